From an optimization exercise on the open Yosys and OpenROAD flow, aimed at small area, a short achievable clock period and few clock cycles; shortcuts taken in it are not production practice. Where RTL was checked, it was by simulation tests only, not by an equivalence proof against the original. Order is by start time. A run may have started before the one above it ended, and the first run may already hold edits. Some runs may be left out. An edit can pass the tests and still lose a function that they never use. No functional check of the RTL was part of runs 2, 3, 5, 6 and 8.

### design/flow/config.mk
export PLATFORM = sky130hd
export DESIGN_NAME = weight_binner
export DESIGN_NICKNAME = weight_binner
export VERILOG_FILES = /design/flow/design.v
export SDC_FILE = /design/flow/constraint.sdc
export NUM_CORES = 4
export LEC_CHECK = 0
export CAP_MARGIN = 20
export CORE_MARGIN = 2
export CORE_UTILIZATION = 30
export SLEW_MARGIN = 20
export SYNTH_MEMORY_MAX_BITS = 8192
### design/flow/constraint.sdc
create_clock -name core_clock -period 8.0 [get_ports {Clk}]
set_input_delay 1.6000 -clock core_clock [delete_from_list [all_inputs] [get_ports {Clk}]]
set_output_delay 1.6000 -clock core_clock [all_outputs]
set_load 0.01 [all_outputs]
### design/flow/design.v
`timescale 1ns/1ps
`default_nettype none
package binning_pkg;
  localparam int WEIGHT_W    = 32;   
  localparam int ADDR_W      = 32;
  localparam int LEN_W       = 20;   
  localparam int BIN_FIELD_W = 8;    
  localparam int CNT_FIELD_W = 12;
  typedef enum logic {
    FLUSH_ONE_BIN,
    FLUSH_FINAL
  } flush_kind_e;
  typedef enum logic [2:0] {
    CTRL_IDLE, CTRL_RECEIVE, CTRL_SORT, CTRL_FLUSH_ONE, CTRL_FLUSH_ALL, CTRL_FINISH
  } ctrl_state_e;
  typedef enum logic [2:0] {
    WR_IDLE, WR_REQUEST, WR_WAIT_ACK, WR_SEND_BEATS, WR_WAIT_CMPLT, WR_NEXT_BIN
  } writer_state_e;
  typedef struct packed {
    logic                   valid;
    flush_kind_e            kind;
    logic [BIN_FIELD_W-1:0] bin;
    logic [CNT_FIELD_W-1:0] count;   
  } bin_cmd_t;
  typedef struct packed {
    logic              req;
    logic [ADDR_W-1:0] addr;
    logic [LEN_W-1:0]  len;
  } bus_cmd_t;
  typedef struct packed {
    logic [WEIGHT_W-1:0] data;
    logic                sof_n;
    logic                eof_n;
    logic                src_rdy_n;
  } wr_beat_t;
endpackage
`default_nettype wire
`timescale 1ns/1ps
`default_nettype none
module dual_port_ram #(
  parameter int DEPTH = 64,
  parameter int WIDTH = 32
) (
  input  wire                     Clk,
  input  wire                     wr_en,
  input  wire [$clog2(DEPTH)-1:0] wr_addr,
  input  wire [WIDTH-1:0]         wr_data,
  input  wire                     rd_en,
  input  wire [$clog2(DEPTH)-1:0] rd_addr,
  output logic [WIDTH-1:0]        rd_data
);
  logic [WIDTH-1:0] mem [DEPTH];
  always_ff @(posedge Clk) begin
    if (wr_en) begin
      mem[wr_addr] <= wr_data;
    end
    if (rd_en) begin
      rd_data <= mem[rd_addr];   
    end
  end
endmodule
`default_nettype wire
`timescale 1ns/1ps
`default_nettype none
module weight_buffer #(
  parameter int BLOCK_WEIGHTS = 64
) (
  input  wire                              Clk,
  input  wire                              arst_n,
  input  wire                              rx_enable,
  input  wire                              stream_valid,
  input  wire [binning_pkg::WEIGHT_W-1:0]  stream_data,
  output logic                             stream_ready,
  output logic                             block_received,
  input  wire                              rd_en,
  input  wire [$clog2(BLOCK_WEIGHTS)-1:0]  rd_addr,
  output logic [binning_pkg::WEIGHT_W-1:0] rd_data
);
  localparam int AW = $clog2(BLOCK_WEIGHTS);
  logic          rx_enable_q;
  logic [AW-1:0] wr_ptr;
  logic          accept;
  assign accept = stream_valid && stream_ready;
  always_ff @(posedge Clk or negedge arst_n) begin
    if (!arst_n) begin
      rx_enable_q    <= 1'b0;
      wr_ptr         <= '0;
      stream_ready   <= 1'b0;
      block_received <= 1'b0;
    end else begin
      rx_enable_q    <= rx_enable;
      block_received <= 1'b0;
      if (rx_enable && !rx_enable_q) begin   
        wr_ptr       <= '0;
        stream_ready <= 1'b1;
      end else if (accept) begin
        wr_ptr <= wr_ptr + 1'b1;
        if (wr_ptr == AW'(BLOCK_WEIGHTS - 1)) begin
          stream_ready   <= 1'b0;   
          block_received <= 1'b1;
        end
      end
    end
  end
  dual_port_ram #(
    .DEPTH (BLOCK_WEIGHTS),
    .WIDTH (binning_pkg::WEIGHT_W)
  ) ram_i (
    .Clk     (Clk),
    .wr_en   (accept),
    .wr_addr (wr_ptr),
    .wr_data (stream_data),
    .rd_en   (rd_en),
    .rd_addr (rd_addr),
    .rd_data (rd_data)
  );
endmodule
`default_nettype wire
`timescale 1ns/1ps
`default_nettype none
module bin_sorter #(
  parameter int NUM_BINS      = 16,
  parameter int BIN_DEPTH     = 8,
  parameter int BLOCK_WEIGHTS = 64
) (
  input  wire                                   Clk,
  input  wire                                   arst_n,
  input  wire                                   sort_enable,
  output logic                                  buf_rd_en,
  output logic [$clog2(BLOCK_WEIGHTS)-1:0]      buf_rd_addr,
  input  wire [binning_pkg::WEIGHT_W-1:0]       buf_rd_data,
  input  wire                                   flush_done,
  input  wire                                   final_flush,
  output binning_pkg::bin_cmd_t                 bin_cmd,
  output logic                                  sort_finished,
  input  wire [$clog2(NUM_BINS*BIN_DEPTH)-1:0]  bin_rd_addr,
  output logic [binning_pkg::WEIGHT_W-1:0]      bin_rd_data
);
  localparam int BIN_W  = $clog2(NUM_BINS);
  localparam int CNT_W  = $clog2(BIN_DEPTH + 1);
  localparam int PTR_W  = $clog2(BLOCK_WEIGHTS + 1);
  localparam int BUF_AW = $clog2(BLOCK_WEIGHTS);
  localparam int MEM_AW = $clog2(NUM_BINS * BIN_DEPTH);
  localparam int BF_W   = binning_pkg::BIN_FIELD_W;
  localparam int CF_W   = binning_pkg::CNT_FIELD_W;
  logic [CNT_W-1:0]  bin_cnt [NUM_BINS];   
  logic [PTR_W-1:0]  rd_ptr;
  logic              rd_valid;             
  logic              sort_done;
  logic              all_issued;
  logic [BIN_W:0]    scan_bin;             
  logic [BIN_W-1:0]  w_bin;
  logic [CNT_W-1:0]  w_cnt;
  logic [MEM_AW-1:0] bin_wr_addr;
  assign buf_rd_en = sort_enable && !bin_cmd.valid && !rd_valid &&
                     (rd_ptr < PTR_W'(BLOCK_WEIGHTS));
  assign buf_rd_addr = rd_ptr[BUF_AW-1:0];
  assign w_bin       = buf_rd_data[binning_pkg::WEIGHT_W-1 -: BIN_W];   
  assign w_cnt       = bin_cnt[w_bin];
  assign bin_wr_addr = MEM_AW'(w_bin) * MEM_AW'(BIN_DEPTH) + MEM_AW'(w_cnt);
  always_ff @(posedge Clk or negedge arst_n) begin
    if (!arst_n) begin
      for (int b = 0; b < NUM_BINS; b++) begin
        bin_cnt[b] <= '0;
      end
      rd_ptr        <= '0;
      rd_valid      <= 1'b0;
      sort_done     <= 1'b0;
      sort_finished <= 1'b0;
      all_issued    <= 1'b0;
      scan_bin      <= '0;
      bin_cmd       <= '0;
    end else begin
      rd_valid      <= buf_rd_en;
      sort_finished <= 1'b0;
      if (buf_rd_en) begin
        rd_ptr <= rd_ptr + 1'b1;
      end
      if (rd_valid) begin
        bin_cnt[w_bin] <= w_cnt + 1'b1;
        if (w_cnt == CNT_W'(BIN_DEPTH - 1)) begin   
          bin_cmd.valid <= 1'b1;
          bin_cmd.kind  <= binning_pkg::FLUSH_ONE_BIN;
          bin_cmd.bin   <= BF_W'(w_bin);
          bin_cmd.count <= CF_W'(BIN_DEPTH);
        end
      end
      if (sort_enable && !sort_done && !rd_valid && !bin_cmd.valid &&
          rd_ptr == PTR_W'(BLOCK_WEIGHTS)) begin
        sort_done     <= 1'b1;
        sort_finished <= 1'b1;
      end
      if (flush_done) begin
        bin_cnt[bin_cmd.bin[BIN_W-1:0]] <= '0;
        bin_cmd.valid                   <= 1'b0;
        if (bin_cmd.kind == binning_pkg::FLUSH_FINAL) begin
          scan_bin <= scan_bin + 1'b1;
        end
      end
      if (bin_cmd.valid && bin_cmd.count == '0) begin
        bin_cmd.valid <= 1'b0;   
      end
      if (!final_flush) begin
        all_issued <= 1'b0;
      end else if (!bin_cmd.valid && !all_issued) begin
        if (scan_bin == (BIN_W + 1)'(NUM_BINS)) begin
          bin_cmd.valid <= 1'b1;
          bin_cmd.kind  <= binning_pkg::FLUSH_FINAL;
          bin_cmd.bin   <= '0;
          bin_cmd.count <= '0;
          all_issued <= 1'b1;
          scan_bin   <= '0;
          rd_ptr     <= '0;   
          sort_done  <= 1'b0;
        end else if (bin_cnt[scan_bin[BIN_W-1:0]] != '0) begin
          bin_cmd.valid <= 1'b1;
          bin_cmd.kind  <= binning_pkg::FLUSH_FINAL;
          bin_cmd.bin   <= BF_W'(scan_bin[BIN_W-1:0]);
          bin_cmd.count <= CF_W'(bin_cnt[scan_bin[BIN_W-1:0]]);
        end else begin
          scan_bin <= scan_bin + 1'b1;   
        end
      end
    end
  end
  dual_port_ram #(
    .DEPTH (NUM_BINS * BIN_DEPTH),
    .WIDTH (binning_pkg::WEIGHT_W)
  ) bin_mem_i (
    .Clk     (Clk),
    .wr_en   (rd_valid),
    .wr_addr (bin_wr_addr),
    .wr_data (buf_rd_data),
    .rd_en   (1'b1),
    .rd_addr (bin_rd_addr),
    .rd_data (bin_rd_data)
  );
endmodule
`default_nettype wire
`timescale 1ns/1ps
`default_nettype none
module burst_writer #(
  parameter int                             NUM_BINS         = 16,
  parameter int                             BIN_DEPTH        = 8,
  parameter logic [binning_pkg::ADDR_W-1:0] DRAM_BASE        = 32'h8000_0000,
  parameter int                             BIN_REGION_BYTES = 1024
) (
  input  wire                                   Clk,
  input  wire                                   arst_n,
  input  wire binning_pkg::bin_cmd_t            bin_cmd,
  output logic [$clog2(NUM_BINS*BIN_DEPTH)-1:0] bin_rd_addr,
  input  wire [binning_pkg::WEIGHT_W-1:0]       bin_rd_data,
  output binning_pkg::bus_cmd_t                 bus_cmd,
  output binning_pkg::wr_beat_t                 wr_beat,
  input  wire                                   cmd_ack,
  input  wire                                   cmd_cmplt,
  input  wire                                   dst_rdy_n,
  output logic                                  flush_done,
  output logic                                  all_flushed
);
  localparam int BIN_W  = $clog2(NUM_BINS);
  localparam int CNT_W  = $clog2(BIN_DEPTH + 1);
  localparam int MEM_AW = $clog2(NUM_BINS * BIN_DEPTH);
  localparam int EXT_W  = $clog2(BIN_REGION_BYTES);   
  localparam int AW     = binning_pkg::ADDR_W;
  localparam int LW     = binning_pkg::LEN_W;
  binning_pkg::writer_state_e state;
  logic [BIN_W-1:0] cur_bin;
  logic [CNT_W-1:0] cur_cnt;
  logic [CNT_W-1:0] rd_idx;              
  logic [EXT_W-1:0] ext_cnt [NUM_BINS];
  logic             beat_xfer;
  logic             load_beat;
  logic [AW-1:0]    burst_addr;
  assign beat_xfer = (state == binning_pkg::WR_SEND_BEATS) && !wr_beat.src_rdy_n && !dst_rdy_n;
  assign load_beat = ((state == binning_pkg::WR_WAIT_ACK) && cmd_ack) ||
                     (beat_xfer && wr_beat.eof_n);
  assign bin_rd_addr = MEM_AW'(cur_bin) * MEM_AW'(BIN_DEPTH) +
                       MEM_AW'(load_beat ? rd_idx + 1'b1 : rd_idx);
  assign burst_addr = DRAM_BASE + AW'(cur_bin) * AW'(BIN_REGION_BYTES) +
                      AW'({ext_cnt[cur_bin], 2'b00});
  assign flush_done = (state == binning_pkg::WR_NEXT_BIN);
  always_ff @(posedge Clk or negedge arst_n) begin
    if (!arst_n) begin
      state   <= binning_pkg::WR_IDLE;
      cur_bin <= '0;
      cur_cnt <= '0;
      rd_idx  <= '0;
      for (int b = 0; b < NUM_BINS; b++) begin
        ext_cnt[b] <= '0;
      end
      bus_cmd     <= '0;
      wr_beat.data      <= '0;
      wr_beat.sof_n     <= 1'b1;
      wr_beat.eof_n     <= 1'b1;
      wr_beat.src_rdy_n <= 1'b1;
      all_flushed <= 1'b0;
    end else begin
      all_flushed <= 1'b0;
      if (load_beat) begin
        rd_idx            <= rd_idx + 1'b1;
        wr_beat.data      <= bin_rd_data;
        wr_beat.sof_n     <= (state == binning_pkg::WR_SEND_BEATS);   
        wr_beat.eof_n     <= (rd_idx != cur_cnt - 1'b1);
        wr_beat.src_rdy_n <= 1'b0;
      end
      case (state)
        binning_pkg::WR_IDLE: begin
          rd_idx <= '0;
          if (bin_cmd.valid) begin
            if (bin_cmd.count == '0) begin   
              all_flushed <= 1'b1;
              for (int b = 0; b < NUM_BINS; b++) begin
                ext_cnt[b] <= '0;
              end
            end else begin
              cur_bin <= bin_cmd.bin[BIN_W-1:0];
              cur_cnt <= bin_cmd.count[CNT_W-1:0];
              state   <= binning_pkg::WR_REQUEST;
            end
          end
        end
        binning_pkg::WR_REQUEST: begin
          bus_cmd.req  <= 1'b1;
          bus_cmd.addr <= burst_addr;
          bus_cmd.len  <= LW'({cur_cnt, 2'b00});
          state   <= binning_pkg::WR_WAIT_ACK;
        end
        binning_pkg::WR_WAIT_ACK: begin
          if (cmd_ack) begin
            bus_cmd.req <= 1'b0;
            state       <= binning_pkg::WR_SEND_BEATS;
          end
        end
        binning_pkg::WR_SEND_BEATS: begin
          if (beat_xfer && !wr_beat.eof_n) begin
            wr_beat.sof_n     <= 1'b1;
            wr_beat.eof_n     <= 1'b1;
            wr_beat.src_rdy_n <= 1'b1;
            state             <= binning_pkg::WR_WAIT_CMPLT;
          end
        end
        binning_pkg::WR_WAIT_CMPLT: begin
          if (cmd_cmplt) begin
            ext_cnt[cur_bin] <= ext_cnt[cur_bin] + EXT_W'(cur_cnt);
            state            <= binning_pkg::WR_NEXT_BIN;
          end
        end
        binning_pkg::WR_NEXT_BIN: begin
          state <= binning_pkg::WR_IDLE;
        end
        default: begin
          state <= binning_pkg::WR_IDLE;
        end
      endcase
    end
  end
endmodule
`default_nettype wire
`timescale 1ns/1ps
`default_nettype none
module binning_ctrl (
  input  wire  Clk,
  input  wire  arst_n,
  input  wire  start,
  input  wire  block_received,
  input  wire  sort_finished,
  input  wire  bin_full,         
  input  wire  flush_done,
  input  wire  all_flushed,
  output logic rx_enable,
  output logic sort_enable,
  output logic final_flush,
  output logic done
);
  binning_pkg::ctrl_state_e state;
  binning_pkg::ctrl_state_e state_nxt;
  always_comb begin
    state_nxt = state;
    case (state)
      binning_pkg::CTRL_IDLE: begin
        if (start) begin
          state_nxt = binning_pkg::CTRL_RECEIVE;
        end
      end
      binning_pkg::CTRL_RECEIVE: begin
        if (block_received) begin
          state_nxt = binning_pkg::CTRL_SORT;
        end
      end
      binning_pkg::CTRL_SORT: begin
        if (sort_finished) begin
          state_nxt = binning_pkg::CTRL_FLUSH_ALL;
        end else if (bin_full) begin
          state_nxt = binning_pkg::CTRL_FLUSH_ONE;
        end
      end
      binning_pkg::CTRL_FLUSH_ONE: begin
        if (flush_done) begin
          state_nxt = binning_pkg::CTRL_SORT;   
        end
      end
      binning_pkg::CTRL_FLUSH_ALL: begin
        if (all_flushed) begin
          state_nxt = binning_pkg::CTRL_FINISH;
        end
      end
      default: state_nxt = binning_pkg::CTRL_IDLE;
    endcase
  end
  always_ff @(posedge Clk or negedge arst_n) begin
    if (!arst_n) begin
      state <= binning_pkg::CTRL_IDLE;
    end else begin
      state <= state_nxt;
    end
  end
  assign rx_enable   = (state == binning_pkg::CTRL_RECEIVE);
  assign sort_enable = (state == binning_pkg::CTRL_SORT);
  assign final_flush = (state == binning_pkg::CTRL_FLUSH_ALL);
  assign done        = (state == binning_pkg::CTRL_FINISH);   
endmodule
`default_nettype wire
`timescale 1ns/1ps
`default_nettype none
module weight_binner #(
  parameter int                             NUM_BINS         = 16,   
  parameter int                             BIN_DEPTH        = 8,
  parameter int                             BLOCK_WEIGHTS    = 64,
  parameter logic [binning_pkg::ADDR_W-1:0] DRAM_BASE        = 32'h8000_0000,
  parameter int                             BIN_REGION_BYTES = 1024
) (
  input  wire                             Clk,
  input  wire                             arst_n,
  input  wire                             stream_valid,
  input  wire [binning_pkg::WEIGHT_W-1:0] stream_data,
  output logic                            stream_ready,
  input  wire                             start,
  output logic                            done,
  output logic                            bus_cmd_req,
  output logic [binning_pkg::ADDR_W-1:0]  bus_cmd_addr,
  output logic [binning_pkg::LEN_W-1:0]   bus_cmd_len,
  output logic [binning_pkg::WEIGHT_W-1:0] wr_beat_data,
  output logic                            wr_beat_sof_n,
  output logic                            wr_beat_eof_n,
  output logic                            wr_beat_src_rdy_n,
  input  wire                             cmd_ack,
  input  wire                             cmd_cmplt,
  input  wire                             dst_rdy_n
);
  logic                                   rx_enable;
  logic                                   block_received;
  logic                                   buf_rd_en;
  logic [$clog2(BLOCK_WEIGHTS)-1:0]       buf_rd_addr;
  logic [binning_pkg::WEIGHT_W-1:0]       buf_rd_data;
  logic                                   sort_enable;
  logic                                   sort_finished;
  logic                                   final_flush;
  logic                                   flush_done;
  logic                                   all_flushed;
  binning_pkg::bin_cmd_t                  bin_cmd;
  logic [$clog2(NUM_BINS*BIN_DEPTH)-1:0]  bin_rd_addr;
  logic [binning_pkg::WEIGHT_W-1:0]       bin_rd_data;
  binning_pkg::bus_cmd_t                  bus_cmd;
  binning_pkg::wr_beat_t                  wr_beat;
  assign bus_cmd_req       = bus_cmd.req;
  assign bus_cmd_addr      = bus_cmd.addr;
  assign bus_cmd_len       = bus_cmd.len;
  assign wr_beat_data      = wr_beat.data;
  assign wr_beat_sof_n     = wr_beat.sof_n;
  assign wr_beat_eof_n     = wr_beat.eof_n;
  assign wr_beat_src_rdy_n = wr_beat.src_rdy_n;
  weight_buffer #(
    .BLOCK_WEIGHTS (BLOCK_WEIGHTS)
  ) weight_buffer_i (
    .Clk            (Clk),
    .arst_n         (arst_n),
    .rx_enable      (rx_enable),
    .stream_valid   (stream_valid),
    .stream_data    (stream_data),
    .stream_ready   (stream_ready),
    .block_received (block_received),
    .rd_en          (buf_rd_en),
    .rd_addr        (buf_rd_addr),
    .rd_data        (buf_rd_data)
  );
  bin_sorter #(
    .NUM_BINS      (NUM_BINS),
    .BIN_DEPTH     (BIN_DEPTH),
    .BLOCK_WEIGHTS (BLOCK_WEIGHTS)
  ) bin_sorter_i (
    .Clk           (Clk),
    .arst_n        (arst_n),
    .sort_enable   (sort_enable),
    .buf_rd_en     (buf_rd_en),
    .buf_rd_addr   (buf_rd_addr),
    .buf_rd_data   (buf_rd_data),
    .flush_done    (flush_done),
    .final_flush   (final_flush),
    .bin_cmd       (bin_cmd),
    .sort_finished (sort_finished),
    .bin_rd_addr   (bin_rd_addr),
    .bin_rd_data   (bin_rd_data)
  );
  burst_writer #(
    .NUM_BINS         (NUM_BINS),
    .BIN_DEPTH        (BIN_DEPTH),
    .DRAM_BASE        (DRAM_BASE),
    .BIN_REGION_BYTES (BIN_REGION_BYTES)
  ) burst_writer_i (
    .Clk         (Clk),
    .arst_n      (arst_n),
    .bin_cmd     (bin_cmd),
    .bin_rd_addr (bin_rd_addr),
    .bin_rd_data (bin_rd_data),
    .bus_cmd     (bus_cmd),
    .wr_beat     (wr_beat),
    .cmd_ack     (cmd_ack),
    .cmd_cmplt   (cmd_cmplt),
    .dst_rdy_n   (dst_rdy_n),
    .flush_done  (flush_done),
    .all_flushed (all_flushed)
  );
  binning_ctrl binning_ctrl_i (
    .Clk            (Clk),
    .arst_n         (arst_n),
    .start          (start),
    .block_received (block_received),
    .sort_finished  (sort_finished),
    .bin_full       (bin_cmd.valid && (bin_cmd.kind == binning_pkg::FLUSH_ONE_BIN)),
    .flush_done     (flush_done),
    .all_flushed    (all_flushed),
    .rx_enable      (rx_enable),
    .sort_enable    (sort_enable),
    .final_flush    (final_flush),
    .done           (done)
  );
endmodule
`default_nettype wire
### design/flow/run.sh
#!/bin/bash
# synth_recipe.tcl (not shown) runs the flow's synth.tcl, then flattens the netlist and writes it again
# the make line also repeats each setting of config.mk as NAME=value (left out here)
make -C /OpenROAD-flow-scripts/flow DESIGN_CONFIG=/design/flow/config.mk WORK_HOME=/design/flow/orfs CLKGATE_MAP_FILE= SYNTH_SCRIPT=/design/flow/synth_recipe.tcl finish
==> notes.md, run 1 <==
# hold bufs at CTS = 0
Classification of the worst setup path = in2reg
First-pass GRT wire length = 1060 mm
Final net count = 17100
Buffer count from post-CTS setup fixing = 0
Mean number of vias per cell = 5.19
Synthesis-to-layout area growth = 15.2%
Aggregate routed wire length = 740 mm
Highest-count cells in the layout ignoring fill and taps = sky130_fd_sc_hd__edfxtp_1 (6176), sky130_fd_sc_hd__nand2_1 (4039), sky130_fd_sc_hd__nand3_1 (1396), sky130_fd_sc_hd__clkbuf_16 (667), sky130_fd_sc_hd__buf_4 (544)
Number of buffers added by the clock tree synthesis step = 656
Share of the clock period used by the worst path = 0.831
Detailed placement HPWL = 425 mm
Required time of the critical path = 8.97 ns
Total via count in the routed design = 150000
Reg clk slew, reported paths = 0.06 ns
RSZ-0062 raised after global routing = no
Final number of max-transition violations = 0
Total of buffers placed on input and output ports = 94
Wire length on met3 = 61.7 mm
Final hold viol count = 0
Core Area = 847000 µm²
Largest net degree at the start of global routing = 160
Synth Flop Type = sky130_fd_sc_hd__edfxtp_1
Worst path setup slack after routing = 1.35 ns
Sink Count = 6548
Highest routed layer = met5
Row count = 338
Final GP Congestion = 0.846
Worst Setup Start Kind = primary input
Met2 Routed Length = 345 mm
Status = no timing/DRC/antenna violations
Fill cell total of the finished layout = 79900
Post-synth EDFFs = 6176
Count of mapped cells out of synthesis = 16800
Initial core utilization = 0.301
CP Data Arrival Time = 7.62 ns
Slew at the pin with the worst max-slew slack = 1.28 ns
Congestion Overflow GR = 0
Antenna violations before repair = 44
Setup_tns = 0 ns
All-Layer GR Usage = 0.165
Clock root buffer = sky130_fd_sc_hd__clkbuf_16
Number of setup violations in the final report = 0
Share of layout cells above drive strength 1 = 0.135
Async SR Flop Fraction = 0.0519
Hold/Removal Path Class = reg2reg
Die span in y = 926 µm
DIE AREA = 858000 µm²
Most common cell after layout, fill and taps aside = sky130_fd_sc_hd__edfxtp_1
Yosys warns = 8
Placement Setup Slack = 0.201 ns
Syn avg cell area = 15.2 µm²
Post-CTS sizing = 0
FMAX = 0.150 GHz
Critical path capture point type = register
Count of nets left with antenna violations after detail routing = 0
Final period demand of the worst path = 6.65 ns
Unique cell type count in the Yosys netlist = 93
Biggest fanout along the worst timing path = 32
Placed Area = 273000 µm²
Portion of the post-synthesis area used by sequential elements = 0.763
Via count of the first global-routing pass = 144000
Clock Tree Buf Depth = 4
Design Area, Final = 294000 µm²
Average detailed-routed wire length per instance = 25.7 µm
Overall die width = 926 µm
Detailed Routing Iterations Pass 1 = 7
Detailed-routing wirelength on met1 = 304 mm
Ports placed on the boundary = 129
Number of violations of the max-capacitance limit = 0
Post-detailed-route DRC marker count = 0
Cell area after synthesis = 255000 µm²
H-tree levels = 6
Clock network latency to the later pin of the worst-skew pair = 1.16 ns
#FFs+latches synth = 6548
Clock tree from TritonCTS = done
Relative slew margins = 0.135
Violation count after the first detailed-route iteration = 18800
Core Util, Final = 0.347
Worst-case clock skew = 0.153 ns
[kinds of logic (layout without fill, tap and decap cells)]
family	after synthesis	in the layout	synth area share
simple gates	6596	6596	0.112
flops	6548	6548	0.763
compound gates	1392	1392	0.0373
buf+inv	1123	1944	0.0197
mux	1033	1033	0.0656
xor+xnor	36	36	0.00124
fa+ha+maj	23	23	0.00122
other cells	1	48	0.0000147
[stage by stage]
step | instances | hold slack, ns
6_report | 28800 | 0.471
3_3_place_gp | 27600 | 0.450
2_1_floorplan | 16800 | 0.403
4_1_cts | 28800 | 0.454
3_5_place_dp | 27600 | 0.458
5_1_grt | 28800 | 0.485
[flip-flops by register name, indices dropped and copies added, names as in the netlist, 18 cells and up]
signal and cells:
bin_sorter_i.bin_cnt 64, bin_sorter_i.bin_mem_i.mem 4096, burst_writer_i.ext_cnt 160, burst_writer_i.bus_cmd 19, bin_sorter_i.bin_cmd 18, weight_buffer_i.ram_i.rd_data 32
weight_buffer_i.ram_i.mem 2048, burst_writer_i.wr_beat 35, bin_sorter_i.bin_mem_i.rd_data 32
[cell type report]
cell class | instances | area, µm² | share of cell area
antenna | 14 | 35.0 | 0.000119
sequential | 6548 | 195000 | 0.663
multi-input combinational | 9114 | 57200 | 0.195
tap | 11200 | 14000 | 0.0478
clock buffer | 842 | 17500 | 0.0597
timing repair buffer | 719 | 6910 | 0.0235
inverter | 34 | 136 | 0.000464
clock inverter | 349 | 3160 | 0.0108
[metal layers]
layer / up-vias / track usage
met4: 10 / 0.0593
met2: 6875 / 0.266
met3: 1225 / 0.0263
met5: - / 0
met1: 77300 / 0.228
li1: 64300 / -
[cells in the mapped netlist (all sizes together) (12+ instances only)]
cell / instances / area (µm²)
a32oi: 251 / 2200
edfxtp: 6176 / 185000
nand4: 489 / 3060
buf: 544 / 2820
o211ai: 54 / 405
nand2b: 21 / 139
a22o: 15 / 131
a221oi: 21 / 190
o22ai: 59 / 369
a211oi: 62 / 465
ha: 20 / 250
o221ai: 98 / 858
or3: 12 / 75.1
dfrtp: 337 / 8430
nor3: 54 / 270
clkbuf: 541 / 2030
nand2: 4047 / 15200
nand3: 1397 / 6990
nor2b: 20 / 125
a21oi: 170 / 855
and2: 20 / 126
inv: 34 / 128
a22oi: 23 / 173
o21ai: 337 / 1740
and3: 19 / 119
nor2: 405 / 1520
nand3b: 16 / 120
mux4: 508 / 11400
nor4: 20 / 125
nand4b: 46 / 403
xnor2: 26 / 228
mux2: 26 / 293
dfxtp: 32 / 641
mux2i: 499 / 4990
a31oi: 228 / 1440
[worst paths after layout]
path,start,to,slack (ns),cells after the start
min in group asynchronous,arst_n,weight_buffer_i.wr_ptr[5],0.51,1
min,burst_writer_i.wr_beat[22],burst_writer_i.wr_beat[22],0.47,2
max in group asynchronous,arst_n,burst_writer_i.cur_cnt[1],5.62,3
max reg2reg,weight_buffer_i.ram_i.rd_data[28],bin_sorter_i.bin_mem_i.mem[36][22],1.37,13
max,cmd_ack,bin_sorter_i.bin_mem_i.rd_data[16],1.35,16
min reg2reg,burst_writer_i.wr_beat[22],burst_writer_i.wr_beat[22],0.47,2
[worst max-delay path, stage by stage]
cell and delay, ns:
sky130_fd_sc_hd__clkdlybuf4s50_1 0.49, sky130_fd_sc_hd__nand4bb_1 0.39, sky130_fd_sc_hd__o21ai_4 0.34, sky130_fd_sc_hd__nand4_1 0.17
sky130_fd_sc_hd__xnor2_1 0.89, sky130_fd_sc_hd__ha_4 0.26, sky130_fd_sc_hd__fa_4 0.76, sky130_fd_sc_hd__nand2_1 0.17
sky130_fd_sc_hd__or3_1 0.17, sky130_fd_sc_hd__buf_12 0.26, sky130_fd_sc_hd__a31oi_1 0.07, sky130_fd_sc_hd__nand4_1 0.18
sky130_fd_sc_hd__nand4_1 0.49, sky130_fd_sc_hd__a2111oi_1 0.98, sky130_fd_sc_hd__buf_4 0.24, sky130_fd_sc_hd__o211ai_1 0.07
Testbench counts, summed over its fixed seeds: cycles 88,155.
Power of run 1 is not shown: the default activity estimate is doubtful for this run.
==> inputs of run 2 (changes only) <==
==> design/flow/design.v (replaced) <==
`timescale 1ns/1ps
`default_nettype none
package binning_pkg;
  localparam int WEIGHT_W    = 32;   
  localparam int ADDR_W      = 32;
  localparam int LEN_W       = 20;   
  localparam int BIN_FIELD_W = 8;    
  localparam int CNT_FIELD_W = 12;
  typedef enum logic {
    FLUSH_ONE_BIN,
    FLUSH_FINAL
  } flush_kind_e;
  typedef enum logic [2:0] {
    CTRL_IDLE, CTRL_RECEIVE, CTRL_SORT, CTRL_FLUSH_ONE, CTRL_FLUSH_ALL, CTRL_FINISH
  } ctrl_state_e;
  typedef enum logic [2:0] {
    WR_IDLE, WR_REQUEST, WR_WAIT_ACK, WR_SEND_BEATS, WR_WAIT_CMPLT, WR_NEXT_BIN
  } writer_state_e;
  typedef struct packed {
    logic                   valid;
    flush_kind_e            kind;
    logic [BIN_FIELD_W-1:0] bin;
    logic [CNT_FIELD_W-1:0] count;   
  } bin_cmd_t;
  typedef struct packed {
    logic              req;
    logic [ADDR_W-1:0] addr;
    logic [LEN_W-1:0]  len;
  } bus_cmd_t;
  typedef struct packed {
    logic [WEIGHT_W-1:0] data;
    logic                sof_n;
    logic                eof_n;
    logic                src_rdy_n;
  } wr_beat_t;
endpackage
`default_nettype wire
`timescale 1ns/1ps
`default_nettype none
module weight_binner #(
  parameter int                             NUM_BINS         = 16,   
  parameter int                             BIN_DEPTH        = 8,
  parameter int                             BLOCK_WEIGHTS    = 64,
  parameter logic [binning_pkg::ADDR_W-1:0] DRAM_BASE        = 32'h8000_0000,
  parameter int                             BIN_REGION_BYTES = 1024
) (
  input  wire                             Clk,
  input  wire                             arst_n,
  input  wire                             stream_valid,
  input  wire [binning_pkg::WEIGHT_W-1:0] stream_data,
  output logic                            stream_ready,
  input  wire                             start,
  output logic                            done,
  output logic                            bus_cmd_req,
  output logic [binning_pkg::ADDR_W-1:0]  bus_cmd_addr,
  output logic [binning_pkg::LEN_W-1:0]   bus_cmd_len,
  output logic [binning_pkg::WEIGHT_W-1:0] wr_beat_data,
  output logic                            wr_beat_sof_n,
  output logic                            wr_beat_eof_n,
  output logic                            wr_beat_src_rdy_n,
  input  wire                             cmd_ack,
  input  wire                             cmd_cmplt,
  input  wire                             dst_rdy_n
);
  localparam int WW    = binning_pkg::WEIGHT_W;
  localparam int AW    = binning_pkg::ADDR_W;
  localparam int LW    = binning_pkg::LEN_W;
  localparam int NS    = BLOCK_WEIGHTS;            
  localparam int SW    = $clog2(NS);
  localparam int BW    = $clog2(NUM_BINS);
  localparam int DW    = $clog2(BIN_DEPTH);        
  localparam int KW    = SW - DW;                  
  localparam int NW    = DW + 1;                   
  localparam int FQ    = 2;                        
  logic          busy;
  logic          ready_q;
  logic [SW-1:0] acnt;         
  logic [SW-1:0] wptr;         
  logic [WW-1:0] in_data_q;    
  logic          in_acc_q;     
  logic          in_vld_q;
  logic          last_seen;    
  logic          last_fired;   
  logic          last_taken;
  logic          accept;
  logic          peek;
  logic          proc;         
  logic [BW-1:0] p_bin;
  assign accept = stream_valid && ready_q;
  assign peek   = busy && in_vld_q && !in_acc_q && (acnt == SW'(NS - 1)) && !last_seen &&
                  (32'(fq_n) < FQ);
  assign proc   = in_acc_q || peek;
  assign p_bin  = in_data_q[WW-1 -: BW];
  assign stream_ready = ready_q;
  logic [SW-1:0] cnt [NUM_BINS];    
  logic [SW-1:0] p_cnt;
  logic          fill;
  assign p_cnt = cnt[p_bin];
  assign fill  = proc && (p_cnt[DW-1:0] == DW'(BIN_DEPTH - 1));
  logic [BW-1:0] fq_bin [FQ];
  logic [KW-1:0] fq_k   [FQ];
  logic [1:0]    fq_n;
  logic          req_q;
  logic [BW-1:0] cb_bin;
  logic [KW-1:0] cb_k;
  logic [NW-1:0] cb_n;
  logic          cb_taken;     
  logic          await_cmplt;
  logic [BW:0]   rb;           
  logic          rdone;        
  logic          ld_q;         
  logic          ld_fill;      
  logic          ld_res;       
  logic          res_found;
  logic [BW-1:0] res_bin;
  logic [NUM_BINS-1:0] res_mask;
  always_comb begin
    res_found = 1'b0;
    res_bin   = '0;
    for (int b = NUM_BINS - 1; b >= 0; b--) begin
      res_mask[b] = (cnt[b][DW-1:0] != '0) && ((BW+1)'(b) >= rb);
      if (res_mask[b]) begin
        res_found = 1'b1;
        res_bin   = BW'(b);
      end
    end
  end
  assign ld_q    = !req_q && (fq_n != 2'd0);
  assign ld_fill = !req_q && (fq_n == 2'd0) && fill;
  assign ld_res  = !req_q && (fq_n == 2'd0) && last_seen && !rdone && res_found;
  assign bus_cmd_req  = req_q;
  assign bus_cmd_addr = DRAM_BASE + AW'(cb_bin) * AW'(BIN_REGION_BYTES) +
                        AW'(cb_k) * AW'(BIN_DEPTH * 4);
  assign bus_cmd_len  = LW'({cb_n, 2'b00});
  logic [WW-1:0] slot  [NS-1];
  logic [NS-2:0] valid;         
  logic [NS-1:0] avail;
  logic [NS-1:0] match;
  logic          cand_found;
  logic [SW-1:0] cand;
  logic          pb_act;        
  logic [BW-1:0] pb_bin;
  logic [NW-1:0] pb_left;       
  logic          pb_first;
  logic          hv;            
  logic [SW-1:0] h_idx;
  logic          h_sof;
  logic          h_eof;
  logic          out_v;
  logic          open_q;        
  logic          src_rdy_n_q;
  logic [WW-1:0] out_data;
  logic          out_sof;
  logic          out_eof;
  logic          xfer;
  logic          out_take;
  logic          head_take;
  logic          pb_load;
  logic [WW-1:0] h_data;
  logic          open_nxt;
  logic          out_v_nxt;
  logic          cmd_xfer;
  assign avail = {last_seen && !last_fired, valid};
  always_comb begin
    cand_found = 1'b0;
    cand       = '0;
    for (int i = NS - 1; i >= 0; i--) begin
      match[i] = avail[i] && (((i == NS - 1) ? in_data_q[WW-1 -: BW] : slot[i][WW-1 -: BW]) == pb_bin);
      if (match[i]) begin
        cand_found = 1'b1;
        cand       = SW'(i);
      end
    end
  end
  assign h_data = (h_idx == SW'(NS - 1)) ? in_data_q : slot[h_idx[SW-1:0]];
  assign xfer      = !src_rdy_n_q && !dst_rdy_n;
  assign cmd_xfer  = req_q && cmd_ack;
  assign out_take  = hv && (!out_v || xfer);
  assign head_take = (pb_left != '0) && (!hv || out_take);
  assign pb_load   = (pb_left == '0) && req_q && !cb_taken;
  assign open_nxt  = (open_q && !(xfer && out_eof)) || cmd_xfer;
  assign out_v_nxt = out_take || (out_v && !xfer);
  assign wr_beat_data      = out_data;
  assign wr_beat_sof_n     = !out_sof;
  assign wr_beat_eof_n     = !out_eof;
  assign wr_beat_src_rdy_n = src_rdy_n_q;
  always_ff @(posedge Clk) begin
    in_data_q <= stream_data;
    if (in_acc_q) begin
      slot[wptr[SW-1:0]] <= in_data_q;
    end
    if (out_take) begin
      out_data <= h_data;
    end
  end
  always_ff @(posedge Clk or negedge arst_n) begin
    if (!arst_n) begin
      busy        <= 1'b0;
      ready_q     <= 1'b0;
      acnt        <= '0;
      wptr        <= '0;
      in_acc_q    <= 1'b0;
      in_vld_q    <= 1'b0;
      last_seen   <= 1'b0;
      last_fired  <= 1'b0;
      last_taken  <= 1'b0;
      for (int b = 0; b < NUM_BINS; b++) cnt[b] <= '0;
      for (int q = 0; q < FQ; q++) begin
        fq_bin[q] <= '0;
        fq_k[q]   <= '0;
      end
      fq_n        <= '0;
      req_q       <= 1'b0;
      cb_bin      <= '0;
      cb_k        <= '0;
      cb_n        <= '0;
      cb_taken    <= 1'b0;
      await_cmplt <= 1'b0;
      rb          <= '0;
      rdone       <= 1'b0;
      valid       <= '0;
      pb_act      <= 1'b0;
      pb_bin      <= '0;
      pb_left     <= '0;
      pb_first    <= 1'b0;
      hv          <= 1'b0;
      h_idx       <= '0;
      h_sof       <= 1'b0;
      h_eof       <= 1'b0;
      out_v       <= 1'b0;
      out_sof     <= 1'b0;
      out_eof     <= 1'b0;
      open_q      <= 1'b0;
      src_rdy_n_q <= 1'b1;
      done        <= 1'b0;
    end else begin
      in_vld_q <= stream_valid;
      in_acc_q <= accept && (acnt != SW'(NS - 1));
      done     <= 1'b0;
      if (start && !busy) begin
        busy    <= 1'b1;
        ready_q <= 1'b1;
        acnt    <= '0;
        wptr    <= '0;
        rb      <= '0;
        rdone   <= 1'b0;
        for (int b = 0; b < NUM_BINS; b++) cnt[b] <= '0;
      end else begin
        if (accept) begin
          if (acnt != SW'(NS - 1)) acnt <= acnt + 1'b1;
        end
        if (acnt == SW'(NS - 1)) begin
          ready_q <= last_fired && !last_taken && !ready_q &&
                     !(hv && h_idx == SW'(NS - 1));
        end else begin
          ready_q <= busy && !(accept && acnt == SW'(NS - 2)) &&
                     (32'(fq_n) + 32'(fill && !ld_fill) - 32'(ld_q) + 32'(accept) < FQ);
        end
        if (accept && acnt == SW'(NS - 1)) begin
          last_taken <= 1'b1;
        end
        if (in_acc_q) begin
          wptr        <= wptr + 1'b1;
          valid[wptr] <= 1'b1;
        end
        if (proc) begin
          cnt[p_bin] <= p_cnt + 1'b1;
        end
        if (peek) begin
          last_seen <= 1'b1;
        end
      end
      for (int q = 0; q < FQ; q++) begin
        if (fill && !ld_fill && 32'(fq_n) - 32'(ld_q) == q) begin
          fq_bin[q] <= p_bin;
          fq_k[q]   <= p_cnt[SW-1:DW];
        end else if (ld_q && q < FQ - 1) begin
          fq_bin[q] <= fq_bin[q+1];
          fq_k[q]   <= fq_k[q+1];
        end
      end
      fq_n <= fq_n + 2'(fill && !ld_fill) - 2'(ld_q);
      if (cmd_xfer) begin
        req_q       <= 1'b0;
        await_cmplt <= 1'b1;
      end
      if (cmd_cmplt) begin
        await_cmplt <= 1'b0;
      end
      if (ld_q) begin
        req_q    <= 1'b1;
        cb_bin   <= fq_bin[0];
        cb_k     <= fq_k[0];
        cb_n     <= NW'(BIN_DEPTH);
        cb_taken <= 1'b0;
      end else if (ld_fill) begin
        req_q    <= 1'b1;
        cb_bin   <= p_bin;
        cb_k     <= p_cnt[SW-1:DW];
        cb_n     <= NW'(BIN_DEPTH);
        cb_taken <= 1'b0;
      end else if (ld_res) begin
        req_q    <= 1'b1;
        cb_bin   <= res_bin;
        cb_k     <= cnt[res_bin][SW-1:DW];
        cb_n     <= NW'(cnt[res_bin][DW-1:0]);
        cb_taken <= 1'b0;
        rb       <= (BW+1)'(res_bin) + 1'b1;
      end else if (!req_q && fq_n == 2'd0 && last_seen && !rdone && !res_found) begin
        rdone <= 1'b1;
      end
      if (pb_load) begin
        cb_taken <= 1'b1;
      end
      if (busy && rdone && !req_q && await_cmplt && cmd_cmplt) begin
        done       <= 1'b1;
        busy       <= 1'b0;
        last_seen  <= 1'b0;
        last_fired <= 1'b0;
        last_taken <= 1'b0;
      end
      if (pb_load) begin
        pb_bin   <= cb_bin;
        pb_left  <= cb_n;
        pb_first <= 1'b1;
      end
      if (head_take) begin
        hv       <= 1'b1;
        h_idx    <= cand;
        h_sof    <= pb_first;
        h_eof    <= (pb_left == NW'(1));
        pb_left  <= pb_left - 1'b1;
        pb_first <= 1'b0;
        if (cand == SW'(NS - 1)) begin
          last_fired <= 1'b1;
        end else begin
          valid[cand[SW-1:0]] <= 1'b0;
        end
      end else if (out_take) begin
        hv <= 1'b0;
      end
      if (out_take) begin
        out_sof <= h_sof;
        out_eof <= h_eof;
      end
      out_v       <= out_v_nxt;
      open_q      <= open_nxt;
      src_rdy_n_q <= !(open_nxt && out_v_nxt);
    end
  end
endmodule
`default_nettype wire
==> notes.md, run 2 <==
Synthesis-to-layout area growth = 15.0%
Largest net degree at the start of global routing = 146 (-8.8%)
Cell area after synthesis = 96900 µm² (-62%)
Cell chain of the critical path = buf_4 > nand2b_1 > nor3_1 > buf_4 > a22o_1 > a221oi_1 > nand4_1 > o22ai_1 > inv_2 > ha_1 > ha_1 > nand3_1 > nand2_1 > nor2_1 > mux2_2
Depth of the worst hold-timing path = 2 (unchanged)
Fill cell total of the finished layout = 30200 (-62%)
Share of layout cells above drive strength 1 = 0.190 (+0.0546)
Number of buffers added by the clock tree synthesis step = 244 (-63%)
FMAX = 0.183 GHz (+22%)
Relative slew margins = 0.196 (+0.0612)
Ports placed on the boundary = 129 (unchanged)
Design Area, Final = 111000 µm² (-62%)
Yosys warns = 4 (-4)
Average detailed-routed wire length per instance = 27.4 µm (+6.7%)
Count of mapped cells out of synthesis = 5596 (-67%)
Portion of the post-synthesis area used by sequential elements = 0.712 (-0.0507)
Via count of the first global-routing pass = 54400 (-62%)
Top-count cell post-synth = sky130_fd_sc_hd__edfxtp_1
Clock root buffer = sky130_fd_sc_hd__clkbuf_16
Delay of the slowest critical-path stage = 0.81 ns (-0.17 ns)
Worst Setup Start Kind = register
Mean number of vias per cell = 5.28 (+1.7%)
Highest-count cells in the layout ignoring fill and taps = sky130_fd_sc_hd__edfxtp_1 (2080), sky130_fd_sc_hd__mux4_2 (424), sky130_fd_sc_hd__mux2i_1 (342), sky130_fd_sc_hd__clkbuf_16 (248), sky130_fd_sc_hd__nand2_1 (235)
DIE AREA = 328000 µm² (-62%)
Detailed placement HPWL = 157 mm (-63%)
Slew at the pin with the worst max-slew slack = 1.20 ns (-0.0874 ns)
Classification of the worst setup path = reg2reg
Required time of the critical path = 8.67 ns (-0.30 ns)
Synth top area share = 0.644 (-0.0829)
Initial core utilization = 0.302 (+0.000529)
Final net count = 5818 (-66%)
First-pass GRT wire length = 400 mm (-62%)
Main area contributors after synthesis = sky130_fd_sc_hd__edfxtp_1 (64%), sky130_fd_sc_hd__mux4_2 (9.9%), sky130_fd_sc_hd__dfrtp_1 (6.1%)
Post-detailed-route DRC marker count = 0 (unchanged)
All-Layer GR Usage = 0.168 (+0.00268)
Clock network latency to the later pin of the worst-skew pair = 0.92 ns (-0.24 ns)
Core Area = 321000 µm² (-62%)
Sink Count = 2350 (-64%)
Most common cell after layout, fill and taps aside = sky130_fd_sc_hd__edfxtp_1
Reg clk slew, reported paths = 0.06 ns (about the same)
Placed Area = 103000 µm² (-62%)
Status = no timing/DRC/antenna violations
Unique cell type count in the Yosys netlist = 94 (+1.1%)
Library cell contributing the largest single delay on the critical path = sky130_fd_sc_hd__dfxtp_2
Detailed Routing Iterations Pass 1 = 6 (-1)
Cell accounting for the most synthesized area = sky130_fd_sc_hd__edfxtp_1
Most frequent cells after synthesis = sky130_fd_sc_hd__edfxtp_1 (2080), sky130_fd_sc_hd__mux4_2 (424), sky130_fd_sc_hd__mux2i_1 (342)
End of the worst register-to-register path = cb_k[1]
Violation count after the first detailed-route iteration = 6280 (-67%)
Total via count in the routed design = 54200 (-64%)
Critical path capture point type = register
Final period demand of the worst path = 5.47 ns (-1.18 ns)
Hold path startpoint = h_eof
Final hold viol count = 0 (unchanged)
#FFs+latches synth = 2350 (-64%)
Critical path buffer and inverter count = 3 (unchanged)
Max FFs per register = 2048 (-50%)
Congestion Overflow GR = 0 (unchanged)
Antenna violations before repair = 5 (-89%)
Cell type group with the largest total delay on the critical path = simple AND/OR/NAND/NOR gates
Worst-case clock skew = 0.140 ns (-0.0129 ns)
Buffer count from post-CTS setup fixing = 0 (unchanged)
Aggregate routed wire length = 281 mm (-62%)
Clock Tree Buf Depth = 4 (unchanged)
Number of violations of the max-capacitance limit = 0 (unchanged)
Worst flop-to-flop path startpoint = in_data_q[31]
Share of the clock period used by the worst path = 0.683 (-0.148)
Count of nets left with antenna violations after detail routing = 0 (unchanged)
Filler-free cell count of the finished design = 10300 (-64%)
Async SR Flop Fraction = 0.101 (+0.0494)
Post-synth EDFFs = 2080 (-66%)
Row count = 208 (-38%)
Clock tree from TritonCTS = done
Total of buffers placed on input and output ports = 87 (-7.4%)
Instance count after placement with tap cells included = 9811 (-64%)
RSZ-0062 raised after global routing = no
# hold bufs at CTS = 0 (unchanged)
Hold/Removal Path Class = reg2reg
Number of setup violations in the final report = 0 (unchanged)
Cell depth of the worst flop-to-flop path = 15 (+2)
Setup_tns = 0 ns (unchanged)
End point of the most critical hold path = h_eof
CP Data Arrival Time = 6.14 ns (-1.48 ns)
Biggest fanout along the worst timing path = 41 (+28%)
Die span in y = 572 µm (-38%)
Syn avg cell area = 17.3 µm² (+14%)
Final GP Congestion = 0.930 (+10%)
H-tree levels = 4 (-2)
Synth Flop Type = sky130_fd_sc_hd__edfxtp_1
Final number of max-transition violations = 0 (unchanged)
Overall die width = 572 µm (-38%)
Post-CTS sizing = 0 (unchanged)
Flop-to-flop setup slack = 2.53 ns (+1.16 ns)
## run 2: cell type report
| cell class | count | area [µm²] | share of cell area |
|---|---|---|---|
| clock buffer | 302 | 6500 | 0.0583 |
| sequential | 2350 | 69200 | 0.620 |
| clock inverter | 147 | 1460 | 0.0131 |
| inverter | 43 | 161 | 0.00145 |
| multi-input combinational | 2863 | 26600 | 0.238 |
| tap | 4305 | 5390 | 0.0483 |
| antenna | 2 | 5.00 | 0.0000449 |
| timing repair buffer | 250 | 2250 | 0.0202 |
## run 2: kinds of logic (layout without fill, tap and decap cells)
kind of cell,Yosys count,after routing,synth area share
fa+ha+maj,27,27,0.00356
flops,2350,2350,0.712
mux,801,801,0.138
other cells,2,43,0.0000775
simple gates,882,882,0.0442
compound gates,835,835,0.0559
buf+inv,422,742,0.0207
xor+xnor,277,277,0.0252
## run 2: metal layers
metal | vias to the layer above | track usage | part of all wire
met5 | - | 0 | 0
met4 | 0 | 0.0533 | 0.031
met3 | 426 | 0.0273 | 0.072
met2 | 2306 | 0.271 | 0.47
met1 | 28800 | 0.232 | 0.42
li1 | 22700 | - | -
## run 2: tightest hold or removal path, cell delays in order (launching register included)
cell and delay, ns:
sky130_fd_sc_hd__dfrtp_1 0.34, sky130_fd_sc_hd__nand2_1 0.05, sky130_fd_sc_hd__nand2_1 0.05
## run 2: how the worst max path moves through the flow
stage / from / slack, ns / endpoint / cells past startpoint
floorplan: in_data_q[29] / 3.29 / ready_q / 19
global placement: pb_bin[3] / 2.66 / valid[0] / 12
detailed placement: pb_bin[3] / 2.66 / valid[0] / 12
CTS: in_data_q[31] / 2.57 / cb_k[1] / 15
global route: in_data_q[31] / 2.19 / cb_k[1] / 15
finish: in_data_q[31] / 2.53 / cb_k[1] / 15
## run 2: per-stage QoR
stage / util / worst slack [ns] / hold slack (ns)
6_report: 0.347 / 2.53 / 0.469
5_1_grt: 0.347 / 2.19 / 0.510
4_1_cts: 0.347 / 2.57 / 0.477
3_5_place_dp: 0.322 / 2.66 / 0.457
3_3_place_gp: 0.322 / 2.66 / 0.460
2_1_floorplan: - / 3.29 / 0.439
Power of run 2 is not shown: the default activity estimate is doubtful for this run.
==> inputs of run 3 (changes only) <==
--- a/design/flow/design.v
+++ b/design/flow/design.v
@@ -71,7 +71,7 @@
   localparam int DW    = $clog2(BIN_DEPTH);        
   localparam int KW    = SW - DW;                  
   localparam int NW    = DW + 1;                   
-  localparam int FQ    = 2;                        
+  localparam int FQ    = 3;                        
   logic          busy;
   logic          ready_q;
   logic [SW-1:0] acnt;         
@@ -88,7 +88,7 @@
   logic [BW-1:0] p_bin;
   assign accept = stream_valid && ready_q;
   assign peek   = busy && in_vld_q && !in_acc_q && (acnt == SW'(NS - 1)) && !last_seen &&
-                  (32'(fq_n) < FQ);
+                  (32'(fq_n) + 32'(f_v) < FQ);
   assign proc   = in_acc_q || peek;
   assign p_bin  = in_data_q[WW-1 -: BW];
   assign stream_ready = ready_q;
@@ -97,6 +97,9 @@
   logic          fill;
   assign p_cnt = cnt[p_bin];
   assign fill  = proc && (p_cnt[DW-1:0] == DW'(BIN_DEPTH - 1));
+  logic          f_v;
+  logic [BW-1:0] f_bin;
+  logic [KW-1:0] f_k;
   logic [BW-1:0] fq_bin [FQ];
   logic [KW-1:0] fq_k   [FQ];
   logic [1:0]    fq_n;
@@ -126,8 +129,8 @@
     end
   end
   assign ld_q    = !req_q && (fq_n != 2'd0);
-  assign ld_fill = !req_q && (fq_n == 2'd0) && fill;
-  assign ld_res  = !req_q && (fq_n == 2'd0) && last_seen && !rdone && res_found;
+  assign ld_fill = !req_q && (fq_n == 2'd0) && f_v;
+  assign ld_res  = !req_q && (fq_n == 2'd0) && !f_v && last_seen && !rdone && res_found;
   assign bus_cmd_req  = req_q;
   assign bus_cmd_addr = DRAM_BASE + AW'(cb_bin) * AW'(BIN_REGION_BYTES) +
                         AW'(cb_k) * AW'(BIN_DEPTH * 4);
@@ -146,6 +149,7 @@
   logic [SW-1:0] h_idx;
   logic          h_sof;
   logic          h_eof;
+  logic [BW-1:0] h_bin;
   logic          out_v;
   logic          open_q;        
   logic          src_rdy_n_q;
@@ -172,7 +176,7 @@
       end
     end
   end
-  assign h_data = (h_idx == SW'(NS - 1)) ? in_data_q : slot[h_idx[SW-1:0]];
+  assign h_data = {h_bin, (h_idx == SW'(NS - 1)) ? in_data_q[WW-BW-1:0] : slot[h_idx][WW-BW-1:0]};
   assign xfer      = !src_rdy_n_q && !dst_rdy_n;
   assign cmd_xfer  = req_q && cmd_ack;
   assign out_take  = hv && (!out_v || xfer);
@@ -210,6 +214,9 @@
         fq_k[q]   <= '0;
       end
       fq_n        <= '0;
+      f_v         <= 1'b0;
+      f_bin       <= '0;
+      f_k         <= '0;
       req_q       <= 1'b0;
       cb_bin      <= '0;
       cb_k        <= '0;
@@ -227,6 +234,7 @@
       h_idx       <= '0;
       h_sof       <= 1'b0;
       h_eof       <= 1'b0;
+      h_bin       <= '0;
       out_v       <= 1'b0;
       out_sof     <= 1'b0;
       out_eof     <= 1'b0;
@@ -254,7 +262,7 @@
                      !(hv && h_idx == SW'(NS - 1));
         end else begin
           ready_q <= busy && !(accept && acnt == SW'(NS - 2)) &&
-                     (32'(fq_n) + 32'(fill && !ld_fill) - 32'(ld_q) + 32'(accept) < FQ);
+                     (32'(fq_n) - 32'(ld_q) + 32'(f_v && !ld_fill) + 32'(fill) + 32'(accept) < FQ);
         end
         if (accept && acnt == SW'(NS - 1)) begin
           last_taken <= 1'b1;
@@ -271,15 +279,20 @@
         end
       end
       for (int q = 0; q < FQ; q++) begin
-        if (fill && !ld_fill && 32'(fq_n) - 32'(ld_q) == q) begin
-          fq_bin[q] <= p_bin;
-          fq_k[q]   <= p_cnt[SW-1:DW];
+        if (f_v && !ld_fill && 32'(fq_n) - 32'(ld_q) == q) begin
+          fq_bin[q] <= f_bin;
+          fq_k[q]   <= f_k;
         end else if (ld_q && q < FQ - 1) begin
           fq_bin[q] <= fq_bin[q+1];
           fq_k[q]   <= fq_k[q+1];
         end
       end
-      fq_n <= fq_n + 2'(fill && !ld_fill) - 2'(ld_q);
+      fq_n <= fq_n + 2'(f_v && !ld_fill) - 2'(ld_q);
+      f_v  <= fill;
+      if (fill) begin
+        f_bin <= p_bin;
+        f_k   <= p_cnt[SW-1:DW];
+      end
       if (cmd_xfer) begin
         req_q       <= 1'b0;
         await_cmplt <= 1'b1;
@@ -295,8 +308,8 @@
         cb_taken <= 1'b0;
       end else if (ld_fill) begin
         req_q    <= 1'b1;
-        cb_bin   <= p_bin;
-        cb_k     <= p_cnt[SW-1:DW];
+        cb_bin   <= f_bin;
+        cb_k     <= f_k;
         cb_n     <= NW'(BIN_DEPTH);
         cb_taken <= 1'b0;
       end else if (ld_res) begin
@@ -306,7 +319,7 @@
         cb_n     <= NW'(cnt[res_bin][DW-1:0]);
         cb_taken <= 1'b0;
         rb       <= (BW+1)'(res_bin) + 1'b1;
-      end else if (!req_q && fq_n == 2'd0 && last_seen && !rdone && !res_found) begin
+      end else if (!req_q && fq_n == 2'd0 && !f_v && last_seen && !rdone && !res_found) begin
         rdone <= 1'b1;
       end
       if (pb_load) begin
@@ -329,6 +342,7 @@
         h_idx    <= cand;
         h_sof    <= pb_first;
         h_eof    <= (pb_left == NW'(1));
+        h_bin    <= pb_bin;
         pb_left  <= pb_left - 1'b1;
         pb_first <= 1'b0;
         if (cand == SW'(NS - 1)) begin
--- a/design/flow/config.mk
+++ b/design/flow/config.mk
@@ -5,8 +5,10 @@
 export SDC_FILE = /design/flow/constraint.sdc
 export NUM_CORES = 4
 export LEC_CHECK = 0
+export ABC_CLOCK_PERIOD_IN_PS = 3000
 export CAP_MARGIN = 20
 export CORE_MARGIN = 2
-export CORE_UTILIZATION = 30
+export CORE_UTILIZATION = 50
+export SETUP_SLACK_MARGIN = 4.8
 export SLEW_MARGIN = 20
 export SYNTH_MEMORY_MAX_BITS = 8192
==> notes.md, run 3 <==
Row count = 160 (-23%)
Portion of the post-synthesis area used by sequential elements = 0.727 (+0.0151)
Aggregate routed wire length = 278 mm (-1.3%)
Area of all sequential standard cells = 69500 µm² (+0.56%)
Detailed Routing Iterations Pass 1 = 8 (+2)
Final hold viol count = 0 (unchanged)
Detailed placement HPWL = 146 mm (-7.0%)
Syn avg cell area = 17.4 µm² (+0.53%)
Die span in y = 441 µm (-23%)
Clock Tree Buf Depth = 3 (-1)
Most frequent cells after synthesis = sky130_fd_sc_hd__edfxtp_1 (2076), sky130_fd_sc_hd__mux4_2 (361), sky130_fd_sc_hd__mux2i_1 (316)
Clock network latency to the later pin of the worst-skew pair = 0.85 ns (-0.07 ns)
Hold/Removal Path Class = reg2reg
Share of the clock period used by the worst path = 0.507 (-0.176)
Setup_tns = 0 ns (unchanged)
Required time of the critical path = 8.76 ns (+0.09 ns)
Share of layout cells above drive strength 1 = 0.261 (+0.0712)
Fill cell total of the finished layout = 14000 (-54%)
Max FFs per register = 2044 (-0.20%)
Synth top area share = 0.653 (+0.00905)
Number of buffers added by the clock tree synthesis step = 234 (-4.1%)
Number of violations of the max-capacitance limit = 0 (unchanged)
Via count of the first global-routing pass = 53300 (-2.0%)
CP Data Arrival Time = 4.82 ns (-1.32 ns)
Worst-case clock skew = 0.0312 ns (-0.109 ns)
Average detailed-routed wire length per instance = 32.3 µm (+18%)
Initial core utilization = 0.502 (+0.201)
Total via count in the routed design = 54000 (-0.29%)
Synth Flop Type = sky130_fd_sc_hd__edfxtp_1
Post-synthesis compound-gate area fraction = 0.0543 (-0.00158)
Post-detailed-route DRC marker count = 0 (unchanged)
Post-synthesis mux area share = 0.124 (-0.0142)
Clock root buffer = sky130_fd_sc_hd__clkbuf_16
RSZ-0062 raised after global routing = yes
Highest-count cells in the layout ignoring fill and taps = sky130_fd_sc_hd__edfxtp_1 (2076), sky130_fd_sc_hd__mux4_2 (361), sky130_fd_sc_hd__mux2i_1 (314), sky130_fd_sc_hd__nand2_1 (248), sky130_fd_sc_hd__buf_4 (245)
Mean number of vias per cell = 6.29 (+19%)
Biggest fanout along the worst timing path = 12 (-71%)
Final GP Congestion = 0.911 (-2.0%)
Cell accounting for the most synthesized area = sky130_fd_sc_hd__edfxtp_1
Reg clk slew, reported paths = 0.06 ns (about the same)
#FFs+latches synth = 2365 (+0.64%)
Worst flop-to-flop path startpoint = pb_bin[0]
Final period demand of the worst path = 4.06 ns (-1.41 ns)
Synthesized-area fraction occupied by and/or/nand/nor cells = 0.0447 (+0.000471)
Congestion Overflow GR = 0 (unchanged)
Final number of max-transition violations = 0 (unchanged)
Count of nets left with antenna violations after detail routing = 0 (unchanged)
Core Util, Final = 0.593 (+0.246)
Total of buffers placed on input and output ports = 87 (unchanged)
Main area contributors after synthesis = sky130_fd_sc_hd__edfxtp_1 (65%), sky130_fd_sc_hd__mux4_2 (8.5%), sky130_fd_sc_hd__dfrtp_1 (6.7%)
All-Layer GR Usage = 0.285 (+0.117)
Top-count cell post-synth = sky130_fd_sc_hd__edfxtp_1
Cell area after synthesis = 95400 µm² (-1.6%)
Critical path capture point type = register
Largest net degree at the start of global routing = 107 (-27%)
Most common cell after layout, fill and taps aside = sky130_fd_sc_hd__edfxtp_1
First-pass GRT wire length = 394 mm (-1.4%)
Number of setup violations in the final report = 0 (unchanged)
Count of mapped cells out of synthesis = 5479 (-2.1%)
Post-synthesis share of cell area spent on full adders, half adders and majority gates = 0.00462 (+0.00105)
Sink Count = 2365 (+0.64%)
Post-synth EDFFs = 2076 (-0.19%)
Violation count after the first detailed-route iteration = 5871 (-6.5%)
Core Area = 190000 µm² (-41%)
DIE AREA = 194000 µm² (-41%)
Classification of the worst setup path = reg2reg
Ports placed on the boundary = 129 (unchanged)
Synthesis-to-layout area growth = 18.1%
Hold path startpoint = h_bin[0]
Overall die width = 441 µm (-23%)
Relative slew margins = 0.260 (+0.0642)
Slew at the pin with the worst max-slew slack = 1.11 ns (-0.0897 ns)
H-tree levels = 4 (unchanged)
Clock tree from TritonCTS = done
FMAX = 0.246 GHz (+35%)
Origin of the worst setup path = pb_bin[0]
Largest family of logic cells by synthesized area = multiplexers
Async SR Flop Fraction = 0.109 (+0.00739)
Status = no timing/DRC/antenna violations
Yosys warns = 4 (unchanged)
Antenna violations before repair = 7 (+2)
Final net count = 5942 (+2.1%)
Unique cell type count in the Yosys netlist = 95 (+1.1%)
Worst Setup Start Kind = register
Xor/xnor cell area share of the yosys netlist = 0.0255 (+0.000311)
Combined area of the multi-input logic cells = 27100 µm² (+2.0%)
## run 3: logic make-up after synthesis
logic type,after synthesis
buffers and inverters,378
xor gates and xnor gates,276
DFF,2365
adders and majority gates,34
muxes,723
other,2
AOI/OAI and AO/OA,807
and+or+nand+nor,894
## run 3: repair_timing
action                                  4_1_cts  5_1_grt
gates resized for setup                     456      114
cloned                                       35        4
setup buffers                               161       27
endpoints found under the setup margin      523      689
hold buffers                                  0        0
pin swaps                                   108       46
## run 3: layout make-up
cell class / count / area share
clock inverters: 129 / 0.00924
clock buffers: 308 / 0.0570
inverters: 38 / 0.00138
repair buffers: 449 / 0.0470
flip-flops and latches: 2365 / 0.617
well taps: 2511 / 0.0279
repair inverters: 1 / 0.0000444
multi-input cells: 2780 / 0.240
diodes: 4 / 0.0000888
## run 3: path summary, 6_finish.rpt
kind                                      to  slack, ns  cells after the start
worst max-delay path               valid[52]       3.94                     16
worst min-delay path            out_data[28]       0.45                      0
worst min register to register  out_data[28]       0.45                      0
min in group asynchronous         fq_k[1][0]       0.76                      1
max in group asynchronous          pb_bin[2]       5.72                      2
worst max register to register     valid[52]       3.94                     16
## run 3: stage by stage
stage                     cells  setup WS [ns]  instance area (µm²)  hold slack, ns
after CTS                  8550           4.01               112000           0.450
after global routing       8582           3.82               113000           0.464
after detailed placement   7917           2.85               100000           0.434
after floorplan            5518           4.12                96100           0.425
after global placement     7917           2.93               100000           0.433
final                      8585           3.94               113000           0.449
## run 3: critical path, stage by stage, from the launching register on
cell and delay, ns:
sky130_fd_sc_hd__dfrtp_4 0.50, sky130_fd_sc_hd__buf_12 0.16, sky130_fd_sc_hd__buf_16 0.16, sky130_fd_sc_hd__buf_4 0.14, sky130_fd_sc_hd__xor2_1 0.26, sky130_fd_sc_hd__nor4_4 0.10
sky130_fd_sc_hd__nor4_1 0.36, sky130_fd_sc_hd__o311ai_2 0.21, sky130_fd_sc_hd__a311o_1 0.32, sky130_fd_sc_hd__a211o_1 0.30, sky130_fd_sc_hd__a21oi_4 0.22, sky130_fd_sc_hd__ha_2 0.19
sky130_fd_sc_hd__nand4_1 0.12, sky130_fd_sc_hd__o21ai_2 0.26, sky130_fd_sc_hd__mux2i_4 0.16, sky130_fd_sc_hd__and3b_2 0.26, sky130_fd_sc_hd__a31oi_1 0.21
## run 3: layer usage
metal | up-vias | part of all wire | global-route usage
met5 | - | 0.000090 | 0
met1 | 28700 | 0.42 | 0.411
met4 | 4 | 0.034 | 0.0925
li1 | 22600 | - | -
met2 | 2336 | 0.48 | 0.450
met3 | 450 | 0.070 | 0.0424
Power of run 3 is not shown: the default activity estimate is doubtful for this run.
==> inputs of run 4 (changes only) <==
--- a/design/flow/design.v
+++ b/design/flow/design.v
@@ -109,23 +109,35 @@
   logic [NW-1:0] cb_n;
   logic          cb_taken;     
   logic          await_cmplt;
-  logic [BW:0]   rb;           
+  logic [NUM_BINS-1:0] rmask;  
   logic          rdone;        
   logic          ld_q;         
   logic          ld_fill;      
   logic          ld_res;       
   logic          res_found;
   logic [BW-1:0] res_bin;
+  logic [KW-1:0] res_k;
+  logic [DW-1:0] res_n;
   logic [NUM_BINS-1:0] res_mask;
+  logic [NUM_BINS-1:0] res_below;
+  logic [NUM_BINS-1:0] res_oh;
   always_comb begin
-    res_found = 1'b0;
+    for (int b = 0; b < NUM_BINS; b++) begin
+      res_mask[b] = (cnt[b][DW-1:0] != '0) && rmask[b];
+    end
+    res_below = res_mask << 1;
+    for (int d = 1; d < NUM_BINS; d = d * 2) begin
+      res_below = res_below | (res_below << d);
+    end
+    res_oh    = res_mask & ~res_below;
+    res_found = |res_mask;
     res_bin   = '0;
-    for (int b = NUM_BINS - 1; b >= 0; b--) begin
-      res_mask[b] = (cnt[b][DW-1:0] != '0) && ((BW+1)'(b) >= rb);
-      if (res_mask[b]) begin
-        res_found = 1'b1;
-        res_bin   = BW'(b);
-      end
+    res_k     = '0;
+    res_n     = '0;
+    for (int b = 0; b < NUM_BINS; b++) begin
+      res_bin = res_bin | ({BW{res_oh[b]}} & BW'(b));
+      res_k   = res_k | ({KW{res_oh[b]}} & cnt[b][SW-1:DW]);
+      res_n   = res_n | ({DW{res_oh[b]}} & cnt[b][DW-1:0]);
     end
   end
   assign ld_q    = !req_q && (fq_n != 2'd0);
@@ -139,14 +151,15 @@
   logic [NS-2:0] valid;         
   logic [NS-1:0] avail;
   logic [NS-1:0] match;
-  logic          cand_found;
-  logic [SW-1:0] cand;
-  logic          pb_act;        
+  logic [NS-1:0] below;         
+  logic [NS-1:0] cand;          
   logic [BW-1:0] pb_bin;
   logic [NW-1:0] pb_left;       
   logic          pb_first;
   logic          hv;            
-  logic [SW-1:0] h_idx;
+  logic [SW-1:0] h_idx;         
+  logic [NS-1:0] h_sel;
+  logic [SW-1:0] cand_idx;
   logic          h_sof;
   logic          h_eof;
   logic [BW-1:0] h_bin;
@@ -166,17 +179,31 @@
   logic          cmd_xfer;
   assign avail = {last_seen && !last_fired, valid};
   always_comb begin
-    cand_found = 1'b0;
-    cand       = '0;
-    for (int i = NS - 1; i >= 0; i--) begin
+    for (int i = 0; i < NS; i++) begin
       match[i] = avail[i] && (((i == NS - 1) ? in_data_q[WW-1 -: BW] : slot[i][WW-1 -: BW]) == pb_bin);
-      if (match[i]) begin
-        cand_found = 1'b1;
-        cand       = SW'(i);
-      end
+    end
+    below = match << 1;
+    for (int d = 1; d < NS; d = d * 2) begin
+      below = below | (below << d);
+    end
+    cand = match & ~below;
+    cand_idx = '0;
+    for (int i = 0; i < NS; i++) begin
+      cand_idx = cand_idx | ({SW{cand[i]}} & SW'(i));
+    end
+  end
+  always_comb begin
+    for (int i = 0; i < NS; i++) begin
+      h_sel[i] = (h_idx == SW'(i));
+    end
+  end
+  always_comb begin
+    h_data = {h_bin, {(WW-BW){1'b0}}};
+    for (int i = 0; i < NS; i++) begin
+      h_data[WW-BW-1:0] = h_data[WW-BW-1:0] |
+        ({(WW-BW){h_sel[i]}} & ((i == NS - 1) ? in_data_q[WW-BW-1:0] : slot[i][WW-BW-1:0]));
     end
   end
-  assign h_data = {h_bin, (h_idx == SW'(NS - 1)) ? in_data_q[WW-BW-1:0] : slot[h_idx][WW-BW-1:0]};
   assign xfer      = !src_rdy_n_q && !dst_rdy_n;
   assign cmd_xfer  = req_q && cmd_ack;
   assign out_take  = hv && (!out_v || xfer);
@@ -195,6 +222,43 @@
     end
     if (out_take) begin
       out_data <= h_data;
+      out_sof  <= h_sof;
+      out_eof  <= h_eof;
+    end
+    if (head_take) begin
+      h_idx <= cand_idx;
+      h_sof <= pb_first;
+      h_eof <= (pb_left == NW'(1));
+      h_bin <= pb_bin;
+    end
+    if (pb_load) begin
+      pb_bin <= cb_bin;
+    end
+    if (ld_q) begin
+      cb_bin <= fq_bin[0];
+      cb_k   <= fq_k[0];
+      cb_n   <= NW'(BIN_DEPTH);
+    end else if (ld_fill) begin
+      cb_bin <= f_bin;
+      cb_k   <= f_k;
+      cb_n   <= NW'(BIN_DEPTH);
+    end else if (ld_res) begin
+      cb_bin <= res_bin;
+      cb_k   <= res_k;
+      cb_n   <= NW'(res_n);
+    end
+    if (fill) begin
+      f_bin <= p_bin;
+      f_k   <= p_cnt[SW-1:DW];
+    end
+    for (int q = 0; q < FQ; q++) begin
+      if (f_v && !ld_fill && 32'(fq_n) - 32'(ld_q) == q) begin
+        fq_bin[q] <= f_bin;
+        fq_k[q]   <= f_k;
+      end else if (ld_q && q < FQ - 1) begin
+        fq_bin[q] <= fq_bin[q+1];
+        fq_k[q]   <= fq_k[q+1];
+      end
     end
   end
   always_ff @(posedge Clk or negedge arst_n) begin
@@ -209,35 +273,18 @@
       last_fired  <= 1'b0;
       last_taken  <= 1'b0;
       for (int b = 0; b < NUM_BINS; b++) cnt[b] <= '0;
-      for (int q = 0; q < FQ; q++) begin
-        fq_bin[q] <= '0;
-        fq_k[q]   <= '0;
-      end
       fq_n        <= '0;
       f_v         <= 1'b0;
-      f_bin       <= '0;
-      f_k         <= '0;
       req_q       <= 1'b0;
-      cb_bin      <= '0;
-      cb_k        <= '0;
-      cb_n        <= '0;
       cb_taken    <= 1'b0;
       await_cmplt <= 1'b0;
-      rb          <= '0;
+      rmask       <= '0;
       rdone       <= 1'b0;
       valid       <= '0;
-      pb_act      <= 1'b0;
-      pb_bin      <= '0;
       pb_left     <= '0;
       pb_first    <= 1'b0;
       hv          <= 1'b0;
-      h_idx       <= '0;
-      h_sof       <= 1'b0;
-      h_eof       <= 1'b0;
-      h_bin       <= '0;
       out_v       <= 1'b0;
-      out_sof     <= 1'b0;
-      out_eof     <= 1'b0;
       open_q      <= 1'b0;
       src_rdy_n_q <= 1'b1;
       done        <= 1'b0;
@@ -250,7 +297,7 @@
         ready_q <= 1'b1;
         acnt    <= '0;
         wptr    <= '0;
-        rb      <= '0;
+        rmask   <= '1;
         rdone   <= 1'b0;
         for (int b = 0; b < NUM_BINS; b++) cnt[b] <= '0;
       end else begin
@@ -262,14 +309,13 @@
                      !(hv && h_idx == SW'(NS - 1));
         end else begin
           ready_q <= busy && !(accept && acnt == SW'(NS - 2)) &&
-                     (32'(fq_n) - 32'(ld_q) + 32'(f_v && !ld_fill) + 32'(fill) + 32'(accept) < FQ);
+                     (3'(fq_n) - 3'(ld_q) + 3'(f_v && !ld_fill) + 3'(in_acc_q) + 3'(accept) < 3'(FQ));
         end
         if (accept && acnt == SW'(NS - 1)) begin
           last_taken <= 1'b1;
         end
         if (in_acc_q) begin
           wptr        <= wptr + 1'b1;
-          valid[wptr] <= 1'b1;
         end
         if (proc) begin
           cnt[p_bin] <= p_cnt + 1'b1;
@@ -278,21 +324,8 @@
           last_seen <= 1'b1;
         end
       end
-      for (int q = 0; q < FQ; q++) begin
-        if (f_v && !ld_fill && 32'(fq_n) - 32'(ld_q) == q) begin
-          fq_bin[q] <= f_bin;
-          fq_k[q]   <= f_k;
-        end else if (ld_q && q < FQ - 1) begin
-          fq_bin[q] <= fq_bin[q+1];
-          fq_k[q]   <= fq_k[q+1];
-        end
-      end
       fq_n <= fq_n + 2'(f_v && !ld_fill) - 2'(ld_q);
       f_v  <= fill;
-      if (fill) begin
-        f_bin <= p_bin;
-        f_k   <= p_cnt[SW-1:DW];
-      end
       if (cmd_xfer) begin
         req_q       <= 1'b0;
         await_cmplt <= 1'b1;
@@ -302,23 +335,14 @@
       end
       if (ld_q) begin
         req_q    <= 1'b1;
-        cb_bin   <= fq_bin[0];
-        cb_k     <= fq_k[0];
-        cb_n     <= NW'(BIN_DEPTH);
         cb_taken <= 1'b0;
       end else if (ld_fill) begin
         req_q    <= 1'b1;
-        cb_bin   <= f_bin;
-        cb_k     <= f_k;
-        cb_n     <= NW'(BIN_DEPTH);
         cb_taken <= 1'b0;
       end else if (ld_res) begin
         req_q    <= 1'b1;
-        cb_bin   <= res_bin;
-        cb_k     <= cnt[res_bin][SW-1:DW];
-        cb_n     <= NW'(cnt[res_bin][DW-1:0]);
         cb_taken <= 1'b0;
-        rb       <= (BW+1)'(res_bin) + 1'b1;
+        rmask    <= rmask & ~res_oh;
       end else if (!req_q && fq_n == 2'd0 && !f_v && last_seen && !rdone && !res_found) begin
         rdone <= 1'b1;
       end
@@ -333,31 +357,27 @@
         last_taken <= 1'b0;
       end
       if (pb_load) begin
-        pb_bin   <= cb_bin;
         pb_left  <= cb_n;
         pb_first <= 1'b1;
       end
       if (head_take) begin
         hv       <= 1'b1;
-        h_idx    <= cand;
-        h_sof    <= pb_first;
-        h_eof    <= (pb_left == NW'(1));
-        h_bin    <= pb_bin;
         pb_left  <= pb_left - 1'b1;
         pb_first <= 1'b0;
-        if (cand == SW'(NS - 1)) begin
+        if (cand[NS-1]) begin
           last_fired <= 1'b1;
-        end else begin
-          valid[cand[SW-1:0]] <= 1'b0;
         end
       end else if (out_take) begin
         hv <= 1'b0;
       end
-      if (out_take) begin
-        out_sof <= h_sof;
-        out_eof <= h_eof;
-      end
       out_v       <= out_v_nxt;
+      for (int i = 0; i < NS - 1; i++) begin
+        if (in_acc_q && wptr == SW'(i)) begin
+          valid[i] <= 1'b1;
+        end else if (head_take && cand[i]) begin
+          valid[i] <= 1'b0;
+        end
+      end
       open_q      <= open_nxt;
       src_rdy_n_q <= !(open_nxt && out_v_nxt);
     end
--- a/design/flow/config.mk
+++ b/design/flow/config.mk
@@ -8,7 +8,8 @@
 export ABC_CLOCK_PERIOD_IN_PS = 3000
 export CAP_MARGIN = 20
 export CORE_MARGIN = 2
-export CORE_UTILIZATION = 50
+export CORE_UTILIZATION = 65
+export CTS_CLUSTER_DIAMETER = 60
+export CTS_CLUSTER_SIZE = 20
 export SETUP_SLACK_MARGIN = 4.8
 export SLEW_MARGIN = 20
-export SYNTH_MEMORY_MAX_BITS = 8192
==> notes.md, run 4 <==
Antenna violations before repair = 17 (+10)
Final number of max-transition violations = 0 (unchanged)
Clock tree from TritonCTS = done
Synthesis-to-layout area growth = 14.7%
Clock network latency to the later pin of the worst-skew pair = 0.85 ns (about the same)
Max FFs per register = 2016 (-1.4%)
Mean number of vias per cell = 7.91 (+26%)
Share of layout cells above drive strength 1 = 0.187 (-0.0738)
Count of nets left with antenna violations after detail routing = 0 (unchanged)
Fill cell total of the finished layout = 8055 (-43%)
Clock Tree Buf Depth = 3 (unchanged)
Final GP Congestion = 0.927 (+1.7%)
Share of the clock period used by the worst path = 0.449 (-0.0581)
Biggest fanout along the worst timing path = 6 (-6)
Violation count after the first detailed-route iteration = 13000 (+120%)
Final period demand of the worst path = 3.59 ns (-0.465 ns)
Detailed Routing Iterations Pass 1 = 12 (+4)
Most common cell after layout, fill and taps aside = sky130_fd_sc_hd__edfxtp_1
Critical path capture point type = register
Unique cell type count in the Yosys netlist = 79 (-17%)
Aggregate routed wire length = 337 mm (+21%)
CP Data Arrival Time = 4.15 ns (-0.67 ns)
All-Layer GR Usage = 0.474 (+0.189)
Cell accounting for the most synthesized area = sky130_fd_sc_hd__edfxtp_1
Via count of the first global-routing pass = 54600 (+2.5%)
Synth top area share = 0.705 (+0.0518)
Total via count in the routed design = 60100 (+11%)
FMAX = 0.278 GHz (+13%)
Async SR Flop Fraction = 0.0899 (-0.0188)
Area of all sequential standard cells = 69100 µm² (-0.56%)
Detailed placement HPWL = 174 mm (+19%)
First-pass GRT wire length = 449 mm (+14%)
Largest net degree at the start of global routing = 128 (+20%)
Setup_tns = 0 ns (unchanged)
Ports placed on the boundary = 129 (unchanged)
Post-detailed-route DRC marker count = 0 (unchanged)
Average detailed-routed wire length per instance = 44.3 µm (+37%)
Main area contributors after synthesis = sky130_fd_sc_hd__edfxtp_1 (71%), sky130_fd_sc_hd__dfrtp_1 (5.9%), sky130_fd_sc_hd__a221oi_1 (4.1%)
Highest-count cells in the layout ignoring fill and taps = sky130_fd_sc_hd__edfxtp_1 (2101), sky130_fd_sc_hd__a221oi_1 (407), sky130_fd_sc_hd__a22o_1 (406), sky130_fd_sc_hd__buf_4 (292), sky130_fd_sc_hd__dfrtp_1 (205)
Relative slew margins = 0.227 (-0.0328)
RSZ-0062 raised after global routing = yes
Post-synth EDFFs = 2101 (+1.2%)
Core Area = 137000 µm² (-28%)
Congestion Overflow GR = 0 (unchanged)
Most frequent cells after synthesis = sky130_fd_sc_hd__edfxtp_1 (2101), sky130_fd_sc_hd__a221oi_1 (418), sky130_fd_sc_hd__a22o_1 (406)
Synth Flop Type = sky130_fd_sc_hd__edfxtp_1
Syn avg cell area = 17.0 µm² (-2.4%)
Top-count cell post-synth = sky130_fd_sc_hd__edfxtp_1
Number of setup violations in the final report = 0 (unchanged)
Combined area of the multi-input logic cells = 21600 µm² (-20%)
Worst-case clock skew = 0.0386 ns (+0.00744 ns)
Number of violations of the max-capacitance limit = 0 (unchanged)
Die span in y = 375 µm (-15%)
Classification of the worst setup path = reg2reg
Final net count = 5728 (-3.6%)
Cell area after synthesis = 89500 µm² (-6.2%)
Number of buffers added by the clock tree synthesis step = 153 (-35%)
H-tree levels = 4 (unchanged)
Final hold viol count = 0 (unchanged)
Slew at the pin with the worst max-slew slack = 1.16 ns (+0.0519 ns)
Row count = 136 (-15%)
Count of mapped cells out of synthesis = 5263 (-3.9%)
Hold/Removal Path Class = reg2reg
Worst Setup Start Kind = register
Sink Count = 2348 (-0.72%)
Portion of the post-synthesis area used by sequential elements = 0.772 (+0.0448)
DIE AREA = 141000 µm² (-28%)
#FFs+latches synth = 2348 (-0.72%)
Initial core utilization = 0.653 (+0.151)
Yosys warns = 4 (unchanged)
Reg clk slew, reported paths = 0.08 ns (+0.02 ns)
Total of buffers placed on input and output ports = 87 (unchanged)
Clock root buffer = sky130_fd_sc_hd__clkbuf_16
Status = no timing/DRC/antenna violations
Required time of the critical path = 8.55 ns (-0.21 ns)
Overall die width = 375 µm (-15%)
## run 4: cell count changes after synthesis, moves of 62 or more
cell	before	now
sky130_fd_sc_hd__nand4_1	16	153
sky130_fd_sc_hd__a221oi_1	16	418
sky130_fd_sc_hd__nand2_1	261	199
sky130_fd_sc_hd__a22oi_1	61	136
sky130_fd_sc_hd__a21oi_1	212	22
sky130_fd_sc_hd__a22o_1	7	406
sky130_fd_sc_hd__mux4_2	361	0
sky130_fd_sc_hd__mux2i_1	316	31
sky130_fd_sc_hd__a31oi_1	111	9
## run 4: timing repair
item                                     CTS  global route
pin swaps                                 75            76
endpoints found under the setup margin  1227           423
cloned                                     7             2
setup buffers                            130            67
hold buffers                               0             0
resized for setup                        264           158
## run 4: layer usage
metal / share of wire / GRT usage / routed length [µm]
met5: 0.00073 / 0.00515 / 247
met3: 0.18 / 0.184 / 61400
met4: 0.070 / 0.240 / 23500
met1: 0.33 / 0.653 / 112000
met2: 0.41 / 0.663 / 139000
## run 4: cell families after synthesis
group,after synthesis,synth area share
DFF,2348,0.772
AOI/OAI and AO/OA,1244,0.112
and+or+nand+nor,999,0.0593
buffers and inverters,290,0.0160
xor gates and xnor gates,267,0.0261
muxes,93,0.0113
adders and majority gates,20,0.00296
other,2,0.0000839
## run 4: area by class of cell
type | count | area share
inverter | 28 | 0.00107
tap | 1794 | 0.0219
clock inverter | 58 | 0.00696
multi-input combinational | 2666 | 0.211
clock buffer | 220 | 0.0422
sequential | 2348 | 0.674
antenna | 12 | 0.000293
timing repair buffer | 472 | 0.0432
## run 4: per-stage QoR
stage	setup slack [ns]	area (µm²)	hold WS, ns	std cells	utilization
finish	4.41	103000	0.422	7598	0.749
global route	4.32	103000	0.429	7586	0.749
CTS	4.48	102000	0.423	7517	0.741
detailed placement	3.39	94100	0.405	7102	0.687
global placement	3.29	94100	0.402	7097	0.687
floorplan	4.74	90000	0.400	5302	-
## run 4: worst paths after layout
check	end	startpoint	cells past startpoint	slack, ns
min reg2reg	out_data[29]	h_bin[1]	0	0.42
max reg2reg	h_idx[2]	pb_bin[2]	13	4.41
min in group asynchronous	cnt[13][4]	arst_n	1	0.75
min	out_data[29]	h_bin[1]	0	0.42
max	h_idx[2]	pb_bin[2]	13	4.41
max in group asynchronous	wptr[1]	arst_n	2	5.96
## run 4: critical path: stages (launching register included)
cell and delay [ns]:
sky130_fd_sc_hd__edfxtp_1 0.42, sky130_fd_sc_hd__buf_8 0.18, sky130_fd_sc_hd__buf_16 0.16, sky130_fd_sc_hd__buf_12 0.16
sky130_fd_sc_hd__xor2_2 0.15, sky130_fd_sc_hd__nor3_2 0.28, sky130_fd_sc_hd__and3_4 0.25, sky130_fd_sc_hd__nor4_4 0.05
sky130_fd_sc_hd__nand4_4 0.16, sky130_fd_sc_hd__nor4_4 0.09, sky130_fd_sc_hd__buf_4 0.15, sky130_fd_sc_hd__and4b_2 0.24
sky130_fd_sc_hd__or4_1 0.49, sky130_fd_sc_hd__or4_1 0.50
Testbench counts for the RTL of run 4, summed over its fixed seeds: cycles 42,130.
Power of run 4 is not shown: the default activity estimate is doubtful for this run.
==> inputs of run 5 (changes only) <==
--- a/design/flow/design.v
+++ b/design/flow/design.v
@@ -62,47 +62,46 @@
   input  wire                             cmd_cmplt,
   input  wire                             dst_rdy_n
 );
-  localparam int WW    = binning_pkg::WEIGHT_W;
-  localparam int AW    = binning_pkg::ADDR_W;
-  localparam int LW    = binning_pkg::LEN_W;
-  localparam int NS    = BLOCK_WEIGHTS;            
-  localparam int SW    = $clog2(NS);
-  localparam int BW    = $clog2(NUM_BINS);
-  localparam int DW    = $clog2(BIN_DEPTH);        
-  localparam int KW    = SW - DW;                  
-  localparam int NW    = DW + 1;                   
-  localparam int FQ    = 3;                        
+  localparam int WW = binning_pkg::WEIGHT_W;
+  localparam int AW = binning_pkg::ADDR_W;
+  localparam int LW = binning_pkg::LEN_W;
+  localparam int NS = BLOCK_WEIGHTS;       
+  localparam int SW = $clog2(NS);
+  localparam int BW = $clog2(NUM_BINS);
+  localparam int DW = $clog2(BIN_DEPTH);   
+  localparam int KW = SW - DW;             
+  localparam int NW = DW + 1;              
+  localparam int FQ = 2;                   
   logic          busy;
   logic          ready_q;
   logic [SW-1:0] acnt;         
-  logic [SW-1:0] wptr;         
-  logic [WW-1:0] in_data_q;    
-  logic          in_acc_q;     
-  logic          in_vld_q;
   logic          last_seen;    
+  logic [BW-1:0] last_bin;
   logic          last_fired;   
   logic          last_taken;
   logic          accept;
-  logic          peek;
+  logic          take;         
+  logic          peek;         
   logic          proc;         
   logic [BW-1:0] p_bin;
+  logic          f_v;          
+  logic [BW-1:0] f_bin;
+  logic [KW-1:0] f_k;
+  logic [BW-1:0] fq_bin [FQ];
+  logic [KW-1:0] fq_k   [FQ];
+  logic [1:0]    fq_n;
   assign accept = stream_valid && ready_q;
-  assign peek   = busy && in_vld_q && !in_acc_q && (acnt == SW'(NS - 1)) && !last_seen &&
-                  (32'(fq_n) + 32'(f_v) < FQ);
-  assign proc   = in_acc_q || peek;
-  assign p_bin  = in_data_q[WW-1 -: BW];
+  assign take   = accept && (acnt != SW'(NS - 1));
+  assign peek   = busy && stream_valid && (acnt == SW'(NS - 1)) && !last_seen &&
+                  (3'(fq_n) + 3'(f_v) < 3'(FQ));
+  assign proc   = take || peek;
+  assign p_bin  = stream_data[WW-1 -: BW];
   assign stream_ready = ready_q;
   logic [SW-1:0] cnt [NUM_BINS];    
   logic [SW-1:0] p_cnt;
   logic          fill;
   assign p_cnt = cnt[p_bin];
   assign fill  = proc && (p_cnt[DW-1:0] == DW'(BIN_DEPTH - 1));
-  logic          f_v;
-  logic [BW-1:0] f_bin;
-  logic [KW-1:0] f_k;
-  logic [BW-1:0] fq_bin [FQ];
-  logic [KW-1:0] fq_k   [FQ];
-  logic [1:0]    fq_n;
   logic          req_q;
   logic [BW-1:0] cb_bin;
   logic [KW-1:0] cb_k;
@@ -140,9 +139,9 @@
       res_n   = res_n | ({DW{res_oh[b]}} & cnt[b][DW-1:0]);
     end
   end
-  assign ld_q    = !req_q && (fq_n != 2'd0);
-  assign ld_fill = !req_q && (fq_n == 2'd0) && f_v;
-  assign ld_res  = !req_q && (fq_n == 2'd0) && !f_v && last_seen && !rdone && res_found;
+  assign ld_q      = !req_q && (fq_n != 2'd0);
+  assign ld_fill   = !req_q && (fq_n == 2'd0) && f_v;
+  assign ld_res    = !req_q && (fq_n == 2'd0) && !f_v && last_seen && !rdone && res_found;
   assign bus_cmd_req  = req_q;
   assign bus_cmd_addr = DRAM_BASE + AW'(cb_bin) * AW'(BIN_REGION_BYTES) +
                         AW'(cb_k) * AW'(BIN_DEPTH * 4);
@@ -150,16 +149,18 @@
   logic [WW-1:0] slot  [NS-1];
   logic [NS-2:0] valid;         
   logic [NS-1:0] avail;
-  logic [NS-1:0] match;
+  logic [NS-1:0] snap;          
+  logic [NS-1:0] match;         
+  logic          ht_q;          
   logic [NS-1:0] below;         
   logic [NS-1:0] cand;          
-  logic [BW-1:0] pb_bin;
+  logic [SW-1:0] cand_idx;
+  logic [BW-1:0] pb_bin;        
   logic [NW-1:0] pb_left;       
   logic          pb_first;
   logic          hv;            
   logic [SW-1:0] h_idx;         
   logic [NS-1:0] h_sel;
-  logic [SW-1:0] cand_idx;
   logic          h_sof;
   logic          h_eof;
   logic [BW-1:0] h_bin;
@@ -177,16 +178,16 @@
   logic          open_nxt;
   logic          out_v_nxt;
   logic          cmd_xfer;
-  assign avail = {last_seen && !last_fired, valid};
+  assign avail = {last_seen && !last_fired, valid & ~({(NS-1){ht_q}} & h_sel[NS-2:0])};
   always_comb begin
     for (int i = 0; i < NS; i++) begin
-      match[i] = avail[i] && (((i == NS - 1) ? in_data_q[WW-1 -: BW] : slot[i][WW-1 -: BW]) == pb_bin);
+      snap[i] = avail[i] && (((i == NS - 1) ? last_bin : slot[i][WW-1 -: BW]) == cb_bin);
     end
     below = match << 1;
     for (int d = 1; d < NS; d = d * 2) begin
       below = below | (below << d);
     end
-    cand = match & ~below;
+    cand     = match & ~below;
     cand_idx = '0;
     for (int i = 0; i < NS; i++) begin
       cand_idx = cand_idx | ({SW{cand[i]}} & SW'(i));
@@ -196,12 +197,10 @@
     for (int i = 0; i < NS; i++) begin
       h_sel[i] = (h_idx == SW'(i));
     end
-  end
-  always_comb begin
     h_data = {h_bin, {(WW-BW){1'b0}}};
     for (int i = 0; i < NS; i++) begin
       h_data[WW-BW-1:0] = h_data[WW-BW-1:0] |
-        ({(WW-BW){h_sel[i]}} & ((i == NS - 1) ? in_data_q[WW-BW-1:0] : slot[i][WW-BW-1:0]));
+        ({(WW-BW){h_sel[i]}} & ((i == NS - 1) ? stream_data[WW-BW-1:0] : slot[i][WW-BW-1:0]));
     end
   end
   assign xfer      = !src_rdy_n_q && !dst_rdy_n;
@@ -216,23 +215,29 @@
   assign wr_beat_eof_n     = !out_eof;
   assign wr_beat_src_rdy_n = src_rdy_n_q;
   always_ff @(posedge Clk) begin
-    in_data_q <= stream_data;
-    if (in_acc_q) begin
-      slot[wptr[SW-1:0]] <= in_data_q;
+    if (take) begin
+      slot[acnt] <= stream_data;
     end
-    if (out_take) begin
-      out_data <= h_data;
-      out_sof  <= h_sof;
-      out_eof  <= h_eof;
+    if (peek) begin
+      last_bin <= p_bin;
     end
-    if (head_take) begin
-      h_idx <= cand_idx;
-      h_sof <= pb_first;
-      h_eof <= (pb_left == NW'(1));
-      h_bin <= pb_bin;
+    if (start && !busy) begin
+      for (int b = 0; b < NUM_BINS; b++) cnt[b] <= '0;
+    end else if (proc) begin
+      cnt[p_bin] <= p_cnt + 1'b1;
     end
-    if (pb_load) begin
-      pb_bin <= cb_bin;
+    if (fill) begin
+      f_bin <= p_bin;
+      f_k   <= p_cnt[SW-1:DW];
+    end
+    for (int q = 0; q < FQ; q++) begin
+      if (f_v && !ld_fill && 32'(fq_n) - 32'(ld_q) == q) begin
+        fq_bin[q] <= f_bin;
+        fq_k[q]   <= f_k;
+      end else if (ld_q && q < FQ - 1) begin
+        fq_bin[q] <= fq_bin[q+1];
+        fq_k[q]   <= fq_k[q+1];
+      end
     end
     if (ld_q) begin
       cb_bin <= fq_bin[0];
@@ -247,18 +252,19 @@
       cb_k   <= res_k;
       cb_n   <= NW'(res_n);
     end
-    if (fill) begin
-      f_bin <= p_bin;
-      f_k   <= p_cnt[SW-1:DW];
+    if (pb_load) begin
+      pb_bin <= cb_bin;
     end
-    for (int q = 0; q < FQ; q++) begin
-      if (f_v && !ld_fill && 32'(fq_n) - 32'(ld_q) == q) begin
-        fq_bin[q] <= f_bin;
-        fq_k[q]   <= f_k;
-      end else if (ld_q && q < FQ - 1) begin
-        fq_bin[q] <= fq_bin[q+1];
-        fq_k[q]   <= fq_k[q+1];
-      end
+    if (head_take) begin
+      h_idx <= cand_idx;
+      h_sof <= pb_first;
+      h_eof <= (pb_left == NW'(1));
+      h_bin <= pb_bin;
+    end
+    if (out_take) begin
+      out_data <= h_data;
+      out_sof  <= h_sof;
+      out_eof  <= h_eof;
     end
   end
   always_ff @(posedge Clk or negedge arst_n) begin
@@ -266,21 +272,19 @@
       busy        <= 1'b0;
       ready_q     <= 1'b0;
       acnt        <= '0;
-      wptr        <= '0;
-      in_acc_q    <= 1'b0;
-      in_vld_q    <= 1'b0;
       last_seen   <= 1'b0;
       last_fired  <= 1'b0;
       last_taken  <= 1'b0;
-      for (int b = 0; b < NUM_BINS; b++) cnt[b] <= '0;
-      fq_n        <= '0;
       f_v         <= 1'b0;
+      fq_n        <= '0;
       req_q       <= 1'b0;
       cb_taken    <= 1'b0;
       await_cmplt <= 1'b0;
       rmask       <= '0;
       rdone       <= 1'b0;
       valid       <= '0;
+      match       <= '0;
+      ht_q        <= 1'b0;
       pb_left     <= '0;
       pb_first    <= 1'b0;
       hv          <= 1'b0;
@@ -289,37 +293,27 @@
       src_rdy_n_q <= 1'b1;
       done        <= 1'b0;
     end else begin
-      in_vld_q <= stream_valid;
-      in_acc_q <= accept && (acnt != SW'(NS - 1));
-      done     <= 1'b0;
+      done <= 1'b0;
       if (start && !busy) begin
         busy    <= 1'b1;
         ready_q <= 1'b1;
         acnt    <= '0;
-        wptr    <= '0;
         rmask   <= '1;
         rdone   <= 1'b0;
-        for (int b = 0; b < NUM_BINS; b++) cnt[b] <= '0;
       end else begin
-        if (accept) begin
-          if (acnt != SW'(NS - 1)) acnt <= acnt + 1'b1;
+        if (take) begin
+          acnt <= acnt + 1'b1;
         end
         if (acnt == SW'(NS - 1)) begin
           ready_q <= last_fired && !last_taken && !ready_q &&
                      !(hv && h_idx == SW'(NS - 1));
         end else begin
-          ready_q <= busy && !(accept && acnt == SW'(NS - 2)) &&
-                     (3'(fq_n) - 3'(ld_q) + 3'(f_v && !ld_fill) + 3'(in_acc_q) + 3'(accept) < 3'(FQ));
+          ready_q <= busy && !(take && acnt == SW'(NS - 2)) &&
+                     (3'(fq_n) - 3'(ld_q) + 3'(f_v && !ld_fill) + 3'(take) < 3'(FQ));
         end
         if (accept && acnt == SW'(NS - 1)) begin
           last_taken <= 1'b1;
         end
-        if (in_acc_q) begin
-          wptr        <= wptr + 1'b1;
-        end
-        if (proc) begin
-          cnt[p_bin] <= p_cnt + 1'b1;
-        end
         if (peek) begin
           last_seen <= 1'b1;
         end
@@ -333,19 +327,15 @@
       if (cmd_cmplt) begin
         await_cmplt <= 1'b0;
       end
-      if (ld_q) begin
+      if (ld_q || ld_fill || ld_res) begin
         req_q    <= 1'b1;
         cb_taken <= 1'b0;
-      end else if (ld_fill) begin
-        req_q    <= 1'b1;
-        cb_taken <= 1'b0;
-      end else if (ld_res) begin
-        req_q    <= 1'b1;
-        cb_taken <= 1'b0;
-        rmask    <= rmask & ~res_oh;
       end else if (!req_q && fq_n == 2'd0 && !f_v && last_seen && !rdone && !res_found) begin
         rdone <= 1'b1;
       end
+      if (ld_res) begin
+        rmask <= rmask & ~res_oh;
+      end
       if (pb_load) begin
         cb_taken <= 1'b1;
       end
@@ -356,9 +346,13 @@
         last_fired <= 1'b0;
         last_taken <= 1'b0;
       end
+      ht_q <= head_take;
       if (pb_load) begin
         pb_left  <= cb_n;
         pb_first <= 1'b1;
+        match    <= snap;
+      end else if (head_take) begin
+        match    <= match & ~cand;
       end
       if (head_take) begin
         hv       <= 1'b1;
@@ -370,14 +364,14 @@
       end else if (out_take) begin
         hv <= 1'b0;
       end
-      out_v       <= out_v_nxt;
       for (int i = 0; i < NS - 1; i++) begin
-        if (in_acc_q && wptr == SW'(i)) begin
+        if (take && acnt == SW'(i)) begin
           valid[i] <= 1'b1;
-        end else if (head_take && cand[i]) begin
+        end else if (ht_q && h_sel[i]) begin
           valid[i] <= 1'b0;
         end
       end
+      out_v       <= out_v_nxt;
       open_q      <= open_nxt;
       src_rdy_n_q <= !(open_nxt && out_v_nxt);
     end
==> notes.md, run 5 <==
Status = no timing/DRC/antenna violations
Setup_tns = 0 ns (unchanged)
Antenna violations before repair = 17 (unchanged)
#FFs+latches synth = 2370 (+0.94%)
Post-synthesis compound-gate area fraction = 0.105 (-0.00683)
Die span in y = 379 µm (+0.98%)
Detailed Routing Iterations Pass 1 = 9 (-3)
Reg clk slew, reported paths = 0.08 ns (about the same)
Relative slew margins = 0.249 (+0.0217)
Main area contributors after synthesis = sky130_fd_sc_hd__edfxtp_1 (72%), sky130_fd_sc_hd__a22oi_1 (6.4%), sky130_fd_sc_hd__dfrtp_1 (4.7%)
Post-synthesis share of cell area spent on full adders, half adders and majority gates = 0.00200 (-0.000963)
Final period demand of the worst path = 3.31 ns (-0.286 ns)
Number of buffers added by the clock tree synthesis step = 152 (-0.65%)
Total of buffers placed on input and output ports = 87 (unchanged)
Congestion Overflow GR = 0 (unchanged)
Critical path buffer and inverter count = 2 (-2)
Top-count cell post-synth = sky130_fd_sc_hd__edfxtp_1
Clock root buffer = sky130_fd_sc_hd__clkbuf_16
Cell type group with the largest total delay on the critical path = simple AND/OR/NAND/NOR gates
Post-detailed-route DRC marker count = 0 (unchanged)
Final GP Congestion = 0.937 (+1.1%)
Sink Count = 2370 (+0.94%)
H-tree levels = 4 (unchanged)
CP Data Arrival Time = 3.94 ns (-0.21 ns)
Clock network latency to the later pin of the worst-skew pair = 0.85 ns (about the same)
All-Layer GR Usage = 0.488 (+0.0144)
Ports placed on the boundary = 129 (unchanged)
Count of nets left with antenna violations after detail routing = 0 (unchanged)
Cell accounting for the most synthesized area = sky130_fd_sc_hd__edfxtp_1
Most common cell after layout, fill and taps aside = sky130_fd_sc_hd__edfxtp_1
Fill cell total of the finished layout = 8741 (+8.5%)
Violation count after the first detailed-route iteration = 14000 (+7.6%)
Syn avg cell area = 15.9 µm² (-6.5%)
Max FFs per register = 2016 (unchanged)
Worst Setup Start Kind = register
Total via count in the routed design = 62600 (+4.1%)
Unique cell type count in the Yosys netlist = 90 (+14%)
Largest family of logic cells by synthesized area = compound AO/OA/AOI/OAI gates
Delay of the slowest critical-path stage = 0.86 ns (+0.36 ns)
Async SR Flop Fraction = 0.0726 (-0.0173)
Detailed placement HPWL = 194 mm (+11%)
Synthesized-area fraction occupied by and/or/nand/nor cells = 0.0717 (+0.0125)
Final number of max-transition violations = 0 (unchanged)
# hold bufs at CTS = 0 (unchanged)
Overall die width = 379 µm (+0.98%)
Classification of the worst setup path = reg2reg
Cell area after synthesis = 91300 µm² (+2.0%)
Initial core utilization = 0.655 (+0.00169)
Portion of the post-synthesis area used by sequential elements = 0.770 (-0.00225)
Slew at the pin with the worst max-slew slack = 1.13 ns (-0.0326 ns)
Library cell contributing the largest single delay on the critical path = sky130_fd_sc_hd__or4b_2
Average detailed-routed wire length per instance = 43.9 µm (-1.0%)
Core Area = 139000 µm² (+1.7%)
Share of layout cells above drive strength 1 = 0.146 (-0.0411)
Most frequent cells after synthesis = sky130_fd_sc_hd__edfxtp_1 (2194), sky130_fd_sc_hd__a22oi_1 (773), sky130_fd_sc_hd__nor2_1 (366)
Final hold viol count = 0 (unchanged)
Clock Tree Buf Depth = 3 (unchanged)
Post-synthesis mux area share = 0.00764 (-0.00363)
Area of all sequential standard cells = 70300 µm² (+1.6%)
DIE AREA = 143000 µm² (+2.0%)
Combined area of the multi-input logic cells = 21100 µm² (-2.3%)
Share of the clock period used by the worst path = 0.414 (-0.0357)
Row count = 137 (+0.74%)
Xor/xnor cell area share of the yosys netlist = 0.0256 (-0.000540)
Aggregate routed wire length = 350 mm (+4.1%)
First-pass GRT wire length = 466 mm (+3.8%)
Required time of the critical path = 8.63 ns (+0.08 ns)
Biggest fanout along the worst timing path = 28 (+22)
Post-synth EDFFs = 2194 (+4.4%)
Yosys warns = 3 (-1)
Critical path capture point type = register
Hold/Removal Path Class = reg2reg
Number of setup violations in the final report = 0 (unchanged)
Count of mapped cells out of synthesis = 5744 (+9.1%)
Synth Flop Type = sky130_fd_sc_hd__edfxtp_1
Final net count = 6071 (+6.0%)
Mean number of vias per cell = 7.83 (-0.98%)
FMAX = 0.302 GHz (+8.6%)
Number of violations of the max-capacitance limit = 0 (unchanged)
Synthesis-to-layout area growth = 12.3%
RSZ-0062 raised after global routing = yes
Synth top area share = 0.722 (+0.0168)
Worst-case clock skew = 0.0454 ns (+0.00675 ns)
Cell chain of the critical path = buf_12 > or4b_2 > nor2_4 > buf_4 > a22oi_1 > nand2_1 > nor4_1 > nand3_2
Clock tree from TritonCTS = done
Via count of the first global-routing pass = 56400 (+3.3%)
Largest net degree at the start of global routing = 75 (-41%)
Highest-count cells in the layout ignoring fill and taps = sky130_fd_sc_hd__edfxtp_1 (2194), sky130_fd_sc_hd__a22oi_1 (769), sky130_fd_sc_hd__nand2_1 (346), sky130_fd_sc_hd__buf_4 (284), sky130_fd_sc_hd__nor2_1 (235)
==> run 5: cell count changes in the layout (fill, tap and decap cells not counted), moves of 84 or more <==
cell and delta:
sky130_fd_sc_hd__a22oi_1 +633, sky130_fd_sc_hd__a221oi_1 -336, sky130_fd_sc_hd__a22o_1 -335, sky130_fd_sc_hd__nand2_1 +170, sky130_fd_sc_hd__xnor2_1 +144, sky130_fd_sc_hd__xor2_1 -133
sky130_fd_sc_hd__nor2_1 +104, sky130_fd_sc_hd__edfxtp_1 +93, sky130_fd_sc_hd__a21oi_1 +86, sky130_fd_sc_hd__nand3_1 +84
==> run 5: path summary, 6_finish.rpt <==
check,from,to,slack [ns],depth (start not counted)
worst min-delay path,h_eof,out_eof,0.42,0
worst max-delay path,h_idx[1],out_data[17],4.69,8
max in group asynchronous,arst_n,valid[35],5.86,2
worst max register to register,h_idx[1],out_data[17],4.69,8
min in group asynchronous,arst_n,rmask[6],0.78,1
worst min register to register,h_eof,out_eof,0.42,0
==> run 5: area by class of cell <==
type                            count  share of cell area
Antenna cell                       16            0.000391
Tap cell                         1876              0.0229
Clock inverter                     60             0.00646
Timing Repair Buffer              433              0.0374
Inverter                           30             0.00115
Sequential cell                  2370               0.686
Multi-Input combinational cell   3031               0.206
Clock buffer                      171              0.0394
==> run 5: repair_timing <==
item	CTS	global route
pin swaps	43	8
setup buffers	117	25
resized for setup	159	67
gates cloned	7	0
endpoints found under the setup margin	2249	455
==> run 5: logic make-up after synthesis <==
logic type | after synthesis
compound gates | 1313
mux | 35
buf+inv | 385
flops | 2370
other cells | 2
xor+xnor | 265
fa+ha+maj | 14
simple gates | 1360
==> run 5: worst register-to-register path, cell delays in order, from the launching register on <==
cell and delay [ns]:
sky130_fd_sc_hd__edfxtp_1 0.42, sky130_fd_sc_hd__buf_12 0.18, sky130_fd_sc_hd__or4b_2 0.86, sky130_fd_sc_hd__nor2_4 0.17
sky130_fd_sc_hd__buf_4 0.74, sky130_fd_sc_hd__a22oi_1 0.30, sky130_fd_sc_hd__nand2_1 0.15, sky130_fd_sc_hd__nor4_1 0.07
sky130_fd_sc_hd__nand3_2 0.22
==> run 5: through the flow <==
step	util	area [µm²]	hold WS [ns]	setup slack [ns]	instances
finish	0.735	102000	0.415	4.69	7987
global route	0.735	102000	0.423	4.77	7973
floorplan	-	92200	0.400	4.33	5783
detailed placement	0.686	95600	0.407	2.41	7590
global placement	0.686	95600	0.401	2.45	7590
CTS	0.731	102000	0.413	4.80	7945
==> run 5: routing by layer <==
metal | up-vias | share of wire | GRT usage
li1 | 23400 | - | -
met1 | 30800 | 0.33 | 0.656
met2 | 6877 | 0.41 | 0.670
met3 | 1522 | 0.18 | 0.200
met4 | 30 | 0.075 | 0.294
met5 | - | 0.0015 | 0.0141
Power of run 5 is not shown: the default activity estimate is doubtful for this run.
==> inputs of run 6 (changes only) <==
--- a/design/flow/config.mk
+++ b/design/flow/config.mk
@@ -8,7 +8,7 @@
 export ABC_CLOCK_PERIOD_IN_PS = 3000
 export CAP_MARGIN = 20
 export CORE_MARGIN = 2
-export CORE_UTILIZATION = 65
+export CORE_UTILIZATION = 50
 export CTS_CLUSTER_DIAMETER = 60
 export CTS_CLUSTER_SIZE = 20
 export SETUP_SLACK_MARGIN = 4.8
==> notes.md, run 6 <==
Row count = 156 (+14%)
Cell accounting for the most synthesized area = sky130_fd_sc_hd__edfxtp_1
Final number of max-transition violations = 0 (unchanged)
Cell depth of the worst flop-to-flop path = 9 (+1)
Synth top area share = 0.722 (unchanged)
Share of layout cells above drive strength 1 = 0.154 (+0.00836)
Clock root buffer = sky130_fd_sc_hd__clkbuf_16
Antenna violations before repair = 11 (-6)
Final hold viol count = 0 (unchanged)
Cell type group with the largest total delay on the critical path = simple AND/OR/NAND/NOR gates
Required time of the critical path = 8.50 ns (-0.13 ns)
Final period demand of the worst path = 3.27 ns (-0.0374 ns)
Count of mapped cells out of synthesis = 5744 (unchanged)
Async SR Flop Fraction = 0.0726 (unchanged)
Overall die width = 431 µm (+14%)
Most frequent cells after synthesis = sky130_fd_sc_hd__edfxtp_1 (2194), sky130_fd_sc_hd__a22oi_1 (773), sky130_fd_sc_hd__nor2_1 (366)
Status = no timing/DRC/antenna violations
Initial core utilization = 0.504 (-0.151)
Clock network latency to the later pin of the worst-skew pair = 0.87 ns (+0.02 ns)
Biggest fanout along the worst timing path = 26 (-7.1%)
Sink Count = 2370 (unchanged)
Post-synth EDFFs = 2194 (unchanged)
Critical path buffer and inverter count = 2 (unchanged)
Number of setup violations in the final report = 0 (unchanged)
# hold bufs at CTS = 0 (unchanged)
Reg clk slew, reported paths = 0.08 ns (about the same)
Clock Tree Buf Depth = 3 (unchanged)
Depth of the worst hold-timing path = 0 (unchanged)
#FFs+latches synth = 2370 (unchanged)
Setup_tns = 0 ns (unchanged)
Core Area = 181000 µm² (+30%)
Area of all sequential standard cells = 70300 µm² (about the same)
Number of buffers added by the clock tree synthesis step = 163 (+7.2%)
Relative slew margins = 0.274 (+0.0248)
Total of buffers placed on input and output ports = 87 (unchanged)
Worst flop-to-flop path startpoint = h_idx[1]
Top-count cell post-synth = sky130_fd_sc_hd__edfxtp_1
Largest net degree at the start of global routing = 96 (+28%)
End of the worst register-to-register path = out_data[8]
Final net count = 6091 (+0.33%)
Cell area after synthesis = 91300 µm² (unchanged)
Mean number of vias per cell = 7.21 (-7.9%)
Syn avg cell area = 15.9 µm² (unchanged)
First-pass GRT wire length = 486 mm (+4.2%)
Fill cell total of the finished layout = 14000 (+60%)
Via count of the first global-routing pass = 56200 (-0.38%)
Critical path capture point type = register
Detailed Routing Iterations Pass 1 = 6 (-3)
Max FFs per register = 2016 (unchanged)
DIE AREA = 186000 µm² (+30%)
Ports placed on the boundary = 129 (unchanged)
FMAX = 0.306 GHz (+1.1%)
Hold/Removal Path Class = reg2reg
Die span in y = 431 µm (+14%)
Total via count in the routed design = 61500 (-1.7%)
Final GP Congestion = 0.923 (-1.5%)
Worst Setup Start Kind = register
Yosys warns = 3 (unchanged)
Average detailed-routed wire length per instance = 42.8 µm (-2.4%)
Slew at the pin with the worst max-slew slack = 1.09 ns (-0.0373 ns)
All-Layer GR Usage = 0.387 (-0.101)
Main area contributors after synthesis = sky130_fd_sc_hd__edfxtp_1 (72%), sky130_fd_sc_hd__a22oi_1 (6.4%), sky130_fd_sc_hd__dfrtp_1 (4.7%)
Violation count after the first detailed-route iteration = 12500 (-11%)
Count of nets left with antenna violations after detail routing = 0 (unchanged)
Combined area of the multi-input logic cells = 21100 µm² (-0.28%)
Synth Flop Type = sky130_fd_sc_hd__edfxtp_1
Post-detailed-route DRC marker count = 0 (unchanged)
Hold path startpoint = pb_bin[3]
H-tree levels = 4 (unchanged)
Number of violations of the max-capacitance limit = 0 (unchanged)
End point of the most critical hold path = h_bin[3]
Delay of the slowest critical-path stage = 0.42 ns (-0.44 ns)
Flop-to-flop setup slack = 4.73 ns (+0.04 ns)
Portion of the post-synthesis area used by sequential elements = 0.770 (unchanged)
Congestion Overflow GR = 0 (unchanged)
Worst-case clock skew = 0.0398 ns (-0.00553 ns)
Highest-count cells in the layout ignoring fill and taps = sky130_fd_sc_hd__edfxtp_1 (2194), sky130_fd_sc_hd__a22oi_1 (770), sky130_fd_sc_hd__nand2_1 (347), sky130_fd_sc_hd__buf_4 (287), sky130_fd_sc_hd__nor2_1 (236)
Library cell contributing the largest single delay on the critical path = sky130_fd_sc_hd__edfxtp_1
Detailed placement HPWL = 208 mm (+7.5%)
CP Data Arrival Time = 3.78 ns (-0.16 ns)
Clock tree from TritonCTS = done
Classification of the worst setup path = reg2reg
Synthesis-to-layout area growth = 13.7%
Cell chain of the critical path = buf_12 > or4b_2 > nor2_4 > buf_8 > a22o_1 > a221oi_2 > nand3_1 > nor3_1 > nand4_1
RSZ-0062 raised after global routing = yes
Unique cell type count in the Yosys netlist = 90 (unchanged)
Share of the clock period used by the worst path = 0.409 (-0.00467)
Most common cell after layout, fill and taps aside = sky130_fd_sc_hd__edfxtp_1
Aggregate routed wire length = 365 mm (+4.2%)
## run 6: kinds of logic after synthesis
group                    share of synthesized area
adder cells (fa/ha/maj)                    0.00200
AND/OR/NAND/NOR                             0.0717
flip-flops                                   0.770
buffers and inverters                       0.0178
XOR/XNOR                                    0.0256
multiplexers                               0.00764
other                                    0.0000823
AO/OA/AOI/OAI                                0.105
## run 6: timing repair
item | CTS | global route
setup buffers | 135 | 20
cloned | 8 | 0
gates resized for setup | 196 | 44
pin swaps | 69 | 5
setup endpoints to repair | 2230 | 276
## run 6: how the worst max path moves through the flow
stage,start,end,slack [ns],cells past startpoint
final,h_idx[1],out_data[8],4.73,9
after global routing,match[0],h_idx[5],4.75,7
after CTS,out_data[19],wr_beat_data[19],4.76,1
after detailed placement,stream_data[28],cnt[9][4],2.61,6
after global placement,stream_data[28],cnt[8][4],2.65,6
after floorplan,stream_data[28],cnt[10][5],4.33,8
## run 6: final cells by class
type / instances / area share
clock inverters: 94 / 0.0101
repair buffers: 443 / 0.0386
flip-flops and latches: 2370 / 0.677
well taps: 2370 / 0.0286
inverters: 30 / 0.00113
clock buffers: 180 / 0.0406
diodes: 8 / 0.000193
multi-input cells: 3030 / 0.203
## run 6: per-stage QoR
stage	std cells	utilization	setup WS [ns]	hold WS (ns)	area (µm²)
floorplan	5783	-	4.33	0.400	92200
global placement	8078	0.531	2.65	0.403	96200
detailed placement	8080	0.531	2.61	0.405	96200
CTS	8497	0.571	4.76	0.423	103000
global route	8518	0.573	4.75	0.430	104000
finish	8525	0.573	4.73	0.423	104000
## run 6: worst reg2reg max path: cells and delay by family (launching register included)
| kind | cells | cell delay (ns) |
|---|---|---|
| and+or+nand+nor | 5 | 1.38 |
| AOI/OAI and AO/OA | 2 | 0.66 |
| DFF | 1 | 0.42 |
| buffers and inverters | 2 | 0.44 |
## run 6: per-layer routing
| layer | share of wire | track usage | wire (µm) |
|---|---|---|---|
| met5 | 0.00063 | 0 | 231 |
| met4 | 0.064 | 0.199 | 23200 |
| met3 | 0.15 | 0.117 | 54300 |
| met2 | 0.43 | 0.562 | 157000 |
| met1 | 0.36 | 0.530 | 130000 |
Power of run 6 is not shown: the default activity estimate is doubtful for this run.
==> inputs of run 7 (changes only) <==
--- a/design/flow/design.v
+++ b/design/flow/design.v
@@ -72,9 +72,15 @@
   localparam int KW = SW - DW;             
   localparam int NW = DW + 1;              
   localparam int FQ = 2;                   
+  localparam int GL = 8;                   
+  localparam int GH = NS / GL;
   logic          busy;
   logic          ready_q;
-  logic [SW-1:0] acnt;         
+  logic [GH-1:0] a_hi;         
+  logic [GL-1:0] a_lo;
+  logic          a_last;       
+  logic          a_prev;       
+  logic [NS-1:0] a_sel;
   logic          last_seen;    
   logic [BW-1:0] last_bin;
   logic          last_fired;   
@@ -91,8 +97,10 @@
   logic [KW-1:0] fq_k   [FQ];
   logic [1:0]    fq_n;
   assign accept = stream_valid && ready_q;
-  assign take   = accept && (acnt != SW'(NS - 1));
-  assign peek   = busy && stream_valid && (acnt == SW'(NS - 1)) && !last_seen &&
+  assign a_last = a_hi[GH-1] && a_lo[GL-1];
+  assign a_prev = a_hi[GH-1] && a_lo[GL-2];
+  assign take   = accept && !a_last;
+  assign peek   = busy && stream_valid && a_last && !last_seen &&
                   (3'(fq_n) + 3'(f_v) < 3'(FQ));
   assign proc   = take || peek;
   assign p_bin  = stream_data[WW-1 -: BW];
@@ -154,12 +162,14 @@
   logic          ht_q;          
   logic [NS-1:0] below;         
   logic [NS-1:0] cand;          
-  logic [SW-1:0] cand_idx;
   logic [BW-1:0] pb_bin;        
   logic [NW-1:0] pb_left;       
   logic          pb_first;
   logic          hv;            
-  logic [SW-1:0] h_idx;         
+  logic [GH-1:0] h_hi;          
+  logic [GL-1:0] h_lo;
+  logic [GH-1:0] cand_hi;
+  logic [GL-1:0] cand_lo;
   logic [NS-1:0] h_sel;
   logic          h_sof;
   logic          h_eof;
@@ -188,14 +198,17 @@
       below = below | (below << d);
     end
     cand     = match & ~below;
-    cand_idx = '0;
+    cand_hi = '0;
+    cand_lo = '0;
     for (int i = 0; i < NS; i++) begin
-      cand_idx = cand_idx | ({SW{cand[i]}} & SW'(i));
+      cand_hi[i / GL] = cand_hi[i / GL] | cand[i];
+      cand_lo[i % GL] = cand_lo[i % GL] | cand[i];
     end
   end
   always_comb begin
     for (int i = 0; i < NS; i++) begin
-      h_sel[i] = (h_idx == SW'(i));
+      h_sel[i] = h_hi[i / GL] && h_lo[i % GL];
+      a_sel[i] = a_hi[i / GL] && a_lo[i % GL];
     end
     h_data = {h_bin, {(WW-BW){1'b0}}};
     for (int i = 0; i < NS; i++) begin
@@ -216,7 +229,9 @@
   assign wr_beat_src_rdy_n = src_rdy_n_q;
   always_ff @(posedge Clk) begin
     if (take) begin
-      slot[acnt] <= stream_data;
+      for (int i = 0; i < NS - 1; i++) begin
+        if (a_sel[i]) slot[i] <= stream_data;
+      end
     end
     if (peek) begin
       last_bin <= p_bin;
@@ -256,7 +271,8 @@
       pb_bin <= cb_bin;
     end
     if (head_take) begin
-      h_idx <= cand_idx;
+      h_hi  <= cand_hi;
+      h_lo  <= cand_lo;
       h_sof <= pb_first;
       h_eof <= (pb_left == NW'(1));
       h_bin <= pb_bin;
@@ -271,7 +287,8 @@
     if (!arst_n) begin
       busy        <= 1'b0;
       ready_q     <= 1'b0;
-      acnt        <= '0;
+      a_hi        <= GH'(1);
+      a_lo        <= GL'(1);
       last_seen   <= 1'b0;
       last_fired  <= 1'b0;
       last_taken  <= 1'b0;
@@ -297,21 +314,23 @@
       if (start && !busy) begin
         busy    <= 1'b1;
         ready_q <= 1'b1;
-        acnt    <= '0;
+        a_hi    <= GH'(1);
+        a_lo    <= GL'(1);
         rmask   <= '1;
         rdone   <= 1'b0;
       end else begin
         if (take) begin
-          acnt <= acnt + 1'b1;
+          a_lo <= {a_lo[GL-2:0], a_lo[GL-1]};
+          if (a_lo[GL-1]) a_hi <= {a_hi[GH-2:0], a_hi[GH-1]};
         end
-        if (acnt == SW'(NS - 1)) begin
+        if (a_last) begin
           ready_q <= last_fired && !last_taken && !ready_q &&
-                     !(hv && h_idx == SW'(NS - 1));
+                     !(hv && h_sel[NS-1]);
         end else begin
-          ready_q <= busy && !(take && acnt == SW'(NS - 2)) &&
+          ready_q <= busy && !(take && a_prev) &&
                      (3'(fq_n) - 3'(ld_q) + 3'(f_v && !ld_fill) + 3'(take) < 3'(FQ));
         end
-        if (accept && acnt == SW'(NS - 1)) begin
+        if (accept && a_last) begin
           last_taken <= 1'b1;
         end
         if (peek) begin
@@ -365,7 +384,7 @@
         hv <= 1'b0;
       end
       for (int i = 0; i < NS - 1; i++) begin
-        if (take && acnt == SW'(i)) begin
+        if (take && a_sel[i]) begin
           valid[i] <= 1'b1;
         end else if (ht_q && h_sel[i]) begin
           valid[i] <= 1'b0;
==> notes.md, run 7 <==
Final hold viol count = 0 (unchanged)
Required time of the critical path = 8.58 ns (+0.08 ns)
Relative slew margins = 0.176 (-0.0978)
Count of nets left with antenna violations after detail routing = 0 (unchanged)
Instance count after placement with tap cells included = 7676 (-5.0%)
DIE AREA = 186000 µm² (-0.10%)
Number of setup violations in the final report = 0 (unchanged)
Sink Count = 2390 (+0.84%)
Congestion Overflow GR = 0 (unchanged)
Unique cell type count in the Yosys netlist = 83 (-7.8%)
Syn avg cell area = 17.1 µm² (+7.3%)
Main area contributors after synthesis = sky130_fd_sc_hd__edfxtp_1 (73%), sky130_fd_sc_hd__dfrtp_1 (4.9%), sky130_fd_sc_hd__a221oi_1 (4.4%)
Cell accounting for the most synthesized area = sky130_fd_sc_hd__edfxtp_1
# hold bufs at CTS = 0 (unchanged)
Share of layout cells above drive strength 1 = 0.138 (-0.0165)
Number of violations of the max-capacitance limit = 0 (unchanged)
Mean number of vias per cell = 7.36 (+2.0%)
Biggest fanout along the worst timing path = 29 (+12%)
Worst-case clock skew = 0.0518 ns (+0.0120 ns)
Core Area = 181000 µm² (-0.11%)
Post-detailed-route DRC marker count = 0 (unchanged)
Final number of max-transition violations = 0 (unchanged)
First-pass GRT wire length = 473 mm (-2.6%)
Via count of the first global-routing pass = 54000 (-3.9%)
Clock Tree Buf Depth = 3 (unchanged)
Slew at the pin with the worst max-slew slack = 1.24 ns (+0.147 ns)
RSZ-0062 raised after global routing = yes
FMAX = 0.300 GHz (-1.9%)
Final period demand of the worst path = 3.34 ns (+0.0636 ns)
Placed Area = 95300 µm² (-1.0%)
Count of mapped cells out of synthesis = 5346 (-6.9%)
Hold/Removal Path Class = reg2reg
Initial core utilization = 0.504 (about the same)
Largest net degree at the start of global routing = 152 (+58%)
Most common cell after layout, fill and taps aside = sky130_fd_sc_hd__edfxtp_1
Reg clk slew, reported paths = 0.08 ns (about the same)
Design Area, Final = 102000 µm² (-1.8%)
Aggregate routed wire length = 356 mm (-2.5%)
Total via count in the routed design = 59100 (-3.9%)
Worst hold margin = 0.425 ns (+0.00246 ns)
Highest-count cells in the layout ignoring fill and taps = sky130_fd_sc_hd__edfxtp_1 (2204), sky130_fd_sc_hd__a22o_1 (451), sky130_fd_sc_hd__a221oi_1 (445), sky130_fd_sc_hd__nand2_1 (255), sky130_fd_sc_hd__xnor2_1 (223)
Worst Setup Start Kind = register
Status = no timing/DRC/antenna violations
Top-count cell post-synth = sky130_fd_sc_hd__edfxtp_1
CP Data Arrival Time = 3.91 ns (+0.13 ns)
Portion of the post-synthesis area used by sequential elements = 0.777 (+0.00686)
Antenna violations before repair = 20 (+9)
Die span in y = 431 µm (about the same)
Overall die width = 431 µm (about the same)
Clock network latency to the later pin of the worst-skew pair = 0.86 ns (about the same)
Detailed placement HPWL = 183 mm (-12%)
Most frequent cells after synthesis = sky130_fd_sc_hd__edfxtp_1 (2204), sky130_fd_sc_hd__a221oi_1 (460), sky130_fd_sc_hd__a22o_1 (451)
Number of buffers added by the clock tree synthesis step = 163 (unchanged)
Async SR Flop Fraction = 0.0762 (+0.00358)
Post-synth EDFFs = 2204 (+0.46%)
Ports placed on the boundary = 129 (unchanged)
Final net count = 5594 (-8.2%)
All-Layer GR Usage = 0.378 (-0.00948)
Total of buffers placed on input and output ports = 87 (unchanged)
Average detailed-routed wire length per instance = 44.3 µm (+3.4%)
Row count = 156 (unchanged)
Setup_tns = 0 ns (unchanged)
Share of the clock period used by the worst path = 0.417 (+0.00795)
Filler-free cell count of the finished design = 8037 (-5.7%)
Classification of the worst setup path = reg2reg
Detailed Routing Iterations Pass 1 = 7 (+1)
Violation count after the first detailed-route iteration = 12500 (-0.072%)
Synth Flop Type = sky130_fd_sc_hd__edfxtp_1
Synthesis-to-layout area growth = 11.7%
Yosys warns = 4 (+1)
#FFs+latches synth = 2390 (+0.84%)
Max FFs per register = 2016 (unchanged)
Critical path capture point type = register
Fill cell total of the finished layout = 13900 (-0.82%)
Clock root buffer = sky130_fd_sc_hd__clkbuf_16
Final GP Congestion = 0.916 (-0.72%)
Synth top area share = 0.726 (+0.00404)
Clock tree from TritonCTS = done
Cell area after synthesis = 91200 µm² (-0.10%)
H-tree levels = 4 (unchanged)
run 7: cell count changes in the layout (fill, tap and decap cells not counted), sizes merged, moves of 37 or more:
| cell | previous run | this run |
|---|---|---|
| a22o | 71 | 451 |
| and2 | 7 | 75 |
| and3 | 14 | 70 |
| nor2 | 369 | 188 |
| a21oi | 109 | 72 |
| nand3 | 165 | 36 |
| nand2 | 356 | 260 |
| nor3 | 115 | 44 |
| a221oi | 75 | 460 |
| a22oi | 773 | 15 |
| buf | 390 | 260 |
| o21ai | 113 | 57 |
| nand2b | 14 | 58 |
run 7: layout make-up:
type                       count  area [µm²]  share of cell area
antenna                       10        25.0            0.000246
timing repair buffer         316        2810              0.0276
sequential                  2390       70800               0.696
tap                         2370        2970              0.0291
clock buffer                 181        4170              0.0409
multi-input combinational   2629       19600               0.193
inverter                      45         201             0.00198
clock inverter                96        1230              0.0120
run 7: worst max-delay path: stages (launching register included):
cell	delay (ns)
sky130_fd_sc_hd__edfxtp_1	0.38
sky130_fd_sc_hd__buf_4	0.20
sky130_fd_sc_hd__and2_2	0.20
sky130_fd_sc_hd__buf_4	0.44
sky130_fd_sc_hd__a22o_1	0.38
sky130_fd_sc_hd__a221oi_2	0.49
sky130_fd_sc_hd__nand4_1	0.28
sky130_fd_sc_hd__or4_4	0.68
run 7: through the flow:
stage	setup WS (ns)	util
floorplan	4.30	-
global placement	2.97	0.526
detailed placement	2.91	0.526
CTS	4.72	0.561
global route	4.75	0.563
finish	4.66	0.563
run 7: layer usage:
layer / track usage / wire (µm) / vias up
met2: 0.557 / 155000 / 5338
li1: - / - / 22200
met4: 0.176 / 20200 / 4
met5: 0 / 63 / -
met3: 0.102 / 51100 / 979
met1: 0.526 / 129000 / 30600
run 7: final timing paths:
kind | start | end | slack, ns | cells after the start
worst min register to register | pb_bin[3] | h_bin[3] | 0.43 | 0
worst max-delay path | h_hi[5] | out_data[0] | 4.66 | 7
worst max register to register | h_hi[5] | out_data[0] | 4.66 | 7
max in group asynchronous | arst_n | ht_q | 5.98 | 2
worst min-delay path | pb_bin[3] | h_bin[3] | 0.43 | 0
min in group asynchronous | arst_n | open_q | 0.64 | 1
run 7: kinds of logic after synthesis:
logic type | synth area share
buffers and inverters | 0.0171
adder cells (fa/ha/maj) | 0.00145
flip-flops | 0.777
AND/OR/NAND/NOR | 0.0591
AO/OA/AOI/OAI | 0.113
XOR/XNOR | 0.0252
multiplexers | 0.00753
other | 0.0000824
run 7: timing repair:
item,4_1_cts,5_1_grt
gates cloned,10,1
gates resized for setup,156,39
endpoints found under the setup margin,2157,256
setup buffers,43,18
endpoints found under the hold margin,0,0
pin swaps,11,4
Testbench counts for the RTL of run 7, summed over its fixed seeds: cycles 41,938.
Power of run 7 is not shown: the default activity estimate is doubtful for this run.
==> inputs of run 8 (changes only) <==
--- a/design/flow/design.v
+++ b/design/flow/design.v
@@ -75,7 +75,9 @@
   localparam int GL = 8;                   
   localparam int GH = NS / GL;
   logic          busy;
-  logic          ready_q;
+  logic          ready_q;      
+  logic          nrdy_q;       
+  logic          ready_nxt;
   logic [GH-1:0] a_hi;         
   logic [GL-1:0] a_lo;
   logic          a_last;       
@@ -96,7 +98,7 @@
   logic [BW-1:0] fq_bin [FQ];
   logic [KW-1:0] fq_k   [FQ];
   logic [1:0]    fq_n;
-  assign accept = stream_valid && ready_q;
+  assign accept = stream_valid && !nrdy_q;
   assign a_last = a_hi[GH-1] && a_lo[GL-1];
   assign a_prev = a_hi[GH-1] && a_lo[GL-2];
   assign take   = accept && !a_last;
@@ -105,13 +107,25 @@
   assign proc   = take || peek;
   assign p_bin  = stream_data[WW-1 -: BW];
   assign stream_ready = ready_q;
+  always_comb begin
+    if (start && !busy) begin
+      ready_nxt = 1'b1;
+    end else if (a_last) begin
+      ready_nxt = last_fired && !last_taken && nrdy_q && !(hv && h_sel[NS-1]);
+    end else begin
+      ready_nxt = busy && !(take && a_prev) &&
+                  (3'(fq_n) - 3'(ld_q) + 3'(f_v && !ld_fill) + 3'(take) < 3'(FQ));
+    end
+  end
   logic [SW-1:0] cnt [NUM_BINS];    
   logic [SW-1:0] p_cnt;
   logic          fill;
   assign p_cnt = cnt[p_bin];
   assign fill  = proc && (p_cnt[DW-1:0] == DW'(BIN_DEPTH - 1));
-  logic          req_q;
+  logic          req_q;        
+  logic          nreq_q;       
   logic [BW-1:0] cb_bin;
+  logic [BW-1:0] cb_bin_s;     
   logic [KW-1:0] cb_k;
   logic [NW-1:0] cb_n;
   logic          cb_taken;     
@@ -147,9 +161,9 @@
       res_n   = res_n | ({DW{res_oh[b]}} & cnt[b][DW-1:0]);
     end
   end
-  assign ld_q      = !req_q && (fq_n != 2'd0);
-  assign ld_fill   = !req_q && (fq_n == 2'd0) && f_v;
-  assign ld_res    = !req_q && (fq_n == 2'd0) && !f_v && last_seen && !rdone && res_found;
+  assign ld_q      = nreq_q && (fq_n != 2'd0);
+  assign ld_fill   = nreq_q && (fq_n == 2'd0) && f_v;
+  assign ld_res    = nreq_q && (fq_n == 2'd0) && !f_v && last_seen && !rdone && res_found;
   assign bus_cmd_req  = req_q;
   assign bus_cmd_addr = DRAM_BASE + AW'(cb_bin) * AW'(BIN_REGION_BYTES) +
                         AW'(cb_k) * AW'(BIN_DEPTH * 4);
@@ -176,9 +190,11 @@
   logic [BW-1:0] h_bin;
   logic          out_v;
   logic          open_q;        
-  logic          src_rdy_n_q;
+  logic          src_rdy_o;    
+  logic          src_rdy_n_q;  
+  logic          out_sof_n;    
+  logic          out_eof_n;
   logic [WW-1:0] out_data;
-  logic          out_sof;
   logic          out_eof;
   logic          xfer;
   logic          out_take;
@@ -191,7 +207,7 @@
   assign avail = {last_seen && !last_fired, valid & ~({(NS-1){ht_q}} & h_sel[NS-2:0])};
   always_comb begin
     for (int i = 0; i < NS; i++) begin
-      snap[i] = avail[i] && (((i == NS - 1) ? last_bin : slot[i][WW-1 -: BW]) == cb_bin);
+      snap[i] = avail[i] && (((i == NS - 1) ? last_bin : slot[i][WW-1 -: BW]) == cb_bin_s);
     end
     below = match << 1;
     for (int d = 1; d < NS; d = d * 2) begin
@@ -217,16 +233,16 @@
     end
   end
   assign xfer      = !src_rdy_n_q && !dst_rdy_n;
-  assign cmd_xfer  = req_q && cmd_ack;
+  assign cmd_xfer  = !nreq_q && cmd_ack;
   assign out_take  = hv && (!out_v || xfer);
   assign head_take = (pb_left != '0) && (!hv || out_take);
-  assign pb_load   = (pb_left == '0) && req_q && !cb_taken;
+  assign pb_load   = (pb_left == '0) && !nreq_q && !cb_taken;
   assign open_nxt  = (open_q && !(xfer && out_eof)) || cmd_xfer;
   assign out_v_nxt = out_take || (out_v && !xfer);
   assign wr_beat_data      = out_data;
-  assign wr_beat_sof_n     = !out_sof;
-  assign wr_beat_eof_n     = !out_eof;
-  assign wr_beat_src_rdy_n = src_rdy_n_q;
+  assign wr_beat_sof_n     = out_sof_n;
+  assign wr_beat_eof_n     = out_eof_n;
+  assign wr_beat_src_rdy_n = !src_rdy_o;
   always_ff @(posedge Clk) begin
     if (take) begin
       for (int i = 0; i < NS - 1; i++) begin
@@ -254,19 +270,6 @@
         fq_k[q]   <= fq_k[q+1];
       end
     end
-    if (ld_q) begin
-      cb_bin <= fq_bin[0];
-      cb_k   <= fq_k[0];
-      cb_n   <= NW'(BIN_DEPTH);
-    end else if (ld_fill) begin
-      cb_bin <= f_bin;
-      cb_k   <= f_k;
-      cb_n   <= NW'(BIN_DEPTH);
-    end else if (ld_res) begin
-      cb_bin <= res_bin;
-      cb_k   <= res_k;
-      cb_n   <= NW'(res_n);
-    end
     if (pb_load) begin
       pb_bin <= cb_bin;
     end
@@ -278,15 +281,43 @@
       h_bin <= pb_bin;
     end
     if (out_take) begin
-      out_data <= h_data;
-      out_sof  <= h_sof;
-      out_eof  <= h_eof;
+      out_eof <= h_eof;
+    end
+  end
+  always_ff @(posedge Clk or negedge arst_n) begin
+    if (!arst_n) begin
+      cb_bin    <= '0;
+      cb_k      <= '0;
+      cb_n      <= '0;
+      out_data  <= '0;
+      out_sof_n <= 1'b0;
+      out_eof_n <= 1'b0;
+    end else begin
+      if (ld_q) begin
+        cb_bin <= fq_bin[0];
+        cb_k   <= fq_k[0];
+        cb_n   <= NW'(BIN_DEPTH);
+      end else if (ld_fill) begin
+        cb_bin <= f_bin;
+        cb_k   <= f_k;
+        cb_n   <= NW'(BIN_DEPTH);
+      end else if (ld_res) begin
+        cb_bin <= res_bin;
+        cb_k   <= res_k;
+        cb_n   <= NW'(res_n);
+      end
+      if (out_take) begin
+        out_data  <= h_data;
+        out_sof_n <= !h_sof;
+        out_eof_n <= !h_eof;
+      end
     end
   end
   always_ff @(posedge Clk or negedge arst_n) begin
     if (!arst_n) begin
       busy        <= 1'b0;
       ready_q     <= 1'b0;
+      nrdy_q      <= 1'b1;
       a_hi        <= GH'(1);
       a_lo        <= GL'(1);
       last_seen   <= 1'b0;
@@ -295,10 +326,12 @@
       f_v         <= 1'b0;
       fq_n        <= '0;
       req_q       <= 1'b0;
+      nreq_q      <= 1'b1;
       cb_taken    <= 1'b0;
       await_cmplt <= 1'b0;
       rmask       <= '0;
       rdone       <= 1'b0;
+      cb_bin_s    <= '0;
       valid       <= '0;
       match       <= '0;
       ht_q        <= 1'b0;
@@ -308,12 +341,14 @@
       out_v       <= 1'b0;
       open_q      <= 1'b0;
       src_rdy_n_q <= 1'b1;
+      src_rdy_o   <= 1'b0;
       done        <= 1'b0;
     end else begin
-      done <= 1'b0;
+      done    <= 1'b0;
+      ready_q <= ready_nxt;
+      nrdy_q  <= !ready_nxt;
       if (start && !busy) begin
         busy    <= 1'b1;
-        ready_q <= 1'b1;
         a_hi    <= GH'(1);
         a_lo    <= GL'(1);
         rmask   <= '1;
@@ -323,13 +358,6 @@
           a_lo <= {a_lo[GL-2:0], a_lo[GL-1]};
           if (a_lo[GL-1]) a_hi <= {a_hi[GH-2:0], a_hi[GH-1]};
         end
-        if (a_last) begin
-          ready_q <= last_fired && !last_taken && !ready_q &&
-                     !(hv && h_sel[NS-1]);
-        end else begin
-          ready_q <= busy && !(take && a_prev) &&
-                     (3'(fq_n) - 3'(ld_q) + 3'(f_v && !ld_fill) + 3'(take) < 3'(FQ));
-        end
         if (accept && a_last) begin
           last_taken <= 1'b1;
         end
@@ -341,6 +369,7 @@
       f_v  <= fill;
       if (cmd_xfer) begin
         req_q       <= 1'b0;
+        nreq_q      <= 1'b1;
         await_cmplt <= 1'b1;
       end
       if (cmd_cmplt) begin
@@ -348,17 +377,25 @@
       end
       if (ld_q || ld_fill || ld_res) begin
         req_q    <= 1'b1;
+        nreq_q   <= 1'b0;
         cb_taken <= 1'b0;
-      end else if (!req_q && fq_n == 2'd0 && !f_v && last_seen && !rdone && !res_found) begin
+      end else if (nreq_q && fq_n == 2'd0 && !f_v && last_seen && !rdone && !res_found) begin
         rdone <= 1'b1;
       end
       if (ld_res) begin
         rmask <= rmask & ~res_oh;
       end
+      if (ld_q) begin
+        cb_bin_s <= fq_bin[0];
+      end else if (ld_fill) begin
+        cb_bin_s <= f_bin;
+      end else if (ld_res) begin
+        cb_bin_s <= res_bin;
+      end
       if (pb_load) begin
         cb_taken <= 1'b1;
       end
-      if (busy && rdone && !req_q && await_cmplt && cmd_cmplt) begin
+      if (busy && rdone && nreq_q && await_cmplt && cmd_cmplt) begin
         done       <= 1'b1;
         busy       <= 1'b0;
         last_seen  <= 1'b0;
@@ -393,6 +430,7 @@
       out_v       <= out_v_nxt;
       open_q      <= open_nxt;
       src_rdy_n_q <= !(open_nxt && out_v_nxt);
+      src_rdy_o   <= open_nxt && out_v_nxt;
     end
   end
 endmodule
--- a/design/flow/config.mk
+++ b/design/flow/config.mk
@@ -8,8 +8,8 @@
 export ABC_CLOCK_PERIOD_IN_PS = 3000
 export CAP_MARGIN = 20
 export CORE_MARGIN = 2
-export CORE_UTILIZATION = 50
-export CTS_CLUSTER_DIAMETER = 60
-export CTS_CLUSTER_SIZE = 20
-export SETUP_SLACK_MARGIN = 4.8
+export CORE_UTILIZATION = 55
+export CTS_CLUSTER_DIAMETER = 70
+export CTS_CLUSTER_SIZE = 25
+export SETUP_SLACK_MARGIN = 5.0
 export SLEW_MARGIN = 20
==> notes.md, run 8 <==
Status = no timing/DRC/antenna violations
Violation count after the first detailed-route iteration = 13700 (+9.2%)
Count of nets left with antenna violations after detail routing = 0 (unchanged)
#FFs+latches synth = 2394 (+0.17%)
# hold bufs at CTS = 0 (unchanged)
Overall die width = 412 µm (-4.5%)
Syn avg cell area = 16.6 µm² (-2.9%)
FMAX = 0.313 GHz (+4.5%)
Most common cell after layout, fill and taps aside = sky130_fd_sc_hd__edfxtp_1
Number of setup violations in the final report = 0 (unchanged)
Synth Flop Type = sky130_fd_sc_hd__edfxtp_1
Average detailed-routed wire length per instance = 46.1 µm (+4.2%)
Detailed Routing Iterations Pass 1 = 9 (+2)
Final hold viol count = 0 (unchanged)
Synth top area share = 0.711 (-0.0151)
Most frequent cells after synthesis = sky130_fd_sc_hd__edfxtp_1 (2164), sky130_fd_sc_hd__a22oi_1 (472), sky130_fd_sc_hd__nand2_1 (285)
Slew at the pin with the worst max-slew slack = 1.27 ns (+0.0368 ns)
Clock root buffer = sky130_fd_sc_hd__clkbuf_16
Cell accounting for the most synthesized area = sky130_fd_sc_hd__edfxtp_1
Clock Tree Buf Depth = 3 (unchanged)
Hold/Removal Path Class = reg2reg
Clock tree from TritonCTS = done
Antenna violations before repair = 23 (+15%)
Portion of the post-synthesis area used by sequential elements = 0.774 (-0.00293)
Number of violations of the max-capacitance limit = 0 (unchanged)
Clock network latency to the later pin of the worst-skew pair = 0.82 ns (-0.04 ns)
Share of layout cells above drive strength 1 = 0.170 (+0.0324)
H-tree levels = 4 (unchanged)
Row count = 149 (-4.5%)
Mean number of vias per cell = 7.50 (+2.0%)
Share of the clock period used by the worst path = 0.399 (-0.0179)
Detailed placement HPWL = 196 mm (+7.6%)
Via count of the first global-routing pass = 54500 (+0.80%)
Area of all sequential standard cells = 70800 µm² (about the same)
Synthesis-to-layout area growth = 12.9%
Reg clk slew, reported paths = 0.08 ns (about the same)
All-Layer GR Usage = 0.435 (+0.0576)
Highest-count cells in the layout ignoring fill and taps = sky130_fd_sc_hd__edfxtp_1 (2164), sky130_fd_sc_hd__a22oi_1 (467), sky130_fd_sc_hd__nand2_1 (252), sky130_fd_sc_hd__buf_4 (250), sky130_fd_sc_hd__xnor2_1 (216)
Classification of the worst setup path = in2reg
Core Area = 165000 µm² (-8.8%)
Post-synth EDFFs = 2164 (-1.8%)
CP Data Arrival Time = 3.62 ns (-0.29 ns)
Count of mapped cells out of synthesis = 5521 (+3.3%)
Total via count in the routed design = 60600 (+2.5%)
Main area contributors after synthesis = sky130_fd_sc_hd__edfxtp_1 (71%), sky130_fd_sc_hd__dfrtp_1 (6.2%), sky130_fd_sc_hd__a22oi_1 (3.9%)
Congestion Overflow GR = 0 (unchanged)
DIE AREA = 169000 µm² (-8.8%)
RSZ-0062 raised after global routing = yes
Combined area of the multi-input logic cells = 20800 µm² (+5.9%)
Worst hold margin = 0.426 ns (+0.00107 ns)
Die span in y = 412 µm (-4.5%)
Worst-case clock skew = 0.0310 ns (-0.0208 ns)
Max FFs per register = 2016 (unchanged)
Largest net degree at the start of global routing = 99 (-35%)
Final GP Congestion = 0.919 (+0.34%)
Required time of the critical path = 8.43 ns (-0.15 ns)
Ports placed on the boundary = 129 (unchanged)
Sink Count = 2394 (+0.17%)
Aggregate routed wire length = 373 mm (+4.8%)
Biggest fanout along the worst timing path = 37 (+28%)
Fill cell total of the finished layout = 12000 (-13%)
Initial core utilization = 0.554 (+0.0502)
Final net count = 5831 (+4.2%)
Final number of max-transition violations = 0 (unchanged)
Post-detailed-route DRC marker count = 0 (unchanged)
Worst Setup Start Kind = primary input
First-pass GRT wire length = 490 mm (+3.6%)
Critical path capture point type = register
Final period demand of the worst path = 3.19 ns (-0.143 ns)
Number of buffers added by the clock tree synthesis step = 138 (-15%)
Unique cell type count in the Yosys netlist = 82 (-1.2%)
Yosys warns = 4 (unchanged)
Cell area after synthesis = 91400 µm² (+0.27%)
Async SR Flop Fraction = 0.0961 (+0.0199)
Relative slew margins = 0.151 (-0.0246)
Top-count cell post-synth = sky130_fd_sc_hd__edfxtp_1
Setup_tns = 0 ns (unchanged)
Total of buffers placed on input and output ports = 87 (unchanged)
## run 8: cell count changes in the layout (fill, tap and decap cells not counted), sizes merged, moves of 40 or more
cell,previous run,this run
a221oi,460,190
a222oi,2,53
a22o,451,193
a22oi,15,472
buf,260,408
dfrtp,179,225
edfxtp,2204,2164
nand3,36,90
## run 8: per-layer routing
metal	track usage	share of wire	vias to the layer above
met5	0	0.00022	-
met4	0.200	0.060	12
met3	0.138	0.16	1075
met2	0.619	0.42	5769
met1	0.616	0.36	31000
li1	-	-	22800
## run 8: critical path, stage by stage
cell	delay, ns
sky130_fd_sc_hd__buf_8	0.08
sky130_fd_sc_hd__nor2b_4	0.17
sky130_fd_sc_hd__buf_4	0.14
sky130_fd_sc_hd__and2_4	0.49
sky130_fd_sc_hd__and3_2	1.11
## run 8: final cells by class
class | count | share of cell area
Timing Repair Buffer | 420 | 0.0381
Inverter | 53 | 0.00290
Tap cell | 2189 | 0.0265
Multi-Input combinational cell | 2775 | 0.201
Sequential cell | 2394 | 0.686
Clock buffer | 164 | 0.0357
Clock inverter | 80 | 0.00931
Antenna cell | 7 | 0.000170
## run 8: metrics by stage
step	util	worst slack [ns]	std cells	cell area [µm²]
after floorplan	-	4.10	5560	92300
after global placement	0.580	2.42	7667	95700
after detailed placement	0.580	2.38	7667	95700
after CTS	0.620	4.89	8026	102000
after global routing	0.625	4.86	8075	103000
final	0.625	4.81	8082	103000
## run 8: final timing paths
check                                  start           end  slack [ns]  cells after the start
min in group asynchronous             arst_n          busy        0.86                      1
max in group asynchronous             arst_n  out_data[23]        5.26                      3
worst max register to register       h_lo[6]   out_data[3]        4.94                      8
worst min register to register     pb_bin[1]      h_bin[1]        0.43                      0
worst max-delay path            stream_valid  slot[48][18]        4.81                      5
worst min-delay path               pb_bin[1]      h_bin[1]        0.43                      0
## run 8: cells by family after synthesis
logic type / count (synthesis) / share of synthesized area
other: 2 / 0.0000822
AOI/OAI and AO/OA: 1295 / 0.111
adders and majority gates: 10 / 0.00145
DFF: 2394 / 0.774
muxes: 36 / 0.00813
xor gates and xnor gates: 261 / 0.0250
buffers and inverters: 403 / 0.0184
and+or+nand+nor: 1120 / 0.0624
## run 8: what timing repair did
item | 4_1_cts | 5_1_grt
pin swaps | 53 | 29
gates cloned | 19 | 2
setup buffers | 96 | 46
endpoints found under the setup margin | 2398 | 381
gates resized for setup | 405 | 117
Power of run 8 is not shown: the default activity estimate is doubtful for this run.
==> inputs of run 9 (changes only) <==
--- a/design/flow/design.v
+++ b/design/flow/design.v
@@ -190,8 +190,8 @@
   logic [BW-1:0] h_bin;
   logic          out_v;
   logic          open_q;        
-  logic          src_rdy_o;    
   logic          src_rdy_n_q;  
+  logic          src_rdy_q;    
   logic          out_sof_n;    
   logic          out_eof_n;
   logic [WW-1:0] out_data;
@@ -232,7 +232,7 @@
         ({(WW-BW){h_sel[i]}} & ((i == NS - 1) ? stream_data[WW-BW-1:0] : slot[i][WW-BW-1:0]));
     end
   end
-  assign xfer      = !src_rdy_n_q && !dst_rdy_n;
+  assign xfer      = src_rdy_q && !dst_rdy_n;
   assign cmd_xfer  = !nreq_q && cmd_ack;
   assign out_take  = hv && (!out_v || xfer);
   assign head_take = (pb_left != '0) && (!hv || out_take);
@@ -242,7 +242,7 @@
   assign wr_beat_data      = out_data;
   assign wr_beat_sof_n     = out_sof_n;
   assign wr_beat_eof_n     = out_eof_n;
-  assign wr_beat_src_rdy_n = !src_rdy_o;
+  assign wr_beat_src_rdy_n = src_rdy_n_q;
   always_ff @(posedge Clk) begin
     if (take) begin
       for (int i = 0; i < NS - 1; i++) begin
@@ -270,6 +270,19 @@
         fq_k[q]   <= fq_k[q+1];
       end
     end
+    if (ld_q) begin
+      cb_bin <= fq_bin[0];
+      cb_k   <= fq_k[0];
+      cb_n   <= NW'(BIN_DEPTH);
+    end else if (ld_fill) begin
+      cb_bin <= f_bin;
+      cb_k   <= f_k;
+      cb_n   <= NW'(BIN_DEPTH);
+    end else if (ld_res) begin
+      cb_bin <= res_bin;
+      cb_k   <= res_k;
+      cb_n   <= NW'(res_n);
+    end
     if (pb_load) begin
       pb_bin <= cb_bin;
     end
@@ -281,36 +294,10 @@
       h_bin <= pb_bin;
     end
     if (out_take) begin
-      out_eof <= h_eof;
-    end
-  end
-  always_ff @(posedge Clk or negedge arst_n) begin
-    if (!arst_n) begin
-      cb_bin    <= '0;
-      cb_k      <= '0;
-      cb_n      <= '0;
-      out_data  <= '0;
-      out_sof_n <= 1'b0;
-      out_eof_n <= 1'b0;
-    end else begin
-      if (ld_q) begin
-        cb_bin <= fq_bin[0];
-        cb_k   <= fq_k[0];
-        cb_n   <= NW'(BIN_DEPTH);
-      end else if (ld_fill) begin
-        cb_bin <= f_bin;
-        cb_k   <= f_k;
-        cb_n   <= NW'(BIN_DEPTH);
-      end else if (ld_res) begin
-        cb_bin <= res_bin;
-        cb_k   <= res_k;
-        cb_n   <= NW'(res_n);
-      end
-      if (out_take) begin
-        out_data  <= h_data;
-        out_sof_n <= !h_sof;
-        out_eof_n <= !h_eof;
-      end
+      out_data <= h_data;
+      out_sof_n <= !h_sof;
+      out_eof_n <= !h_eof;
+      out_eof   <= h_eof;
     end
   end
   always_ff @(posedge Clk or negedge arst_n) begin
@@ -341,7 +328,7 @@
       out_v       <= 1'b0;
       open_q      <= 1'b0;
       src_rdy_n_q <= 1'b1;
-      src_rdy_o   <= 1'b0;
+      src_rdy_q   <= 1'b0;
       done        <= 1'b0;
     end else begin
       done    <= 1'b0;
@@ -430,7 +417,7 @@
       out_v       <= out_v_nxt;
       open_q      <= open_nxt;
       src_rdy_n_q <= !(open_nxt && out_v_nxt);
-      src_rdy_o   <= open_nxt && out_v_nxt;
+      src_rdy_q   <= open_nxt && out_v_nxt;
     end
   end
 endmodule
--- a/design/flow/config.mk
+++ b/design/flow/config.mk
@@ -9,7 +9,7 @@
 export CAP_MARGIN = 20
 export CORE_MARGIN = 2
 export CORE_UTILIZATION = 55
-export CTS_CLUSTER_DIAMETER = 70
-export CTS_CLUSTER_SIZE = 25
+export CTS_CLUSTER_DIAMETER = 60
+export CTS_CLUSTER_SIZE = 20
 export SETUP_SLACK_MARGIN = 5.0
 export SLEW_MARGIN = 20
==> notes.md, run 9 <==
Status = no timing/DRC/antenna violations
Unique cell type count in the Yosys netlist = 92 (+12%)
Worst-case clock skew = 0.0466 ns (+0.0156 ns)
Most frequent cells after synthesis = sky130_fd_sc_hd__edfxtp_1 (2205), sky130_fd_sc_hd__a221oi_1 (458), sky130_fd_sc_hd__a22o_1 (453)
Cell chain of the critical path = buf_6
Fill cell total of the finished layout = 11900 (-0.53%)
Portion of the post-synthesis area used by sequential elements = 0.775 (+0.000989)
H-tree levels = 4 (unchanged)
# hold bufs at CTS = 0 (unchanged)
Origin of the worst setup path = out_data[18]
Synthesis-to-layout area growth = 12.0%
Synth Flop Type = sky130_fd_sc_hd__edfxtp_1
Number of violations of the max-capacitance limit = 0 (unchanged)
RSZ-0062 raised after global routing = yes
Async SR Flop Fraction = 0.0788 (-0.0173)
Required time of the critical path = 6.40 ns (-2.03 ns)
Antenna violations before repair = 29 (+26%)
Hold path startpoint = h_bin[0]
Share of layout cells above drive strength 1 = 0.159 (-0.0114)
Initial core utilization = 0.555 (+0.000897)
Worst hold margin = 0.423 ns (-0.00316 ns)
Relative slew margins = 0.153 (+0.00167)
Delay of the slowest critical-path stage = 0.53 ns (-0.58 ns)
Final hold viol count = 0 (unchanged)
Synth top area share = 0.722 (+0.0115)
#FFs+latches synth = 2398 (+0.17%)
DIE AREA = 170000 µm² (+0.27%)
All-Layer GR Usage = 0.433 (-0.00243)
Main area contributors after synthesis = sky130_fd_sc_hd__edfxtp_1 (72%), sky130_fd_sc_hd__dfrtp_1 (5.0%), sky130_fd_sc_hd__a221oi_1 (4.4%)
Syn avg cell area = 17.1 µm² (+3.0%)
Cell depth of the worst flop-to-flop path = 7 (-1)
Biggest fanout along the worst timing path = 1 (-97%)
Number of cells on the critical path = 1 (-4)
Overall die width = 412 µm (+0.14%)
Ports placed on the boundary = 129 (unchanged)
Cell type group with the largest total delay on the critical path = flip-flops
Share of the clock period used by the worst path = 0.397 (-0.00190)
Clock root buffer = sky130_fd_sc_hd__clkbuf_16
Highest-count cells in the layout ignoring fill and taps = sky130_fd_sc_hd__edfxtp_1 (2205), sky130_fd_sc_hd__a22o_1 (452), sky130_fd_sc_hd__a221oi_1 (427), sky130_fd_sc_hd__nand2_1 (223), sky130_fd_sc_hd__xnor2_1 (222)
Final period demand of the worst path = 3.18 ns (-0.0152 ns)
Classification of the worst setup path = reg2out
Library cell contributing the largest single delay on the critical path = sky130_fd_sc_hd__edfxtp_1
Detailed placement HPWL = 175 mm (-11%)
Mean number of vias per cell = 7.64 (+1.8%)
Post-synth EDFFs = 2205 (+1.9%)
Final net count = 5617 (-3.7%)
Congestion Overflow GR = 0 (unchanged)
Die span in y = 412 µm (+0.14%)
Violation count after the first detailed-route iteration = 13000 (-4.7%)
Row count = 149 (unchanged)
Clock tree from TritonCTS = done
Critical path buffer and inverter count = 1 (-1)
Global-route met2 utilization = 0.622 (+0.00359)
CP Data Arrival Time = 1.58 ns (-2.04 ns)
Largest net degree at the start of global routing = 103 (+4.0%)
Count of mapped cells out of synthesis = 5374 (-2.7%)
Slew at the pin with the worst max-slew slack = 1.27 ns (-0.00251 ns)
Detailed Routing Iterations Pass 1 = 6 (-3)
Number of buffers added by the clock tree synthesis step = 161 (+17%)
Sink Count = 2398 (+0.17%)
Final number of max-transition violations = 0 (unchanged)
First-pass GRT wire length = 487 mm (-0.63%)
Post-detailed-route DRC marker count = 0 (unchanged)
Top-count cell post-synth = sky130_fd_sc_hd__edfxtp_1
Setup_tns = 0 ns (unchanged)
Critical path capture point type = output port
Core Area = 165000 µm² (+0.11%)
Cell area after synthesis = 91700 µm² (+0.28%)
Depth of the worst hold-timing path = 0 (unchanged)
Total of buffers placed on input and output ports = 87 (unchanged)
Final GP Congestion = 0.883 (-4.0%)
Count of nets left with antenna violations after detail routing = 0 (unchanged)
Cell accounting for the most synthesized area = sky130_fd_sc_hd__edfxtp_1
Hold/Removal Path Class = reg2reg
Worst Setup Start Kind = register
Grt met3 use = 0.146 (+0.00828)
Worst flop-to-flop path startpoint = h_hi[0]
Most crowded layer after global routing = met2
Yosys warns = 4 (unchanged)
Most common cell after layout, fill and taps aside = sky130_fd_sc_hd__edfxtp_1
Via count of the first global-routing pass = 53700 (-1.3%)
Aggregate routed wire length = 371 mm (-0.58%)
Number of setup violations in the final report = 0 (unchanged)
FMAX = 0.315 GHz (+0.48%)
Reg clk slew, reported paths = 0.09 ns (about the same)
Met1 Usage GRT = 0.594 (-0.0214)
Total via count in the routed design = 60200 (-0.69%)
Max FFs per register = 2016 (unchanged)
Average detailed-routed wire length per instance = 47.0 µm (+1.9%)
Clock Tree Buf Depth = 3 (unchanged)
Clock network latency to the later pin of the worst-skew pair = 0.87 ns (+0.05 ns)
## run 9: cell types whose count changed after synthesis, moves of 41 or more
cell,previous run,this run
sky130_fd_sc_hd__edfxtp_1,2164,2205
sky130_fd_sc_hd__a22o_1,193,453
sky130_fd_sc_hd__nor2_1,208,158
sky130_fd_sc_hd__a22oi_1,472,17
sky130_fd_sc_hd__nand3_1,90,49
sky130_fd_sc_hd__a221oi_1,190,458
sky130_fd_sc_hd__a222oi_1,53,5
sky130_fd_sc_hd__dfrtp_1,225,184
## run 9: final timing paths
check                                   end  slack (ns)
max in group asynchronous       cb_bin_s[1]        5.86
hold reg to reg                out_data[28]        0.42
setup / recovery           wr_beat_data[18]        4.82
setup reg to reg               out_data[20]        4.93
hold / removal                 out_data[28]        0.42
min in group asynchronous             rdone        0.78
## run 9: cell families (layout without fill, tap and decap cells)
logic type | Yosys count | count (layout) | share of synthesized area
adder cells (fa/ha/maj) | 10 | 10 | 0.00145
flip-flops | 2398 | 2398 | 0.775
multiplexers | 33 | 33 | 0.00723
XOR/XNOR | 261 | 261 | 0.0252
AND/OR/NAND/NOR | 1028 | 1062 | 0.0593
AO/OA/AOI/OAI | 1264 | 1264 | 0.114
other | 2 | 57 | 0.0000819
buffers and inverters | 378 | 610 | 0.0175
## run 9: layout make-up
type                    instances  area, µm²  share of cell area
well taps                    2189       2740              0.0267
flip-flops and latches       2398      71100               0.692
inverters                      43        218             0.00212
multi-input cells            2671      20700               0.202
repair buffers                292       2550              0.0248
clock inverters                86       1090              0.0107
clock buffers                 188       4230              0.0412
repair inverters                1       6.26           0.0000609
diodes                         16       40.0            0.000390
## run 9: repair_timing
item	4_1_cts	5_1_grt
pin swaps	11	9
resized for setup	377	65
hold endpoints to repair	0	0
cloned	37	1
endpoints found under the setup margin	2423	176
setup buffers	57	14
## run 9: metrics by stage
stage,utilization,cell area (µm²),instances,worst slack [ns]
2_1_floorplan,-,92600,5413,4.23
6_report,0.622,103000,7884,4.82
3_3_place_gp,0.579,95600,7484,3.14
4_1_cts,0.619,102000,7852,4.79
3_5_place_dp,0.579,95600,7484,3.15
5_1_grt,0.621,103000,7869,4.82
## run 9: per-layer routing
metal / up-vias / wire length (µm)
met5: - / 59
li1: 22400 / -
met4: 8 / 22800
met2: 5799 / 158000
met3: 1154 / 58000
met1: 30800 / 132000
Testbench counts for the RTL of run 9, summed over its fixed seeds: cycles 41,938.
Power of run 9 is not shown: the default activity estimate is doubtful for this run.
==> inputs of run 10 (changes only) <==
--- a/design/flow/design.v
+++ b/design/flow/design.v
@@ -89,6 +89,7 @@
   logic          last_taken;
   logic          accept;
   logic          take;         
+  logic          take_q;       
   logic          peek;         
   logic          proc;         
   logic [BW-1:0] p_bin;
@@ -244,10 +245,8 @@
   assign wr_beat_eof_n     = out_eof_n;
   assign wr_beat_src_rdy_n = src_rdy_n_q;
   always_ff @(posedge Clk) begin
-    if (take) begin
-      for (int i = 0; i < NS - 1; i++) begin
-        if (a_sel[i]) slot[i] <= stream_data;
-      end
+    for (int i = 0; i < NS - 1; i++) begin
+      if (a_sel[i]) slot[i] <= stream_data;
     end
     if (peek) begin
       last_bin <= p_bin;
@@ -322,6 +321,7 @@
       valid       <= '0;
       match       <= '0;
       ht_q        <= 1'b0;
+      take_q      <= 1'b0;
       pb_left     <= '0;
       pb_first    <= 1'b0;
       hv          <= 1'b0;
@@ -389,7 +389,8 @@
         last_fired <= 1'b0;
         last_taken <= 1'b0;
       end
-      ht_q <= head_take;
+      ht_q   <= head_take;
+      take_q <= take;
       if (pb_load) begin
         pb_left  <= cb_n;
         pb_first <= 1'b1;
@@ -408,7 +409,7 @@
         hv <= 1'b0;
       end
       for (int i = 0; i < NS - 1; i++) begin
-        if (take && a_sel[i]) begin
+        if (take_q && a_sel[i+1]) begin
           valid[i] <= 1'b1;
         end else if (ht_q && h_sel[i]) begin
           valid[i] <= 1'b0;
--- a/design/flow/config.mk
+++ b/design/flow/config.mk
@@ -8,7 +8,7 @@
 export ABC_CLOCK_PERIOD_IN_PS = 3000
 export CAP_MARGIN = 20
 export CORE_MARGIN = 2
-export CORE_UTILIZATION = 55
+export CORE_UTILIZATION = 60
 export CTS_CLUSTER_DIAMETER = 60
 export CTS_CLUSTER_SIZE = 20
 export SETUP_SLACK_MARGIN = 5.0
==> notes.md, run 10 <==
Core Area = 152000 µm² (-8.0%)
Final number of max-transition violations = 0 (unchanged)
Number of cells on the critical path = 1 (unchanged)
Average detailed-routed wire length per instance = 45.5 µm (-3.2%)
Cell accounting for the most synthesized area = sky130_fd_sc_hd__edfxtp_1
Clock tree from TritonCTS = done
Classification of the worst setup path = reg2out
#FFs+latches synth = 2399 (+0.042%)
Clock root buffer = sky130_fd_sc_hd__clkbuf_16
Synth Flop Type = sky130_fd_sc_hd__edfxtp_1
Detailed Routing Iterations Pass 1 = 7 (+1)
Library cell contributing the largest single delay on the critical path = sky130_fd_sc_hd__edfxtp_1
Yosys warns = 4 (unchanged)
Share of the clock period used by the worst path = 0.398 (+0.000845)
Number of violations of the max-capacitance limit = 0 (unchanged)
Unique cell type count in the Yosys netlist = 92 (unchanged)
Post-detailed-route DRC marker count = 0 (unchanged)
Top-count cell post-synth = sky130_fd_sc_hd__edfxtp_1
Largest net degree at the start of global routing = 167 (+62%)
Most frequent cells after synthesis = sky130_fd_sc_hd__edfxtp_1 (2205), sky130_fd_sc_hd__a22o_1 (466), sky130_fd_sc_hd__a221oi_1 (463)
Share of layout cells above drive strength 1 = 0.139 (-0.0192)
Mean number of vias per cell = 7.73 (+1.2%)
Initial core utilization = 0.605 (+0.0497)
Design Area, Final = 101000 µm² (-1.7%)
Total via count in the routed design = 59300 (-1.5%)
Overall die width = 395 µm (-4.1%)
Required time of the critical path = 6.40 ns (about the same)
Cell depth of the worst flop-to-flop path = 6 (-1)
Critical path buffer and inverter count = 1 (unchanged)
Worst hold margin = 0.423 ns (+0.000100 ns)
Critical path capture point type = output port
Async SR Flop Fraction = 0.0792 (+0.000384)
Antenna violations before repair = 15 (-48%)
Number of buffers added by the clock tree synthesis step = 157 (-2.5%)
Highest-count cells in the layout ignoring fill and taps = sky130_fd_sc_hd__edfxtp_1 (2205), sky130_fd_sc_hd__a22o_1 (466), sky130_fd_sc_hd__a221oi_1 (457), sky130_fd_sc_hd__nand2_1 (298), sky130_fd_sc_hd__nand4_1 (191)
Biggest fanout along the worst timing path = 1 (unchanged)
Synthesis-to-layout area growth = 9.89%
Die span in y = 395 µm (-4.1%)
Cell type group with the largest total delay on the critical path = flip-flops
Delay of the slowest critical-path stage = 0.53 ns (about the same)
Count of nets left with antenna violations after detail routing = 0 (unchanged)
Cell area after synthesis = 91800 µm² (+0.20%)
Violation count after the first detailed-route iteration = 12500 (-3.7%)
Cell chain of the critical path = buf_2
Congestion Overflow GR = 0 (unchanged)
Final period demand of the worst path = 3.18 ns (+0.00676 ns)
H-tree levels = 4 (unchanged)
Final hold viol count = 0 (unchanged)
Syn avg cell area = 16.9 µm² (-0.69%)
Clock Tree Buf Depth = 3 (unchanged)
Setup_tns = 0 ns (unchanged)
Portion of the post-synthesis area used by sequential elements = 0.774 (-0.00128)
Reg clk slew, reported paths = 0.09 ns (about the same)
Row count = 143 (-4.0%)
Total of buffers placed on input and output ports = 87 (unchanged)
Ports placed on the boundary = 129 (unchanged)
Final net count = 5586 (-0.55%)
Depth of the worst hold-timing path = 0 (unchanged)
Final GP Congestion = 0.923 (+4.6%)
Placed Area = 95400 µm² (-0.20%)
Max FFs per register = 2016 (unchanged)
FMAX = 0.314 GHz (-0.21%)
Number of setup violations in the final report = 0 (unchanged)
All-Layer GR Usage = 0.444 (+0.0113)
Aggregate routed wire length = 349 mm (-5.8%)
Main area contributors after synthesis = sky130_fd_sc_hd__edfxtp_1 (72%), sky130_fd_sc_hd__dfrtp_1 (5.0%), sky130_fd_sc_hd__a22o_1 (4.4%)
DIE AREA = 156000 µm² (-8.1%)
Count of mapped cells out of synthesis = 5422 (+0.89%)
Hold/Removal Path Class = reg2reg
Synth top area share = 0.721 (-0.00145)
Worst Setup Start Kind = register
Most common cell after layout, fill and taps aside = sky130_fd_sc_hd__edfxtp_1
Detailed placement HPWL = 172 mm (-2.0%)
Sink Count = 2399 (+0.042%)
Worst-case clock skew = 0.0358 ns (-0.0108 ns)
RSZ-0062 raised after global routing = yes
First-pass GRT wire length = 465 mm (-4.4%)
Via count of the first global-routing pass = 53600 (-0.18%)
Slew at the pin with the worst max-slew slack = 1.25 ns (-0.0181 ns)
Clock network latency to the later pin of the worst-skew pair = 0.85 ns (-0.02 ns)
Status = no timing/DRC/antenna violations
Post-synth EDFFs = 2205 (unchanged)
Relative slew margins = 0.165 (+0.0120)
CP Data Arrival Time = 1.58 ns (about the same)
[run 10: changes by cell type after synthesis, moves of 22 or more]
cell,before,now
sky130_fd_sc_hd__nand2_1,258,329
sky130_fd_sc_hd__and3_1,65,15
sky130_fd_sc_hd__and2_1,74,143
sky130_fd_sc_hd__xor2_1,36,69
sky130_fd_sc_hd__nand2b_1,54,3
sky130_fd_sc_hd__xnor2_1,222,189
sky130_fd_sc_hd__nor3_1,51,29
[run 10: repair_timing]
| item | in CTS | in global routing |
|---|---|---|
| gates resized for setup | 281 | 57 |
| pin swaps | 8 | 6 |
| hold endpoints to repair | 0 | 0 |
| gates cloned | 1 | 1 |
| endpoints found under the setup margin | 336 | 174 |
| setup buffers | 20 | 19 |
| hold buffers | 0 | 0 |
[run 10: path summary, 6_finish.rpt]
kind	from	end	slack (ns)
worst min register to register	pb_bin[1]	h_bin[1]	0.42
worst min-delay path	pb_bin[1]	h_bin[1]	0.42
min in group asynchronous	arst_n	rmask[14]	0.67
worst max-delay path	out_data[7]	wr_beat_data[7]	4.82
worst max register to register	h_hi[6]	out_data[3]	4.94
max in group asynchronous	arst_n	ht_q	5.94
[run 10: metrics by stage]
step / util / cells / worst slack, ns
6_report: 0.664 / 7675 / 4.82
3_5_place_dp: 0.628 / 7367 / 3.12
2_1_floorplan: - / 5461 / 4.26
3_3_place_gp: 0.628 / 7367 / 3.12
5_1_grt: 0.664 / 7666 / 4.83
4_1_cts: 0.662 / 7646 / 4.82
[run 10: final cells by class]
type                            count  area, µm²
Antenna cell                        9       22.5
Clock buffer                      186       4130
Clock inverter                     72        743
Fill cell                       10400      51000
Inverter                           42        170
Multi-Input combinational cell   2668      20100
Sequential cell                  2399      71100
Tap cell                         2030       2540
Timing Repair Buffer              269       2150
[run 10: logic make-up (layout without fill, tap and decap cells)]
logic type / after synthesis / after routing / share of synthesized area
flip-flops: 2399 / 2399 / 0.774
AND/OR/NAND/NOR: 1057 / 1057 / 0.0595
adder cells (fa/ha/maj): 10 / 10 / 0.00144
buffers and inverters: 394 / 569 / 0.0181
multiplexers: 36 / 36 / 0.00772
AO/OA/AOI/OAI: 1263 / 1263 / 0.114
XOR/XNOR: 261 / 261 / 0.0253
other: 2 / 50 / 0.0000818
[run 10: layer usage]
layer	track usage	part of all wire	wire length, µm
met1	0.614	0.35	122000
met2	0.643	0.43	151000
met3	0.135	0.16	54500
met4	0.225	0.062	21700
met5	0.00493	0.00081	284
Testbench counts for the RTL of run 10, summed over its fixed seeds: cycles 41,938.
Power of run 10 is not shown: the default activity estimate is doubtful for this run.
==> inputs of run 11 (changes only) <==
--- a/design/flow/config.mk
+++ b/design/flow/config.mk
@@ -8,8 +8,9 @@
 export ABC_CLOCK_PERIOD_IN_PS = 3000
 export CAP_MARGIN = 20
 export CORE_MARGIN = 2
-export CORE_UTILIZATION = 60
+export CORE_UTILIZATION = 55
 export CTS_CLUSTER_DIAMETER = 60
 export CTS_CLUSTER_SIZE = 20
+export PLACE_DENSITY = 0.72
 export SETUP_SLACK_MARGIN = 5.0
 export SLEW_MARGIN = 20
==> notes.md, run 11 <==
Status = no timing/DRC/antenna violations
Final hold viol count = 0 (unchanged)
#FFs+latches synth = 2399 (unchanged)
Classification of the worst setup path = reg2out
FMAX = 0.310 GHz (-1.3%)
Clock Tree Buf Depth = 3 (unchanged)
Main area contributors after synthesis = sky130_fd_sc_hd__edfxtp_1 (72%), sky130_fd_sc_hd__dfrtp_1 (5.0%), sky130_fd_sc_hd__a22o_1 (4.4%)
# hold bufs at CTS = 0 (unchanged)
Violation count after the first detailed-route iteration = 14500 (+16%)
Final GP Congestion = 0.937 (+1.5%)
Worst hold margin = 0.424 ns (+0.00118 ns)
Count of mapped cells out of synthesis = 5422 (unchanged)
Final number of max-transition violations = 0 (unchanged)
Ports placed on the boundary = 129 (unchanged)
Delay of the slowest critical-path stage = 0.56 ns (+0.03 ns)
Largest net degree at the start of global routing = 102 (-39%)
Worst flop-to-flop path startpoint = h_lo[3]
Placed Area = 95600 µm² (+0.19%)
Share of layout cells above drive strength 1 = 0.145 (+0.00596)
Cell chain of the critical path = buf_6
Cell depth of the worst flop-to-flop path = 6 (unchanged)
Placement Setup Slack = 2.51 ns (-0.613 ns)
Congestion Overflow GR = 0 (unchanged)
Worst path setup slack after routing = 4.77 ns (-0.0427 ns)
Post-synth EDFFs = 2205 (unchanged)
Xor/xnor cell area share of the yosys netlist = 0.0253 (unchanged)
Slew at the pin with the worst max-slew slack = 1.23 ns (-0.0224 ns)
All-Layer GR Usage = 0.392 (-0.0520)
Yosys warns = 4 (unchanged)
Number of setup violations in the final report = 0 (unchanged)
Cell accounting for the most synthesized area = sky130_fd_sc_hd__edfxtp_1
Number of buffers added by the clock tree synthesis step = 158 (+0.64%)
Flop-to-flop setup slack = 4.91 ns (-0.03 ns)
First-pass GRT wire length = 450 mm (-3.3%)
Total of buffers placed on input and output ports = 87 (unchanged)
H-tree levels = 4 (unchanged)
Library cell contributing the largest single delay on the critical path = sky130_fd_sc_hd__edfxtp_1
Antenna violations before repair = 20 (+5)
Max FFs per register = 2016 (unchanged)
Post-synthesis mux area share = 0.00772 (unchanged)
Post-synthesis compound-gate area fraction = 0.114 (unchanged)
Number of cells on the critical path = 1 (unchanged)
Design Area, Final = 102000 µm² (+0.91%)
Unique cell type count in the Yosys netlist = 92 (unchanged)
End of the worst register-to-register path = out_data[22]
DIE AREA = 170000 µm² (+9.0%)
Total via count in the routed design = 60100 (+1.2%)
Final net count = 5593 (+0.13%)
Critical path capture point type = output port
Clock root buffer = sky130_fd_sc_hd__clkbuf_16
Post-synthesis share of cell area spent on full adders, half adders and majority gates = 0.00144 (unchanged)
Cell type group with the largest total delay on the critical path = flip-flops
Overall die width = 413 µm (+4.4%)
Highest-count cells in the layout ignoring fill and taps = sky130_fd_sc_hd__edfxtp_1 (2205), sky130_fd_sc_hd__a22o_1 (466), sky130_fd_sc_hd__a221oi_1 (459), sky130_fd_sc_hd__nand2_1 (297), sky130_fd_sc_hd__nand4_1 (191)
Worst-case clock skew = 0.0524 ns (+0.0166 ns)
Clock tree from TritonCTS = done
Worst Setup Start Kind = register
Mean number of vias per cell = 7.66 (-0.90%)
Top-count cell post-synth = sky130_fd_sc_hd__edfxtp_1
Reg clk slew, reported paths = 0.08 ns (about the same)
Largest family of logic cells by synthesized area = compound AO/OA/AOI/OAI gates
Row count = 149 (+4.2%)
Number of violations of the max-capacitance limit = 0 (unchanged)
Most frequent cells after synthesis = sky130_fd_sc_hd__edfxtp_1 (2205), sky130_fd_sc_hd__a22o_1 (466), sky130_fd_sc_hd__a221oi_1 (463)
Detailed placement HPWL = 168 mm (-2.2%)
Clock network latency to the later pin of the worst-skew pair = 0.86 ns (about the same)
Required time of the critical path = 6.40 ns (about the same)
Portion of the post-synthesis area used by sequential elements = 0.774 (unchanged)
Initial core utilization = 0.555 (-0.0492)
Synthesized-area fraction occupied by and/or/nand/nor cells = 0.0595 (unchanged)
Via count of the first global-routing pass = 54000 (+0.65%)
Destination of the critical timing path = wr_beat_data[3]
Die span in y = 413 µm (+4.4%)
Hold/Removal Path Class = reg2reg
Synthesis-to-layout area growth = 10.9%
Core Area = 165000 µm² (+8.9%)
Async SR Flop Fraction = 0.0792 (unchanged)
Setup_tns = 0 ns (unchanged)
Biggest fanout along the worst timing path = 1 (unchanged)
RSZ-0062 raised after global routing = yes
Origin of the worst setup path = out_data[3]
Average detailed-routed wire length per instance = 43.1 µm (-5.2%)
Share of the clock period used by the worst path = 0.403 (+0.00533)
CP Data Arrival Time = 1.63 ns (+0.05 ns)
Cell area after synthesis = 91800 µm² (unchanged)
Synth top area share = 0.721 (unchanged)
Detailed Routing Iterations Pass 1 = 6 (-1)
Synth Flop Type = sky130_fd_sc_hd__edfxtp_1
Relative slew margins = 0.180 (+0.0150)
Final period demand of the worst path = 3.23 ns (+0.0427 ns)
Syn avg cell area = 16.9 µm² (unchanged)
Aggregate routed wire length = 338 mm (-3.2%)
Most common cell after layout, fill and taps aside = sky130_fd_sc_hd__edfxtp_1
Sink Count = 2399 (unchanged)
Count of nets left with antenna violations after detail routing = 0 (unchanged)
Post-detailed-route DRC marker count = 0 (unchanged)
Critical path buffer and inverter count = 1 (unchanged)
[run 11: cell counts after synthesis]
Identical to the previous run, type by type.
[run 11: logic make-up after synthesis]
family | Yosys count
xor gates and xnor gates | 261
adders and majority gates | 10
and+or+nand+nor | 1057
DFF | 2399
AOI/OAI and AO/OA | 1263
other | 2
buffers and inverters | 394
muxes | 36
[run 11: area by class of cell]
type / count / area [µm²]
clock buffer: 183 / 4150
inverter: 42 / 169
tap: 2189 / 2740
fill: 11500 / 63500
multi-input combinational: 2668 / 20300
clock inverter: 65 / 932
antenna: 19 / 47.5
timing repair buffer: 275 / 2430
sequential: 2399 / 71100
[run 11: through the flow]
step	std cells	util
2_1_floorplan	5461	-
3_3_place_gp	7526	0.578
3_5_place_dp	7526	0.578
4_1_cts	7805	0.612
5_1_grt	7822	0.616
6_report	7840	0.616
[run 11: worst min path at each step]
stage	from	to	slack [ns]	depth (start not counted)
floorplan	pb_bin[0]	h_bin[0]	0.40	0
global placement	pb_bin[1]	h_bin[1]	0.40	0
detailed placement	h_bin[1]	out_data[29]	0.41	0
CTS	h_bin[1]	out_data[29]	0.42	0
global route	pb_bin[2]	h_bin[2]	0.43	0
finish	pb_bin[2]	h_bin[2]	0.42	0
[run 11: what timing repair did]
item,4_1_cts,5_1_grt
endpoints found under the hold margin,0,0
endpoints found under the setup margin,343,180
resized for setup,287,101
setup buffers,22,15
gates cloned,9,1
pin swaps,6,15
[run 11: metal layers]
| layer | up-vias | GRT usage | part of all wire |
|---|---|---|---|
| met2 | 6334 | 0.567 | 0.43 |
| met4 | 18 | 0.238 | 0.074 |
| li1 | 22300 | - | - |
| met1 | 29900 | 0.513 | 0.32 |
| met3 | 1498 | 0.136 | 0.17 |
| met5 | - | 0 | 0.00055 |
Power of run 11 is not shown: the default activity estimate is doubtful for this run.
==> inputs of run 12 (changes only) <==
--- a/design/flow/config.mk
+++ b/design/flow/config.mk
@@ -11,6 +11,5 @@
 export CORE_UTILIZATION = 55
 export CTS_CLUSTER_DIAMETER = 60
 export CTS_CLUSTER_SIZE = 20
-export PLACE_DENSITY = 0.72
 export SETUP_SLACK_MARGIN = 5.0
 export SLEW_MARGIN = 20
==> notes.md, run 12 <==
Detailed Routing Iterations Pass 1 = 6 (unchanged)
Status = no timing/DRC/antenna violations
Cell type group with the largest total delay on the critical path = flip-flops
Slew at the pin with the worst max-slew slack = 1.26 ns (+0.0258 ns)
Library cell contributing the largest single delay on the critical path = sky130_fd_sc_hd__edfxtp_1
Total via count in the routed design = 59200 (-1.5%)
FMAX = 0.316 GHz (+1.9%)
Mean number of vias per cell = 7.53 (-1.7%)
Delay of the slowest critical-path stage = 0.54 ns (-0.02 ns)
Worst-case clock skew = 0.0450 ns (-0.00745 ns)
Highest routed layer = met5
Async SR Flop Fraction = 0.0792 (unchanged)
Relative slew margins = 0.163 (-0.0172)
Depth of the worst hold-timing path = 0 (unchanged)
Flop-to-flop setup slack = 4.96 ns (+0.05 ns)
End point of the most critical hold path = out_data[28]
Total of buffers placed on input and output ports = 87 (unchanged)
Most common cell after layout, fill and taps aside = sky130_fd_sc_hd__edfxtp_1
Aggregate routed wire length = 354 mm (+4.8%)
Initial core utilization = 0.555 (unchanged)
Classification of the worst setup path = reg2out
Hold/Removal Path Class = reg2reg
Final period demand of the worst path = 3.16 ns (-0.0614 ns)
Violation count after the first detailed-route iteration = 13000 (-10%)
Overall die width = 413 µm (unchanged)
Final net count = 5605 (+0.21%)
Top-count cell post-synth = sky130_fd_sc_hd__edfxtp_1
#FFs+latches synth = 2399 (unchanged)
Synth top area share = 0.721 (unchanged)
Syn avg cell area = 16.9 µm² (unchanged)
Share of the clock period used by the worst path = 0.396 (-0.00767)
Number of buffers added by the clock tree synthesis step = 159 (+0.63%)
Yosys warns = 4 (unchanged)
Sink Count = 2399 (unchanged)
Largest net degree at the start of global routing = 164 (+61%)
RSZ-0062 raised after global routing = yes
Number of violations of the max-capacitance limit = 0 (unchanged)
Setup_tns = 0 ns (unchanged)
First-pass GRT wire length = 469 mm (+4.2%)
Via count of the first global-routing pass = 53100 (-1.6%)
Final number of max-transition violations = 0 (unchanged)
Portion of the post-synthesis area used by sequential elements = 0.774 (unchanged)
Congestion Overflow GR = 0 (unchanged)
H-tree levels = 4 (unchanged)
Row count = 149 (unchanged)
Share of layout cells above drive strength 1 = 0.145 (-0.000896)
Final GP Congestion = 0.912 (-2.8%)
Clock root buffer = sky130_fd_sc_hd__clkbuf_16
Die span in y = 413 µm (unchanged)
Highest-count cells in the layout ignoring fill and taps = sky130_fd_sc_hd__edfxtp_1 (2205), sky130_fd_sc_hd__a22o_1 (466), sky130_fd_sc_hd__a221oi_1 (454), sky130_fd_sc_hd__nand2_1 (299), sky130_fd_sc_hd__nand4_1 (191)
DIE AREA = 170000 µm² (unchanged)
Max FFs per register = 2016 (unchanged)
Post-synth EDFFs = 2205 (unchanged)
Reg clk slew, reported paths = 0.08 ns (about the same)
Cell area after synthesis = 91800 µm² (unchanged)
End of the worst register-to-register path = out_data[0]
Cell chain of the critical path = buf_2
Synthesis-to-layout area growth = 10.7%
Main area contributors after synthesis = sky130_fd_sc_hd__edfxtp_1 (72%), sky130_fd_sc_hd__dfrtp_1 (5.0%), sky130_fd_sc_hd__a22o_1 (4.4%)
Cell depth of the worst flop-to-flop path = 6 (unchanged)
Wire length on met3 = 52.5 mm (-9.4%)
Worst flop-to-flop path startpoint = h_hi[3]
Clock tree from TritonCTS = done
Average detailed-routed wire length per instance = 45.1 µm (+4.5%)
Hold path startpoint = h_bin[0]
Ports placed on the boundary = 129 (unchanged)
Most frequent cells after synthesis = sky130_fd_sc_hd__edfxtp_1 (2205), sky130_fd_sc_hd__a22o_1 (466), sky130_fd_sc_hd__a221oi_1 (463)
Biggest fanout along the worst timing path = 1 (unchanged)
Synth Flop Type = sky130_fd_sc_hd__edfxtp_1
Count of mapped cells out of synthesis = 5422 (unchanged)
Clock network latency to the later pin of the worst-skew pair = 0.82 ns (-0.04 ns)
Unique cell type count in the Yosys netlist = 92 (unchanged)
Final hold viol count = 0 (unchanged)
Detailed-routing wirelength on met1 = 128 mm (+17%)
Worst Setup Start Kind = register
Number of setup violations in the final report = 0 (unchanged)
Antenna violations before repair = 22 (+10%)
Critical path buffer and inverter count = 1 (unchanged)
Core Area = 165000 µm² (unchanged)
Detailed placement HPWL = 174 mm (+3.7%)
CP Data Arrival Time = 1.56 ns (-0.07 ns)
Count of nets left with antenna violations after detail routing = 0 (unchanged)
Critical path capture point type = output port
Post-detailed-route DRC marker count = 0 (unchanged)
Met2 Routed Length = 156 mm (+7.2%)
Clock Tree Buf Depth = 3 (unchanged)
All-Layer GR Usage = 0.412 (+0.0205)
Cell accounting for the most synthesized area = sky130_fd_sc_hd__edfxtp_1
Required time of the critical path = 6.40 ns (about the same)
-- run 12: cell types whose count changed in the layout (fill, tap and decap cells not counted), moves of 7 or more --
cell,delta
sky130_fd_sc_hd__nor2_1,+27
sky130_fd_sc_hd__nor2_4,-24
sky130_fd_sc_hd__and2_2,-20
sky130_fd_sc_hd__and2_4,+20
sky130_fd_sc_hd__clkinvlp_4,+13
sky130_fd_sc_hd__buf_6,+10
sky130_fd_sc_hd__clkinv_8,-9
sky130_fd_sc_hd__buf_12,+7
sky130_fd_sc_hd__clkinv_4,+7
sky130_fd_sc_hd__diode_2,-7
-- run 12: cell type report --
type / count / area (µm²)
timing repair buffer: 286 / 2460
fill: 12100 / 63700
inverter: 42 / 164
antenna: 12 / 30.0
sequential: 2399 / 71100
tap: 2189 / 2740
multi-input combinational: 2668 / 20200
clock inverter: 73 / 772
clock buffer: 192 / 4260
-- run 12: timing repair --
action | in CTS | in global routing
gates cloned | 3 | 1
resized for setup | 295 | 85
endpoints found under the setup margin | 338 | 200
setup buffers | 25 | 16
pin swaps | 9 | 9
hold buffers | 0 | 0
-- run 12: stage by stage --
stage | util | std cells | hold WS (ns) | area, µm² | setup slack, ns
floorplan | - | 5461 | 0.400 | 92400 | 4.26
global placement | 0.579 | 7539 | 0.403 | 95700 | 3.13
detailed placement | 0.579 | 7539 | 0.405 | 95700 | 3.12
CTS | 0.612 | 7832 | 0.424 | 101000 | 4.83
global route | 0.615 | 7851 | 0.435 | 102000 | 4.85
finish | 0.615 | 7861 | 0.417 | 102000 | 4.84
-- run 12: kinds of logic after synthesis --
group           after synthesis  synth area share
simple gates               1057            0.0595
flops                      2399             0.774
mux                          36           0.00772
other cells                   2         0.0000818
compound gates             1263             0.114
buf+inv                     394            0.0181
xor+xnor                    261            0.0253
fa+ha+maj                    10           0.00144
-- run 12: worst max-delay path by stage --
stage / startpoint / endpoint / slack (ns) / cells past startpoint
detailed placement: stream_data[30] / cnt[12][3] / 3.12 / 8
CTS: out_data[5] / wr_beat_data[5] / 4.83 / 1
global route: out_data[5] / wr_beat_data[5] / 4.85 / 1
finish: out_data[26] / wr_beat_data[26] / 4.84 / 1
global placement: stream_data[28] / cnt[1][3] / 3.13 / 7
floorplan: stream_data[28] / cnt[0][4] / 4.26 / 11
-- run 12: per-layer routing --
| layer | track usage | vias to the layer above |
|---|---|---|
| met1 | 0.585 | 30500 |
| met4 | 0.172 | 8 |
| met3 | 0.110 | 952 |
| met2 | 0.609 | 5372 |
| met5 | 0 | - |
| li1 | - | 22300 |
Power of run 12 is not shown: the default activity estimate is doubtful for this run.
==> inputs of run 13 (changes only) <==
--- a/design/flow/config.mk
+++ b/design/flow/config.mk
@@ -9,7 +9,7 @@
 export CAP_MARGIN = 20
 export CORE_MARGIN = 2
 export CORE_UTILIZATION = 55
-export CTS_CLUSTER_DIAMETER = 60
-export CTS_CLUSTER_SIZE = 20
-export SETUP_SLACK_MARGIN = 5.0
+export CTS_CLUSTER_DIAMETER = 80
+export CTS_CLUSTER_SIZE = 24
+export SETUP_SLACK_MARGIN = 4.9
 export SLEW_MARGIN = 20
==> notes.md, run 13 <==
Slew at the pin with the worst max-slew slack = 1.26 ns (+0.00819 ns)
Post-detailed-route DRC marker count = 0 (unchanged)
H-tree levels = 4 (unchanged)
Combined area of the multi-input logic cells = 19900 µm² (-1.4%)
Overall die width = 413 µm (unchanged)
Cell area after synthesis = 91800 µm² (unchanged)
Detailed placement HPWL = 176 mm (+0.76%)
Main area contributors after synthesis = sky130_fd_sc_hd__edfxtp_1 (72%), sky130_fd_sc_hd__dfrtp_1 (5.0%), sky130_fd_sc_hd__a22o_1 (4.4%)
Critical path buffer and inverter count = 1 (unchanged)
Clock Tree Buf Depth = 3 (unchanged)
Cell chain of the critical path = buf_2
Synth top area share = 0.721 (unchanged)
Biggest fanout along the worst timing path = 1 (unchanged)
Met1 Usage GRT = 0.579 (-0.00582)
Hold/Removal Path Class = reg2reg
Clock network latency to the later pin of the worst-skew pair = 0.81 ns (about the same)
Worst Setup Start Kind = register
Async SR Flop Fraction = 0.0792 (unchanged)
Clock tree from TritonCTS = done
Via count of the first global-routing pass = 52500 (-1.2%)
End point of the most critical hold path = h_bin[3]
Final number of max-transition violations = 0 (unchanged)
Relative slew margins = 0.157 (-0.00546)
Synthesis-to-layout area growth = 9.38%
Yosys warns = 4 (unchanged)
Reg clk slew, reported paths = 0.09 ns (about the same)
Setup_tns = 0 ns (unchanged)
Global-route met2 utilization = 0.616 (+0.00762)
Hold path startpoint = pb_bin[3]
FMAX = 0.312 GHz (-1.4%)
Grt met3 use = 0.120 (+0.0101)
Aggregate routed wire length = 356 mm (+0.54%)
Depth of the worst hold-timing path = 0 (unchanged)
Synth Flop Type = sky130_fd_sc_hd__edfxtp_1
Final net count = 5566 (-0.70%)
Largest net degree at the start of global routing = 102 (-38%)
Post-synth EDFFs = 2205 (unchanged)
Flop-to-flop setup slack = 4.80 ns (-0.16 ns)
Number of violations of the max-capacitance limit = 0 (unchanged)
End of the worst register-to-register path = out_data[11]
Most common cell after layout, fill and taps aside = sky130_fd_sc_hd__edfxtp_1
First-pass GRT wire length = 470 mm (+0.23%)
Number of setup violations in the final report = 0 (unchanged)
Violation count after the first detailed-route iteration = 12800 (-1.3%)
#FFs+latches synth = 2399 (unchanged)
Most frequent cells after synthesis = sky130_fd_sc_hd__edfxtp_1 (2205), sky130_fd_sc_hd__a22o_1 (466), sky130_fd_sc_hd__a221oi_1 (463)
CP Data Arrival Time = 1.61 ns (+0.05 ns)
Classification of the worst setup path = reg2out
Mean number of vias per cell = 7.55 (+0.35%)
Delay of the slowest critical-path stage = 0.60 ns (+0.06 ns)
Unique cell type count in the Yosys netlist = 92 (unchanged)
Ports placed on the boundary = 129 (unchanged)
Count of nets left with antenna violations after detail routing = 0 (unchanged)
Detailed Routing Iterations Pass 1 = 6 (unchanged)
DIE AREA = 170000 µm² (unchanged)
Final period demand of the worst path = 3.21 ns (+0.0437 ns)
Average detailed-routed wire length per instance = 45.7 µm (+1.4%)
Fill cell total of the finished layout = 12200 (+0.77%)
Area of all sequential standard cells = 71100 µm² (about the same)
Portion of the post-synthesis area used by sequential elements = 0.774 (unchanged)
Cell type group with the largest total delay on the critical path = flip-flops
All-Layer GR Usage = 0.415 (+0.00228)
Die span in y = 413 µm (unchanged)
Sink Count = 2399 (unchanged)
Status = no timing/DRC/antenna violations
Core Area = 165000 µm² (unchanged)
Most crowded layer after global routing = met2
Initial core utilization = 0.555 (unchanged)
Total of buffers placed on input and output ports = 87 (unchanged)
Final GP Congestion = 0.912 (about the same)
Cell depth of the worst flop-to-flop path = 6 (unchanged)
Congestion Overflow GR = 0 (unchanged)
RSZ-0062 raised after global routing = yes
Top-count cell post-synth = sky130_fd_sc_hd__edfxtp_1
Total via count in the routed design = 58900 (-0.54%)
Share of layout cells above drive strength 1 = 0.122 (-0.0224)
Number of buffers added by the clock tree synthesis step = 130 (-18%)
Share of the clock period used by the worst path = 0.401 (+0.00546)
Syn avg cell area = 16.9 µm² (unchanged)
Row count = 149 (unchanged)
Worst flop-to-flop path startpoint = h_lo[7]
Max FFs per register = 2016 (unchanged)
Library cell contributing the largest single delay on the critical path = sky130_fd_sc_hd__edfxtp_1
Cell accounting for the most synthesized area = sky130_fd_sc_hd__edfxtp_1
Count of mapped cells out of synthesis = 5422 (unchanged)
Critical path capture point type = output port
Final hold viol count = 0 (unchanged)
Clock root buffer = sky130_fd_sc_hd__clkbuf_16
Antenna violations before repair = 21 (-4.5%)
Worst-case clock skew = 0.0289 ns (-0.0160 ns)
Highest-count cells in the layout ignoring fill and taps = sky130_fd_sc_hd__edfxtp_1 (2205), sky130_fd_sc_hd__a22o_1 (466), sky130_fd_sc_hd__a221oi_1 (459), sky130_fd_sc_hd__nand2_1 (317), sky130_fd_sc_hd__nand4_1 (191)
Required time of the critical path = 6.40 ns (about the same)
==> run 13: timing repair <==
item / 4_1_cts / 5_1_grt
gates resized for setup: 170 / 69
setup endpoints to repair: 312 / 209
setup buffers: 12 / 17
hold buffers: 0 / 0
pin swaps: 5 / 5
cloned: 4 / 2
==> run 13: how the worst max path moves through the flow <==
| stage | end | startpoint | slack, ns | depth (start not counted) |
|---|---|---|---|---|
| finish | wr_beat_data[26] | out_data[26] | 4.79 | 1 |
| global route | wr_beat_data[26] | out_data[26] | 4.80 | 1 |
| CTS | wr_beat_data[26] | out_data[26] | 4.83 | 1 |
| detailed placement | cnt[4][5] | stream_data[28] | 2.68 | 8 |
| global placement | cnt[1][5] | stream_data[28] | 2.72 | 8 |
| floorplan | cnt[0][4] | stream_data[28] | 4.26 | 11 |
==> run 13: layer usage <==
layer	vias to the layer above	share of wire
met3	1003	0.15
met4	19	0.049
met5	-	0.00055
met1	30300	0.36
met2	5357	0.44
li1	22200	-
==> run 13: cells by family (layout without fill, tap and decap cells) <==
group | Yosys count | after routing | share of synthesized area
DFF | 2399 | 2399 | 0.774
AOI/OAI and AO/OA | 1263 | 1263 | 0.114
and+or+nand+nor | 1057 | 1057 | 0.0595
buffers and inverters | 394 | 524 | 0.0181
xor gates and xnor gates | 261 | 261 | 0.0253
muxes | 36 | 36 | 0.00772
adders and majority gates | 10 | 10 | 0.00144
other | 2 | 53 | 0.0000818
==> run 13: cell type report <==
type                            instances  share of cell area
Multi-Input combinational cell       2668               0.198
Tap cell                             2189              0.0273
Antenna cell                           12            0.000299
Timing Repair Buffer                  276              0.0246
Inverter                               42             0.00176
Clock buffer                          158              0.0355
Sequential cell                      2399               0.708
Clock inverter                         48             0.00504
==> run 13: per-stage QoR <==
stage                     hold WS, ns   util  cell area (µm²)  setup slack (ns)  cells
after floorplan                 0.400      -            92200              4.26   5461
after global routing            0.435  0.607           100000              4.80   7781
after global placement          0.404  0.577            95500              2.72   7539
final                           0.427  0.608           100000              4.79   7792
after detailed placement        0.406  0.577            95500              2.68   7539
after CTS                       0.428  0.605           100000              4.83   7761
Power of run 13 is not shown: the default activity estimate is doubtful for this run.
==> inputs of run 14 (changes only) <==
--- a/design/flow/config.mk
+++ b/design/flow/config.mk
@@ -11,5 +11,5 @@
 export CORE_UTILIZATION = 55
 export CTS_CLUSTER_DIAMETER = 80
 export CTS_CLUSTER_SIZE = 24
-export SETUP_SLACK_MARGIN = 4.9
+export SETUP_SLACK_MARGIN = 5.0
 export SLEW_MARGIN = 20
==> notes.md, run 14 <==
Status = no timing/DRC/antenna violations
Critical path buffer and inverter count = 1 (unchanged)
Library cell contributing the largest single delay on the critical path = sky130_fd_sc_hd__edfxtp_1
Cell type group with the largest total delay on the critical path = flip-flops
Final net count = 5586 (+0.36%)
Sink Count = 2399 (unchanged)
Main area contributors after synthesis = sky130_fd_sc_hd__edfxtp_1 (72%), sky130_fd_sc_hd__dfrtp_1 (5.0%), sky130_fd_sc_hd__a22o_1 (4.4%)
Mean number of vias per cell = 7.52 (-0.44%)
Number of buffers added by the clock tree synthesis step = 121 (-6.9%)
Overall die width = 413 µm (unchanged)
CP Data Arrival Time = 1.58 ns (-0.03 ns)
First-pass GRT wire length = 467 mm (-0.67%)
Share of the clock period used by the worst path = 0.398 (-0.00299)
Post-synthesis compound-gate area fraction = 0.114 (unchanged)
Ports placed on the boundary = 129 (unchanged)
Largest net degree at the start of global routing = 164 (+61%)
Clock root buffer = sky130_fd_sc_hd__clkbuf_16
Total via count in the routed design = 58800 (-0.16%)
Critical path capture point type = output port
Reg clk slew, reported paths = 0.09 ns (about the same)
Row count = 149 (unchanged)
Max FFs per register = 2016 (unchanged)
Clock network latency to the later pin of the worst-skew pair = 0.81 ns (about the same)
Hold/Removal Path Class = reg2reg
Clock tree from TritonCTS = done
Detailed Routing Iterations Pass 1 = 8 (+2)
Violation count after the first detailed-route iteration = 12600 (-1.8%)
Post-synthesis mux area share = 0.00772 (unchanged)
Number of setup violations in the final report = 0 (unchanged)
Most frequent cells after synthesis = sky130_fd_sc_hd__edfxtp_1 (2205), sky130_fd_sc_hd__a22o_1 (466), sky130_fd_sc_hd__a221oi_1 (463)
DIE AREA = 170000 µm² (unchanged)
Share of layout cells above drive strength 1 = 0.138 (+0.0161)
Via count of the first global-routing pass = 52800 (+0.60%)
Final number of max-transition violations = 0 (unchanged)
Most common cell after layout, fill and taps aside = sky130_fd_sc_hd__edfxtp_1
FMAX = 0.314 GHz (+0.75%)
Relative slew margins = 0.171 (+0.0142)
Cell chain of the critical path = buf_2
Final hold viol count = 0 (unchanged)
Post-synthesis share of cell area spent on full adders, half adders and majority gates = 0.00144 (unchanged)
Congestion Overflow GR = 0 (unchanged)
Total of buffers placed on input and output ports = 87 (unchanged)
Antenna violations before repair = 18 (-14%)
Delay of the slowest critical-path stage = 0.56 ns (-0.04 ns)
Unique cell type count in the Yosys netlist = 92 (unchanged)
Core Area = 165000 µm² (unchanged)
Async SR Flop Fraction = 0.0792 (unchanged)
Biggest fanout along the worst timing path = 1 (unchanged)
Classification of the worst setup path = reg2out
Highest-count cells in the layout ignoring fill and taps = sky130_fd_sc_hd__edfxtp_1 (2205), sky130_fd_sc_hd__a22o_1 (466), sky130_fd_sc_hd__a221oi_1 (454), sky130_fd_sc_hd__nand2_1 (298), sky130_fd_sc_hd__nand4_1 (191)
RSZ-0062 raised after global routing = yes
#FFs+latches synth = 2399 (unchanged)
Final GP Congestion = 0.912 (about the same)
Setup_tns = 0 ns (unchanged)
Initial core utilization = 0.555 (unchanged)
Detailed placement HPWL = 174 mm (-0.76%)
Slew at the pin with the worst max-slew slack = 1.24 ns (-0.0212 ns)
Aggregate routed wire length = 354 mm (-0.57%)
Top-count cell post-synth = sky130_fd_sc_hd__edfxtp_1
Synthesis-to-layout area growth = 9.73%
Syn avg cell area = 16.9 µm² (unchanged)
Count of nets left with antenna violations after detail routing = 0 (unchanged)
Number of violations of the max-capacitance limit = 0 (unchanged)
Largest family of logic cells by synthesized area = compound AO/OA/AOI/OAI gates
Die span in y = 413 µm (unchanged)
Post-synth EDFFs = 2205 (unchanged)
Synth Flop Type = sky130_fd_sc_hd__edfxtp_1
Cell area after synthesis = 91800 µm² (unchanged)
All-Layer GR Usage = 0.410 (-0.00434)
Portion of the post-synthesis area used by sequential elements = 0.774 (unchanged)
Synthesized-area fraction occupied by and/or/nand/nor cells = 0.0595 (unchanged)
# hold bufs at CTS = 0 (unchanged)
Final period demand of the worst path = 3.18 ns (-0.0239 ns)
Worst-case clock skew = 0.0373 ns (+0.00841 ns)
Yosys warns = 4 (unchanged)
Post-detailed-route DRC marker count = 0 (unchanged)
Average detailed-routed wire length per instance = 45.3 µm (-0.85%)
Required time of the critical path = 6.40 ns (about the same)
Xor/xnor cell area share of the yosys netlist = 0.0253 (unchanged)
Cell accounting for the most synthesized area = sky130_fd_sc_hd__edfxtp_1
Worst Setup Start Kind = register
H-tree levels = 3 (-1)
Clock Tree Buf Depth = 3 (unchanged)
Synth top area share = 0.721 (unchanged)
Count of mapped cells out of synthesis = 5422 (unchanged)
==> run 14: routing by layer <==
| metal | share of wire | up-vias | track usage | routed length [µm] |
|---|---|---|---|---|
| li1 | - | 22200 | - | - |
| met1 | 0.36 | 30300 | 0.583 | 127000 |
| met2 | 0.43 | 5309 | 0.603 | 154000 |
| met3 | 0.15 | 960 | 0.112 | 54000 |
| met4 | 0.054 | 8 | 0.172 | 19200 |
| met5 | 0.00016 | - | 0 | 55 |
==> run 14: final timing paths <==
path	start	endpoint	slack, ns	cells past startpoint
worst min-delay path	h_bin[0]	out_data[28]	0.42	0
min in group asynchronous	arst_n	rmask[14]	0.68	1
worst max register to register	h_lo[5]	out_data[13]	4.94	5
worst min register to register	h_bin[0]	out_data[28]	0.42	0
max in group asynchronous	arst_n	ht_q	5.99	2
worst max-delay path	out_data[5]	wr_beat_data[5]	4.82	1
==> run 14: metrics by stage <==
step | instance area, µm² | util | std cells | worst slack (ns) | hold slack, ns
global placement | 95700 | 0.579 | 7539 | 3.13 | 0.403
floorplan | 92400 | - | 5461 | 4.26 | 0.400
global route | 101000 | 0.609 | 7809 | 4.81 | 0.419
CTS | 100000 | 0.605 | 7774 | 4.82 | 0.419
detailed placement | 95700 | 0.579 | 7539 | 3.12 | 0.405
finish | 101000 | 0.609 | 7814 | 4.82 | 0.415
==> run 14: area by class of cell <==
type	count	area [µm²]
Antenna cell	7	17.5
Clock buffer	148	3240
Clock inverter	56	607
Fill cell	12200	64600
Inverter	42	166
Multi-Input combinational cell	2668	20200
Sequential cell	2399	71100
Tap cell	2189	2740
Timing Repair Buffer	305	2750
==> run 14: cells by family after synthesis <==
kind of cell / Yosys count
mux: 36
simple gates: 1057
buf+inv: 394
fa+ha+maj: 10
compound gates: 1263
xor+xnor: 261
other cells: 2
flops: 2399
==> run 14: repair_timing <==
action | in CTS | in global routing
endpoints found under the setup margin | 335 | 204
pin swaps | 8 | 10
resized for setup | 303 | 87
setup buffers | 28 | 28
cloned | 3 | 5
==> run 14: worst register-to-register path, cell delays in order, from the launching register on <==
cell                       delay (ns)
sky130_fd_sc_hd__edfxtp_1        0.55
sky130_fd_sc_hd__and2_2          0.29
sky130_fd_sc_hd__buf_4           0.42
sky130_fd_sc_hd__a221oi_1        0.55
sky130_fd_sc_hd__nand4_1         0.44
sky130_fd_sc_hd__or4_4           0.55
Power of run 14 is not shown: the default activity estimate is doubtful for this run.
==> inputs of run 15 (changes only) <==
--- a/design/flow/config.mk
+++ b/design/flow/config.mk
@@ -6,10 +6,10 @@
 export NUM_CORES = 4
 export LEC_CHECK = 0
 export ABC_CLOCK_PERIOD_IN_PS = 3000
-export CAP_MARGIN = 20
+export CAP_MARGIN = 5
 export CORE_MARGIN = 2
 export CORE_UTILIZATION = 55
 export CTS_CLUSTER_DIAMETER = 80
 export CTS_CLUSTER_SIZE = 24
 export SETUP_SLACK_MARGIN = 5.0
-export SLEW_MARGIN = 20
+export SLEW_MARGIN = 5
==> notes.md, run 15 <==
Total via count in the routed design = 58800 (unchanged)
Core Area = 165000 µm² (unchanged)
Unique cell type count in the Yosys netlist = 92 (unchanged)
H-tree levels = 3 (unchanged)
Top-count cell post-synth = sky130_fd_sc_hd__edfxtp_1
Status = no timing/DRC/antenna violations
Post-synth EDFFs = 2205 (unchanged)
Slew at the pin with the worst max-slew slack = 1.24 ns (unchanged)
Synth Flop Type = sky130_fd_sc_hd__edfxtp_1
Met2 Routed Length = 154 mm (unchanged)
Worst hold margin = 0.415 ns (unchanged)
Required time of the critical path = 6.40 ns (about the same)
Max FFs per register = 2016 (unchanged)
Final GP Congestion = 0.912 (unchanged)
Placement Setup Slack = 3.12 ns (unchanged)
Synth top area share = 0.721 (unchanged)
#FFs+latches synth = 2399 (unchanged)
Overall die width = 413 µm (unchanged)
Final net count = 5586 (unchanged)
Final hold viol count = 0 (unchanged)
Detailed placement HPWL = 174 mm (unchanged)
Delay of the slowest critical-path stage = 0.56 ns (about the same)
Portion of the post-synthesis area used by sequential elements = 0.774 (unchanged)
Row count = 149 (unchanged)
Critical path capture point type = output port
Count of mapped cells out of synthesis = 5422 (unchanged)
Largest net degree at the start of global routing = 164 (unchanged)
Highest routed layer = met5
Average detailed-routed wire length per instance = 45.3 µm (unchanged)
Final period demand of the worst path = 3.18 ns (unchanged)
Critical path buffer and inverter count = 1 (unchanged)
Clock tree from TritonCTS = done
Total of buffers placed on input and output ports = 87 (unchanged)
Most common cell after layout, fill and taps aside = sky130_fd_sc_hd__edfxtp_1
Share of layout cells above drive strength 1 = 0.138 (unchanged)
Highest-count cells in the layout ignoring fill and taps = sky130_fd_sc_hd__edfxtp_1 (2205), sky130_fd_sc_hd__a22o_1 (466), sky130_fd_sc_hd__a221oi_1 (454), sky130_fd_sc_hd__nand2_1 (298), sky130_fd_sc_hd__nand4_1 (191)
Post-detailed-route DRC marker count = 0 (unchanged)
CP Data Arrival Time = 1.58 ns (about the same)
Final number of max-transition violations = 0 (unchanged)
Syn avg cell area = 16.9 µm² (unchanged)
RSZ-0062 raised after global routing = yes
Ports placed on the boundary = 129 (unchanged)
# hold bufs at CTS = 0 (unchanged)
Clock root buffer = sky130_fd_sc_hd__clkbuf_16
Cell type group with the largest total delay on the critical path = flip-flops
Library cell contributing the largest single delay on the critical path = sky130_fd_sc_hd__edfxtp_1
Violation count after the first detailed-route iteration = 12600 (unchanged)
All-Layer GR Usage = 0.410 (unchanged)
Cell chain of the critical path = buf_2
Share of the clock period used by the worst path = 0.398 (unchanged)
Relative slew margins = 0.171 (unchanged)
Mean number of vias per cell = 7.52 (unchanged)
Synthesis-to-layout area growth = 9.73% (unchanged)
Number of setup violations in the final report = 0 (unchanged)
Cell area after synthesis = 91800 µm² (unchanged)
Count of nets left with antenna violations after detail routing = 0 (unchanged)
Async SR Flop Fraction = 0.0792 (unchanged)
Die span in y = 413 µm (unchanged)
FMAX = 0.314 GHz (unchanged)
Yosys warns = 4 (unchanged)
Via count of the first global-routing pass = 52800 (unchanged)
Number of buffers added by the clock tree synthesis step = 121 (unchanged)
Worst-case clock skew = 0.0373 ns (unchanged)
Most frequent cells after synthesis = sky130_fd_sc_hd__edfxtp_1 (2205), sky130_fd_sc_hd__a22o_1 (466), sky130_fd_sc_hd__a221oi_1 (463)
Aggregate routed wire length = 354 mm (unchanged)
Clock network latency to the later pin of the worst-skew pair = 0.81 ns (about the same)
Wire length on met3 = 54.0 mm (unchanged)
Congestion Overflow GR = 0 (unchanged)
Worst Setup Start Kind = register
Number of violations of the max-capacitance limit = 0 (unchanged)
Hold/Removal Path Class = reg2reg
Detailed Routing Iterations Pass 1 = 8 (unchanged)
Core Util, Final = 0.609 (unchanged)
Sink Count = 2399 (unchanged)
Setup_tns = 0 ns (unchanged)
First-pass GRT wire length = 467 mm (unchanged)
Classification of the worst setup path = reg2out
Clock Tree Buf Depth = 3 (unchanged)
DIE AREA = 170000 µm² (unchanged)
Reg clk slew, reported paths = 0.09 ns (about the same)
Main area contributors after synthesis = sky130_fd_sc_hd__edfxtp_1 (72%), sky130_fd_sc_hd__dfrtp_1 (5.0%), sky130_fd_sc_hd__a22o_1 (4.4%)
Antenna violations before repair = 18 (unchanged)
Detailed-routing wirelength on met1 = 127 mm (unchanged)
Initial core utilization = 0.555 (unchanged)
Cell accounting for the most synthesized area = sky130_fd_sc_hd__edfxtp_1
Worst path setup slack after routing = 4.82 ns (unchanged)
Biggest fanout along the worst timing path = 1 (unchanged)
run 15: cell counts after synthesis:
No cell type changed its count.
run 15: area by class of cell:
| class | instances | area, µm² |
|---|---|---|
| Tap cell | 2189 | 2740 |
| Clock inverter | 56 | 607 |
| Fill cell | 12200 | 64600 |
| Clock buffer | 148 | 3240 |
| Multi-Input combinational cell | 2668 | 20200 |
| Sequential cell | 2399 | 71100 |
| Antenna cell | 7 | 17.5 |
| Timing Repair Buffer | 305 | 2750 |
| Inverter | 42 | 166 |
run 15: layer usage:
layer,vias up,global-route usage
met5,-,0
met3,960,0.112
met1,30300,0.583
li1,22200,-
met4,8,0.172
met2,5309,0.603
run 15: worst paths after layout:
kind                                   endpoint   startpoint  depth (start not counted)  slack, ns
worst max register to register     out_data[13]      h_lo[5]                          5       4.94
max in group asynchronous                  ht_q       arst_n                          2       5.99
worst max-delay path            wr_beat_data[5]  out_data[5]                          1       4.82
min in group asynchronous             rmask[14]       arst_n                          1       0.68
worst min register to register     out_data[28]     h_bin[0]                          0       0.42
worst min-delay path               out_data[28]     h_bin[0]                          0       0.42
run 15: kinds of logic after synthesis:
group,after synthesis,share of synthesized area
xor+xnor,261,0.0253
buf+inv,394,0.0181
compound gates,1263,0.114
fa+ha+maj,10,0.00144
simple gates,1057,0.0595
flops,2399,0.774
other cells,2,0.0000818
mux,36,0.00772
run 15: what timing repair did:
item                       in CTS  in global routing
setup buffers                  28                 28
pin swaps                       8                 10
resized for setup             303                 87
cloned                          3                  5
setup endpoints to repair     335                204
run 15: stage by stage:
stage | instance area [µm²] | instances
floorplan | 92400 | 5461
global placement | 95700 | 7539
detailed placement | 95700 | 7539
CTS | 100000 | 7774
global route | 101000 | 7809
finish | 101000 | 7814
Power of run 15 is not shown: the default activity estimate is doubtful for this run.

==> separate check: timing with driven ports <==
The flow's constraints put no driver on any port. The routed layouts listed below were extracted and timed again, unchanged, in two steps.
Step 1 (the two cells are an assumption about what drives the block):
set clk [get_ports {Clk}]
set_driving_cell -lib_cell sky130_fd_sc_hd__clkbuf_16 $clk
set_driving_cell -lib_cell sky130_fd_sc_hd__buf_2 [delete_from_list [all_inputs] $clk]
Step 2 times the ports against the registers' clock, not the clock port: input delays grow and output delays shrink by t, the midpoint of the rising clock arrivals with the driver on.
Three values: ideal, step 1, step 2; two values: the first two.
run	t, ns	setup WS [ns]	worst hold slack (ns)	worst data-port slew with drivers (ns)	cell pins on the clock port's net
run 1	1.224	1.349 / 1.366 / 0.239	0.471 / 0.428 / 0.471	0.16	1
run 2	0.953	2.534 / 2.534 / 2.534	0.469 / 0.469 / 0.469	0.07	1
run 3	0.928	3.940 / 3.940 / 3.539	0.449 / 0.449 / 0.449	0.15	1
run 4	0.911	4.405 / 4.405 / 3.974	0.422 / 0.422 / 0.422	0.11	1
run 5	0.907	4.691 / 4.691 / 3.869	0.415 / 0.415 / 0.415	0.15	1
run 6	0.930	4.729 / 4.717 / 3.907	0.423 / 0.423 / 0.423	0.22	1
run 7	0.927	4.665 / 4.665 / 3.829	0.425 / 0.425 / 0.425	0.16	1
run 8	0.903	4.808 / 4.681 / 3.778	0.426 / 0.426 / 0.426	0.30	1
run 9	0.930	4.824 / 4.741 / 4.005	0.423 / 0.423 / 0.423	0.23	1
run 10	0.923	4.817 / 4.720 / 3.969	0.423 / 0.423 / 0.423	0.23	1
run 11	0.917	4.774 / 4.684 / 3.767	0.424 / 0.424 / 0.424	0.30	1
run 12	0.875	4.835 / 4.754 / 4.011	0.417 / 0.417 / 0.417	0.20	1
run 13	0.869	4.792 / 4.712 / 3.976	0.427 / 0.427 / 0.427	0.19	1
run 14	0.889	4.816 / 4.721 / 3.963	0.415 / 0.415 / 0.415	0.28	1
run 15	0.889	4.816 / 4.721 / 3.963	0.415 / 0.415 / 0.415	0.28	1
After both steps setup and hold are still met in every run listed. The setup slack of run 1, which loses most, moves by +0.017 ns with the drivers and by -1.110 ns with both steps.
